This design comes from an exercise in tuning for small area, a short achievable clock period and few clock cycles on the open sky130 flow, not from production work.
RTL that was checked went through simulation tests only; none was proved equivalent to the original.
Runs are listed by start time; runs that overlapped did not see each other's results, and the first one shown may already differ from the original design.
Some runs may be left out. An edit can pass the tests and still lose a function that they never use.
No functional check of the RTL was part of runs 5, 6 and 17.
Power and IR drop assume default switching activity.

[design.v]
package ctw_pkg;
	localparam int TIMER_COUNT = 16;
	localparam int TIME_BITS   = 32;
	localparam int EXP_BITS    = 16;   
	localparam int ID_W        = $clog2(TIMER_COUNT);
	typedef enum logic [1:0] {
		OP_SCHED = 2'd0,
		OP_STOP  = 2'd1,
		OP_TICK  = 2'd2,
		OP_NONE  = 2'd3
	} op_t;
	typedef enum logic [1:0] {
		KIND_SCHED      = 2'd0,
		KIND_STOP       = 2'd1,
		KIND_FIRED      = 2'd2,
		KIND_IDLE_TICK  = 2'd3
	} kind_t;
endpackage
module ctw_mem (
	input  logic                                              clk,
	input  logic                                              wr_en,
	input  logic [ctw_pkg::ID_W-1:0]                          wr_addr,
	input  logic [ctw_pkg::EXP_BITS-1:0]                      wr_data,
	output logic [ctw_pkg::TIMER_COUNT*ctw_pkg::EXP_BITS-1:0] rd_all
);
	logic [ctw_pkg::EXP_BITS-1:0] mem [0:ctw_pkg::TIMER_COUNT-1];
	for (genvar i = 0; i < ctw_pkg::TIMER_COUNT; i++) begin : g_ent
		always_ff @(posedge clk) begin
			if (wr_en && (wr_addr == ctw_pkg::ID_W'(i))) begin
				mem[i] <= wr_data;
			end
		end
		assign rd_all[i*ctw_pkg::EXP_BITS +: ctw_pkg::EXP_BITS] = mem[i];
	end
endmodule
module callout_timer_wheel (
	input  logic        clk,
	input  logic        arst_n,
	input  logic        s_axis_tvalid,
	output logic        s_axis_tready,
	input  logic [23:0] s_axis_tdata,   
	input  logic [1:0]  s_axis_tuser,   
	output logic        m_axis_tvalid,
	input  logic        m_axis_tready,
	output logic [39:0] m_axis_tdata,   
	output logic [1:0]  m_axis_tuser,   
	output logic        m_axis_tlast
);
	localparam int N = ctw_pkg::TIMER_COUNT;
	localparam int E = ctw_pkg::EXP_BITS;
	logic        c_valid_q;
	logic [1:0]  c_op_q;
	logic [3:0]  c_id_q;
	logic [15:0] c_dly_q;    
	logic [31:0]  time_q;
	logic [N-1:0] pending_q;
	logic [N-1:0] fire_q;      
	logic         busy_q;      
	logic [N-1:0] older_q [N];   
	logic         out_valid_q;
	logic [1:0]   out_kind_q;
	logic [3:0]   out_id_q;
	logic         out_pend_q;
	logic [31:0]  out_time_q;
	logic         out_last_q;
	logic         out_free, exec, accept, is_none;
	logic         do_sched, do_stop, do_tick, emit;
	logic [N-1:0] id_dec;
	logic [N*E-1:0] exp_all;
	logic [31:0]  sum, tinc;
	logic [E-1:0] target;
	logic [N-1:0] due;
	logic [N-1:0] oldest, rest;
	logic         more;
	logic [3:0]   oid;
	logic [N-1:0] older [N];   
	assign is_none  = c_op_q == ctw_pkg::OP_NONE;
	assign out_free = !out_valid_q || m_axis_tready;
	assign exec     = c_valid_q && (is_none || (!busy_q && out_free));
	assign s_axis_tready = !c_valid_q || exec;
	assign accept   = s_axis_tvalid && s_axis_tready;
	assign do_sched = exec && (c_op_q == ctw_pkg::OP_SCHED);
	assign do_stop  = exec && (c_op_q == ctw_pkg::OP_STOP);
	assign do_tick  = exec && (c_op_q == ctw_pkg::OP_TICK);
	assign emit     = busy_q && out_free;
	always_comb begin
		id_dec = '0;
		id_dec[c_id_q] = 1'b1;
	end
	assign sum  = time_q + {16'd0, c_dly_q};
	assign tinc = time_q + 32'd1;
	assign target = time_q[E-1:0] + (busy_q ? E'(1) : E'(2));
	ctw_mem u_mem (
		.clk     (clk),
		.wr_en   (do_sched),
		.wr_addr (c_id_q),
		.wr_data (sum[E-1:0]),
		.rd_all  (exp_all)
	);
	for (genvar i = 0; i < N; i++) begin : g_due
		assign due[i] = exp_all[i*E +: E] == target;
	end
	for (genvar i = 0; i < N; i++) begin : g_old_i
		for (genvar j = 0; j < N; j++) begin : g_old_j
			if (i < j) begin : g_lo
				always_ff @(posedge clk) begin
					if (do_sched && (id_dec[i] || id_dec[j])) begin
						older_q[i][j] <= id_dec[j];
					end
				end
				assign older[i][j] = older_q[i][j];
			end else if (i > j) begin : g_hi
				assign older[i][j] = !older_q[j][i];
			end else begin : g_eq
				assign older[i][j] = 1'b0;
			end
		end
	end
	for (genvar i = 0; i < N; i++) begin : g_sel
		logic [N-1:0] beat;
		for (genvar j = 0; j < N; j++) begin : g_b
			assign beat[j] = fire_q[j] && older[j][i];
		end
		assign oldest[i] = fire_q[i] && !(|beat);
	end
	assign rest = fire_q & ~oldest;
	assign more = |rest;
	always_comb begin
		oid = 4'd0;
		for (int i = 0; i < N; i++) begin
			if (oldest[i]) oid = oid | 4'(i);
		end
	end
	always_ff @(posedge clk or negedge arst_n) begin
		if (!arst_n) begin
			c_valid_q <= 1'b0;
		end else begin
			c_valid_q <= accept || (c_valid_q && !exec);
		end
	end
	always_ff @(posedge clk) begin
		if (accept) begin
			c_op_q  <= s_axis_tuser;
			c_id_q  <= s_axis_tdata[3:0];
			c_dly_q <= {s_axis_tdata[19:5], s_axis_tdata[4] || (s_axis_tdata[19:5] == 15'd0)};
		end
	end
	always_ff @(posedge clk or negedge arst_n) begin
		if (!arst_n) begin
			time_q    <= '0;
			pending_q <= '0;
			fire_q    <= '0;
			busy_q    <= 1'b0;
		end else begin
			if (do_sched) begin
				pending_q[c_id_q] <= 1'b1;
				fire_q[c_id_q]    <= c_dly_q == 16'd1;
			end
			if (do_stop) begin
				pending_q[c_id_q] <= 1'b0;
				fire_q[c_id_q]    <= 1'b0;
			end
			if (do_tick) begin
				time_q    <= tinc;
				pending_q <= pending_q & ~fire_q;
				if (more) begin
					busy_q <= 1'b1;
					fire_q <= rest;
				end else begin
					fire_q <= due & pending_q & ~fire_q;
				end
			end
			if (emit) begin
				if (more) begin
					fire_q <= rest;
				end else begin
					busy_q <= 1'b0;
					fire_q <= due & pending_q;
				end
			end
		end
	end
	always_ff @(posedge clk or negedge arst_n) begin
		if (!arst_n) begin
			out_valid_q <= 1'b0;
		end else if (do_sched || do_stop || do_tick || emit) begin
			out_valid_q <= 1'b1;
		end else if (m_axis_tready) begin
			out_valid_q <= 1'b0;
		end
	end
	always_ff @(posedge clk) begin
		if (do_sched || do_stop) begin
			out_kind_q <= do_sched ? ctw_pkg::KIND_SCHED : ctw_pkg::KIND_STOP;
			out_id_q   <= c_id_q;
			out_pend_q <= pending_q[c_id_q];
			out_time_q <= do_sched ? sum : 32'd0;
			out_last_q <= 1'b1;
		end
		if (do_tick || emit) begin
			out_kind_q <= (fire_q != '0) ? ctw_pkg::KIND_FIRED : ctw_pkg::KIND_IDLE_TICK;
			out_id_q   <= oid;
			out_pend_q <= 1'b0;
			out_last_q <= !more;
		end
		if (do_tick) begin
			out_time_q <= (fire_q != '0) ? tinc : 32'd0;
		end
	end
	assign m_axis_tvalid = out_valid_q;
	assign m_axis_tdata  = {3'b000, out_time_q, out_pend_q, out_id_q};
	assign m_axis_tuser  = out_kind_q;
	assign m_axis_tlast  = out_last_q;
endmodule
[run.sh]
#!/bin/bash
# synth_recipe.tcl (not shown) runs the flow's synth.tcl, then flattens the netlist and writes it again
# the make line also repeats each setting of config.mk as NAME=value (left out here)
make -C /OpenROAD-flow-scripts/flow DESIGN_CONFIG=/design/flow/config.mk WORK_HOME=/design/flow/orfs CLKGATE_MAP_FILE= SYNTH_SCRIPT=/design/flow/synth_recipe.tcl finish
[config.mk]
export PLATFORM = sky130hd
export DESIGN_NAME = callout_timer_wheel
export DESIGN_NICKNAME = callout_timer_wheel
export VERILOG_FILES = /design/flow/design.v
export SDC_FILE = /design/flow/constraint.sdc
export NUM_CORES = 4
export LEC_CHECK = 0
export CAP_MARGIN = 20
export CORE_MARGIN = 2
export CORE_UTILIZATION = 40
export SLEW_MARGIN = 20
[constraint.sdc]
create_clock -name core_clock -period 5.0 [get_ports {clk}]
set_input_delay 1.0000 -clock core_clock [delete_from_list [all_inputs] [get_ports {clk}]]
set_output_delay 1.0000 -clock core_clock [all_outputs]
set_load 0.01 [all_outputs]
==> impl_metrics.csv, run 1 <==
group,metric,value,unit
synth,async_flop_share,13.3,%
critical_path,path_class,"reg -> reg",
power,p_clk_share,31.4,%
drt,vias,19000,
synth,synth_area_per_cell,11.8,um^2
drt,dr.pass1.iters,5,
power,switchingPower,4.54,mW
clock_network,cts_resized,0,
placement,dpl_cell_area,0.0272,mm^2
placement,routabilityCongestion,1.01,
critical_path,worstPathArrival,4.63,ns
min_path,hold_class,"reg -> reg",
timing,tightestPinTransition,1.07,ns
placement,dpl.cell_count,3025,
timing,relSlewSlack,28.7,%
timing,setup_ws,0.852,ns
power,p_sw_share,34.1,%
floorplan,die_y,254,um
clock_network,cts_tree,"built",
power,p_int,8.80,mW
floorplan,num_rows,91,
global_route,track_usage,27.0,%
power,peakVddDrop,0.317,mV
drt,ant_nets,0,
synth,syn_area,0.0251,mm^2
status,status,"no timing/DRC/antenna violations",
timing,period_needed,4.15,ns
synth,synth_seq_cells,505,
global_route,grt_antenna_before_repair,0,
power,p_comb_share,27.9,%
finish,nets,2301,
clock_network,clock-sinks,505,
timing,whs,0.503,ns
synth,ys_top_cells_by_area,"edfxtp_1 52%, dfrtp_1 6.7%, xor2_1 5.6%",
timing,period_share,83.0,%
finish,design_area,0.0290,mm^2
timing,rsz0062_at_grt,"false",
timing,setup_viol,0,
synth,synth_common_cells,"437 x edfxtp_1, 231 x nand2_1, 161 x xor2_1",
synth,yosysWarnings,5,
clock_network,clock_path_buffers,3,
timing,fin_skew,0.0131,ns
synth,synth_top_area_share,52.3,%
synth,synth_edf_count,437,
synth,synth_cell_type_count,96,
placement,dp_hpwl,62.1,mm
global_route,grt_pass1_vias,18200,
floorplan,core,0.0618,mm^2
placement,pre_cts_ws,0.780,ns
drt,first_iter_violations,2383,
power,leakagePower,10.3,nW
placement,numPortBuffers,67,
global_route,overflow,0,
synth,synth_top_cell_by_area,"edfxtp_1",
clock_network,numCtsBuffers,55,
timing,final_hold_viol_count,0,
finish,drive_gt1_share,11.7,%
critical_path,worstPathRequired,5.48,ns
synth,yosysMostFrequentCell,"edfxtp_1",
clock_network,cts.repair_timing.setup_buffer_count,0,
synth,synthFlopType,"edfxtp_1",
power,pwr-share-seq,40.8,%
timing,clock.fmax,0.241,GHz
drt,viasPerCell,6.08,
synth,synth_cells,2133,
drt,wl,87.9,mm
critical_path,reg2reg_slack,0.85,ns
clock_network,cts_root_buf,"clkbuf_16",
floorplan,die_w,254,um
finish,finish.cell_count_without_fillers,3129,
clock_network,cts_hold_buf,0,
finish,synthToLayoutAreaGrowth,15.7,%
global_route,grt_pass1_wl,126,mm
drt,drc,0,
floorplan,start_util,40.6,%
finish,diodes,0,
flow_run,drv_cap,0,
clock_network,h-tree-depth,2,
critical_path,start_kind,"flip-flop",
drt,wl_per_cell,28.1,um
clock_network,worstSkewPairLatency,0.64,ns
global_route,grt_max_degree,68,
power,power.density,459,mW/mm^2
timing,drv_slew,0,
critical_path,cp_max_fo,14,
clock_network,clkTransAtPathRegs,0.06,ns
floorplan,dieArea,0.0648,mm^2
floorplan,ios,75,
critical_path,cp-end-kind,"flip-flop",
timing,setup_tns,0,ns
synth,synth_seq_area_share,59.1,%
registers in the layout, summed over array words and instances (netlist names), 2 cells and up, named ones only:
| name | cells |
|---|---|
| fire_q | 16 |
| c_op_q | 2 |
| out_kind_q | 2 |
| time_q | 32 |
| out_id_q | 4 |
| u_mem.mem | 256 |
| out_time_q | 32 |
| c_dly_q | 16 |
| c_id_q | 4 |
| older_q | 120 |
cell type report:
class / instances / area (um^2)
clock buffers: 67 / 1440
clock inverters: 36 / 383
fillers: 5624 / 32800
inverters: 42 / 176
multi-input cells: 1457 / 9600
flip-flops and latches: 505 / 14800
well taps: 837 / 1050
repair buffers: 185 / 1570
final timing paths:
path	start	to	cells after the start
hold reg to reg	time_q[31]$_DFFE_PN0P_	time_q[31]$_DFFE_PN0P_	1
hold / removal	time_q[31]$_DFFE_PN0P_	time_q[31]$_DFFE_PN0P_	1
setup reg to reg	fire_q[7]$_DFF_PN0_	fire_q[0]$_DFF_PN0_	10
max in group asynchronous	arst_n	fire_q[12]$_DFF_PN0_	1
setup / recovery	fire_q[7]$_DFF_PN0_	fire_q[0]$_DFF_PN0_	10
min in group asynchronous	arst_n	time_q[28]$_DFFE_PN0P_	1
per-stage QoR:
| step | utilization, % | total power, mW |
|---|---|---|
| floorplan | - | 7.52 |
| global placement | 44.0 | 9.12 |
| detailed placement | 44.0 | 9.16 |
| CTS | 47.0 | 13.3 |
| global route | 47.0 | 13.8 |
| finish | 47.0 | 13.3 |
worst max-delay path, cell delays in order (launching register included):
cell      delay, ns
dfrtp_1        0.72
a222oi_1       0.66
nand4_1        0.15
nor3_1         0.63
nand2b_1       0.24
o21ai_0        0.15
nor4_4         0.30
buf_4          0.25
nand2_2        0.11
buf_4          0.23
o41ai_1        0.51
logic make-up (layout without fill, tap and decap cells):
family / Yosys count / after routing / share of synthesized area, %
DFF: 505 / 505 / 59.1
and+or+nand+nor: 646 / 646 / 12.4
AOI/OAI and AO/OA: 465 / 465 / 12.5
adders and majority gates: 25 / 25 / 1.31
buffers and inverters: 173 / 330 / 3.21
other: 1 / 3 / 0.0149
xor gates and xnor gates: 310 / 310 / 11.0
muxes: 8 / 8 / 0.578
metal layers:
layer	global-route usage [%]	wire length (um)
met1	37.7	35900
met2	41.8	39600
met3	4.66	8490
met4	11.2	3960
met5	0	0
power by group through the flow:
stage	registers, mW	logic, mW	clock network [mW]
after floorplan	5.39	2.13	0
after global placement	5.51	3.61	0
after detailed placement	5.51	3.65	0
after CTS	5.43	3.67	4.23
after global routing	5.46	3.95	4.38
final	5.44	3.72	4.18
cell usage in the layout, fill, tap and decap left out, drive strengths merged, types with 45 or more instances in the layout:
cell,Yosys,layout
nand2,232,232
clkbuf,75,68
nor2,127,127
a22oi,45,45
nand4,46,46
nand3,65,65
nor3,67,67
a21oi,93,93
xnor2,148,148
edfxtp,437,437
xor2,161,161
dfrtp,67,67
clkdlybuf4s50,0,66
o21ai,115,115
buf,56,118
Testbench counts, summed over its fixed seeds: cycles 3,314.
==> run 2, diff against run 1 <==
--- a/config.mk
+++ b/config.mk
@@ -8,4 +8,5 @@
 export CAP_MARGIN = 20
 export CORE_MARGIN = 2
 export CORE_UTILIZATION = 40
+export SETUP_SLACK_MARGIN = 2.5
 export SLEW_MARGIN = 20
==> impl_metrics.csv, run 2 <==
group,metric,value,unit
status,status,"no timing/DRC/antenna violations",
power,pwr-share-seq,37.6,%
synth,yosysMostFrequentCell,"edfxtp_1",
synth,synth_comb_area_leader,"compound AO/OA/AOI/OAI gates",
global_route,grt_pass1_vias,19200,
global_route,overflow,0,
critical_path,crit_top_cell,"buf_6",
finish,diodes,0,
floorplan,dieArea,0.0648,mm^2
synth,synth_cell_type_count,96,
critical_path,path_class,"reg -> reg",
timing,rsz0062_at_grt,"true",
global_route,grt_max_degree,68,
floorplan,die_y,254,um
floorplan,start_util,40.6,%
power,p_comb_share,35.5,%
floorplan,core,0.0618,mm^2
clock_network,cts_root_buf,"clkbuf_16",
finish,finish.cell_count_without_fillers,3322,
drt,ant_nets,0,
critical_path,worstPathArrival,3.69,ns
clock_network,h-tree-depth,2,
synth,synth_compound_area_share,12.5,%
critical_path,cp_slowest_stage_delay,0.58,ns
critical_path,rr_worst_depth,12,
clock_network,cts_tree,"built",
timing,tightestPinTransition,1.10,ns
timing,period_share,63.5,%
critical_path,cp.depth,12,
critical_path,crit_start,"fire_q[1]$_DFF_PN0_",
finish,regMostFlops,"u_mem.mem",
floorplan,die_w,254,um
synth,yosys.area_share.simple,12.4,%
finish,drive_gt1_share,31.1,%
synth,synthAdderAreaFrac,1.31,%
timing,fin_skew,0.0284,ns
critical_path,reg2reg_from,"fire_q[1]$_DFF_PN0_",
timing,final_hold_viol_count,0,
drt,dr.pass1.iters,9,
global_route,grt_pass1_wl,135,mm
drt,first_iter_violations,2537,
critical_path,reg2reg_slack,1.83,ns
floorplan,num_rows,91,
synth,syn_area,0.0251,mm^2
clock_network,clock-sinks,505,
synth,synth_seq_area_share,59.1,%
critical_path,cp-end-kind,"flip-flop",
critical_path,path_cells,"buf_6, buf_4, nand2_1, o21ai_0, nor2_1, a31oi_4, or4b_4, nor4_4, buf_6, nand2_4, buf_8, o41ai_2",
power,p_int,9.44,mW
placement,dp_hpwl,62.3,mm
placement,routabilityCongestion,0.988,
clock_network,worstSkewPairLatency,0.64,ns
power,p_clk_share,26.9,%
finish,n_fill_cell,5219,
synth,synth_common_cells,"437 x edfxtp_1, 231 x nand2_1, 161 x xor2_1",
synth,synth_top_cell_by_area,"edfxtp_1",
clock_network,cts_hold_buf,0,
placement,numPortBuffers,67,
finish,nets,2500,
clock_network,clock_path_buffers,3,
power,leakagePower,12.0,nW
finish,largest_reg_flops,256,
power,switchingPower,5.05,mW
placement,dpl_cell_area,0.0276,mm^2
synth,async_flop_share,13.3,%
clock_network,numCtsBuffers,53,
drt,viasPerCell,6.01,
drt,vias,20000,
synth,synth_seq_cells,505,
synth,ys_top_cells_by_area,"edfxtp_1 52%, dfrtp_1 6.7%, xor2_1 5.6%",
critical_path,crit_buf_inv,4,
synth,synth_area_per_cell,11.8,um^2
flow_run,drv_cap,0,
power,power,14.5,mW
clock_network,clkTransAtPathRegs,0.06,ns
timing,setup_viol,0,
critical_path,reg2reg_to,"fire_q[2]$_DFF_PN0_",
timing,whs,0.511,ns
timing,drv_slew,0,
power,peakVddDrop,0.299,mV
critical_path,cp_slowest_cell,"or4b_4",
timing,setup_tns,0,ns
floorplan,ios,75,
drt,wl_per_cell,28.6,um
finish,top_regs,"u_mem.mem (256), older_q (120)",
synth,synth_cells,2133,
synth,synth_top_area_share,52.3,%
power,power.density,436,mW/mm^2
synth,synthFlopType,"edfxtp_1",
critical_path,worstPathRequired,5.51,ns
timing,relSlewSlack,26.4,%
finish,design_area,0.0332,mm^2
finish,final_common_cell,"edfxtp_1",
synth,yosysWarnings,5,
critical_path,start_kind,"flip-flop",
power,p_sw_share,34.9,%
synth,synth-xor-area-share,11.0,%
critical_path,crit_family,"simple AND/OR/NAND/NOR gates",
critical_path,cp_max_fo,5,
global_route,grt_antenna_before_repair,2,
finish,final_cell_mix,"437 x edfxtp_1, 213 x buf_4, 159 x nand2_1",
synth,synthMuxAreaShare,0.578,%
global_route,track_usage,29.0,%
min_path,hold_class,"reg -> reg",
timing,clock.fmax,0.315,GHz
finish,synthToLayoutAreaGrowth,32.4,%
placement,dpl.cell_count,2987,
critical_path,critPathCapture,"fire_q[2]$_DFF_PN0_",
timing,period_needed,3.17,ns
synth,synth_edf_count,437,
drt,wl,95.1,mm
drt,drc,0,
## run 2: cell counts after synthesis
Identical to the previous run, type by type.
## run 2: cell families after synthesis
family / count (synthesis)
compound gates: 465
xor+xnor: 310
mux: 8
flops: 505
buf+inv: 173
simple gates: 646
fa+ha+maj: 25
other cells: 1
## run 2: cell type report
class | instances | area (um^2) | area share, %
clock inverter | 30 | 267 | 0.802
clock buffer | 65 | 1380 | 4.16
timing repair inverter | 1 | 7.51 | 0.0226
inverter | 42 | 233 | 0.700
sequential | 505 | 14900 | 44.8
tap | 837 | 1050 | 3.15
multi-input combinational | 1457 | 11600 | 34.8
timing repair buffer | 385 | 3860 | 11.6
## run 2: how the worst min path moves through the flow
stage                                          to                     from  cells past startpoint
after detailed placement   time_q[31]$_DFFE_PN0P_   time_q[31]$_DFFE_PN0P_                      1
after floorplan           out_pend_q$_SDFFE_PN0P_  out_pend_q$_SDFFE_PN0P_                      2
after global routing       time_q[31]$_DFFE_PN0P_   time_q[31]$_DFFE_PN0P_                      1
after global placement     time_q[31]$_DFFE_PN0P_   time_q[31]$_DFFE_PN0P_                      1
after CTS                  time_q[31]$_DFFE_PN0P_   time_q[31]$_DFFE_PN0P_                      1
final                      time_q[31]$_DFFE_PN0P_   time_q[31]$_DFFE_PN0P_                      1
## run 2: worst reg2reg max path, delay by kind of cell, from the launching register on
kind            cells  cell delay (ns)
compound gates      3             0.65
buf+inv             4             0.62
flops               1             0.55
simple gates        5             1.25
## run 2: power groups by stage
stage                     sequential (mW)  combinational, mW  clock [mW]
after global routing                 5.46               5.40        4.09
after global placement               5.55               3.69           0
final                                5.44               5.15        3.89
after detailed placement             5.55               3.73           0
after CTS                            5.43               4.62        3.92
after floorplan                      5.40               2.31           0
## run 2: metrics by stage
step	worst slack [ns]	utilization, %
floorplan	2.14	-
global placement	1.03	44.6
detailed placement	0.965	44.6
CTS	1.83	51.6
global route	1.80	53.7
finish	1.83	53.7
## run 2: repair_timing
item | CTS | global route
gates resized for setup | 305 | 151
setup buffers | 158 | 76
pin swaps | 88 | 69
setup endpoints to repair | 787 | 275
cloned | 4 | 2
## run 2: per-layer routing
layer	up-vias	GRT usage, %	part of all wire [%]
met1	10000	39.4	40
met4	2	11.2	4.4
li1	8591	-	-
met2	1110	46.1	46
met5	-	0	0.012
met3	242	5.63	9.5
==> run 3, diff against run 2 <==
--- a/config.mk
+++ b/config.mk
@@ -5,6 +5,7 @@
 export SDC_FILE = /design/flow/constraint.sdc
 export NUM_CORES = 4
 export LEC_CHECK = 0
+export ABC_AREA = 1
 export CAP_MARGIN = 20
 export CORE_MARGIN = 2
 export CORE_UTILIZATION = 40
==> impl_metrics.csv, run 3 <==
group,metric,value,unit
critical_path,cp_slowest_stage_delay,0.42,ns
synth,ys_top_cells_by_area,"edfxtp_1 49%, nand2_1 13%, dfrtp_1 6.3%",
finish,final_cell_mix,"833 x nand2_1, 437 x edfxtp_1, 313 x inv_1",
drt,wl_met3,6.73,mm
power,leakagePower,14.5,nW
global_route,overflow,0,
floorplan,die_w,262,um
drt,viasPerCell,5.31,
timing,drv_slew,0,
critical_path,reg2reg_from,"busy_q$_DFF_PN0_",
drt,wl_met2,43.0,mm
min_path,hold_class,"in -> async",
timing,tightestPinTransition,0.829,ns
synth,yosysWarnings,5,
floorplan,core,0.0657,mm^2
floorplan,start_util,40.4,%
placement,dp_hpwl,58.8,mm
critical_path,path_class,"reg -> reg",
status,status,"no timing/DRC/antenna violations",
floorplan,num_rows,94,
drt,m1WireLength,36.4,mm
critical_path,crit_family,"simple AND/OR/NAND/NOR gates",
finish,finish.cell_count_without_fillers,4175,
power,peakVddDrop,0.412,mV
global_route,grt_max_degree,68,
critical_path,path_cells,"ha_2, inv_2, fa_2, nor2_8, nand2_2, nor2_4, nand2_4, nand2_8, buf_4, xor2_1, nand4_1, nor2_2, nand2_2, nand3_1, nand2_1, inv_1",
critical_path,worstPathArrival,3.43,ns
floorplan,dieArea,0.0685,mm^2
finish,synthToLayoutAreaGrowth,27.8,%
global_route,grt_pass1_vias,21000,
synth,syn_area,0.0266,mm^2
drt,wl_per_cell,21.7,um
finish,nets,3319,
critical_path,crit_top_cell,"nand2_2",
drt,wl,90.7,mm
timing,rsz0062_at_grt,"true",
clock_network,worstSkewPairLatency,0.64,ns
critical_path,cp_slowest_cell,"fa_2",
drt,drc,0,
drt,vias,22200,
synth,synth_cell_type_count,58,
critical_path,rr_worst_depth,16,
clock_network,cts_hold_buf,0,
timing,period_share,57.7,%
critical_path,crit_buf_inv,3,
timing,clock.fmax,0.346,GHz
drt,ant_nets,0,
critical_path,start_kind,"flip-flop",
synth,synth_seq_area_share,55.8,%
timing,fin_skew,0.0440,ns
drt,dr.pass1.iters,6,
synth,synth_common_cells,"896 x nand2_1, 437 x edfxtp_1, 336 x nor2_1",
clock_network,h-tree-depth,2,
finish,fin_util,51.6,%
placement,dpl.cell_count,3838,
synth,synth_top_cell_by_area,"edfxtp_1",
power,power.density,582,mW/mm^2
finish,largest_reg_flops,256,
critical_path,crit_start,"busy_q$_DFF_PN0_",
finish,final_common_cell,"nand2_1",
timing,whs,0.258,ns
critical_path,reg2reg_slack,2.11,ns
global_route,grt_pass1_wl,130,mm
placement,routabilityCongestion,0.945,
clock_network,cts_tree,"built",
finish,top_regs,"u_mem.mem (256), older_q (120)",
synth,synth_edf_count,437,
finish,drive_gt1_share,20.0,%
synth,synth_top_area_share,49.4,%
flow_run,drv_cap,0,
timing,setup_tns,0,ns
floorplan,ios,75,
clock_network,numCtsBuffers,57,
finish,diodes,0,
global_route,grt_antenna_before_repair,0,
placement,numPortBuffers,67,
critical_path,worstPathRequired,5.54,ns
floorplan,die_y,262,um
synth,synth_area_per_cell,8.95,um^2
timing,final_hold_viol_count,0,
global_route,track_usage,25.6,%
clock_network,cts_root_buf,"clkbuf_16",
synth,yosysMostFrequentCell,"nand2_1",
clock_network,clock_path_buffers,3,
clock_network,clkTransAtPathRegs,0.06,ns
critical_path,cp-end-kind,"flip-flop",
synth,synthFlopType,"edfxtp_1",
critical_path,cp_max_fo,7,
synth,async_flop_share,13.3,%
drt,first_iter_violations,2335,
timing,setup_viol,0,
clock_network,clock-sinks,505,
synth,synth_cells,2966,
critical_path,reg2reg_to,"fire_q[10]$_DFF_PN0_",
synth,synth_seq_cells,505,
timing,relSlewSlack,44.5,%
finish,regMostFlops,"u_mem.mem",
drt,top_layer_used,"met4",
timing,period_needed,2.89,ns
==> run 3: kinds of logic (layout without fill, tap and decap cells) <==
group                    count (synthesis)  after routing  share of synthesized area [%]
AO/OA/AOI/OAI                          280            280                           5.83
XOR/XNOR                               198            198                           6.56
adder cells (fa/ha/maj)                 25             25                           1.23
buffers and inverters                  439            777                           6.93
flip-flops                             505            505                           55.8
other                                    1              3                         0.0141
AND/OR/NAND/NOR                       1518           1523                           23.6
==> run 3: through the flow <==
step	setup WS, ns	power [mW]	instance area, um^2
final	2.11	19.8	33900
after global routing	1.96	20.6	33900
after CTS	2.19	18.6	32500
after detailed placement	0.725	12.8	28300
after global placement	0.782	12.7	28300
after floorplan	2.42	10.4	26800
==> run 3: where the power goes <==
group          internal [mW]  total (mW)  switching, mW
Combinational           3.52        8.93           5.42
Sequential              5.84        6.50          0.664
Clock                   2.54        4.33           1.79
==> run 3: how the worst max path moves through the flow <==
stage                                 endpoint  cells after the start  slack, ns
floorplan           u_mem.mem[12][0]$_DFFE_PP_                      9       2.42
global placement           fire_q[2]$_DFF_PN0_                     17       0.78
detailed placement  u_mem.mem[13][5]$_DFFE_PP_                     11       0.72
CTS                        fire_q[4]$_DFF_PN0_                     16       2.19
global route              fire_q[10]$_DFF_PN0_                     15       1.96
finish                    fire_q[10]$_DFF_PN0_                     16       2.11
==> run 3: metal layers <==
metal,track usage [%],up-vias
met5,0,-
met4,10.8,0
met3,3.52,235
met2,42.7,951
met1,33.5,10700
li1,-,10300
==> run 3: layout make-up <==
cell class,instances,area (um^2)
fillers,5905,31800
flip-flops and latches,505,14900
multi-input cells,2029,11500
repair buffers,330,3260
clock buffers,77,1550
inverters,339,1330
well taps,864,1080
clock inverters,29,362
repair inverters,2,15.0
==> run 3: timing repair <==
action	CTS	global route
setup buffers	122	97
endpoints found under the setup margin	752	274
pin swaps	60	48
gates cloned	7	4
gates resized for setup	293	147
==> run 4, diff against run 3 <==
--- a/design.v
+++ b/design.v
@@ -52,10 +52,19 @@
 	logic [1:0]  c_op_q;
 	logic [3:0]  c_id_q;
 	logic [15:0] c_dly_q;    
+	logic        c1_valid_q;
+	logic [1:0]  c1_op_q;
+	logic [3:0]  c1_id_q;
+	logic [15:0] c1_dly_q;
+	logic        ready_q;
+	logic [1:0]  in_op;
+	logic [3:0]  in_id;
+	logic [15:0] in_dly;
 	logic [31:0]  time_q;
 	logic [N-1:0] pending_q;
 	logic [N-1:0] fire_q;      
 	logic         busy_q;      
+	logic [15:0]  due_t_q;     
 	logic [N-1:0] older_q [N];   
 	logic         out_valid_q;
 	logic [1:0]   out_kind_q;
@@ -63,7 +72,7 @@
 	logic         out_pend_q;
 	logic [31:0]  out_time_q;
 	logic         out_last_q;
-	logic         out_free, exec, accept, is_none;
+	logic         out_free, exec, accept, is_none, wr_sched;
 	logic         do_sched, do_stop, do_tick, emit;
 	logic [N-1:0] id_dec;
 	logic [N*E-1:0] exp_all;
@@ -77,22 +86,23 @@
 	assign is_none  = c_op_q == ctw_pkg::OP_NONE;
 	assign out_free = !out_valid_q || m_axis_tready;
 	assign exec     = c_valid_q && (is_none || (!busy_q && out_free));
-	assign s_axis_tready = !c_valid_q || exec;
+	assign s_axis_tready = ready_q;
 	assign accept   = s_axis_tvalid && s_axis_tready;
 	assign do_sched = exec && (c_op_q == ctw_pkg::OP_SCHED);
 	assign do_stop  = exec && (c_op_q == ctw_pkg::OP_STOP);
 	assign do_tick  = exec && (c_op_q == ctw_pkg::OP_TICK);
 	assign emit     = busy_q && out_free;
+	assign wr_sched = c_valid_q && (c_op_q == ctw_pkg::OP_SCHED) && !busy_q;
 	always_comb begin
 		id_dec = '0;
 		id_dec[c_id_q] = 1'b1;
 	end
 	assign sum  = time_q + {16'd0, c_dly_q};
 	assign tinc = time_q + 32'd1;
-	assign target = time_q[E-1:0] + (busy_q ? E'(1) : E'(2));
+	assign target = due_t_q;
 	ctw_mem u_mem (
 		.clk     (clk),
-		.wr_en   (do_sched),
+		.wr_en   (wr_sched),
 		.wr_addr (c_id_q),
 		.wr_data (sum[E-1:0]),
 		.rd_all  (exp_all)
@@ -104,7 +114,7 @@
 		for (genvar j = 0; j < N; j++) begin : g_old_j
 			if (i < j) begin : g_lo
 				always_ff @(posedge clk) begin
-					if (do_sched && (id_dec[i] || id_dec[j])) begin
+					if (wr_sched && (id_dec[i] || id_dec[j])) begin
 						older_q[i][j] <= id_dec[j];
 					end
 				end
@@ -124,30 +134,67 @@
 		assign oldest[i] = fire_q[i] && !(|beat);
 	end
 	assign rest = fire_q & ~oldest;
-	assign more = |rest;
+	always_comb begin
+		logic any;
+		any  = 1'b0;
+		more = 1'b0;
+		for (int i = 0; i < N; i++) begin
+			more = more | (any & fire_q[i]);
+			any  = any | fire_q[i];
+		end
+	end
 	always_comb begin
 		oid = 4'd0;
 		for (int i = 0; i < N; i++) begin
 			if (oldest[i]) oid = oid | 4'(i);
 		end
 	end
+	assign in_op  = s_axis_tuser;
+	assign in_id  = s_axis_tdata[3:0];
+	assign in_dly = {s_axis_tdata[19:5], s_axis_tdata[4] || (s_axis_tdata[19:5] == 15'd0)};
 	always_ff @(posedge clk or negedge arst_n) begin
 		if (!arst_n) begin
-			c_valid_q <= 1'b0;
+			c_valid_q  <= 1'b0;
+			c1_valid_q <= 1'b0;
+			ready_q    <= 1'b1;
 		end else begin
-			c_valid_q <= accept || (c_valid_q && !exec);
+			if (exec) begin
+				c_valid_q  <= c1_valid_q || accept;
+				c1_valid_q <= c1_valid_q && accept;
+				ready_q    <= 1'b1;
+			end else begin
+				c_valid_q  <= c_valid_q || accept;
+				c1_valid_q <= c1_valid_q || (c_valid_q && accept);
+				ready_q    <= !(c1_valid_q || (c_valid_q && accept));
+			end
 		end
 	end
 	always_ff @(posedge clk) begin
-		if (accept) begin
-			c_op_q  <= s_axis_tuser;
-			c_id_q  <= s_axis_tdata[3:0];
-			c_dly_q <= {s_axis_tdata[19:5], s_axis_tdata[4] || (s_axis_tdata[19:5] == 15'd0)};
+		if (exec ? c1_valid_q : !c_valid_q) begin
+			if (c1_valid_q) begin
+				c_op_q  <= c1_op_q;
+				c_id_q  <= c1_id_q;
+				c_dly_q <= c1_dly_q;
+			end else begin
+				c_op_q  <= in_op;
+				c_id_q  <= in_id;
+				c_dly_q <= in_dly;
+			end
+		end else if (exec && accept) begin
+			c_op_q  <= in_op;
+			c_id_q  <= in_id;
+			c_dly_q <= in_dly;
+		end
+		if (accept && c_valid_q && !(exec && !c1_valid_q)) begin
+			c1_op_q  <= in_op;
+			c1_id_q  <= in_id;
+			c1_dly_q <= in_dly;
 		end
 	end
 	always_ff @(posedge clk or negedge arst_n) begin
 		if (!arst_n) begin
 			time_q    <= '0;
+			due_t_q   <= 16'd2;
 			pending_q <= '0;
 			fire_q    <= '0;
 			busy_q    <= 1'b0;
@@ -159,6 +206,9 @@
 			if (do_stop) begin
 				pending_q[c_id_q] <= 1'b0;
 				fire_q[c_id_q]    <= 1'b0;
+			end
+			if ((do_tick || emit) && !more) begin
+				due_t_q <= due_t_q + 16'd1;
 			end
 			if (do_tick) begin
 				time_q    <= tinc;
--- a/config.mk
+++ b/config.mk
@@ -9,5 +9,5 @@
 export CAP_MARGIN = 20
 export CORE_MARGIN = 2
 export CORE_UTILIZATION = 40
-export SETUP_SLACK_MARGIN = 2.5
+export SETUP_SLACK_MARGIN = 3.0
 export SLEW_MARGIN = 20
==> impl_metrics.csv, run 4 <==
group,metric,value,unit
clock_network,clock_path_buffers,3,
finish,n_fill_cell,5323,
timing,drv_slew,0,
finish,nets,3310,
clock_network,clock-sinks,545,
synth,synth_cell_type_count,57,
timing,period_needed,2.44,ns
floorplan,die_w,266,um
clock_network,clkTransAtPathRegs,0.06,ns
finish,fin_util,58.1,%
finish,drive_gt1_share,36.1,%
critical_path,worstPathArrival,2.82,ns
synth,synthFlopType,"edfxtp_1",
timing,final_hold_viol_count,0,
timing,setup_viol,0,
drt,vias,24700,
synth,synth_common_cells,"651 x nand2_1, 459 x edfxtp_1, 319 x nor2_1",
critical_path,path_cells,"ha_4, nand2_4, nand2_4, a21oi_4, o21ai_4, buf_4, nand2_2, nand2_4, nand2_4, nand2_4, xor2_4, buf_6, buf_16",
synth,synth_top_area_share,50.3,%
finish,final_cell_mix,"552 x nand2_1, 459 x edfxtp_1, 204 x buf_4",
synth,yosysWarnings,5,
clock_network,worstSkewPairLatency,0.64,ns
drt,first_iter_violations,2856,
timing,relSlewSlack,39.8,%
finish,multiInputGateArea,0.0136,mm^2
finish,register_area,0.0160,mm^2
synth,synth_edf_count,459,
global_route,track_usage,27.4,%
critical_path,path_class,"reg -> reg",
clock_network,cts_root_buf,"clkbuf_16",
synth,syn_area,0.0274,mm^2
critical_path,cp_slowest_stage_delay,0.49,ns
status,status,"no timing/DRC/antenna violations",
drt,drc,0,
floorplan,die_y,266,um
synth,async_flop_share,15.6,%
critical_path,rr_worst_depth,13,
global_route,grt_pass1_vias,23500,
finish,regMostFlops,"u_mem.mem",
placement,routabilityCongestion,0.950,
synth,synth_cells,2823,
critical_path,worstPathRequired,5.38,ns
placement,dp_hpwl,60.0,mm
critical_path,cp-end-kind,"flip-flop",
floorplan,ios,75,
floorplan,num_rows,95,
timing,tightestPinTransition,0.903,ns
global_route,grt_pass1_wl,146,mm
drt,wl,105,mm
drt,ant_nets,0,
min_path,hold_class,"in -> async",
finish,synthToLayoutAreaGrowth,43.1,%
finish,largest_reg_flops,256,
critical_path,crit_top_cell,"nand2_4",
synth,ys_top_cells_by_area,"edfxtp_1 50%, nand2_1 8.9%, dfrtp_1 7.6%",
floorplan,start_util,40.6,%
timing,period_share,48.7,%
timing,setup_tns,0,ns
synth,yosysMostFrequentCell,"nand2_1",
global_route,grt_antenna_before_repair,0,
synth,synth_seq_cells,545,
floorplan,dieArea,0.0706,mm^2
finish,top_regs,"u_mem.mem (256), older_q (120)",
finish,diodes,0,
global_route,grt_max_degree,63,
synth,synth_area_per_cell,9.71,um^2
placement,numPortBuffers,67,
drt,dr.pass1.iters,8,
flow_run,drv_cap,0,
drt,wl_per_cell,25.1,um
drt,viasPerCell,5.92,
critical_path,start_kind,"flip-flop",
synth,synth_seq_area_share,58.1,%
critical_path,cp_slowest_cell,"edfxtp_1",
floorplan,core,0.0675,mm^2
global_route,overflow,0,
clock_network,cts_tree,"built",
clock_network,numCtsBuffers,58,
synth,synth_top_cell_by_area,"edfxtp_1",
clock_network,h-tree-depth,2,
finish,final_common_cell,"nand2_1",
timing,clock.fmax,0.410,GHz
timing,fin_skew,0.0162,ns
timing,rsz0062_at_grt,"true",
critical_path,cp_max_fo,8,
==> run 4: stage by stage <==
stage / setup slack [ns] / instance area [um^2] / hold slack (ns) / std cells
global route: 2.56 / 39200 / 0.504 / 4179
detailed placement: 1.37 / 29500 / 0.507 / 3685
floorplan: 2.73 / 28100 / 0.469 / 2825
global placement: 1.44 / 29400 / 0.493 / 3685
finish: 2.56 / 39200 / 0.456 / 4179
CTS: 2.66 / 36100 / 0.468 / 4063
==> run 4: worst max-delay path, delay by kind of cell (launching register included) <==
family / cells / cell delay [ns]
DFF: 1 / 0.49
buffers and inverters: 3 / 0.44
AOI/OAI and AO/OA: 2 / 0.28
and+or+nand+nor: 6 / 0.46
xor gates and xnor gates: 1 / 0.19
adders and majority gates: 1 / 0.30
==> run 4: metal layers <==
layer / GRT usage (%) / part of all wire [%] / up-vias
li1: - / - / 10700
met2: 45.5 / 47 / 1465
met1: 35.2 / 38 / 12200
met4: 12.6 / 6.2 / 0
met3: 4.73 / 8.5 / 412
met5: 0 / 0 / -
==> run 4: cell families after synthesis <==
family / count (synthesis) / synth area share [%]
muxes: 18 / 0.740
DFF: 545 / 58.1
adders and majority gates: 23 / 1.08
xor gates and xnor gates: 166 / 5.31
and+or+nand+nor: 1290 / 20.0
other: 1 / 0.0137
AOI/OAI and AO/OA: 472 / 10.1
buffers and inverters: 308 / 4.57
==> run 4: final timing paths <==
check,from,endpoint,slack [ns]
max,c_dly_q[4]$_DFFE_PP_,u_mem.mem[9][11]$_DFFE_PP_,2.56
min,arst_n,time_q[0]$_DFFE_PN0P_,0.46
max reg2reg,c_dly_q[4]$_DFFE_PP_,u_mem.mem[9][11]$_DFFE_PP_,2.56
min reg2reg,flip-flop,flip-flop,0.52
max in group asynchronous,arst_n,time_q[14]$_DFFE_PN0P_,3.46
min in group core_clock,flip-flop,flip-flop,0.52
==> run 4: layout make-up <==
type                       count  share of cell area (%)
sequential                   545                    40.8
clock inverter                39                    1.34
timing repair buffer         480                    13.7
tap                          873                    2.79
timing repair inverter         7                   0.160
clock buffer                  70                    3.87
multi-input combinational   1977                    34.7
inverter                     188                    2.67
==> run 4: repair_timing <==
item                                    4_1_cts  5_1_grt
gates resized for setup                     728      425
gates cloned                                 18        9
pin swaps                                   158      164
hold buffers                                  0        0
setup buffers                               251      107
endpoints found under the setup margin      956      558
Testbench counts for the RTL of run 4, summed over its fixed seeds: cycles 3,314.
Power of run 4 is not shown: the default activity estimate is doubtful for this run.
==> run 5, diff against run 4 <==
--- a/design.v
+++ b/design.v
@@ -63,6 +63,7 @@
 	logic [31:0]  time_q;
 	logic [N-1:0] pending_q;
 	logic [N-1:0] fire_q;      
+	logic [N-1:0] emit_q;      
 	logic         busy_q;      
 	logic [15:0]  due_t_q;     
 	logic [N-1:0] older_q [N];   
@@ -79,7 +80,7 @@
 	logic [31:0]  sum, tinc;
 	logic [E-1:0] target;
 	logic [N-1:0] due;
-	logic [N-1:0] oldest, rest;
+	logic [N-1:0] sel, oldest, rest;
 	logic         more;
 	logic [3:0]   oid;
 	logic [N-1:0] older [N];   
@@ -126,21 +127,22 @@
 			end
 		end
 	end
+	assign sel = busy_q ? emit_q : fire_q;
 	for (genvar i = 0; i < N; i++) begin : g_sel
 		logic [N-1:0] beat;
 		for (genvar j = 0; j < N; j++) begin : g_b
-			assign beat[j] = fire_q[j] && older[j][i];
-		end
-		assign oldest[i] = fire_q[i] && !(|beat);
-	end
-	assign rest = fire_q & ~oldest;
+			assign beat[j] = sel[j] && older[j][i];
+		end
+		assign oldest[i] = sel[i] && !(|beat);
+	end
+	assign rest = sel & ~oldest;
 	always_comb begin
 		logic any;
 		any  = 1'b0;
 		more = 1'b0;
 		for (int i = 0; i < N; i++) begin
-			more = more | (any & fire_q[i]);
-			any  = any | fire_q[i];
+			more = more | (any & sel[i]);
+			any  = any | sel[i];
 		end
 	end
 	always_comb begin
@@ -197,6 +199,7 @@
 			due_t_q   <= 16'd2;
 			pending_q <= '0;
 			fire_q    <= '0;
+			emit_q    <= '0;
 			busy_q    <= 1'b0;
 		end else begin
 			if (do_sched) begin
@@ -207,26 +210,15 @@
 				pending_q[c_id_q] <= 1'b0;
 				fire_q[c_id_q]    <= 1'b0;
 			end
-			if ((do_tick || emit) && !more) begin
-				due_t_q <= due_t_q + 16'd1;
-			end
 			if (do_tick) begin
 				time_q    <= tinc;
+				due_t_q   <= due_t_q + 16'd1;
 				pending_q <= pending_q & ~fire_q;
-				if (more) begin
-					busy_q <= 1'b1;
-					fire_q <= rest;
-				end else begin
-					fire_q <= due & pending_q & ~fire_q;
-				end
-			end
-			if (emit) begin
-				if (more) begin
-					fire_q <= rest;
-				end else begin
-					busy_q <= 1'b0;
-					fire_q <= due & pending_q;
-				end
+				fire_q    <= due & pending_q & ~fire_q;
+			end
+			if (do_tick || emit) begin
+				emit_q <= rest;
+				busy_q <= more;
 			end
 		end
 	end
@@ -248,7 +240,7 @@
 			out_last_q <= 1'b1;
 		end
 		if (do_tick || emit) begin
-			out_kind_q <= (fire_q != '0) ? ctw_pkg::KIND_FIRED : ctw_pkg::KIND_IDLE_TICK;
+			out_kind_q <= (sel != '0) ? ctw_pkg::KIND_FIRED : ctw_pkg::KIND_IDLE_TICK;
 			out_id_q   <= oid;
 			out_pend_q <= 1'b0;
 			out_last_q <= !more;
--- a/config.mk
+++ b/config.mk
@@ -9,5 +9,5 @@
 export CAP_MARGIN = 20
 export CORE_MARGIN = 2
 export CORE_UTILIZATION = 40
-export SETUP_SLACK_MARGIN = 3.0
+export SETUP_SLACK_MARGIN = 2.5
 export SLEW_MARGIN = 20
==> impl_metrics.csv, run 5 <==
group,metric,value,unit
status,status,"no timing/DRC/antenna violations",
floorplan,dieArea,0.0707,mm^2
critical_path,path_class,"reg -> reg",
timing,final_hold_viol_count,0,
synth,synth_cell_type_count,64,
synth,synth_common_cells,"503 x nand2_1, 459 x edfxtp_1, 241 x nor2_1",
global_route,track_usage,24.7,%
critical_path,cp_slowest_cell,"dfrtp_4",
synth,synth_edf_count,459,
floorplan,core,0.0682,mm^2
min_path,hold_class,"reg -> reg",
critical_path,cp.depth,14,
finish,synthToLayoutAreaGrowth,22.5,%
critical_path,crit_buf_inv,4,
critical_path,reg2reg_from,"busy_q$_DFFE_PN0N_",
floorplan,die_y,266,um
finish,largest_reg_flops,256,
critical_path,cp_max_fo,7,
synth,async_flop_share,18.0,%
timing,rsz0062_at_grt,"true",
finish,final_common_cell,"nand2_1",
critical_path,rr_worst_depth,14,
min_path,hold_path_depth,2,
finish,finish.cell_count_without_fillers,3812,
global_route,grt_pass1_vias,20500,
clock_network,clock-sinks,561,
clock_network,clock_path_buffers,3,
timing,relSlewSlack,28.5,%
floorplan,die_w,266,um
global_route,grt_max_degree,59,
critical_path,crit_top_cell,"nand2_1",
critical_path,reg2reg_slack,2.39,ns
min_path,hold_end,"emit_q[2]$_DFFE_PN0N_",
finish,fin_util,49.2,%
critical_path,cp-end-kind,"flip-flop",
drt,drc,0,
drt,wl,89.9,mm
global_route,overflow,0,
finish,drive_gt1_share,19.3,%
synth,synth_seq_cells,561,
clock_network,worstSkewPairLatency,0.65,ns
drt,vias,21400,
synth,synth_cells,2673,
drt,first_iter_violations,2104,
critical_path,crit_family,"simple AND/OR/NAND/NOR gates",
timing,drv_slew,0,
synth,ys_top_cells_by_area,"edfxtp_1 50%, dfrtp_1 9.0%, nand2_1 6.9%",
synth,syn_area,0.0274,mm^2
finish,final_cell_mix,"464 x nand2_1, 459 x edfxtp_1, 211 x nor2_1",
timing,period_share,52.2,%
critical_path,reg2reg_to,"out_id_q[1]$_DFFE_PP_",
timing,setup_viol,0,
drt,viasPerCell,5.62,
floorplan,start_util,40.2,%
drt,dr.pass1.iters,7,
timing,clock.fmax,0.383,GHz
critical_path,path_cells,"buf_12, nand2_1, nand2_2, clkinvlp_4, buf_12, nand2_1, nand4_1, nor2_1, nand4_1, o21ai_0, nor2_1, nand3b_1, nand2_1, inv_1",
floorplan,ios,75,
clock_network,h-tree-depth,2,
critical_path,start_kind,"flip-flop",
clock_network,cts_root_buf,"clkbuf_16",
placement,pre_cts_ws,1.18,ns
clock_network,numCtsBuffers,59,
placement,dp_hpwl,59.1,mm
finish,diodes,0,
placement,dpl.cell_count,3587,
timing,setup_tns,0,ns
synth,synthFlopType,"edfxtp_1",
flow_run,drv_cap,0,
timing,period_needed,2.61,ns
timing,setup_ws,2.39,ns
global_route,grt_pass1_wl,130,mm
synth,synth_area_per_cell,10.3,um^2
synth,yosysWarnings,5,
timing,fin_skew,0.0329,ns
floorplan,num_rows,96,
placement,routabilityCongestion,0.981,
finish,nets,2932,
synth,synth_top_cell_by_area,"edfxtp_1",
clock_network,clkTransAtPathRegs,0.06,ns
finish,top_regs,"u_mem.mem (256), older_q (120)",
synth,synth_top_area_share,50.3,%
critical_path,worstPathArrival,3.13,ns
global_route,grt_antenna_before_repair,4,
synth,synth_seq_area_share,59.6,%
finish,regMostFlops,"u_mem.mem",
clock_network,cts_tree,"built",
timing,tightestPinTransition,1.07,ns
critical_path,cp_slowest_stage_delay,0.61,ns
synth,yosysMostFrequentCell,"nand2_1",
critical_path,worstPathRequired,5.52,ns
min_path,hold_start,"emit_q[2]$_DFFE_PN0N_",
drt,ant_nets,0,
drt,wl_per_cell,23.6,um
placement,numPortBuffers,67,
-- run 5: logic make-up (layout without fill, tap and decap cells) --
family | Yosys count | in the layout | synth area share, %
buffers and inverters | 335 | 588 | 4.96
AOI/OAI and AO/OA | 412 | 412 | 8.54
DFF | 561 | 561 | 59.6
and+or+nand+nor | 1081 | 1083 | 17.4
muxes | 16 | 16 | 0.657
adders and majority gates | 23 | 23 | 1.08
xor gates and xnor gates | 244 | 244 | 7.79
other | 1 | 3 | 0.0137
-- run 5: worst register-to-register path: cells and delay by family, from the launching register on --
kind            cells  cell delay, ns
buf+inv             4            0.57
compound gates      1            0.24
flops               1            0.61
simple gates        9            1.05
-- run 5: what timing repair did --
item | 4_1_cts | 5_1_grt
hold buffers | 0 | 0
gates resized for setup | 159 | 172
cloned | 3 | 7
setup buffers | 45 | 58
endpoints found under the setup margin | 557 | 323
pin swaps | 13 | 23
-- run 5: cell type report --
class | count | area [um^2]
clock buffer | 73 | 1600
fill | 6121 | 34600
timing repair inverter | 5 | 51.3
inverter | 232 | 980
clock inverter | 39 | 563
sequential | 561 | 16400
timing repair buffer | 239 | 2250
multi-input combinational | 1781 | 10700
tap | 882 | 1100
-- run 5: how the worst max path moves through the flow --
| stage | start | end | slack [ns] |
|---|---|---|---|
| 6_report | busy_q$_DFFE_PN0N_ | out_id_q[1]$_DFFE_PP_ | 2.39 |
| 3_3_place_gp | m_axis_tready | out_time_q[16]$_DFFE_PP_ | 1.19 |
| 3_5_place_dp | m_axis_tready | out_time_q[16]$_DFFE_PP_ | 1.18 |
| 5_1_grt | busy_q$_DFFE_PN0N_ | out_id_q[1]$_DFFE_PP_ | 2.35 |
| 4_1_cts | c_id_q[0]$_DFFE_PP_ | fire_q[5]$_DFF_PN0_ | 2.48 |
| 2_1_floorplan | busy_q$_DFFE_PN0N_ | u_mem.mem[4][0]$_DFFE_PP_ | 2.43 |
-- run 5: through the flow --
step	area (um^2)	hold WS [ns]
after floorplan	27500	0.449
after global placement	29400	0.462
after detailed placement	29400	0.468
after CTS	32400	0.488
after global routing	33600	0.522
final	33600	0.484
-- run 5: routing by layer --
layer  wire length, um  global-route usage (%)  vias up
li1                  -                       -     9678
met2             42000                    40.1     1018
met5                13                       0        -
met3              6620                    3.33      218
met4              4660                    11.2        2
met1             36600                    33.0    10500
Power of run 5 is not shown: the default activity estimate is doubtful for this run.
==> run 6, diff against run 5 <==
--- a/config.mk
+++ b/config.mk
@@ -9,5 +9,5 @@
 export CAP_MARGIN = 20
 export CORE_MARGIN = 2
 export CORE_UTILIZATION = 40
-export SETUP_SLACK_MARGIN = 2.5
+export SETUP_SLACK_MARGIN = 2.75
 export SLEW_MARGIN = 20
==> impl_metrics.csv, run 6 <==
group,metric,value,unit
finish,design_area,0.0369,mm^2
synth,synth_top_cell_by_area,"edfxtp_1",
synth,synth_top_area_share,50.3,%
floorplan,ios,75,
timing,period_share,49.9,%
floorplan,core,0.0682,mm^2
timing,drv_slew,0,
placement,dp_hpwl,58.3,mm
placement,numPortBuffers,67,
clock_network,numCtsBuffers,66,
timing,tightestPinTransition,0.875,ns
synth,synth_seq_area_share,59.6,%
finish,nets,3086,
floorplan,num_rows,96,
synth,synth_area_per_cell,10.3,um^2
global_route,grt_pass1_wl,135,mm
clock_network,cts_root_buf,"clkbuf_16",
global_route,grt_pass1_vias,21200,
floorplan,start_util,40.2,%
synth,async_flop_share,18.0,%
timing,fin_skew,0.0326,ns
critical_path,cp_max_fo,8,
critical_path,cp_slowest_stage_delay,0.58,ns
floorplan,dieArea,0.0707,mm^2
synth,synth_seq_cells,561,
timing,final_hold_viol_count,0,
finish,finish.cell_count_without_fillers,3967,
critical_path,path_cells,"buf_12, clkinv_16, buf_4, nand2_2, nand2_4, nand2_1, nand4_1, nor2_2, nand4_1, o21ai_1, nor2_1, nand3b_1, nand2_2, inv_2",
clock_network,h-tree-depth,3,
timing,whs,0.355,ns
timing,period_needed,2.50,ns
synth,synth_cell_type_count,64,
critical_path,crit_start,"busy_q$_DFFE_PN0N_",
global_route,overflow,0,
critical_path,path_class,"reg -> reg",
drt,wl,98.6,mm
timing,relSlewSlack,41.6,%
timing,clock.fmax,0.401,GHz
min_path,hold_class,"in -> async",
timing,rsz0062_at_grt,"true",
timing,setup_tns,0,ns
placement,dpl_cell_area,0.0294,mm^2
placement,routabilityCongestion,0.927,
synth,ys_top_cells_by_area,"edfxtp_1 50%, dfrtp_1 9.0%, nand2_1 6.9%",
drt,vias,22900,
status,status,"no timing/DRC/antenna violations",
finish,drive_gt1_share,30.6,%
critical_path,cp_slowest_cell,"dfrtp_4",
synth,synth_common_cells,"503 x nand2_1, 459 x edfxtp_1, 241 x nor2_1",
finish,regMostFlops,"u_mem.mem",
critical_path,rr_worst_depth,14,
critical_path,reg2reg_slack,2.50,ns
drt,dr.pass1.iters,9,
finish,n_fill_cell,5585,
synth,synth_edf_count,459,
placement,dpl.cell_count,3570,
drt,ant_nets,0,
timing,setup_viol,0,
clock_network,cts_tree,"built",
flow_run,drv_cap,0,
finish,top_regs,"u_mem.mem (256), older_q (120)",
global_route,track_usage,25.8,%
synth,yosysMostFrequentCell,"nand2_1",
finish,largest_reg_flops,256,
clock_network,worstSkewPairLatency,0.61,ns
clock_network,clkTransAtPathRegs,0.06,ns
critical_path,worstPathRequired,5.49,ns
drt,wl_per_cell,24.9,um
global_route,grt_max_degree,68,
floorplan,die_y,266,um
finish,register_area,0.0164,mm^2
synth,synth_cells,2673,
clock_network,clock_path_buffers,3,
critical_path,reg2reg_to,"out_id_q[1]$_DFFE_PP_",
critical_path,reg2reg_from,"busy_q$_DFFE_PN0N_",
drt,first_iter_violations,2865,
floorplan,die_w,266,um
critical_path,start_kind,"flip-flop",
synth,synthFlopType,"edfxtp_1",
critical_path,worstPathArrival,2.98,ns
finish,multiInputGateArea,0.0121,mm^2
drt,viasPerCell,5.77,
finish,final_common_cell,"edfxtp_1",
critical_path,critPathCapture,"out_id_q[1]$_DFFE_PP_",
clock_network,cts_hold_buf,0,
clock_network,clock-sinks,561,
synth,syn_area,0.0274,mm^2
finish,synthToLayoutAreaGrowth,34.4,%
global_route,grt_antenna_before_repair,4,
drt,drc,0,
synth,yosysWarnings,5,
finish,final_cell_mix,"459 x edfxtp_1, 394 x nand2_1, 201 x buf_4",
critical_path,cp-end-kind,"flip-flop",
## run 6: cell counts after synthesis
Identical to the previous run, type by type.
## run 6: repair_timing
action	4_1_cts	5_1_grt
resized for setup	470	363
setup endpoints to repair	941	298
pin swaps	67	107
setup buffers	123	128
cloned	13	12
## run 6: cells by family (layout without fill, tap and decap cells)
| family | count (synthesis) | after routing | share of synthesized area [%] |
|---|---|---|---|
| buffers and inverters | 335 | 737 | 4.96 |
| multiplexers | 16 | 16 | 0.657 |
| AO/OA/AOI/OAI | 412 | 412 | 8.54 |
| adder cells (fa/ha/maj) | 23 | 23 | 1.08 |
| AND/OR/NAND/NOR | 1081 | 1088 | 17.4 |
| other | 1 | 4 | 0.0137 |
| flip-flops | 561 | 561 | 59.6 |
| XOR/XNOR | 244 | 244 | 7.79 |
## run 6: worst min path at each step
| stage | slack (ns) | cells after the start | to | from |
|---|---|---|---|---|
| after floorplan | 0.45 | 2 | emit_q[2]$_DFFE_PN0N_ | emit_q[2]$_DFFE_PN0N_ |
| after global placement | 0.47 | 2 | emit_q[2]$_DFFE_PN0N_ | emit_q[2]$_DFFE_PN0N_ |
| after detailed placement | 0.47 | 2 | emit_q[2]$_DFFE_PN0N_ | emit_q[2]$_DFFE_PN0N_ |
| after CTS | 0.50 | 2 | emit_q[2]$_DFFE_PN0N_ | emit_q[2]$_DFFE_PN0N_ |
| after global routing | 0.38 | 1 | emit_q[12]$_DFFE_PN0N_ | arst_n |
| final | 0.35 | 1 | emit_q[12]$_DFFE_PN0N_ | arst_n |
## run 6: layer usage
layer	global-route usage, %	routed length, um
met2	41.6	45700
met4	11.9	5740
met1	33.9	37800
met3	4.73	9330
met5	0	41
## run 6: metrics by stage
stage	util, %	setup slack [ns]
global placement	43.1	1.40
CTS	50.3	2.53
finish	54.0	2.50
global route	54.0	2.47
detailed placement	43.1	1.35
floorplan	-	2.43
## run 6: worst max-delay path: cells and delay by family (launching register included)
family / cells / cell delay, ns
AND/OR/NAND/NOR: 9 / 1.16
flip-flops: 1 / 0.58
buffers and inverters: 4 / 0.44
AO/OA/AOI/OAI: 1 / 0.17
## run 6: cell type report
type | instances | area share [%]
clock buffer | 92 | 5.14
sequential | 561 | 44.4
antenna | 1 | 0.00679
clock inverter | 27 | 0.896
multi-input combinational | 1786 | 32.7
timing repair inverter | 10 | 0.302
tap | 882 | 2.99
inverter | 232 | 2.80
timing repair buffer | 376 | 10.7
Power of run 6 is not shown: the default activity estimate is doubtful for this run.
==> run 7, diff against run 6 <==
--- a/design.v
+++ b/design.v
@@ -63,7 +63,6 @@
 	logic [31:0]  time_q;
 	logic [N-1:0] pending_q;
 	logic [N-1:0] fire_q;      
-	logic [N-1:0] emit_q;      
 	logic         busy_q;      
 	logic [15:0]  due_t_q;     
 	logic [N-1:0] older_q [N];   
@@ -80,7 +79,7 @@
 	logic [31:0]  sum, tinc;
 	logic [E-1:0] target;
 	logic [N-1:0] due;
-	logic [N-1:0] sel, oldest, rest;
+	logic [N-1:0] oldest, rest;
 	logic         more;
 	logic [3:0]   oid;
 	logic [N-1:0] older [N];   
@@ -127,22 +126,21 @@
 			end
 		end
 	end
-	assign sel = busy_q ? emit_q : fire_q;
 	for (genvar i = 0; i < N; i++) begin : g_sel
 		logic [N-1:0] beat;
 		for (genvar j = 0; j < N; j++) begin : g_b
-			assign beat[j] = sel[j] && older[j][i];
-		end
-		assign oldest[i] = sel[i] && !(|beat);
-	end
-	assign rest = sel & ~oldest;
+			assign beat[j] = fire_q[j] && older[j][i];
+		end
+		assign oldest[i] = fire_q[i] && !(|beat);
+	end
+	assign rest = fire_q & ~oldest;
 	always_comb begin
 		logic any;
 		any  = 1'b0;
 		more = 1'b0;
 		for (int i = 0; i < N; i++) begin
-			more = more | (any & sel[i]);
-			any  = any | sel[i];
+			more = more | (any & fire_q[i]);
+			any  = any | fire_q[i];
 		end
 	end
 	always_comb begin
@@ -199,7 +197,6 @@
 			due_t_q   <= 16'd2;
 			pending_q <= '0;
 			fire_q    <= '0;
-			emit_q    <= '0;
 			busy_q    <= 1'b0;
 		end else begin
 			if (do_sched) begin
@@ -210,15 +207,26 @@
 				pending_q[c_id_q] <= 1'b0;
 				fire_q[c_id_q]    <= 1'b0;
 			end
+			if ((do_tick || emit) && !more) begin
+				due_t_q <= due_t_q + 16'd1;
+			end
 			if (do_tick) begin
 				time_q    <= tinc;
-				due_t_q   <= due_t_q + 16'd1;
 				pending_q <= pending_q & ~fire_q;
-				fire_q    <= due & pending_q & ~fire_q;
-			end
-			if (do_tick || emit) begin
-				emit_q <= rest;
-				busy_q <= more;
+				if (more) begin
+					busy_q <= 1'b1;
+					fire_q <= rest;
+				end else begin
+					fire_q <= due & pending_q & ~fire_q;
+				end
+			end
+			if (emit) begin
+				if (more) begin
+					fire_q <= rest;
+				end else begin
+					busy_q <= 1'b0;
+					fire_q <= due & pending_q;
+				end
 			end
 		end
 	end
@@ -240,7 +248,7 @@
 			out_last_q <= 1'b1;
 		end
 		if (do_tick || emit) begin
-			out_kind_q <= (sel != '0) ? ctw_pkg::KIND_FIRED : ctw_pkg::KIND_IDLE_TICK;
+			out_kind_q <= (fire_q != '0) ? ctw_pkg::KIND_FIRED : ctw_pkg::KIND_IDLE_TICK;
 			out_id_q   <= oid;
 			out_pend_q <= 1'b0;
 			out_last_q <= !more;
--- a/config.mk
+++ b/config.mk
@@ -9,5 +9,6 @@
 export CAP_MARGIN = 20
 export CORE_MARGIN = 2
 export CORE_UTILIZATION = 40
-export SETUP_SLACK_MARGIN = 2.75
+export SETUP_SLACK_MARGIN = 2.5
 export SLEW_MARGIN = 20
+export TNS_END_PERCENT = 10
==> impl_metrics.csv, run 7 <==
group,metric,value,unit
synth,yosysMostFrequentCell,"nand2_1",
critical_path,path_class,"reg -> out",
synth,synth_edf_count,459,
floorplan,dieArea,0.0706,mm^2
synth,synth_area_per_cell,9.71,um^2
critical_path,crit_buf_inv,1,
synth,synth_seq_cells,545,
synth,synthFlopType,"edfxtp_1",
timing,period_share,52.1,%
drt,ant_nets,0,
flow_run,drv_cap,0,
drt,viasPerCell,5.67,
finish,design_area,0.0326,mm^2
clock_network,cts_root_buf,"clkbuf_16",
synth,synth_cells,2823,
critical_path,cp_slowest_stage_delay,0.57,ns
drt,first_iter_violations,2235,
global_route,grt_pass1_wl,129,mm
drt,wl_per_cell,22.6,um
floorplan,ios,75,
finish,synthToLayoutAreaGrowth,18.8,%
finish,regMostFlops,"u_mem.mem",
drt,wl,88.2,mm
synth,synth_cell_type_count,57,
clock_network,clock-sinks,545,
synth,async_flop_share,15.6,%
drt,drc,0,
clock_network,clkTransAtPathRegs,0.06,ns
finish,finish.cell_count_without_fillers,3910,
synth,ys_top_cells_by_area,"edfxtp_1 50%, nand2_1 8.9%, dfrtp_1 7.6%",
critical_path,worstPathArrival,1.61,ns
clock_network,cts_tree,"built",
floorplan,core,0.0675,mm^2
timing,rsz0062_at_grt,"true",
finish,drive_gt1_share,15.5,%
critical_path,crit_family,"buffers and inverters",
timing,tightestPinTransition,1.00,ns
drt,m1WireLength,35.8,mm
drt,vias,22200,
global_route,track_usage,24.1,%
timing,setup_viol,0,
synth,yosysWarnings,5,
clock_network,clock_path_buffers,3,
timing,clock.fmax,0.384,GHz
finish,final_cell_mix,"624 x nand2_1, 459 x edfxtp_1, 300 x nor2_1",
floorplan,die_w,266,um
floorplan,die_y,266,um
timing,period_needed,2.61,ns
floorplan,start_util,40.6,%
synth,synth_common_cells,"651 x nand2_1, 459 x edfxtp_1, 319 x nor2_1",
global_route,grt_pass1_vias,21400,
synth,synth_seq_area_share,58.1,%
timing,drv_slew,0,
drt,dr.pass1.iters,6,
placement,dp_hpwl,60.3,mm
drt,wl_met2,42.5,mm
synth,syn_area,0.0274,mm^2
global_route,overflow,0,
timing,setup_tns,0,ns
floorplan,num_rows,95,
critical_path,path_cells,"clkdlybuf4s50_1",
critical_path,cp-end-kind,"output port",
finish,final_common_cell,"nand2_1",
critical_path,start_kind,"flip-flop",
synth,synth_top_area_share,50.3,%
finish,nets,3043,
clock_network,numCtsBuffers,58,
finish,top_regs,"u_mem.mem (256), older_q (120)",
critical_path,cp_slowest_cell,"clkdlybuf4s50_1",
drt,top_layer_used,"met4",
placement,routabilityCongestion,1.05,
finish,largest_reg_flops,256,
synth,synth_top_cell_by_area,"edfxtp_1",
critical_path,cp_max_fo,2,
placement,dpl_cell_area,0.0292,mm^2
timing,fin_skew,0.0168,ns
min_path,hold_class,"in -> async",
global_route,grt_antenna_before_repair,0,
clock_network,worstSkewPairLatency,0.63,ns
global_route,grt_max_degree,56,
placement,numPortBuffers,67,
placement,dpl.cell_count,3713,
clock_network,h-tree-depth,2,
timing,final_hold_viol_count,0,
critical_path,worstPathRequired,4.00,ns
status,status,"no timing/DRC/antenna violations",
drt,wl_met3,6.32,mm
finish,diodes,0,
clock_network,cts_hold_buf,0,
timing,relSlewSlack,32.8,%
-- run 7: cell types whose count changed after synthesis, sizes merged, moves of 32 or more --
cell,change
o2111ai,+40
inv,-47
nor2,+79
xnor2,-68
o21ai,+39
nand2,+143
clkbuf,+32
-- run 7: kinds of logic (layout without fill, tap and decap cells) --
kind of cell,after synthesis,after routing,share of synthesized area (%)
mux,18,18,0.740
fa+ha+maj,23,23,1.08
xor+xnor,166,166,5.31
flops,545,545,58.1
simple gates,1290,1292,20.0
buf+inv,308,518,4.57
compound gates,472,472,10.1
other cells,1,3,0.0137
-- run 7: cell type report --
type	count	area, um^2
flip-flops and latches	545	16000
multi-input cells	1974	10700
well taps	873	1090
repair inverters	6	37.5
clock inverters	29	313
fillers	6236	34900
clock buffers	78	1570
inverters	188	823
repair buffers	217	2040
-- run 7: path summary, 6_finish.rpt --
| kind | from | end | slack [ns] | depth (start not counted) |
|---|---|---|---|---|
| hold reg to reg | flip-flop | flip-flop | 0.51 | 2 |
| setup / recovery | out_pend_q$_SDFFE_PN0P_ | m_axis_tdata[4] | 2.39 | 1 |
| min in group core_clock | flip-flop | flip-flop | 0.51 | 2 |
| setup reg to reg | c_id_q[0]$_DFFE_PP_ | older_q[8][11]$_DFFE_PP_ | 2.42 | 8 |
| hold / removal | arst_n | due_t_q[0]$_DFFE_PN0P_ | 0.35 | 1 |
| max in group asynchronous | arst_n | time_q[0]$_DFFE_PN0P_ | 3.72 | 2 |
-- run 7: layer usage --
| layer | GRT usage [%] | up-vias |
|---|---|---|
| met2 | 41.1 | 960 |
| met3 | 3.66 | 216 |
| met5 | 0 | - |
| li1 | - | 10100 |
| met4 | 9.16 | 0 |
| met1 | 31.1 | 10900 |
-- run 7: through the flow --
| stage | hold WS [ns] | setup WS, ns | util, % |
|---|---|---|---|
| after floorplan | 0.469 | 2.24 | - |
| after detailed placement | 0.499 | 1.28 | 43.2 |
| after global routing | 0.374 | 2.34 | 48.2 |
| after CTS | 0.344 | 2.36 | 46.9 |
| final | 0.349 | 2.39 | 48.2 |
| after global placement | 0.495 | 1.31 | 43.2 |
-- run 7: timing repair --
action / CTS / global route
resized for setup: 99 / 111
pin swaps: 8 / 13
cloned: 3 / 7
setup buffers: 26 / 54
endpoints found under the setup margin: 763 / 562
hold endpoints to repair: 0 / 0
Testbench counts for the RTL of run 7, summed over its fixed seeds: cycles 3,314.
Power of run 7 is not shown: the default activity estimate is doubtful for this run.
==> run 8, diff against run 7 <==
--- a/config.mk
+++ b/config.mk
@@ -8,7 +8,6 @@
 export ABC_AREA = 1
 export CAP_MARGIN = 20
 export CORE_MARGIN = 2
-export CORE_UTILIZATION = 40
+export CORE_UTILIZATION = 60
 export SETUP_SLACK_MARGIN = 2.5
 export SLEW_MARGIN = 20
-export TNS_END_PERCENT = 10
==> impl_metrics.csv, run 8 <==
group,metric,value,unit
clock_network,worstSkewPairLatency,0.65,ns
critical_path,reg2reg_to,"out_id_q[0]$_DFFE_PP_",
synth,async_flop_share,15.6,%
clock_network,h-tree-depth,2,
critical_path,worstPathArrival,1.48,ns
floorplan,dieArea,0.0474,mm^2
finish,final_common_cell,"nand2_1",
synth,synth_common_cells,"651 x nand2_1, 459 x edfxtp_1, 319 x nor2_1",
timing,fin_skew,0.0477,ns
synth,yosysWarnings,5,
drt,wl,89.9,mm
synth,synthAdderAreaFrac,1.08,%
finish,synthToLayoutAreaGrowth,18.4,%
synth,synth_area_per_cell,9.71,um^2
synth,synth_top_area_share,50.3,%
timing,final_hold_viol_count,0,
finish,drive_gt1_share,16.1,%
drt,vias,23000,
synth,synth_top_cell_by_area,"edfxtp_1",
timing,rsz0062_at_grt,"true",
synth,synth_compound_area_share,10.1,%
critical_path,reg2reg_from,"fire_q[5]$_DFF_PN0_",
critical_path,cp_slowest_cell,"dfstp_2",
critical_path,worstPathRequired,4.00,ns
drt,ant_nets,0,
critical_path,rr_worst_depth,9,
critical_path,path_class,"reg -> out",
drt,dr.pass1.iters,5,
synth,synth-xor-area-share,5.31,%
global_route,grt_pass1_wl,133,mm
clock_network,clock-sinks,545,
synth,synth_seq_cells,545,
timing,relSlewSlack,33.5,%
global_route,grt_pass1_vias,21900,
flow_run,drv_cap,0,
floorplan,num_rows,78,
min_path,hold_class,"in -> async",
timing,period_needed,2.48,ns
clock_network,cts_tree,"built",
global_route,track_usage,37.7,%
synth,synth_cell_type_count,57,
timing,period_share,49.6,%
global_route,grt_max_degree,64,
synth,synth_cells,2823,
placement,routabilityCongestion,0.994,
synth,yosys.area_share.simple,20.0,%
critical_path,cp_max_fo,3,
floorplan,core,0.0452,mm^2
synth,synthMuxAreaShare,0.740,%
drt,first_iter_violations,3174,
critical_path,cp-end-kind,"output port",
drt,wl_per_cell,24.6,um
timing,setup_tns,0,ns
finish,largest_reg_flops,256,
timing,drv_slew,0,
finish,final_cell_mix,"624 x nand2_1, 459 x edfxtp_1, 287 x nor2_1",
timing,tightestPinTransition,0.997,ns
drt,viasPerCell,6.30,
finish,finish.cell_count_without_fillers,3650,
placement,numPortBuffers,67,
floorplan,start_util,60.6,%
synth,yosysMostFrequentCell,"nand2_1",
timing,setup_viol,0,
clock_network,clock_path_buffers,3,
floorplan,die_y,218,um
finish,top_regs,"u_mem.mem (256), older_q (120)",
synth,syn_area,0.0274,mm^2
clock_network,clkTransAtPathRegs,0.07,ns
finish,nets,3059,
floorplan,die_w,218,um
status,status,"no timing/DRC/antenna violations",
critical_path,path_cells,"clkdlybuf4s15_1",
critical_path,cp_slowest_stage_delay,0.59,ns
synth,synth_seq_area_share,58.1,%
synth,synth_edf_count,459,
placement,dp_hpwl,58.3,mm
critical_path,crit_family,"flip-flops",
global_route,overflow,0,
critical_path,start_kind,"flip-flop",
clock_network,cts_root_buf,"clkbuf_16",
synth,ys_top_cells_by_area,"edfxtp_1 50%, nand2_1 8.9%, dfrtp_1 7.6%",
clock_network,numCtsBuffers,57,
drt,drc,0,
finish,diodes,0,
finish,regMostFlops,"u_mem.mem",
global_route,grt_antenna_before_repair,0,
timing,whs,0.444,ns
synth,synth_comb_area_leader,"simple AND/OR/NAND/NOR gates",
timing,clock.fmax,0.403,GHz
critical_path,reg2reg_slack,2.52,ns
synth,synthFlopType,"edfxtp_1",
critical_path,crit_buf_inv,1,
placement,dpl.cell_count,3442,
floorplan,ios,75,
[run 8: worst max-delay path by stage]
stage                                  start                         to  slack (ns)  cells past startpoint
floorplan                c_id_q[0]$_DFFE_PP_  u_mem.mem[4][0]$_DFFE_PP_        2.36                      5
global placement               m_axis_tready        fire_q[0]$_DFF_PN0_        1.27                     11
detailed placement             m_axis_tready        fire_q[0]$_DFF_PN0_        1.15                     11
CTS                 out_time_q[11]$_DFFE_PP_           m_axis_tdata[16]        2.50                      1
global route            c_dly_q[6]$_DFFE_PP_   out_time_q[25]$_DFFE_PP_        2.41                     15
finish                     ready_q$_DFF_PN1_              s_axis_tready        2.52                      1
[run 8: logic make-up after synthesis]
group	after synthesis
buf+inv	308
xor+xnor	166
other cells	1
flops	545
simple gates	1290
mux	18
fa+ha+maj	23
compound gates	472
[run 8: area by class of cell]
class | instances | area, um^2
inverters | 188 | 832
repair buffers | 238 | 2240
fillers | 3336 | 12700
clock buffers | 76 | 1520
flip-flops and latches | 545 | 16000
multi-input cells | 1974 | 10900
repair inverters | 2 | 12.5
clock inverters | 27 | 260
well taps | 600 | 751
[run 8: through the flow]
step                utilization [%]  cell area (um^2)  worst slack [ns]
floorplan                         -             27400              2.36
global placement               63.9             28900              1.27
detailed placement             63.9             28900              1.15
CTS                            70.1             31700              2.50
global route                   71.8             32400              2.41
finish                         71.8             32400              2.52
[run 8: metal layers]
metal  up-vias  wire length (um)  track usage, %  part of all wire [%]
met4         0              4540            16.7                   5.1
met1     11100             34400            52.1                    38
met2      1499             40000            58.1                    45
met5         -                 0               0                     0
li1      10100                 -               -                     -
met3       302             10900            7.91                    12
[run 8: timing repair]
item                                    4_1_cts  5_1_grt
pin swaps                                    15       19
hold buffers                                  0        0
cloned                                        6        2
setup buffers                                45       52
endpoints found under the setup margin      636      289
resized for setup                           174       93
hold endpoints to repair                      0        0
Power of run 8 is not shown: the default activity estimate is doubtful for this run.
==> run 9, diff against run 8 <==
--- a/config.mk
+++ b/config.mk
@@ -8,6 +8,6 @@
 export ABC_AREA = 1
 export CAP_MARGIN = 20
 export CORE_MARGIN = 2
-export CORE_UTILIZATION = 60
+export CORE_UTILIZATION = 40
 export SETUP_SLACK_MARGIN = 2.5
 export SLEW_MARGIN = 20
==> impl_metrics.csv, run 9 <==
group,metric,value,unit
timing,period_needed,2.49,ns
synth,synth_cells,2823,
synth,yosysWarnings,5,
timing,tightestPinTransition,1.04,ns
synth,async_flop_share,15.6,%
clock_network,cts_root_buf,"clkbuf_16",
finish,fin_util,48.5,%
timing,fin_skew,0.0138,ns
floorplan,ios,75,
synth,synth_cell_type_count,57,
synth,synthFlopType,"edfxtp_1",
critical_path,crit_buf_inv,4,
flow_run,drv_cap,0,
finish,final_common_cell,"nand2_1",
global_route,grt_pass1_wl,134,mm
global_route,overflow,0,
critical_path,reg2reg_slack,2.51,ns
finish,nets,3055,
drt,first_iter_violations,2368,
timing,setup_viol,0,
finish,largest_reg_flops,256,
synth,synth_area_per_cell,9.71,um^2
clock_network,clock-sinks,545,
drt,viasPerCell,5.71,
critical_path,crit_family,"simple AND/OR/NAND/NOR gates",
clock_network,clock_path_buffers,3,
timing,drv_slew,0,
floorplan,core,0.0675,mm^2
placement,numPortBuffers,67,
finish,top_regs,"u_mem.mem (256), older_q (120)",
drt,wl,89.7,mm
floorplan,die_w,266,um
finish,final_cell_mix,"619 x nand2_1, 459 x edfxtp_1, 297 x nor2_1",
critical_path,start_kind,"flip-flop",
drt,dr.pass1.iters,6,
critical_path,crit_top_cell,"buf_6",
drt,drc,0,
finish,regMostFlops,"u_mem.mem",
placement,dpl.cell_count,3716,
synth,synth_common_cells,"651 x nand2_1, 459 x edfxtp_1, 319 x nor2_1",
clock_network,cts_tree,"built",
global_route,grt_antenna_before_repair,1,
placement,routabilityCongestion,0.978,
critical_path,cp_max_fo,5,
min_path,hold_class,"in -> async",
finish,finish.cell_count_without_fillers,3918,
critical_path,path_cells,"nor2_4, nand2_4, nor2_4, nand2_2, nand2_4, nand4_1, buf_6, buf_6, nor3_4, buf_12, buf_6, nand4_1, nand2_1, nor2_1",
timing,final_hold_viol_count,0,
global_route,track_usage,25.0,%
critical_path,path_class,"reg -> reg",
synth,synth_top_cell_by_area,"edfxtp_1",
synth,yosysMostFrequentCell,"nand2_1",
drt,ant_nets,0,
synth,synth_seq_cells,545,
placement,dp_hpwl,60.2,mm
critical_path,cp_slowest_cell,"dfrtp_4",
timing,relSlewSlack,29.8,%
finish,n_fill_cell,6132,
finish,diodes,0,
critical_path,cp_slowest_stage_delay,0.53,ns
status,status,"no timing/DRC/antenna violations",
finish,synthToLayoutAreaGrowth,19.5,%
timing,clock.fmax,0.401,GHz
floorplan,die_y,266,um
clock_network,clkTransAtPathRegs,0.07,ns
clock_network,worstSkewPairLatency,0.64,ns
global_route,grt_pass1_vias,22000,
floorplan,dieArea,0.0706,mm^2
global_route,grt_max_degree,59,
synth,synth_edf_count,459,
synth,syn_area,0.0274,mm^2
timing,setup_tns,0,ns
timing,rsz0062_at_grt,"true",
floorplan,start_util,40.6,%
clock_network,h-tree-depth,2,
drt,vias,22400,
timing,period_share,49.9,%
synth,synth_top_area_share,50.3,%
finish,drive_gt1_share,16.2,%
critical_path,worstPathRequired,5.53,ns
critical_path,worstPathArrival,3.02,ns
synth,ys_top_cells_by_area,"edfxtp_1 50%, nand2_1 8.9%, dfrtp_1 7.6%",
critical_path,cp-end-kind,"flip-flop",
floorplan,num_rows,95,
clock_network,numCtsBuffers,55,
drt,wl_per_cell,22.9,um
synth,synth_seq_area_share,58.1,%
==> run 9: cell counts after synthesis <==
No cell type changed its count.
==> run 9: area by class of cell <==
cell class              instances  area (um^2)  area share, %
repair inverters                6         40.0          0.122
repair buffers                232         2230           6.81
clock buffers                  67         1450           4.44
inverters                     188          803           2.45
clock inverters                33          348           1.06
well taps                     873         1090           3.34
flip-flops and latches        545        16000           48.8
multi-input cells            1974        10800           33.0
==> run 9: worst paths after layout <==
| kind | startpoint | to | cells past startpoint |
|---|---|---|---|
| worst max-delay path | fire_q[2]$_DFF_PN0_ | fire_q[7]$_DFF_PN0_ | 14 |
| worst min-delay path | arst_n | due_t_q[2]$_DFFE_PN0P_ | 1 |
| worst max register to register | fire_q[2]$_DFF_PN0_ | fire_q[7]$_DFF_PN0_ | 14 |
| worst min register to register | flip-flop | flip-flop | 2 |
| max in group asynchronous | arst_n | ready_q$_DFF_PN1_ | 2 |
| min in group core_clock | flip-flop | flip-flop | 2 |
==> run 9: metrics by stage <==
stage / hold slack (ns) / cell area (um^2) / setup slack, ns
final: 0.453 / 32700 / 2.51
after global routing: 0.512 / 32700 / 2.43
after CTS: 0.474 / 32000 / 2.41
after detailed placement: 0.501 / 29200 / 1.19
after global placement: 0.494 / 29200 / 1.22
after floorplan: 0.469 / 27400 / 2.36
==> run 9: routing by layer <==
metal | track usage [%] | vias to the layer above | wire, um
met3 | 4.05 | 228 | 6550
li1 | - | 10200 | -
met5 | 0 | - | 0
met1 | 32.4 | 11000 | 36500
met2 | 42.1 | 1005 | 43000
met4 | 9.20 | 0 | 3650
==> run 9: logic make-up (layout without fill, tap and decap cells) <==
| kind of cell | Yosys count | count (layout) | share of synthesized area (%) |
|---|---|---|---|
| AND/OR/NAND/NOR | 1290 | 1292 | 20.0 |
| flip-flops | 545 | 545 | 58.1 |
| AO/OA/AOI/OAI | 472 | 472 | 10.1 |
| buffers and inverters | 308 | 526 | 4.57 |
| XOR/XNOR | 166 | 166 | 5.31 |
| adder cells (fa/ha/maj) | 23 | 23 | 1.08 |
| multiplexers | 18 | 18 | 0.740 |
| other | 1 | 3 | 0.0137 |
==> run 9: worst reg2reg max path, cell delays in order, from the launching register on <==
cell and delay (ns):
dfrtp_4 0.53, nor2_4 0.17, nand2_4 0.08, nor2_4 0.17, nand2_2 0.11, nand2_4 0.10
nand4_1 0.10, buf_6 0.15, buf_6 0.12, nor3_4 0.21, buf_12 0.17, buf_6 0.11
nand4_1 0.19, nand2_1 0.12, nor2_1 0.05
==> run 9: timing repair <==
action / in CTS / in global routing
resized for setup: 156 / 106
pin swaps: 15 / 25
hold buffers: 0 / 0
setup endpoints to repair: 522 / 423
setup buffers: 50 / 41
cloned: 6 / 5
Power of run 9 is not shown: the default activity estimate is doubtful for this run.
==> run 10, diff against run 9 <==
--- a/config.mk
+++ b/config.mk
@@ -9,5 +9,6 @@
 export CAP_MARGIN = 20
 export CORE_MARGIN = 2
 export CORE_UTILIZATION = 40
-export SETUP_SLACK_MARGIN = 2.5
+export CTS_BUF_LIST = sky130_fd_sc_hd__clkbuf_8
+export SETUP_SLACK_MARGIN = 2.25
 export SLEW_MARGIN = 20
==> impl_metrics.csv, run 10 <==
group,metric,value,unit
drt,viasPerCell,5.67,
finish,nets,3019,
flow_run,drv_cap,0,
clock_network,cts_root_buf,"clkbuf_8",
finish,largest_reg_flops,256,
clock_network,clock_path_buffers,3,
critical_path,cp-end-kind,"flip-flop",
floorplan,core,0.0675,mm^2
global_route,grtUsageMet2,40.6,%
synth,synth_cells,2823,
finish,final_cell_mix,"628 x nand2_1, 459 x edfxtp_1, 304 x nor2_1",
timing,drv_slew,0,
critical_path,reg2reg_slack,2.21,ns
timing,tightestPinTransition,1.08,ns
finish,multiInputGateArea,0.0106,mm^2
drt,first_iter_violations,2403,
drt,wl_per_cell,22.2,um
critical_path,cp_max_fo,15,
finish,synthToLayoutAreaGrowth,16.2,%
floorplan,start_util,40.6,%
floorplan,ios,75,
synth,yosysMostFrequentCell,"nand2_1",
global_route,grt_pass1_wl,130,mm
clock_network,clock-sinks,545,
timing,setup_viol,0,
timing,period_needed,2.79,ns
min_path,hold_class,"in -> async",
finish,n_fill_cell,6300,
finish,final_common_cell,"nand2_1",
critical_path,cp_slowest_cell,"dfrtp_1",
timing,period_share,55.8,%
finish,drive_gt1_share,13.4,%
critical_path,worstPathArrival,3.27,ns
floorplan,die_w,266,um
drt,dr.pass1.iters,6,
global_route,track_usage,24.3,%
finish,top_regs,"u_mem.mem (256), older_q (120)",
synth,yosysWarnings,5,
floorplan,dieArea,0.0706,mm^2
timing,relSlewSlack,27.1,%
global_route,grtUsageMet3,3.70,%
critical_path,crit_family,"simple AND/OR/NAND/NOR gates",
synth,synthFlopType,"edfxtp_1",
drt,vias,22200,
critical_path,crit_top_cell,"nor2_1",
global_route,use_met1,31.0,%
floorplan,num_rows,95,
placement,numPortBuffers,67,
synth,synth_top_cell_by_area,"edfxtp_1",
timing,setup_tns,0,ns
placement,dp_hpwl,59.6,mm
synth,synth_common_cells,"651 x nand2_1, 459 x edfxtp_1, 319 x nor2_1",
clock_network,cts_tree,"built",
synth,synth_top_area_share,50.3,%
clock_network,cts_hold_buf,0,
synth,synth_area_per_cell,9.71,um^2
synth,synth_edf_count,459,
critical_path,path_class,"reg -> reg",
status,status,"no timing/DRC/antenna violations",
global_route,grt_antenna_before_repair,1,
floorplan,die_y,266,um
synth,synth_cell_type_count,57,
global_route,overflow,0,
timing,clock.fmax,0.359,GHz
drt,drc,0,
synth,synth_seq_area_share,58.1,%
drt,wl,86.9,mm
synth,ys_top_cells_by_area,"edfxtp_1 50%, nand2_1 8.9%, dfrtp_1 7.6%",
finish,regMostFlops,"u_mem.mem",
critical_path,path_cells,"clkinvlp_4, o22ai_1, nor2_1, nor3b_1, nand3_1, nand2_1, nor2_1, a21oi_1",
placement,routabilityCongestion,1.01,
timing,fin_skew,0.0413,ns
drt,ant_nets,0,
clock_network,clkTransAtPathRegs,0.06,ns
critical_path,start_kind,"flip-flop",
clock_network,numCtsBuffers,93,
global_route,grt_max_degree,44,
critical_path,cp_slowest_stage_delay,0.52,ns
synth,synth_seq_cells,545,
critical_path,crit_buf_inv,1,
global_route,grt-busiest-layer,"met2",
clock_network,worstSkewPairLatency,0.72,ns
timing,rsz0062_at_grt,"true",
synth,syn_area,0.0274,mm^2
finish,fin_util,47.2,%
finish,register_area,0.0159,mm^2
timing,final_hold_viol_count,0,
global_route,grt_pass1_vias,21800,
clock_network,h-tree-depth,3,
critical_path,worstPathRequired,5.49,ns
synth,async_flop_share,15.6,%
-- run 10: cell types whose count changed in the layout (fill, tap and decap cells not counted), sizes merged, moves of 5 or more --
cell,delta
inv,+34
clkbuf,+32
dlygate4sd2,-38
clkinv,+5
buf,-68
clkinvlp,-9
clkdlybuf4s50,+41
-- run 10: worst register-to-register path: stages (launching register included) --
cell        delay (ns)
dfrtp_1           0.52
clkinvlp_4        0.33
o22ai_1           0.14
nor2_1            0.20
nor3b_1           0.50
nand3_1           0.33
nand2_1           0.18
nor2_1            0.07
a21oi_1           0.28
-- run 10: layout make-up --
class                      count  share of cell area, %
inverter                     188                   2.44
clock inverter                71                   1.67
tap                          873                   3.43
clock buffer                 101                   4.36
timing repair buffer         162                   4.81
antenna                        1                0.00786
multi-input combinational   1976                   33.2
sequential                   545                   50.1
-- run 10: final timing paths --
path,to,cells after the start,startpoint
worst max register to register,out_id_q[2]$_DFFE_PP_,8,fire_q[13]$_DFF_PN0_
worst min-delay path,due_t_q[0]$_DFFE_PN0P_,1,arst_n
min in group core_clock,flip-flop,2,flip-flop
worst max-delay path,out_id_q[2]$_DFFE_PP_,8,fire_q[13]$_DFF_PN0_
worst min register to register,flip-flop,2,flip-flop
max in group asynchronous,ready_q$_DFF_PN1_,2,arst_n
-- run 10: per-stage QoR --
step | cells | hold slack, ns | area, um^2 | worst slack, ns
final | 3917 | 0.302 | 31900 | 2.21
after global routing | 3917 | 0.316 | 31900 | 2.16
after CTS | 3902 | 0.274 | 31500 | 2.25
after detailed placement | 3709 | 0.496 | 29200 | 1.19
after global placement | 3709 | 0.494 | 29200 | 1.18
after floorplan | 2825 | 0.469 | 27400 | 2.24
-- run 10: logic make-up (layout without fill, tap and decap cells) --
logic type               count (synthesis)  after routing  synth area share [%]
flip-flops                             545            545                  58.1
AO/OA/AOI/OAI                          472            472                  10.1
adder cells (fa/ha/maj)                 23             23                  1.08
buffers and inverters                  308            522                  4.57
multiplexers                            18             18                 0.740
other                                    1              4                0.0137
XOR/XNOR                               166            166                  5.31
AND/OR/NAND/NOR                       1290           1294                  20.0
-- run 10: timing repair --
| item | in CTS | in global routing |
|---|---|---|
| setup buffers | 19 | 10 |
| pin swaps | 4 | 6 |
| setup endpoints to repair | 598 | 394 |
| cloned | 2 | 3 |
| endpoints found under the hold margin | 0 | 0 |
| resized for setup | 61 | 55 |
-- run 10: per-layer routing --
layer | routed length [um] | up-vias
met5 | 0 | -
met4 | 3930 | 0
met3 | 6560 | 236
met2 | 41800 | 1046
met1 | 34600 | 10800
li1 | - | 10100
Power of run 10 is not shown: the default activity estimate is doubtful for this run.
==> run 11, diff against run 10 <==
--- a/design.v
+++ b/design.v
@@ -114,9 +114,7 @@
 		for (genvar j = 0; j < N; j++) begin : g_old_j
 			if (i < j) begin : g_lo
 				always_ff @(posedge clk) begin
-					if (wr_sched && (id_dec[i] || id_dec[j])) begin
-						older_q[i][j] <= id_dec[j];
-					end
+					older_q[i][j] <= (older_q[i][j] || (wr_sched && id_dec[j])) && !(wr_sched && id_dec[i]);
 				end
 				assign older[i][j] = older_q[i][j];
 			end else if (i > j) begin : g_hi
--- a/config.mk
+++ b/config.mk
@@ -9,6 +9,5 @@
 export CAP_MARGIN = 20
 export CORE_MARGIN = 2
 export CORE_UTILIZATION = 40
-export CTS_BUF_LIST = sky130_fd_sc_hd__clkbuf_8
-export SETUP_SLACK_MARGIN = 2.25
+export SETUP_SLACK_MARGIN = 2.6
 export SLEW_MARGIN = 20
==> impl_metrics.csv, run 11 <==
group,metric,value,unit
timing,tightestPinTransition,0.980,ns
floorplan,die_w,261,um
critical_path,crit_top_cell,"buf_6",
synth,syn_area,0.0263,mm^2
critical_path,start_kind,"flip-flop",
clock_network,clock-sinks,545,
timing,period_share,50.4,%
drt,vias,22900,
global_route,grt_pass1_wl,137,mm
global_route,track_usage,27.0,%
drt,wl,94.9,mm
drt,first_iter_violations,2905,
clock_network,clkTransAtPathRegs,0.06,ns
global_route,overflow,0,
floorplan,num_rows,94,
timing,fin_skew,0.0345,ns
finish,largest_reg_flops,256,
synth,synth_common_cells,"544 x nand2_1, 339 x edfxtp_1, 300 x inv_1",
global_route,grt_max_degree,49,
synth,synthFlopType,"edfxtp_1",
global_route,grt_pass1_vias,21900,
min_path,hold_class,"in -> async",
drt,ant_nets,0,
critical_path,path_class,"reg -> reg",
timing,rsz0062_at_grt,"true",
finish,drive_gt1_share,18.6,%
finish,top_regs,"u_mem.mem (256), older_q (120)",
synth,synth_top_cell_by_area,"edfxtp_1",
drt,dr.pass1.iters,6,
placement,numPortBuffers,67,
critical_path,cp_slowest_cell,"dfrtp_1",
floorplan,die_y,261,um
synth,yosysMostFrequentCell,"nand2_1",
floorplan,start_util,40.2,%
clock_network,clock_path_buffers,3,
placement,routabilityCongestion,0.962,
synth,synth_edf_count,339,
timing,relSlewSlack,34.6,%
synth,synth_cells,2837,
synth,synth_top_area_share,38.6,%
timing,setup_tns,0,ns
timing,final_hold_viol_count,0,
synth,async_flop_share,15.6,%
synth,yosysWarnings,5,
synth,ys_top_cells_by_area,"edfxtp_1 39%, dfxtp_1 9.2%, dfrtp_1 7.9%",
floorplan,ios,75,
flow_run,drv_cap,0,
clock_network,numCtsBuffers,55,
global_route,grt_antenna_before_repair,1,
drt,drc,0,
floorplan,core,0.0655,mm^2
critical_path,worstPathArrival,3.00,ns
drt,wl_per_cell,23.9,um
synth,synth_seq_area_share,55.9,%
critical_path,cp_slowest_stage_delay,0.41,ns
clock_network,worstSkewPairLatency,0.65,ns
synth,synth_seq_cells,545,
timing,drv_slew,0,
floorplan,dieArea,0.0679,mm^2
finish,final_common_cell,"nand2_1",
critical_path,cp_max_fo,9,
status,status,"no timing/DRC/antenna violations",
synth,synth_area_per_cell,9.28,um^2
synth,synth_cell_type_count,56,
critical_path,cp-end-kind,"flip-flop",
finish,synthToLayoutAreaGrowth,25.1,%
timing,clock.fmax,0.396,GHz
finish,nets,3114,
critical_path,worstPathRequired,5.48,ns
timing,period_needed,2.52,ns
finish,final_cell_mix,"506 x nand2_1, 339 x edfxtp_1, 267 x inv_1",
finish,regMostFlops,"u_mem.mem",
clock_network,cts_tree,"built",
critical_path,path_cells,"ha_2, inv_2, fa_2, o21ai_2, buf_4, nand3_2, nand2_2, buf_6, buf_6, xor2_4, buf_12",
clock_network,cts_root_buf,"clkbuf_16",
timing,setup_viol,0,
clock_network,h-tree-depth,2,
drt,viasPerCell,5.77,
placement,dp_hpwl,58.8,mm
## run 11: cell types whose count changed after synthesis, moves of 40 or more
cell / delta
nand2_1: -107
o21ai_0: +46
inv_1: +123
edfxtp_1: -120
xnor2_1: -40
nor2_1: -93
dfxtp_1: +120
## run 11: routing by layer
metal | global-route usage (%) | up-vias | share of wire [%]
met5 | 0 | - | 0
met2 | 42.8 | 1351 | 45
met3 | 4.50 | 275 | 9.8
met4 | 13.7 | 0 | 5.5
met1 | 35.8 | 11100 | 39
li1 | - | 10200 | -
## run 11: through the flow
stage	area, um^2	setup slack (ns)	hold WS (ns)	util, %	std cells
global route	32900	2.43	0.374	50.3	3969
detailed placement	28100	1.15	0.455	43.0	3697
CTS	31700	2.47	0.364	48.5	3894
finish	32900	2.48	0.366	50.3	3970
global placement	28100	1.22	0.450	42.9	3696
floorplan	26400	2.51	0.439	-	2839
## run 11: critical path: cells and delay by family (launching register included)
family                   cells  cell delay, ns
AND/OR/NAND/NOR              2            0.19
AO/OA/AOI/OAI                1            0.21
buffers and inverters        5            0.62
XOR/XNOR                     1            0.32
flip-flops                   1            0.41
adder cells (fa/ha/maj)      2            0.61
## run 11: cells by family after synthesis
group	count (synthesis)	synth area share, %
AND/OR/NAND/NOR	1097	18.1
AO/OA/AOI/OAI	563	12.4
flip-flops	545	55.9
buffers and inverters	435	6.53
XOR/XNOR	154	5.18
adder cells (fa/ha/maj)	24	1.17
multiplexers	18	0.770
other	1	0.0142
## run 11: area by class of cell
type | instances | area (um^2)
clock inverter | 26 | 387
timing repair inverter | 10 | 70.1
fill | 5778 | 32600
multi-input combinational | 1861 | 10900
antenna | 1 | 2.50
inverter | 311 | 1280
sequential | 545 | 14800
clock buffer | 76 | 1550
timing repair buffer | 276 | 2910
tap | 864 | 1080
## run 11: repair_timing
item                                    in CTS  in global routing
pin swaps                                   33                 46
endpoints found under the setup margin     763                525
endpoints found under the hold margin        0                  0
gates resized for setup                    262                133
setup buffers                               81                 70
gates cloned                                14                  5
hold buffers                                 0                  0
## run 11: final timing paths
kind	slack (ns)	start	cells past startpoint	end
min in group core_clock	0.47	older_q[0][2]$_DFF_P_	2	older_q[0][2]$_DFF_P_
worst max register to register	2.48	time_q[0]$_DFFE_PN0P_	11	u_mem.mem[1][6]$_DFFE_PP_
worst min register to register	0.47	older_q[0][2]$_DFF_P_	2	older_q[0][2]$_DFF_P_
worst max-delay path	2.48	time_q[0]$_DFFE_PN0P_	11	u_mem.mem[1][6]$_DFFE_PP_
worst min-delay path	0.37	arst_n	1	c_valid_q$_DFF_PN0_
max in group asynchronous	3.40	arst_n	2	fire_q[9]$_DFF_PN0_
Testbench counts for the RTL of run 11, summed over its fixed seeds: cycles 3,314.
Power of run 11 is not shown: the default activity estimate is doubtful for this run.
==> run 12, diff against run 11 <==
--- a/config.mk
+++ b/config.mk
@@ -9,5 +9,5 @@
 export CAP_MARGIN = 20
 export CORE_MARGIN = 2
 export CORE_UTILIZATION = 40
-export SETUP_SLACK_MARGIN = 2.6
+export SETUP_SLACK_MARGIN = 2.5
 export SLEW_MARGIN = 20
==> impl_metrics.csv, run 12 <==
group,metric,value,unit
timing,tightestPinTransition,1.05,ns
drt,dr.pass1.iters,5,
clock_network,cts_tree,"built",
critical_path,start_kind,"flip-flop",
flow_run,drv_cap,0,
finish,largest_reg_flops,256,
floorplan,dieArea,0.0679,mm^2
drt,vias,22500,
finish,final_cell_mix,"514 x nand2_1, 339 x edfxtp_1, 267 x inv_1",
synth,synth_seq_cells,545,
synth,synth_top_cell_by_area,"edfxtp_1",
global_route,grt_pass1_wl,135,mm
drt,first_iter_violations,2520,
drt,drc,0,
clock_network,clock_path_buffers,3,
global_route,overflow,0,
critical_path,worstPathArrival,3.07,ns
synth,synthFlopType,"edfxtp_1",
drt,ant_nets,0,
timing,final_hold_viol_count,0,
timing,whs,0.470,ns
synth,synth_top_area_share,38.6,%
finish,diodes,0,
timing,setup_ws,2.48,ns
timing,fin_skew,0.0363,ns
synth,yosysWarnings,5,
floorplan,num_rows,94,
floorplan,die_y,261,um
timing,rsz0062_at_grt,"true",
global_route,grt_pass1_vias,21300,
critical_path,cp-end-kind,"flip-flop",
timing,period_share,50.5,%
min_path,hold_class,"reg -> reg",
finish,drive_gt1_share,16.1,%
timing,period_needed,2.52,ns
synth,syn_area,0.0263,mm^2
timing,setup_tns,0,ns
timing,clock.fmax,0.396,GHz
synth,async_flop_share,15.6,%
floorplan,start_util,40.2,%
status,status,"no timing/DRC/antenna violations",
synth,synth_common_cells,"544 x nand2_1, 339 x edfxtp_1, 300 x inv_1",
synth,synth_area_per_cell,9.28,um^2
synth,ys_top_cells_by_area,"edfxtp_1 39%, dfxtp_1 9.2%, dfrtp_1 7.9%",
clock_network,clkTransAtPathRegs,0.06,ns
clock_network,clock-sinks,545,
drt,wl_per_cell,23.6,um
floorplan,core,0.0655,mm^2
clock_network,cts_root_buf,"clkbuf_16",
timing,relSlewSlack,30.0,%
timing,setup_viol,0,
critical_path,worstPathRequired,5.55,ns
placement,dpl_cell_area,0.0281,mm^2
synth,synth_cell_type_count,56,
finish,design_area,0.0320,mm^2
finish,top_regs,"u_mem.mem (256), older_q (120)",
clock_network,numCtsBuffers,55,
global_route,grt_antenna_before_repair,1,
critical_path,path_class,"reg -> reg",
finish,final_common_cell,"nand2_1",
clock_network,h-tree-depth,2,
floorplan,die_w,261,um
synth,yosysMostFrequentCell,"nand2_1",
clock_network,worstSkewPairLatency,0.64,ns
critical_path,cp_max_fo,15,
drt,viasPerCell,5.74,
timing,drv_slew,0,
global_route,track_usage,26.7,%
placement,numPortBuffers,67,
clock_network,cts_hold_buf,0,
global_route,grt_max_degree,62,
finish,nets,3070,
critical_path,reg2reg_slack,2.48,ns
finish,synthToLayoutAreaGrowth,21.7,%
placement,dp_hpwl,58.7,mm
placement,pre_cts_ws,1.12,ns
synth,synth_seq_area_share,55.9,%
synth,synth_edf_count,339,
placement,routabilityCongestion,0.939,
floorplan,ios,75,
synth,synth_cells,2837,
finish,regMostFlops,"u_mem.mem",
drt,wl,92.7,mm
-- run 12: changes by cell type in the layout (fill, tap and decap cells not counted), moves of 5 or more --
cell            before  now
buf_12              41   26
dlygate4sd2_1       38   33
nand2_1            506  514
clkbuf_1            13   18
buf_6               14    5
dlymetal6s2s_1       1    9
buf_4              147  130
o21ai_1             40   33
o21ai_0            203  215
-- run 12: cell type report --
type / instances / area [um^2]
multi-input cells: 1861 / 10700
repair buffers: 236 / 2400
flip-flops and latches: 545 / 14800
repair inverters: 6 / 45.0
clock inverters: 21 / 260
fillers: 5896 / 33500
well taps: 864 / 1080
clock buffers: 78 / 1520
inverters: 311 / 1280
-- run 12: routing by layer --
| layer | vias up | part of all wire [%] | GRT usage, % |
|---|---|---|---|
| li1 | 10100 | - | - |
| met1 | 10900 | 40 | 36.0 |
| met2 | 1288 | 46 | 43.5 |
| met3 | 221 | 9.2 | 3.82 |
| met4 | 0 | 4.3 | 10.5 |
| met5 | - | 0 | 0 |
-- run 12: worst paths after layout --
| check | to | depth (start not counted) | from |
|---|---|---|---|
| hold / removal | older_q[0][4]$_DFF_P_ | 2 | older_q[0][4]$_DFF_P_ |
| hold reg to reg | older_q[0][4]$_DFF_P_ | 2 | older_q[0][4]$_DFF_P_ |
| setup reg to reg | fire_q[3]$_DFF_PN0_ | 8 | due_t_q[4]$_DFFE_PN0P_ |
| setup / recovery | fire_q[3]$_DFF_PN0_ | 8 | due_t_q[4]$_DFFE_PN0P_ |
| min in group asynchronous | due_t_q[2]$_DFFE_PN0P_ | 1 | arst_n |
| max in group asynchronous | fire_q[9]$_DFF_PN0_ | 2 | arst_n |
-- run 12: stage by stage --
step / instances / util [%]
CTS: 3863 / 47.4
global placement: 3702 / 43.0
detailed placement: 3702 / 43.0
floorplan: 2839 / -
finish: 3922 / 48.9
global route: 3922 / 48.9
-- run 12: critical path, stage by stage (launching register included) --
cell        delay [ns]
dfrtp_1           0.32
buf_4             0.39
clkinvlp_4        0.48
a22o_1            0.32
nor2_1            0.08
nand2_1           0.06
nor2_1            0.41
nand4_1           0.18
o211ai_1          0.21
-- run 12: what timing repair did --
action                     4_1_cts  5_1_grt
setup buffers                   51       57
gates cloned                    11        2
pin swaps                       15       27
hold endpoints to repair         0        0
resized for setup              183      128
setup endpoints to repair      575      295
-- run 12: logic make-up (layout without fill, tap and decap cells) --
logic type | after synthesis | in the layout | synth area share, %
adders and majority gates | 24 | 24 | 1.17
and+or+nand+nor | 1097 | 1099 | 18.1
xor gates and xnor gates | 154 | 154 | 5.18
DFF | 545 | 545 | 55.9
other | 1 | 3 | 0.0142
buffers and inverters | 435 | 652 | 6.53
AOI/OAI and AO/OA | 563 | 563 | 12.4
muxes | 18 | 18 | 0.770
Power of run 12 is not shown: the default activity estimate is doubtful for this run.
==> run 13, diff against run 12 <==
--- a/config.mk
+++ b/config.mk
@@ -5,7 +5,6 @@
 export SDC_FILE = /design/flow/constraint.sdc
 export NUM_CORES = 4
 export LEC_CHECK = 0
-export ABC_AREA = 1
 export CAP_MARGIN = 20
 export CORE_MARGIN = 2
 export CORE_UTILIZATION = 40
==> impl_metrics.csv, run 13 <==
group,metric,value,unit
finish,largest_reg_flops,256,
floorplan,die_y,255,um
critical_path,cp_max_fo,16,
finish,top_regs,"u_mem.mem (256), older_q (120)",
finish,drive_gt1_share,22.9,%
flow_run,drv_cap,0,
min_path,hold_class,"in -> async",
floorplan,num_rows,92,
timing,final_hold_viol_count,0,
status,status,"no timing/DRC/antenna violations",
placement,dpl_cell_area,0.0273,mm^2
clock_network,clock_path_buffers,3,
synth,synth_seq_area_share,58.4,%
critical_path,worstPathArrival,3.08,ns
global_route,grt_antenna_before_repair,1,
power,p_clk_share,22.1,%
finish,regMostFlops,"u_mem.mem",
drt,vias,19300,
critical_path,cp_slowest_stage_delay,0.40,ns
synth,synth_cell_type_count,86,
critical_path,start_kind,"flip-flop",
finish,final_common_cell,"edfxtp_1",
drt,drc,0,
critical_path,worstPathRequired,5.34,ns
power,power.density,584,mW/mm^2
global_route,grt_pass1_vias,18500,
synth,synth_area_per_cell,11.3,um^2
synth,synth_seq_cells,545,
finish,design_area,0.0315,mm^2
clock_network,h-tree-depth,2,
synth,synth_common_cells,"339 x edfxtp_1, 318 x nor2_1, 249 x xnor2_1",
placement,dp_hpwl,52.0,mm
finish,synthToLayoutAreaGrowth,24.9,%
drt,wl_per_cell,24.7,um
clock_network,worstSkewPairLatency,0.64,ns
global_route,track_usage,25.0,%
drt,wl,82.6,mm
timing,period_needed,2.74,ns
critical_path,cp-end-kind,"flip-flop",
clock_network,clkTransAtPathRegs,0.06,ns
timing,rsz0062_at_grt,"true",
critical_path,path_class,"reg -> reg",
finish,final_cell_mix,"339 x edfxtp_1, 301 x nor2_1, 239 x xnor2_1",
clock_network,cts_tree,"built",
critical_path,crit_buf_inv,5,
clock_network,numCtsBuffers,56,
drt,dr.pass1.iters,6,
timing,setup_viol,0,
timing,relSlewSlack,30.6,%
clock_network,cts_root_buf,"clkbuf_16",
synth,async_flop_share,15.6,%
timing,setup_tns,0,ns
power,peakVddDrop,0.370,mV
synth,synth_top_area_share,40.3,%
power,leakagePower,11.2,nW
floorplan,start_util,40.2,%
power,p_int,11.4,mW
timing,fin_skew,0.0458,ns
placement,numPortBuffers,67,
floorplan,dieArea,0.0651,mm^2
power,p_comb_share,37.6,%
global_route,grt_pass1_wl,121,mm
timing,drv_slew,0,
floorplan,core,0.0627,mm^2
drt,viasPerCell,5.77,
drt,first_iter_violations,2245,
synth,ys_top_cells_by_area,"edfxtp_1 40%, dfxtp_1 9.6%, xnor2_1 8.6%",
clock_network,clock-sinks,545,
synth,yosysWarnings,5,
critical_path,path_cells,"ha_2, buf_4, buf_6, a21oi_4, o211ai_1, buf_4, a31oi_4, buf_4, nor2_4, o41ai_4, xnor2_2, buf_12",
critical_path,crit_family,"compound AO/OA/AOI/OAI gates",
critical_path,cp_slowest_cell,"edfxtp_1",
synth,synth_cells,2232,
placement,routabilityCongestion,0.932,
clock_network,cts_hold_buf,0,
global_route,overflow,0,
synth,synth_top_cell_by_area,"edfxtp_1",
synth,syn_area,0.0252,mm^2
timing,clock.fmax,0.365,GHz
finish,diodes,0,
synth,synth_edf_count,339,
synth,yosysMostFrequentCell,"edfxtp_1",
global_route,grt_max_degree,52,
floorplan,die_w,255,um
critical_path,reg2reg_slack,2.26,ns
power,pwr-share-seq,40.3,%
power,p_sw_share,38.1,%
timing,period_share,54.8,%
finish,nets,2511,
drt,ant_nets,0,
timing,tightestPinTransition,1.03,ns
power,switchingPower,7.02,mW
critical_path,crit_top_cell,"buf_4",
synth,synthFlopType,"edfxtp_1",
floorplan,ios,75,
## run 13: changes by cell type after synthesis, moves of 32 or more
cell,delta
nand3_1,-58
xnor2_1,+213
a22oi_1,+32
xor2_1,-33
o21ai_0,-135
nand2_1,-407
a21oi_1,-61
nor2_1,+92
inv_1,-265
## run 13: final timing paths
path                                              from                    endpoint  cells after the start
max in group asynchronous                       arst_n      due_t_q[4]$_DFFE_PN0P_                      2
worst max register to register    c_dly_q[0]$_DFFE_PP_  u_mem.mem[9][15]$_DFFE_PP_                     12
worst min register to register  older_q[7][15]$_DFF_P_      older_q[7][15]$_DFF_P_                      2
worst min-delay path                            arst_n      time_q[27]$_DFFE_PN0P_                      1
worst max-delay path              c_dly_q[0]$_DFFE_PP_  u_mem.mem[9][15]$_DFFE_PP_                     12
min in group core_clock         older_q[7][15]$_DFF_P_      older_q[7][15]$_DFF_P_                      2
## run 13: worst register-to-register path, delay by kind of cell (launching register included)
family                   cells  cell delay, ns
AO/OA/AOI/OAI                4            0.83
buffers and inverters        5            0.79
flip-flops                   1            0.40
adder cells (fa/ha/maj)      1            0.21
XOR/XNOR                     1            0.16
AND/OR/NAND/NOR              1            0.05
## run 13: what timing repair did
action / in CTS / in global routing
resized for setup: 226 / 124
gates cloned: 2 / 1
pin swaps: 52 / 40
setup endpoints to repair: 633 / 306
setup buffers: 86 / 58
## run 13: through the flow
step / std cells / hold WS [ns] / setup WS, ns / total power, mW / util (%)
after floorplan: 2234 / 0.454 / 2.42 / 10.1 / -
final: 3348 / 0.438 / 2.26 / 18.4 / 50.3
after CTS: 3289 / 0.440 / 2.27 / 17.8 / 48.7
after global placement: 3097 / 0.472 / 0.944 / 12.8 / 43.4
after detailed placement: 3098 / 0.483 / 0.884 / 12.9 / 43.5
after global routing: 3348 / 0.477 / 2.19 / 19.1 / 50.3
## run 13: cell type report
class | count | area, um^2
clock buffers | 71 | 1510
fillers | 5422 | 31200
well taps | 846 | 1060
clock inverters | 32 | 238
repair buffers | 291 | 2620
repair inverters | 1 | 7.51
multi-input cells | 1525 | 11100
flip-flops and latches | 545 | 14800
inverters | 37 | 179
## run 13: power by group through the flow
stage          clock network [mW]  logic [mW]  registers (mW)
2_1_floorplan                   0        3.05            7.09
3_3_place_gp                    0        5.27            7.51
3_5_place_dp                    0        5.34            7.53
4_1_cts                      4.11        6.26            7.40
5_1_grt                      4.28        7.29            7.50
6_report                     4.07        6.92            7.42
## run 13: cell families after synthesis
kind of cell / Yosys count / synth area share (%)
compound gates: 400 / 10.6
xor+xnor: 332 / 11.5
fa+ha+maj: 24 / 1.22
buf+inv: 166 / 2.82
flops: 545 / 58.4
mux: 32 / 1.63
other cells: 1 / 0.0149
simple gates: 732 / 13.8
## run 13: per-layer routing
metal,routed length (um),global-route usage (%),vias to the layer above
met5,13,0,-
met4,2820,9.07,2
met3,6350,3.55,182
met2,39500,40.8,981
met1,33900,34.1,9606
li1,-,-,8555
==> run 14, diff against run 13 <==
--- a/config.mk
+++ b/config.mk
@@ -5,8 +5,10 @@
 export SDC_FILE = /design/flow/constraint.sdc
 export NUM_CORES = 4
 export LEC_CHECK = 0
+export ABC_AREA = 1
 export CAP_MARGIN = 20
 export CORE_MARGIN = 2
 export CORE_UTILIZATION = 40
+export CTS_BUF_LIST = sky130_fd_sc_hd__clkbuf_8
 export SETUP_SLACK_MARGIN = 2.5
 export SLEW_MARGIN = 20
==> impl_metrics.csv, run 14 <==
group,metric,value,unit
drt,wl,93.1,mm
critical_path,cp_max_fo,12,
finish,regMostFlops,"u_mem.mem",
critical_path,path_cells,"clkinvlp_4, or2_2, nand3_1, nor4_1, nand2_1, nand2_1, inv_1, nand3_1, nand2_1, inv_1",
clock_network,cts_hold_buf,0,
synth,synth_top_cell_by_area,"edfxtp_1",
critical_path,cp_slowest_stage_delay,0.72,ns
synth,synth_cells,2837,
drt,dr.pass1.iters,8,
critical_path,reg2reg_slack,2.51,ns
synth,synth_top_area_share,38.6,%
timing,rsz0062_at_grt,"true",
clock_network,clock-sinks,545,
critical_path,cp-end-kind,"flip-flop",
drt,viasPerCell,5.71,
floorplan,dieArea,0.0679,mm^2
synth,synthFlopType,"edfxtp_1",
clock_network,clock_path_buffers,3,
synth,yosysMostFrequentCell,"nand2_1",
synth,synth_seq_area_share,55.9,%
timing,final_hold_viol_count,0,
status,status,"no timing/DRC/antenna violations",
synth,synth_seq_cells,545,
timing,relSlewSlack,30.4,%
global_route,track_usage,26.7,%
finish,final_cell_mix,"515 x nand2_1, 339 x edfxtp_1, 306 x inv_1",
floorplan,die_y,261,um
finish,drive_gt1_share,17.6,%
finish,final_common_cell,"nand2_1",
synth,synth_area_per_cell,9.28,um^2
clock_network,h-tree-depth,3,
finish,nets,3102,
clock_network,worstSkewPairLatency,0.71,ns
floorplan,num_rows,94,
timing,tightestPinTransition,1.04,ns
floorplan,start_util,40.2,%
clock_network,clkTransAtPathRegs,0.06,ns
timing,setup_tns,0,ns
finish,largest_reg_flops,256,
placement,dp_hpwl,58.7,mm
placement,numPortBuffers,67,
floorplan,die_w,261,um
timing,fin_skew,0.0479,ns
timing,clock.fmax,0.402,GHz
finish,top_regs,"u_mem.mem (256), older_q (120)",
drt,first_iter_violations,2569,
clock_network,cts_root_buf,"clkbuf_8",
global_route,grt_pass1_vias,21600,
synth,ys_top_cells_by_area,"edfxtp_1 39%, dfxtp_1 9.2%, dfrtp_1 7.9%",
drt,vias,22800,
floorplan,ios,75,
synth,yosysWarnings,5,
critical_path,start_kind,"flip-flop",
drt,drc,0,
global_route,overflow,0,
critical_path,worstPathArrival,3.05,ns
placement,routabilityCongestion,0.939,
timing,drv_slew,0,
flow_run,drv_cap,0,
min_path,hold_class,"in -> async",
synth,synth_edf_count,339,
critical_path,path_class,"reg -> reg",
synth,synth_cell_type_count,56,
global_route,grt_pass1_wl,135,mm
clock_network,numCtsBuffers,90,
critical_path,worstPathRequired,5.56,ns
critical_path,cp_slowest_cell,"nor4_1",
clock_network,cts_tree,"built",
drt,wl_per_cell,23.3,um
finish,synthToLayoutAreaGrowth,21.7,%
timing,period_share,49.8,%
synth,synth_common_cells,"544 x nand2_1, 339 x edfxtp_1, 300 x inv_1",
timing,period_needed,2.49,ns
critical_path,crit_buf_inv,3,
global_route,grt_max_degree,62,
critical_path,crit_top_cell,"nand2_1",
drt,ant_nets,0,
critical_path,crit_family,"simple AND/OR/NAND/NOR gates",
global_route,grt_antenna_before_repair,1,
synth,syn_area,0.0263,mm^2
synth,async_flop_share,15.6,%
floorplan,core,0.0655,mm^2
timing,setup_viol,0,
==> run 14: cell count changes after synthesis, moves of 61 or more <==
cell,change
inv_1,+265
xnor2_1,-213
a21oi_1,+61
nor2_1,-92
nand2_1,+407
o21ai_0,+135
==> run 14: cell families after synthesis <==
kind of cell	after synthesis	share of synthesized area (%)
xor gates and xnor gates	154	5.18
adders and majority gates	24	1.17
muxes	18	0.770
DFF	545	55.9
other	1	0.0142
and+or+nand+nor	1097	18.1
AOI/OAI and AO/OA	563	12.4
buffers and inverters	435	6.53
==> run 14: through the flow <==
stage	cell area [um^2]	hold WS, ns	util [%]	instances	worst slack [ns]
floorplan	26400	0.439	-	2839	2.09
global placement	28100	0.447	43.0	3702	1.08
detailed placement	28100	0.455	43.0	3702	1.12
CTS	30900	0.440	47.2	3927	2.37
global route	32000	0.489	48.9	3989	2.43
finish	32000	0.426	48.9	3989	2.51
==> run 14: final timing paths <==
path                                       start                endpoint  cells after the start
setup / recovery            fire_q[15]$_DFF_PN0_   out_id_q[2]$_DFFE_PP_                     10
hold reg to reg            older_q[0][2]$_DFF_P_   older_q[0][2]$_DFF_P_                      2
min in group core_clock    older_q[0][2]$_DFF_P_   older_q[0][2]$_DFF_P_                      2
max in group asynchronous                 arst_n    fire_q[11]$_DFF_PN0_                      2
setup reg to reg            fire_q[15]$_DFF_PN0_   out_id_q[2]$_DFFE_PP_                     10
hold / removal                            arst_n  due_t_q[2]$_DFFE_PN0P_                      1
==> run 14: layer usage <==
layer | wire length [um] | part of all wire [%] | GRT usage [%]
met1 | 36800 | 40 | 35.1
met2 | 43000 | 46 | 43.6
met3 | 8460 | 9.1 | 4.19
met4 | 4810 | 5.2 | 12.2
met5 | 0 | 0 | 0
==> run 14: layout make-up <==
class / count / area [um^2]
flip-flops and latches: 545 / 14800
clock inverters: 64 / 359
repair inverters: 5 / 37.5
multi-input cells: 1861 / 10700
inverters: 311 / 1280
well taps: 864 / 1080
diodes: 1 / 2.50
clock buffers: 104 / 1430
fillers: 5941 / 33500
repair buffers: 234 / 2340
==> run 14: what timing repair did <==
item | CTS | global route
setup endpoints to repair | 563 | 427
setup buffers | 50 | 57
resized for setup | 179 | 147
cloned | 7 | 4
pin swaps | 15 | 26
Power of run 14 is not shown: the default activity estimate is doubtful for this run.
==> run 15, diff against run 14 <==
--- a/config.mk
+++ b/config.mk
@@ -9,6 +9,7 @@
 export CAP_MARGIN = 20
 export CORE_MARGIN = 2
 export CORE_UTILIZATION = 40
-export CTS_BUF_LIST = sky130_fd_sc_hd__clkbuf_8
+export CTS_CLUSTER_DIAMETER = 80
+export CTS_CLUSTER_SIZE = 20
 export SETUP_SLACK_MARGIN = 2.5
 export SLEW_MARGIN = 20
==> impl_metrics.csv, run 15 <==
group,metric,value,unit
timing,rsz0062_at_grt,"true",
critical_path,crit_buf_inv,5,
critical_path,crit_start,"m_axis_tready",
flow_run,drv_cap,0,
finish,regMostFlops,"u_mem.mem",
critical_path,path_cells,"clkdlybuf4s50_1, inv_2, nand2_2, nand2_2, nand2_2, nand2_4, inv_4, nand3_4, inv_2, buf_12, nand3_1, o21ai_0",
global_route,track_usage,26.3,%
critical_path,reg2reg_slack,2.52,ns
synth,yosysMostFrequentCell,"nand2_1",
floorplan,start_util,40.2,%
clock_network,cts_hold_buf,0,
global_route,grt_antenna_before_repair,0,
drt,first_iter_violations,2544,
clock_network,clock-sinks,545,
timing,drv_slew,0,
placement,numPortBuffers,67,
drt,viasPerCell,5.77,
synth,synth_top_cell_by_area,"edfxtp_1",
finish,final_common_cell,"nand2_1",
floorplan,core,0.0655,mm^2
floorplan,die_w,261,um
global_route,grt_pass1_wl,133,mm
clock_network,cts_root_buf,"clkbuf_16",
drt,vias,22300,
floorplan,dieArea,0.0679,mm^2
synth,yosysWarnings,5,
timing,fin_skew,0.0439,ns
synth,ys_top_cells_by_area,"edfxtp_1 39%, dfxtp_1 9.2%, dfrtp_1 7.9%",
drt,drc,0,
critical_path,worstPathRequired,5.38,ns
min_path,hold_class,"reg -> reg",
clock_network,worstSkewPairLatency,0.66,ns
critical_path,reg2reg_from,"c_op_q[1]$_DFFE_PP_",
timing,tightestPinTransition,1.12,ns
min_path,hold_start,"older_q[0][3]$_DFF_P_",
finish,largest_reg_flops,256,
clock_network,clock_path_buffers,3,
timing,final_hold_viol_count,0,
critical_path,cp_slowest_cell,"clkdlybuf4s50_1",
critical_path,cp_max_fo,14,
floorplan,die_y,261,um
critical_path,start_kind,"input pin",
finish,drive_gt1_share,14.7,%
clock_network,clkTransAtPathRegs,0.10,ns
synth,syn_area,0.0263,mm^2
finish,top_regs,"u_mem.mem (256), older_q (120)",
clock_network,h-tree-depth,1,
synth,synth_common_cells,"544 x nand2_1, 339 x edfxtp_1, 300 x inv_1",
synth,synth_area_per_cell,9.28,um^2
timing,period_share,50.3,%
drt,wl_per_cell,23.7,um
finish,nets,3038,
global_route,grt_max_degree,62,
synth,synth_seq_cells,545,
synth,synth_seq_area_share,55.9,%
drt,ant_nets,0,
critical_path,crit_family,"buffers and inverters",
finish,n_fill_cell,5981,
placement,dp_hpwl,58.7,mm
placement,routabilityCongestion,0.939,
timing,clock.fmax,0.397,GHz
critical_path,path_class,"in -> reg",
finish,synthToLayoutAreaGrowth,17.7,%
critical_path,cp_slowest_stage_delay,0.47,ns
critical_path,cp-end-kind,"flip-flop",
synth,synthFlopType,"edfxtp_1",
drt,dr.pass1.iters,7,
timing,setup_viol,0,
global_route,overflow,0,
clock_network,numCtsBuffers,31,
critical_path,crit_top_cell,"nand2_2",
synth,synth_cells,2837,
synth,synth_top_area_share,38.6,%
timing,relSlewSlack,25.3,%
timing,setup_ws,2.48,ns
finish,final_cell_mix,"515 x nand2_1, 339 x edfxtp_1, 270 x inv_1",
floorplan,ios,75,
drt,wl,91.8,mm
floorplan,num_rows,94,
finish,diodes,0,
critical_path,worstPathArrival,2.90,ns
status,status,"no timing/DRC/antenna violations",
global_route,grt_pass1_vias,21100,
timing,setup_tns,0,ns
placement,pre_cts_ws,1.12,ns
timing,period_needed,2.52,ns
synth,async_flop_share,15.6,%
synth,synth_edf_count,339,
synth,synth_cell_type_count,56,
clock_network,cts_tree,"built",
-- run 15: cell count changes in the layout (fill, tap and decap cells not counted), moves of 4 or more --
cell / before / now
clkbuf_16: 3 / 31
inv_1: 306 / 270
buf_12: 27 / 21
clkbuf_1: 0 / 20
o21ai_0: 216 / 221
o21ai_2: 5 / 1
clkinv_2: 14 / 1
clkbuf_8: 104 / 0
-- run 15: worst paths after layout --
path | depth (start not counted) | end
min reg2reg | 2 | older_q[0][3]$_DFF_P_
max | 12 | out_time_q[10]$_DFFE_PP_
min in group asynchronous | 1 | due_t_q[0]$_DFFE_PN0P_
max in group asynchronous | 2 | fire_q[9]$_DFF_PN0_
min | 2 | older_q[0][3]$_DFF_P_
max reg2reg | 6 | u_mem.mem[15][9]$_DFFE_PP_
-- run 15: repair_timing --
action                     CTS  global route
gates cloned                11             3
setup endpoints to repair  585           507
pin swaps                   12            14
setup buffers               47            52
resized for setup          176           114
-- run 15: cells by family (layout without fill, tap and decap cells) --
group | Yosys count | count (layout) | synth area share (%)
mux | 18 | 18 | 0.770
buf+inv | 435 | 599 | 6.53
fa+ha+maj | 24 | 24 | 1.17
simple gates | 1097 | 1100 | 18.1
compound gates | 563 | 563 | 12.4
flops | 545 | 545 | 55.9
xor+xnor | 154 | 154 | 5.18
other cells | 1 | 3 | 0.0142
-- run 15: layer usage --
| layer | track usage (%) | vias up | wire length [um] |
|---|---|---|---|
| met4 | 9.78 | 0 | 3700 |
| met1 | 35.4 | 10900 | 36900 |
| met3 | 3.25 | 210 | 8160 |
| met5 | 0 | - | 0 |
| met2 | 43.5 | 1242 | 43100 |
| li1 | - | 10000 | - |
-- run 15: stage by stage --
stage | hold slack, ns | std cells | utilization [%] | cell area [um^2]
6_report | 0.476 | 3870 | 47.3 | 31000
5_1_grt | 0.495 | 3870 | 47.3 | 31000
4_1_cts | 0.470 | 3815 | 45.9 | 30100
3_5_place_dp | 0.455 | 3702 | 43.0 | 28100
3_3_place_gp | 0.447 | 3702 | 43.0 | 28100
2_1_floorplan | 0.439 | 2839 | - | 26400
-- run 15: worst register-to-register path, cell delays in order, from the launching register on --
cell,delay (ns)
edfxtp_1,0.48
nor2_1,0.25
nand3_2,0.35
inv_8,0.31
nand2_1,0.24
nor2_1,0.24
buf_4,0.28
-- run 15: layout make-up --
| class | count | area (um^2) | area share, % |
|---|---|---|---|
| Tap cell | 864 | 1080 | 3.49 |
| Clock buffer | 51 | 851 | 2.75 |
| Multi-Input combinational cell | 1862 | 10700 | 34.5 |
| Clock inverter | 4 | 66.3 | 0.214 |
| Inverter | 311 | 1270 | 4.09 |
| Timing Repair Buffer | 226 | 2210 | 7.13 |
| Timing Repair inverter | 7 | 50.0 | 0.162 |
| Sequential cell | 545 | 14800 | 47.7 |
Power of run 15 is not shown: the default activity estimate is doubtful for this run.
==> run 16, diff against run 15 <==
--- a/config.mk
+++ b/config.mk
@@ -9,7 +9,7 @@
 export CAP_MARGIN = 20
 export CORE_MARGIN = 2
 export CORE_UTILIZATION = 40
-export CTS_CLUSTER_DIAMETER = 80
-export CTS_CLUSTER_SIZE = 20
+export CTS_CLUSTER_DIAMETER = 100
+export CTS_CLUSTER_SIZE = 24
 export SETUP_SLACK_MARGIN = 2.5
 export SLEW_MARGIN = 20
==> impl_metrics.csv, run 16 <==
group,metric,value,unit
floorplan,ios,75,
critical_path,crit_start,"c_op_q[1]$_DFFE_PP_",
finish,fin_util,46.9,%
floorplan,die_w,261,um
critical_path,reg2reg_from,"c_op_q[1]$_DFFE_PP_",
clock_network,clkTransAtPathRegs,0.11,ns
finish,final_cell_mix,"517 x nand2_1, 339 x edfxtp_1, 269 x inv_1",
min_path,hold_class,"reg -> reg",
synth,synth_area_per_cell,9.28,um^2
placement,numPortBuffers,67,
synth,synth_edf_count,339,
global_route,grt_antenna_before_repair,0,
critical_path,cp-end-kind,"flip-flop",
drt,drc,0,
clock_network,cts_hold_buf,0,
finish,regMostFlops,"u_mem.mem",
finish,drive_gt1_share,14.2,%
timing,drv_slew,0,
finish,largest_reg_flops,256,
global_route,grt_max_degree,62,
synth,synth_seq_cells,545,
critical_path,reg2reg_slack,2.49,ns
clock_network,h-tree-depth,1,
floorplan,dieArea,0.0679,mm^2
synth,syn_area,0.0263,mm^2
synth,synth_seq_area_share,55.9,%
flow_run,drv_cap,0,
floorplan,core,0.0655,mm^2
drt,first_iter_violations,2597,
clock_network,numCtsBuffers,26,
timing,relSlewSlack,24.9,%
synth,synth_common_cells,"544 x nand2_1, 339 x edfxtp_1, 300 x inv_1",
drt,dr.pass1.iters,6,
critical_path,path_class,"reg -> reg",
clock_network,cts_root_buf,"clkbuf_16",
critical_path,critPathCapture,"u_mem.mem[15][7]$_DFFE_PP_",
drt,ant_nets,0,
synth,yosysMostFrequentCell,"nand2_1",
global_route,overflow,0,
finish,top_regs,"u_mem.mem (256), older_q (120)",
timing,rsz0062_at_grt,"true",
finish,final_common_cell,"nand2_1",
timing,fin_skew,0.0274,ns
floorplan,start_util,40.2,%
placement,dpl_cell_area,0.0281,mm^2
timing,tightestPinTransition,1.13,ns
critical_path,start_kind,"flip-flop",
timing,final_hold_viol_count,0,
clock_network,cts_tree,"built",
global_route,grt_pass1_wl,133,mm
timing,period_needed,2.51,ns
timing,period_share,50.1,%
drt,viasPerCell,5.78,
clock_network,worstSkewPairLatency,0.63,ns
critical_path,rr_worst_depth,6,
finish,nets,3023,
synth,synth_top_cell_by_area,"edfxtp_1",
clock_network,clock_path_buffers,3,
synth,async_flop_share,15.6,%
drt,vias,22300,
synth,synth_top_area_share,38.6,%
global_route,grt_pass1_vias,21100,
timing,setup_viol,0,
drt,wl_per_cell,23.7,um
global_route,track_usage,26.2,%
finish,diodes,0,
placement,dp_hpwl,58.7,mm
critical_path,reg2reg_to,"u_mem.mem[15][7]$_DFFE_PP_",
floorplan,num_rows,94,
drt,wl,91.2,mm
synth,synthFlopType,"edfxtp_1",
clock_network,clock-sinks,545,
critical_path,cp_max_fo,17,
status,status,"no timing/DRC/antenna violations",
synth,yosysWarnings,5,
synth,ys_top_cells_by_area,"edfxtp_1 39%, dfxtp_1 9.2%, dfrtp_1 7.9%",
synth,synth_cell_type_count,56,
finish,design_area,0.0307,mm^2
synth,synth_cells,2837,
critical_path,worstPathArrival,2.82,ns
timing,setup_tns,0,ns
critical_path,worstPathRequired,5.31,ns
timing,clock.fmax,0.399,GHz
placement,routabilityCongestion,0.939,
finish,synthToLayoutAreaGrowth,16.6,%
floorplan,die_y,261,um
==> run 16: metrics by stage <==
stage	std cells	hold WS, ns	setup WS (ns)
5_1_grt	3851	0.495	2.43
3_5_place_dp	3702	0.455	1.12
2_1_floorplan	2839	0.439	2.09
6_report	3851	0.475	2.49
4_1_cts	3805	0.470	2.42
3_3_place_gp	3702	0.447	1.08
==> run 16: worst max-delay path: stages (launching register included) <==
cell	delay (ns)
edfxtp_1	0.50
nor2_1	0.26
nand3_2	0.33
clkinv_4	0.32
nand2_1	0.26
nor2_1	0.24
buf_4	0.28
==> run 16: kinds of logic after synthesis <==
family | Yosys count | synth area share, %
and+or+nand+nor | 1097 | 18.1
buffers and inverters | 435 | 6.53
AOI/OAI and AO/OA | 563 | 12.4
xor gates and xnor gates | 154 | 5.18
muxes | 18 | 0.770
adders and majority gates | 24 | 1.17
other | 1 | 0.0142
DFF | 545 | 55.9
==> run 16: how the worst min path moves through the flow <==
stage	end	from	slack, ns	cells past startpoint
floorplan	older_q[0][14]$_DFF_P_	older_q[0][14]$_DFF_P_	0.44	2
global placement	older_q[0][2]$_DFF_P_	older_q[0][2]$_DFF_P_	0.45	2
detailed placement	older_q[0][3]$_DFF_P_	older_q[0][3]$_DFF_P_	0.46	2
CTS	older_q[0][3]$_DFF_P_	older_q[0][3]$_DFF_P_	0.47	2
global route	older_q[0][3]$_DFF_P_	older_q[0][3]$_DFF_P_	0.50	2
finish	older_q[0][3]$_DFF_P_	older_q[0][3]$_DFF_P_	0.48	2
==> run 16: cell type report <==
class / instances / area, um^2
Multi-Input combinational cell: 1861 / 10600
Timing Repair Buffer: 216 / 2150
Clock buffer: 44 / 739
Clock inverter: 2 / 21.3
Timing Repair inverter: 8 / 57.6
Fill cell: 6039 / 34800
Inverter: 311 / 1270
Tap cell: 864 / 1080
Sequential cell: 545 / 14800
==> run 16: what timing repair did <==
| action | in CTS | in global routing |
|---|---|---|
| cloned | 11 | 2 |
| setup endpoints to repair | 587 | 251 |
| pin swaps | 16 | 15 |
| setup buffers | 46 | 44 |
| gates resized for setup | 189 | 97 |
==> run 16: routing by layer <==
layer / global-route usage (%) / vias to the layer above / routed length, um
li1: - / 9965 / -
met1: 35.2 / 10800 / 36600
met2: 43.6 / 1266 / 43100
met3: 3.38 / 219 / 8120
met4: 9.51 / 0 / 3410
met5: 0 / - / 0
Power of run 16 is not shown: the default activity estimate is doubtful for this run.
==> run 17, diff against run 16 <==
--- a/design.v
+++ b/design.v
@@ -63,6 +63,7 @@
 	logic [31:0]  time_q;
 	logic [N-1:0] pending_q;
 	logic [N-1:0] fire_q;      
+	logic [N-1:0] emit_q;      
 	logic         busy_q;      
 	logic [15:0]  due_t_q;     
 	logic [N-1:0] older_q [N];   
@@ -79,7 +80,7 @@
 	logic [31:0]  sum, tinc;
 	logic [E-1:0] target;
 	logic [N-1:0] due;
-	logic [N-1:0] oldest, rest;
+	logic [N-1:0] sel, oldest, rest;
 	logic         more;
 	logic [3:0]   oid;
 	logic [N-1:0] older [N];   
@@ -124,21 +125,22 @@
 			end
 		end
 	end
+	assign sel = busy_q ? emit_q : fire_q;
 	for (genvar i = 0; i < N; i++) begin : g_sel
 		logic [N-1:0] beat;
 		for (genvar j = 0; j < N; j++) begin : g_b
-			assign beat[j] = fire_q[j] && older[j][i];
-		end
-		assign oldest[i] = fire_q[i] && !(|beat);
-	end
-	assign rest = fire_q & ~oldest;
+			assign beat[j] = sel[j] && older[j][i];
+		end
+		assign oldest[i] = sel[i] && !(|beat);
+	end
+	assign rest = sel & ~oldest;
 	always_comb begin
 		logic any;
 		any  = 1'b0;
 		more = 1'b0;
 		for (int i = 0; i < N; i++) begin
-			more = more | (any & fire_q[i]);
-			any  = any | fire_q[i];
+			more = more | (any & sel[i]);
+			any  = any | sel[i];
 		end
 	end
 	always_comb begin
@@ -195,6 +197,7 @@
 			due_t_q   <= 16'd2;
 			pending_q <= '0;
 			fire_q    <= '0;
+			emit_q    <= '0;
 			busy_q    <= 1'b0;
 		end else begin
 			if (do_sched) begin
@@ -205,26 +208,15 @@
 				pending_q[c_id_q] <= 1'b0;
 				fire_q[c_id_q]    <= 1'b0;
 			end
-			if ((do_tick || emit) && !more) begin
-				due_t_q <= due_t_q + 16'd1;
-			end
 			if (do_tick) begin
 				time_q    <= tinc;
+				due_t_q   <= due_t_q + 16'd1;
 				pending_q <= pending_q & ~fire_q;
-				if (more) begin
-					busy_q <= 1'b1;
-					fire_q <= rest;
-				end else begin
-					fire_q <= due & pending_q & ~fire_q;
-				end
-			end
-			if (emit) begin
-				if (more) begin
-					fire_q <= rest;
-				end else begin
-					busy_q <= 1'b0;
-					fire_q <= due & pending_q;
-				end
+				fire_q    <= due & pending_q & ~fire_q;
+			end
+			if (do_tick || emit) begin
+				emit_q <= rest;
+				busy_q <= more;
 			end
 		end
 	end
@@ -246,7 +238,7 @@
 			out_last_q <= 1'b1;
 		end
 		if (do_tick || emit) begin
-			out_kind_q <= (fire_q != '0) ? ctw_pkg::KIND_FIRED : ctw_pkg::KIND_IDLE_TICK;
+			out_kind_q <= (sel != '0) ? ctw_pkg::KIND_FIRED : ctw_pkg::KIND_IDLE_TICK;
 			out_id_q   <= oid;
 			out_pend_q <= 1'b0;
 			out_last_q <= !more;
==> impl_metrics.csv, run 17 <==
group,metric,value,unit
finish,design_area,0.0313,mm^2
finish,diodes,0,
floorplan,dieArea,0.0682,mm^2
timing,setup_viol,0,
synth,yosysMostFrequentCell,"nand2_1",
synth,async_flop_share,18.0,%
finish,finish.cell_count_without_fillers,3782,
critical_path,cp_slowest_cell,"dfrtp_1",
status,status,"no timing/DRC/antenna violations",
timing,period_share,50.7,%
min_path,hold_class,"in -> async",
timing,setup_ws,2.46,ns
critical_path,start_kind,"flip-flop",
timing,relSlewSlack,39.2,%
critical_path,worstPathArrival,2.92,ns
floorplan,num_rows,94,
global_route,grt_pass1_vias,20100,
drt,vias,21200,
critical_path,crit_top_cell,"buf_12",
finish,regMostFlops,"u_mem.mem",
timing,fin_skew,0.0302,ns
synth,synth_cells,2714,
clock_network,worstSkewPairLatency,0.63,ns
placement,routabilityCongestion,0.955,
finish,nets,2952,
critical_path,cp-end-kind,"flip-flop",
drt,dr.pass1.iters,5,
global_route,overflow,0,
synth,ys_top_cells_by_area,"edfxtp_1 39%, dfrtp_1 9.4%, dfxtp_1 9.2%",
placement,dpl_cell_area,0.0284,mm^2
clock_network,clkTransAtPathRegs,0.10,ns
clock_network,h-tree-depth,1,
critical_path,cp_slowest_stage_delay,0.39,ns
drt,first_iter_violations,2217,
synth,synth_area_per_cell,9.74,um^2
clock_network,cts_tree,"built",
critical_path,cp.depth,12,
drt,wl_per_cell,22.8,um
synth,syn_area,0.0264,mm^2
floorplan,ios,75,
placement,numPortBuffers,67,
timing,clock.fmax,0.394,GHz
timing,tightestPinTransition,0.905,ns
critical_path,crit_family,"adder cells",
finish,synthToLayoutAreaGrowth,18.4,%
finish,final_cell_mix,"422 x nand2_1, 339 x edfxtp_1, 276 x inv_1",
global_route,track_usage,24.6,%
drt,ant_nets,0,
timing,drv_slew,0,
flow_run,drv_cap,0,
finish,n_fill_cell,6094,
synth,synth_common_cells,"466 x nand2_1, 339 x edfxtp_1, 296 x inv_1",
finish,largest_reg_flops,256,
synth,yosysWarnings,5,
global_route,grt_pass1_wl,126,mm
synth,synth_top_cell_by_area,"edfxtp_1",
finish,top_regs,"u_mem.mem (256), older_q (120)",
synth,synthFlopType,"edfxtp_1",
drt,wl,86.2,mm
timing,rsz0062_at_grt,"true",
timing,setup_tns,0,ns
placement,dp_hpwl,55.7,mm
floorplan,core,0.0656,mm^2
timing,final_hold_viol_count,0,
critical_path,rr_worst_depth,12,
critical_path,crit_buf_inv,3,
critical_path,path_cells,"ha_2, inv_2, fa_2, nand3b_1, nand2_2, nand3_2, nand2_4, a21boi_4, o31ai_4, xor2_2, buf_12, buf_12",
drt,viasPerCell,5.60,
clock_network,clock-sinks,561,
critical_path,cp_max_fo,10,
synth,synth_seq_cells,561,
timing,period_needed,2.54,ns
clock_network,numCtsBuffers,28,
finish,final_common_cell,"nand2_1",
critical_path,path_class,"reg -> reg",
global_route,grt_max_degree,80,
finish,drive_gt1_share,16.3,%
synth,synth_edf_count,339,
floorplan,start_util,40.3,%
floorplan,die_y,261,um
synth,synth_seq_area_share,57.2,%
synth,synth_top_area_share,38.5,%
placement,dpl.cell_count,3610,
placement,pre_cts_ws,1.11,ns
synth,synth_cell_type_count,57,
drt,drc,0,
clock_network,cts_root_buf,"clkbuf_16",
global_route,grt_antenna_before_repair,0,
floorplan,die_w,261,um
critical_path,worstPathRequired,5.38,ns
clock_network,clock_path_buffers,3,
## run 17: changes by cell type in the layout (fill, tap and decap cells not counted), moves of 20 or more
cell     change
xnor2_1    +107
nand2_1     -95
xor2_1      -45
buf_4       +39
dfrtp_1     +28
o21ai_1     -24
nor3_1      -23
nand3_1     -22
nor2_1      -22
a21oi_1     -20
## run 17: area by class of cell
cell class / instances / area [um^2] / share of cell area (%)
Sequential cell: 561 / 15100 / 48.4
Tap cell: 864 / 1080 / 3.45
Clock buffer: 46 / 778 / 2.49
Timing Repair inverter: 4 / 31.3 / 0.100
Inverter: 311 / 1270 / 4.06
Multi-Input combinational cell: 1745 / 10700 / 34.2
Timing Repair Buffer: 247 / 2230 / 7.13
Clock inverter: 4 / 60.1 / 0.192
## run 17: logic make-up after synthesis
| family | after synthesis | share of synthesized area (%) |
|---|---|---|
| DFF | 561 | 57.2 |
| adders and majority gates | 24 | 1.16 |
| other | 1 | 0.0142 |
| buffers and inverters | 411 | 6.18 |
| AOI/OAI and AO/OA | 513 | 11.3 |
| and+or+nand+nor | 971 | 16.2 |
| muxes | 18 | 0.767 |
| xor gates and xnor gates | 215 | 7.15 |
## run 17: final timing paths
kind / start / end / slack (ns)
worst max-delay path: time_q[0]$_DFFE_PN0P_ / u_mem.mem[13][12]$_DFFE_PP_ / 2.46
worst min-delay path: arst_n / time_q[15]$_DFFE_PN0P_ / 0.39
worst max register to register: time_q[0]$_DFFE_PN0P_ / u_mem.mem[13][12]$_DFFE_PP_ / 2.46
worst min register to register: older_q[9][14]$_DFF_P_ / older_q[9][14]$_DFF_P_ / 0.48
max in group asynchronous: arst_n / due_t_q[13]$_DFFE_PN0P_ / 3.67
min in group core_clock: older_q[9][14]$_DFF_P_ / older_q[9][14]$_DFF_P_ / 0.48
## run 17: worst reg2reg max path, delay by kind of cell (launching register included)
kind,cells,cell delay [ns]
compound gates,2,0.37
xor+xnor,1,0.12
fa+ha+maj,2,0.56
buf+inv,3,0.34
flops,1,0.39
simple gates,4,0.51
## run 17: repair_timing
| action | CTS | global route |
|---|---|---|
| gates resized for setup | 197 | 122 |
| setup buffers | 53 | 63 |
| cloned | 4 | 2 |
| setup endpoints to repair | 722 | 172 |
| pin swaps | 17 | 48 |
| hold buffers | 0 | 0 |
| endpoints found under the hold margin | 0 | 0 |
## run 17: per-stage QoR
| stage | utilization (%) | hold WS [ns] |
|---|---|---|
| finish | 47.7 | 0.394 |
| global route | 47.7 | 0.416 |
| CTS | 46.1 | 0.400 |
| detailed placement | 43.3 | 0.460 |
| global placement | 43.3 | 0.459 |
| floorplan | - | 0.443 |
## run 17: routing by layer
metal  global-route usage, %  wire (um)  vias up
met3                    2.52       6300      144
met2                    40.1      39900      929
met1                    34.7      37200    10500
li1                        -          -     9630
met4                    7.88       2860        0
met5                       0          0        -
Power of run 17 is not shown: the default activity estimate is doubtful for this run.
==> run 18, diff against run 17 <==
--- a/design.v
+++ b/design.v
@@ -63,7 +63,6 @@
 	logic [31:0]  time_q;
 	logic [N-1:0] pending_q;
 	logic [N-1:0] fire_q;      
-	logic [N-1:0] emit_q;      
 	logic         busy_q;      
 	logic [15:0]  due_t_q;     
 	logic [N-1:0] older_q [N];   
@@ -80,7 +79,7 @@
 	logic [31:0]  sum, tinc;
 	logic [E-1:0] target;
 	logic [N-1:0] due;
-	logic [N-1:0] sel, oldest, rest;
+	logic [N-1:0] oldest, rest;
 	logic         more;
 	logic [3:0]   oid;
 	logic [N-1:0] older [N];   
@@ -125,22 +124,21 @@
 			end
 		end
 	end
-	assign sel = busy_q ? emit_q : fire_q;
 	for (genvar i = 0; i < N; i++) begin : g_sel
 		logic [N-1:0] beat;
 		for (genvar j = 0; j < N; j++) begin : g_b
-			assign beat[j] = sel[j] && older[j][i];
-		end
-		assign oldest[i] = sel[i] && !(|beat);
-	end
-	assign rest = sel & ~oldest;
+			assign beat[j] = fire_q[j] && older[j][i];
+		end
+		assign oldest[i] = fire_q[i] && !(|beat);
+	end
+	assign rest = fire_q & ~oldest;
 	always_comb begin
 		logic any;
 		any  = 1'b0;
 		more = 1'b0;
 		for (int i = 0; i < N; i++) begin
-			more = more | (any & sel[i]);
-			any  = any | sel[i];
+			more = more | (any & fire_q[i]);
+			any  = any | fire_q[i];
 		end
 	end
 	always_comb begin
@@ -197,7 +195,6 @@
 			due_t_q   <= 16'd2;
 			pending_q <= '0;
 			fire_q    <= '0;
-			emit_q    <= '0;
 			busy_q    <= 1'b0;
 		end else begin
 			if (do_sched) begin
@@ -208,15 +205,26 @@
 				pending_q[c_id_q] <= 1'b0;
 				fire_q[c_id_q]    <= 1'b0;
 			end
+			if ((do_tick || emit) && !more) begin
+				due_t_q <= due_t_q + 16'd1;
+			end
 			if (do_tick) begin
 				time_q    <= tinc;
-				due_t_q   <= due_t_q + 16'd1;
 				pending_q <= pending_q & ~fire_q;
-				fire_q    <= due & pending_q & ~fire_q;
-			end
-			if (do_tick || emit) begin
-				emit_q <= rest;
-				busy_q <= more;
+				if (more) begin
+					busy_q <= 1'b1;
+					fire_q <= rest;
+				end else begin
+					fire_q <= due & pending_q & ~fire_q;
+				end
+			end
+			if (emit) begin
+				if (more) begin
+					fire_q <= rest;
+				end else begin
+					busy_q <= 1'b0;
+					fire_q <= due & pending_q;
+				end
 			end
 		end
 	end
@@ -238,7 +246,7 @@
 			out_last_q <= 1'b1;
 		end
 		if (do_tick || emit) begin
-			out_kind_q <= (sel != '0) ? ctw_pkg::KIND_FIRED : ctw_pkg::KIND_IDLE_TICK;
+			out_kind_q <= (fire_q != '0) ? ctw_pkg::KIND_FIRED : ctw_pkg::KIND_IDLE_TICK;
 			out_id_q   <= oid;
 			out_pend_q <= 1'b0;
 			out_last_q <= !more;
--- a/config.mk
+++ b/config.mk
@@ -11,5 +11,5 @@
 export CORE_UTILIZATION = 40
 export CTS_CLUSTER_DIAMETER = 100
 export CTS_CLUSTER_SIZE = 24
-export SETUP_SLACK_MARGIN = 2.5
+export SETUP_SLACK_MARGIN = 2.4
 export SLEW_MARGIN = 20
==> impl_metrics.csv, run 18 <==
group,metric,value,unit
placement,dp_hpwl,58.0,mm
clock_network,h-tree-depth,1,
finish,synthToLayoutAreaGrowth,15.0,%
clock_network,cts_root_buf,"clkbuf_16",
clock_network,cts_tree,"built",
critical_path,start_kind,"flip-flop",
min_path,hold_class,"reg -> reg",
global_route,overflow,0,
floorplan,core,0.0655,mm^2
finish,final_cell_mix,"520 x nand2_1, 339 x edfxtp_1, 276 x inv_1",
critical_path,cp_slowest_stage_delay,0.56,ns
placement,numPortBuffers,67,
floorplan,num_rows,94,
floorplan,dieArea,0.0679,mm^2
drt,wl,89.8,mm
timing,setup_tns,0,ns
min_path,hold_start,"older_q[0][2]$_DFF_P_",
drt,first_iter_violations,2463,
critical_path,reg2reg_slack,2.47,ns
finish,regMostFlops,"u_mem.mem",
drt,ant_nets,0,
global_route,grt_pass1_vias,21100,
critical_path,reg2reg_from,"c_op_q[1]$_DFFE_PP_",
clock_network,numCtsBuffers,26,
timing,relSlewSlack,30.3,%
synth,synth_seq_area_share,55.9,%
flow_run,drv_cap,0,
timing,final_hold_viol_count,0,
timing,whs,0.474,ns
critical_path,rr_worst_depth,6,
critical_path,path_cells,"clkdlybuf4s50_1",
synth,yosysWarnings,5,
critical_path,cp-end-kind,"output port",
global_route,track_usage,25.9,%
synth,synth_top_cell_by_area,"edfxtp_1",
timing,period_needed,2.54,ns
synth,synth_top_area_share,38.6,%
clock_network,cts_hold_buf,0,
status,status,"no timing/DRC/antenna violations",
synth,async_flop_share,15.6,%
floorplan,ios,75,
critical_path,cp_max_fo,1,
clock_network,clock_path_buffers,3,
drt,wl_per_cell,23.5,um
placement,routabilityCongestion,0.986,
clock_network,clkTransAtPathRegs,0.10,ns
timing,fin_skew,0.0175,ns
global_route,grt_antenna_before_repair,2,
synth,ys_top_cells_by_area,"edfxtp_1 39%, dfxtp_1 9.2%, dfrtp_1 7.9%",
timing,tightestPinTransition,1.05,ns
critical_path,crit_family,"buffers and inverters",
critical_path,cp_slowest_cell,"clkdlybuf4s50_1",
timing,rsz0062_at_grt,"true",
timing,period_share,50.9,%
synth,synth_cells,2837,
drt,dr.pass1.iters,6,
finish,nets,3000,
synth,synth_common_cells,"544 x nand2_1, 339 x edfxtp_1, 300 x inv_1",
finish,drive_gt1_share,12.6,%
clock_network,worstSkewPairLatency,0.61,ns
timing,setup_viol,0,
finish,top_regs,"u_mem.mem (256), older_q (120)",
min_path,hold_end,"older_q[0][2]$_DFF_P_",
global_route,grt_pass1_wl,132,mm
global_route,grt_max_degree,65,
synth,yosysMostFrequentCell,"nand2_1",
critical_path,crit_buf_inv,1,
timing,drv_slew,0,
synth,synth_seq_cells,545,
clock_network,clock-sinks,545,
finish,largest_reg_flops,256,
floorplan,die_w,261,um
finish,final_common_cell,"nand2_1",
synth,synth_area_per_cell,9.28,um^2
synth,syn_area,0.0263,mm^2
synth,synth_cell_type_count,56,
critical_path,reg2reg_to,"u_mem.mem[13][1]$_DFFE_PP_",
min_path,hold_path_depth,2,
drt,viasPerCell,5.75,
floorplan,start_util,40.2,%
critical_path,worstPathArrival,1.54,ns
critical_path,path_class,"reg -> out",
floorplan,die_y,261,um
synth,synthFlopType,"edfxtp_1",
timing,clock.fmax,0.393,GHz
critical_path,worstPathRequired,4.00,ns
synth,synth_edf_count,339,
drt,drc,0,
drt,vias,22000,
[run 18: cell count changes in the layout (fill, tap and decap cells not counted), sizes merged, moves of 17 or more]
cell and delta:
dlygate4sd2 -34, nand3 +19, nor2 +30, o21ai +17
clkdlybuf4s50 +35, buf -54, nand2 +74, xor2 +46
xnor2 -107
[run 18: how the worst max path moves through the flow]
stage,cells past startpoint,startpoint,slack (ns),endpoint
final,1,out_time_q[1]$_DFFE_PP_,2.46,m_axis_tdata[6]
after global routing,11,c_dly_q[8]$_DFFE_PP_,2.36,out_time_q[31]$_DFFE_PP_
after CTS,12,c_id_q[2]$_DFFE_PP_,2.37,fire_q[14]$_DFF_PN0_
after detailed placement,15,m_axis_tready,0.97,due_t_q[2]$_DFFE_PN0P_
after global placement,15,m_axis_tready,0.94,due_t_q[2]$_DFFE_PN0P_
after floorplan,5,c_id_q[0]$_DFFE_PP_,2.09,u_mem.mem[4][0]$_DFFE_PP_
[run 18: metrics by stage]
step	instance area, um^2	cells	setup WS [ns]	util (%)
floorplan	26400	2839	2.09	-
finish	30300	3830	2.46	46.2
global route	30300	3829	2.36	46.2
CTS	29900	3811	2.37	45.7
detailed placement	28200	3699	0.966	43.0
global placement	28100	3698	0.935	42.9
[run 18: cell type report]
class / instances / area (um^2)
multi-input combinational: 1861 / 10500
inverter: 311 / 1260
timing repair inverter: 7 / 46.3
tap: 864 / 1080
antenna: 1 / 2.50
sequential: 545 / 14800
clock buffer: 45 / 722
fill: 6121 / 35200
timing repair buffer: 194 / 1930
clock inverter: 2 / 25.0
[run 18: cells by family after synthesis]
family | after synthesis | share of synthesized area, %
simple gates | 1097 | 18.1
compound gates | 563 | 12.4
xor+xnor | 154 | 5.18
flops | 545 | 55.9
other cells | 1 | 0.0142
fa+ha+maj | 24 | 1.17
buf+inv | 435 | 6.53
mux | 18 | 0.770
[run 18: routing by layer]
metal  track usage [%]  up-vias  routed length, um
met5                 0        -                 12
met2              42.7     1153              41900
met4              10.4        2               3960
li1                  -     9922                  -
met3              3.26      212               8010
met1              34.7    10700              36000
[run 18: what timing repair did]
action                                  in CTS  in global routing
setup buffers                               56                 16
gates cloned                                 9                  2
endpoints found under the setup margin     587                276
pin swaps                                    8                 12
gates resized for setup                    112                 74
Testbench counts for the RTL of run 18, summed over its fixed seeds: cycles 3,314.
Power of run 18 is not shown: the default activity estimate is doubtful for this run.
==> run 19, diff against run 18 <==
--- a/config.mk
+++ b/config.mk
@@ -9,7 +9,7 @@
 export CAP_MARGIN = 20
 export CORE_MARGIN = 2
 export CORE_UTILIZATION = 40
-export CTS_CLUSTER_DIAMETER = 100
-export CTS_CLUSTER_SIZE = 24
-export SETUP_SLACK_MARGIN = 2.4
+export CTS_CLUSTER_DIAMETER = 90
+export CTS_CLUSTER_SIZE = 27
+export SETUP_SLACK_MARGIN = 2.5
 export SLEW_MARGIN = 20
==> impl_metrics.csv, run 19 <==
group,metric,value,unit
min_path,hold_class,"reg -> reg",
finish,regMostFlops,"u_mem.mem",
placement,routabilityCongestion,0.939,
synth,synthFlopType,"edfxtp_1",
global_route,grt_pass1_vias,20900,
synth,async_flop_share,15.6,%
timing,fin_skew,0.0149,ns
clock_network,clock_path_buffers,3,
floorplan,core,0.0655,mm^2
critical_path,cp_slowest_stage_delay,0.63,ns
critical_path,cp-end-kind,"flip-flop",
synth,ys_top_cells_by_area,"edfxtp_1 39%, dfxtp_1 9.2%, dfrtp_1 7.9%",
synth,yosysMostFrequentCell,"nand2_1",
critical_path,rr_worst_depth,9,
timing,drv_slew,0,
critical_path,worstPathRequired,5.49,ns
synth,synth_seq_area_share,55.9,%
critical_path,cp_max_fo,14,
clock_network,cts_tree,"built",
synth,synth_seq_cells,545,
critical_path,crit_family,"simple AND/OR/NAND/NOR gates",
drt,wl_per_cell,23.7,um
finish,top_regs,"u_mem.mem (256), older_q (120)",
synth,synth_area_per_cell,9.28,um^2
global_route,grt_antenna_before_repair,0,
timing,relSlewSlack,26.4,%
clock_network,clkTransAtPathRegs,0.11,ns
timing,whs,0.474,ns
critical_path,cp.depth,9,
placement,dp_hpwl,58.7,mm
timing,clock.fmax,0.401,GHz
timing,final_hold_viol_count,0,
synth,yosysWarnings,5,
floorplan,ios,75,
floorplan,die_y,261,um
timing,rsz0062_at_grt,"true",
placement,numPortBuffers,67,
synth,synth_common_cells,"544 x nand2_1, 339 x edfxtp_1, 300 x inv_1",
global_route,track_usage,26.2,%
finish,nets,3027,
drt,viasPerCell,5.76,
critical_path,crit_buf_inv,2,
global_route,grt_pass1_wl,133,mm
timing,setup_viol,0,
clock_network,worstSkewPairLatency,0.61,ns
drt,ant_nets,0,
clock_network,h-tree-depth,1,
global_route,grt_max_degree,62,
synth,synth_top_area_share,38.6,%
min_path,hold_path_depth,2,
clock_network,clock-sinks,545,
finish,synthToLayoutAreaGrowth,16.9,%
finish,final_cell_mix,"517 x nand2_1, 339 x edfxtp_1, 271 x inv_1",
drt,dr.pass1.iters,6,
synth,synth_cells,2837,
synth,synth_top_cell_by_area,"edfxtp_1",
global_route,overflow,0,
synth,synth_edf_count,339,
critical_path,path_class,"reg -> reg",
floorplan,num_rows,94,
flow_run,drv_cap,0,
timing,setup_tns,0,ns
finish,largest_reg_flops,256,
synth,synth_cell_type_count,56,
drt,wl,91.2,mm
critical_path,start_kind,"flip-flop",
drt,first_iter_violations,2631,
synth,syn_area,0.0263,mm^2
clock_network,cts_root_buf,"clkbuf_16",
drt,drc,0,
timing,period_needed,2.49,ns
critical_path,worstPathArrival,2.99,ns
finish,drive_gt1_share,14.3,%
critical_path,path_cells,"clkinvlp_2, o22ai_1, nor4_1, nand2_1, nor2_1, nor2_1, nand3_1, nand2_1, inv_1",
drt,vias,22200,
placement,dpl_cell_area,0.0281,mm^2
timing,period_share,49.9,%
floorplan,die_w,261,um
floorplan,dieArea,0.0679,mm^2
floorplan,start_util,40.2,%
timing,tightestPinTransition,1.10,ns
finish,design_area,0.0308,mm^2
finish,final_common_cell,"nand2_1",
clock_network,numCtsBuffers,24,
status,status,"no timing/DRC/antenna violations",
critical_path,cp_slowest_cell,"nor4_1",
run 19: layout make-up:
cell class / instances / area, um^2
fill: 6004 / 34700
sequential: 545 / 14800
multi-input combinational: 1861 / 10700
timing repair buffer: 223 / 2200
inverter: 311 / 1270
tap: 864 / 1080
clock buffer: 37 / 659
clock inverter: 6 / 71.3
timing repair inverter: 7 / 50.0
antenna: 1 / 2.50
run 19: tightest hold or removal path, delay by kind of cell, from the launching register on:
| family | cells | cell delay, ns |
|---|---|---|
| AO/OA/AOI/OAI | 1 | 0.05 |
| buffers and inverters | 1 | 0.05 |
| flip-flops | 1 | 0.34 |
run 19: path summary, 6_finish.rpt:
path                                        from                endpoint  slack, ns
max                         fire_q[11]$_DFF_PN0_   out_id_q[1]$_DFFE_PP_       2.51
min                        older_q[0][2]$_DFF_P_   older_q[0][2]$_DFF_P_       0.47
max reg2reg                 fire_q[11]$_DFF_PN0_   out_id_q[1]$_DFFE_PP_       2.51
min reg2reg                older_q[0][2]$_DFF_P_   older_q[0][2]$_DFF_P_       0.47
max in group asynchronous                 arst_n     fire_q[9]$_DFF_PN0_       3.46
min in group asynchronous                 arst_n  due_t_q[2]$_DFFE_PN0P_       0.52
run 19: per-layer routing:
| layer | GRT usage (%) | routed length [um] | vias up | share of wire (%) |
|---|---|---|---|---|
| li1 | - | - | 9967 | - |
| met1 | 35.7 | 36800 | 10800 | 40 |
| met2 | 43.5 | 43100 | 1215 | 47 |
| met3 | 2.95 | 7880 | 212 | 8.6 |
| met4 | 8.81 | 3430 | 0 | 3.8 |
| met5 | 0 | 0 | - | 0 |
run 19: stage by stage:
| stage | instances | utilization (%) | setup slack, ns |
|---|---|---|---|
| final | 3855 | 47.0 | 2.51 |
| after global routing | 3854 | 47.0 | 2.39 |
| after CTS | 3800 | 45.6 | 2.45 |
| after detailed placement | 3702 | 43.0 | 1.12 |
| after global placement | 3702 | 43.0 | 1.08 |
| after floorplan | 2839 | - | 2.09 |
run 19: logic make-up after synthesis:
group / share of synthesized area, %
simple gates: 18.1
flops: 55.9
fa+ha+maj: 1.17
mux: 0.770
buf+inv: 6.53
other cells: 0.0142
compound gates: 12.4
xor+xnor: 5.18
run 19: what timing repair did:
item	in CTS	in global routing
setup buffers	45	53
setup endpoints to repair	578	259
gates resized for setup	180	109
hold buffers	0	0
gates cloned	10	1
pin swaps	16	19
Power of run 19 is not shown: the default activity estimate is doubtful for this run.
==> run 20, diff against run 19 <==
--- a/design.v
+++ b/design.v
@@ -132,15 +132,25 @@
 		assign oldest[i] = fire_q[i] && !(|beat);
 	end
 	assign rest = fire_q & ~oldest;
-	always_comb begin
-		logic any;
-		any  = 1'b0;
-		more = 1'b0;
-		for (int i = 0; i < N; i++) begin
-			more = more | (any & fire_q[i]);
-			any  = any | fire_q[i];
-		end
-	end
+	logic [N-1:0] t_any1, t_two1;
+	logic [N/2-1:0] t_any2, t_two2;
+	logic [N/4-1:0] t_any3, t_two3;
+	logic [N/8-1:0] t_any4, t_two4;
+	assign t_any1 = fire_q;
+	assign t_two1 = '0;
+	for (genvar k = 0; k < N/2; k++) begin : g_m2
+		assign t_any2[k] = t_any1[2*k] | t_any1[2*k+1];
+		assign t_two2[k] = t_any1[2*k] & t_any1[2*k+1];
+	end
+	for (genvar k = 0; k < N/4; k++) begin : g_m3
+		assign t_any3[k] = t_any2[2*k] | t_any2[2*k+1];
+		assign t_two3[k] = t_two2[2*k] | t_two2[2*k+1] | (t_any2[2*k] & t_any2[2*k+1]);
+	end
+	for (genvar k = 0; k < N/8; k++) begin : g_m4
+		assign t_any4[k] = t_any3[2*k] | t_any3[2*k+1];
+		assign t_two4[k] = t_two3[2*k] | t_two3[2*k+1] | (t_any3[2*k] & t_any3[2*k+1]);
+	end
+	assign more = t_two4[0] | t_two4[1] | (t_any4[0] & t_any4[1]);
 	always_comb begin
 		oid = 4'd0;
 		for (int i = 0; i < N; i++) begin
--- a/config.mk
+++ b/config.mk
@@ -11,5 +11,5 @@
 export CORE_UTILIZATION = 40
 export CTS_CLUSTER_DIAMETER = 90
 export CTS_CLUSTER_SIZE = 27
-export SETUP_SLACK_MARGIN = 2.5
+export SETUP_SLACK_MARGIN = 2.45
 export SLEW_MARGIN = 20
==> impl_metrics.csv, run 20 <==
group,metric,value,unit
critical_path,crit_family,"simple AND/OR/NAND/NOR gates",
status,status,"no timing/DRC/antenna violations",
floorplan,die_w,269,um
global_route,overflow,0,
finish,final_cell_mix,"981 x nand2_1, 409 x inv_1, 339 x edfxtp_1",
floorplan,dieArea,0.0723,mm^2
synth,yosysWarnings,5,
min_path,hold_class,"in -> async",
floorplan,num_rows,97,
clock_network,clkTransAtPathRegs,0.10,ns
global_route,grt_antenna_before_repair,5,
synth,yosysMostFrequentCell,"nand2_1",
synth,synth_seq_cells,545,
critical_path,worstPathArrival,2.88,ns
synth,synth_seq_area_share,52.5,%
finish,synthToLayoutAreaGrowth,11.9,%
synth,syn_area,0.0280,mm^2
placement,routabilityCongestion,0.937,
global_route,grt_max_degree,57,
drt,drc,0,
clock_network,numCtsBuffers,29,
timing,final_hold_viol_count,0,
synth,ys_top_cells_by_area,"edfxtp_1 36%, nand2_1 13%, dfxtp_1 8.6%",
critical_path,cp_slowest_stage_delay,0.48,ns
drt,ant_nets,0,
timing,setup_tns,0,ns
synth,synth_edf_count,339,
placement,dp_hpwl,61.6,mm
clock_network,cts_root_buf,"clkbuf_16",
timing,setup_viol,0,
floorplan,ios,75,
timing,period_share,50.9,%
finish,regMostFlops,"u_mem.mem",
global_route,grt_pass1_vias,21500,
synth,synthFlopType,"edfxtp_1",
critical_path,cp_max_fo,8,
timing,period_needed,2.54,ns
timing,drv_slew,0,
clock_network,clock-sinks,545,
critical_path,path_cells,"ha_2, nand2_1, nor2_1, and2_1, nand2_1, nand2_2, nand2_1, and2_4",
flow_run,drv_cap,0,
placement,numPortBuffers,67,
synth,synth_cell_type_count,54,
global_route,track_usage,24.2,%
timing,fin_skew,0.0157,ns
critical_path,path_class,"reg -> reg",
critical_path,worstPathRequired,5.34,ns
finish,nets,3506,
synth,synth_top_cell_by_area,"edfxtp_1",
timing,clock.fmax,0.393,GHz
synth,async_flop_share,15.6,%
drt,dr.pass1.iters,6,
drt,wl_per_cell,19.9,um
finish,top_regs,"u_mem.mem (256), older_q (120)",
critical_path,cp-end-kind,"flip-flop",
drt,first_iter_violations,2100,
synth,synth_area_per_cell,8.29,um^2
clock_network,cts_tree,"built",
finish,drive_gt1_share,8.64,%
clock_network,h-tree-depth,1,
synth,synth_cells,3384,
drt,vias,22900,
clock_network,clock_path_buffers,3,
critical_path,cp_slowest_cell,"dfrtp_1",
floorplan,die_y,269,um
global_route,grt_pass1_wl,132,mm
critical_path,crit_top_cell,"nand2_1",
timing,tightestPinTransition,0.969,ns
floorplan,start_util,40.2,%
synth,synth_common_cells,"986 x nand2_1, 412 x inv_1, 339 x edfxtp_1",
critical_path,crit_buf_inv,0,
floorplan,core,0.0698,mm^2
clock_network,worstSkewPairLatency,0.61,ns
timing,rsz0062_at_grt,"true",
synth,synth_top_area_share,36.3,%
finish,final_common_cell,"nand2_1",
timing,relSlewSlack,35.4,%
critical_path,start_kind,"flip-flop",
finish,largest_reg_flops,256,
drt,wl,88.0,mm
drt,viasPerCell,5.18,
## run 20: changes by cell type after synthesis, sizes merged, moves of 30 or more
cell	previous run	this run
buf	57	90
clkbuf	67	37
inv	302	428
nand2	545	997
nand3	126	180
nor2	234	332
nor4	32	1
o22ai	61	26
xor2	117	84
## run 20: what timing repair did
action / CTS / global route
pin swaps: 3 / 12
setup endpoints to repair: 287 / 236
hold buffers: 0 / 0
cloned: 3 / 2
setup buffers: 12 / 17
gates resized for setup: 64 / 62
endpoints found under the hold margin: 0 / 0
## run 20: final timing paths
check / end / slack (ns) / from / depth (start not counted)
setup / recovery: u_mem.mem[4][14]$_DFFE_PP_ / 2.46 / time_q[13]$_DFFE_PN0P_ / 8
hold / removal: c1_valid_q$_DFF_PN0_ / 0.45 / arst_n / 1
setup reg to reg: u_mem.mem[4][14]$_DFFE_PP_ / 2.46 / time_q[13]$_DFFE_PN0P_ / 8
hold reg to reg: older_q[0][8]$_DFF_P_ / 0.48 / older_q[0][8]$_DFF_P_ / 2
max in group asynchronous: time_q[0]$_DFFE_PN0P_ / 3.54 / arst_n / 2
min in group core_clock: older_q[0][8]$_DFF_P_ / 0.48 / older_q[0][8]$_DFF_P_ / 2
## run 20: per-layer routing
metal  share of wire (%)  wire [um]  global-route usage, %  vias up
met5               0.026         23                      0        -
met4                 3.6       3200                   7.85        4
met3                 6.0       5280                   3.00      148
met2                  48      42500                   41.4      696
met1                  42      37000                   31.8    10900
li1                    -          -                      -    11100
## run 20: final cells by class
| class | instances | area [um^2] |
|---|---|---|
| antenna | 1 | 2.50 |
| clock buffer | 38 | 791 |
| clock inverter | 15 | 184 |
| fill | 6788 | 38400 |
| inverter | 433 | 1660 |
| multi-input combinational | 2284 | 11400 |
| sequential | 545 | 14700 |
| tap | 940 | 1180 |
| timing repair buffer | 157 | 1470 |
| timing repair inverter | 2 | 15.0 |
## run 20: cell families (layout without fill, tap and decap cells)
logic type	after synthesis	after routing	synth area share (%)
adders and majority gates	24	24	1.10
AOI/OAI and AO/OA	407	407	7.67
DFF	545	545	52.5
and+or+nand+nor	1695	1698	25.7
muxes	13	13	0.522
buffers and inverters	560	645	8.08
xor gates and xnor gates	139	139	4.34
other	1	4	0.0134
## run 20: worst reg2reg max path, stage by stage (launching register included)
cell and delay, ns:
dfrtp_1 0.48, ha_2 0.46, nand2_1 0.13, nor2_1 0.25
and2_1 0.21, nand2_1 0.07, nand2_2 0.14, nand2_1 0.23
and2_4 0.31
## run 20: through the flow
stage | worst slack, ns | cells | area (um^2) | hold WS, ns | utilization, %
after global routing | 2.39 | 4414 | 31400 | 0.497 | 45.0
final | 2.46 | 4415 | 31400 | 0.450 | 45.0
after floorplan | 2.07 | 3386 | 28100 | 0.440 | -
after CTS | 2.44 | 4395 | 31000 | 0.473 | 44.4
after detailed placement | 1.36 | 4327 | 29700 | 0.460 | 42.6
after global placement | 1.43 | 4327 | 29700 | 0.456 | 42.6
Testbench counts for the RTL of run 20, summed over its fixed seeds: cycles 3,314.
Power of run 20 is not shown: the default activity estimate is doubtful for this run.
==> run 21, diff against run 20 <==
--- a/config.mk
+++ b/config.mk
@@ -9,7 +9,7 @@
 export CAP_MARGIN = 20
 export CORE_MARGIN = 2
 export CORE_UTILIZATION = 40
-export CTS_CLUSTER_DIAMETER = 90
-export CTS_CLUSTER_SIZE = 27
-export SETUP_SLACK_MARGIN = 2.45
+export CTS_CLUSTER_DIAMETER = 100
+export CTS_CLUSTER_SIZE = 24
+export SETUP_SLACK_MARGIN = 2.4
 export SLEW_MARGIN = 20
==> impl_metrics.csv, run 21 <==
group,metric,value,unit
drt,wl_per_cell,19.9,um
clock_network,cts_root_buf,"clkbuf_16",
timing,drv_slew,0,
timing,rsz0062_at_grt,"true",
clock_network,numCtsBuffers,27,
finish,final_common_cell,"nand2_1",
synth,synthFlopType,"edfxtp_1",
drt,dr.pass1.iters,5,
synth,yosysMostFrequentCell,"nand2_1",
synth,synth_top_area_share,36.3,%
timing,clock.fmax,0.387,GHz
synth,synth_common_cells,"986 x nand2_1, 412 x inv_1, 339 x edfxtp_1",
critical_path,worstPathRequired,5.33,ns
global_route,track_usage,24.1,%
min_path,hold_class,"in -> async",
timing,relSlewSlack,35.0,%
placement,numPortBuffers,67,
floorplan,start_util,40.2,%
finish,nets,3494,
finish,top_regs,"u_mem.mem (256), older_q (120)",
timing,period_share,51.6,%
finish,regMostFlops,"u_mem.mem",
synth,synth_top_cell_by_area,"edfxtp_1",
status,status,"no timing/DRC/antenna violations",
critical_path,start_kind,"flip-flop",
synth,synth_cell_type_count,54,
global_route,grt_antenna_before_repair,2,
global_route,grt_pass1_wl,131,mm
finish,largest_reg_flops,256,
clock_network,cts_tree,"built",
critical_path,path_class,"reg -> reg",
clock_network,worstSkewPairLatency,0.62,ns
global_route,grt_pass1_vias,21400,
floorplan,die_y,269,um
timing,setup_viol,0,
timing,final_hold_viol_count,0,
drt,first_iter_violations,2019,
placement,dp_hpwl,61.6,mm
timing,setup_tns,0,ns
drt,wl,87.5,mm
floorplan,die_w,269,um
finish,final_cell_mix,"982 x nand2_1, 409 x inv_1, 339 x edfxtp_1",
timing,fin_skew,0.0246,ns
synth,syn_area,0.0280,mm^2
finish,synthToLayoutAreaGrowth,10.5,%
global_route,grt_max_degree,57,
flow_run,drv_cap,0,
clock_network,h-tree-depth,1,
critical_path,worstPathArrival,2.91,ns
synth,yosysWarnings,5,
global_route,overflow,0,
clock_network,clkTransAtPathRegs,0.10,ns
synth,synth_cells,3384,
floorplan,num_rows,97,
floorplan,core,0.0698,mm^2
drt,ant_nets,0,
synth,synth_seq_area_share,52.5,%
synth,synth_seq_cells,545,
clock_network,clock-sinks,545,
floorplan,ios,75,
drt,vias,22800,
timing,period_needed,2.58,ns
timing,tightestPinTransition,0.974,ns
critical_path,cp_max_fo,8,
critical_path,cp-end-kind,"flip-flop",
floorplan,dieArea,0.0723,mm^2
critical_path,rr_worst_depth,8,
drt,viasPerCell,5.17,
synth,ys_top_cells_by_area,"edfxtp_1 36%, nand2_1 13%, dfxtp_1 8.6%",
synth,synth_area_per_cell,8.29,um^2
clock_network,clock_path_buffers,3,
drt,drc,0,
placement,routabilityCongestion,0.937,
synth,async_flop_share,15.6,%
synth,synth_edf_count,339,
finish,drive_gt1_share,7.92,%
run 21: cell counts after synthesis:
Identical to the previous run, type by type.
run 21: kinds of logic after synthesis:
group	Yosys count	synth area share [%]
simple gates	1695	25.7
buf+inv	560	8.08
flops	545	52.5
compound gates	407	7.67
xor+xnor	139	4.34
fa+ha+maj	24	1.10
mux	13	0.522
other cells	1	0.0134
run 21: timing repair:
action	CTS	global route
setup buffers	10	10
cloned	2	2
pin swaps	4	5
setup endpoints to repair	255	166
gates resized for setup	44	47
hold buffers	0	0
run 21: worst paths after layout:
| kind | from | slack, ns | end |
|---|---|---|---|
| worst max-delay path | c_dly_q[0]$_DFFE_PP_ | 2.42 | u_mem.mem[12][12]$_DFFE_PP_ |
| worst min-delay path | arst_n | 0.46 | c1_valid_q$_DFF_PN0_ |
| worst max register to register | c_dly_q[0]$_DFFE_PP_ | 2.42 | u_mem.mem[12][12]$_DFFE_PP_ |
| worst min register to register | older_q[0][8]$_DFF_P_ | 0.48 | older_q[0][8]$_DFF_P_ |
| max in group asynchronous | arst_n | 3.55 | time_q[21]$_DFFE_PN0P_ |
| min in group core_clock | older_q[0][8]$_DFF_P_ | 0.48 | older_q[0][8]$_DFF_P_ |
run 21: layout make-up:
cell class                 count  area (um^2)
fill                        6798        38800
sequential                   545        14800
multi-input combinational   2284        11200
inverter                     433         1650
timing repair buffer         148         1360
tap                          940         1180
clock buffer                  43          746
clock inverter                 6         63.8
timing repair inverter         1         7.51
antenna                        1         2.50
run 21: through the flow:
| stage | setup slack [ns] | area (um^2) | util, % | hold slack [ns] | std cells |
|---|---|---|---|---|---|
| 2_1_floorplan | 2.07 | 28100 | - | 0.440 | 3386 |
| 3_3_place_gp | 1.43 | 29700 | 42.6 | 0.456 | 4327 |
| 3_5_place_dp | 1.36 | 29700 | 42.6 | 0.460 | 4327 |
| 4_1_cts | 2.40 | 30700 | 44.1 | 0.473 | 4388 |
| 5_1_grt | 2.36 | 31000 | 44.4 | 0.497 | 4400 |
| 6_report | 2.42 | 31000 | 44.4 | 0.457 | 4401 |
run 21: worst max-delay path: stages, from the launching register on:
cell      delay, ns
edfxtp_1       0.52
ha_2           0.26
fa_1           0.43
nand2_1        0.10
o21ai_1        0.12
nand3_1        0.12
nand3_2        0.14
or2_4          0.31
and2_2         0.29
run 21: layer usage:
layer	part of all wire, %	wire length (um)	up-vias	GRT usage (%)
met5	0.015	13	-	0
li1	-	-	11100	-
met4	3.4	2990	2	7.31
met2	48	42000	748	41.3
met3	6.4	5600	139	2.77
met1	42	36900	10800	32.0
Power of run 21 is not shown: the default activity estimate is doubtful for this run.
==> run 22, diff against run 21 <==
--- a/config.mk
+++ b/config.mk
@@ -11,5 +11,5 @@
 export CORE_UTILIZATION = 40
 export CTS_CLUSTER_DIAMETER = 100
 export CTS_CLUSTER_SIZE = 24
-export SETUP_SLACK_MARGIN = 2.4
+export SETUP_SLACK_MARGIN = 2.5
 export SLEW_MARGIN = 20
==> impl_metrics.csv, run 22 <==
group,metric,value,unit
drt,ant_nets,0,
critical_path,rr_worst_depth,10,
finish,finish.cell_count_without_fillers,4417,
drt,vias,22900,
finish,drive_gt1_share,8.86,%
floorplan,die_w,269,um
placement,pre_cts_ws,1.36,ns
placement,dp_hpwl,61.6,mm
global_route,overflow,0,
critical_path,cp_max_fo,8,
clock_network,cts_root_buf,"clkbuf_16",
finish,final_cell_mix,"978 x nand2_1, 407 x inv_1, 339 x edfxtp_1",
drt,drc,0,
clock_network,clkTransAtPathRegs,0.10,ns
drt,viasPerCell,5.19,
synth,synth_top_area_share,36.3,%
timing,tightestPinTransition,0.853,ns
timing,clock.fmax,0.406,GHz
drt,wl_per_cell,20.1,um
timing,period_share,49.3,%
timing,final_hold_viol_count,0,
critical_path,worstPathArrival,2.81,ns
critical_path,reg2reg_to,"u_mem.mem[10][14]$_DFFE_PP_",
critical_path,reg2reg_slack,2.54,ns
timing,setup_viol,0,
synth,syn_area,0.0280,mm^2
clock_network,clock-sinks,545,
critical_path,start_kind,"flip-flop",
floorplan,start_util,40.2,%
timing,setup_ws,2.54,ns
synth,async_flop_share,15.6,%
timing,rsz0062_at_grt,"true",
clock_network,numCtsBuffers,27,
min_path,hold_class,"in -> async",
global_route,track_usage,24.3,%
synth,synth_cell_type_count,54,
timing,drv_slew,0,
timing,fin_skew,0.0253,ns
clock_network,worstSkewPairLatency,0.62,ns
floorplan,num_rows,97,
drt,wl,88.8,mm
drt,first_iter_violations,2100,
global_route,grt_antenna_before_repair,2,
timing,setup_tns,0,ns
placement,dpl.cell_count,4327,
finish,top_regs,"u_mem.mem (256), older_q (120)",
drt,dr.pass1.iters,5,
finish,design_area,0.0314,mm^2
synth,yosysMostFrequentCell,"nand2_1",
synth,synthFlopType,"edfxtp_1",
floorplan,ios,75,
flow_run,drv_cap,0,
clock_network,clock_path_buffers,3,
finish,synthToLayoutAreaGrowth,11.8,%
timing,relSlewSlack,43.1,%
placement,dpl_cell_area,0.0297,mm^2
critical_path,reg2reg_from,"c_dly_q[0]$_DFFE_PP_",
finish,final_common_cell,"nand2_1",
finish,regMostFlops,"u_mem.mem",
synth,synth_cells,3384,
clock_network,h-tree-depth,1,
clock_network,cts_tree,"built",
critical_path,cp-end-kind,"flip-flop",
critical_path,path_class,"reg -> reg",
timing,period_needed,2.46,ns
synth,yosysWarnings,5,
status,status,"no timing/DRC/antenna violations",
synth,synth_area_per_cell,8.29,um^2
synth,ys_top_cells_by_area,"edfxtp_1 36%, nand2_1 13%, dfxtp_1 8.6%",
synth,synth_common_cells,"986 x nand2_1, 412 x inv_1, 339 x edfxtp_1",
floorplan,dieArea,0.0723,mm^2
placement,routabilityCongestion,0.937,
global_route,grt_pass1_vias,21500,
synth,synth_edf_count,339,
synth,synth_seq_cells,545,
floorplan,core,0.0698,mm^2
clock_network,cts_hold_buf,0,
synth,synth_seq_area_share,52.5,%
global_route,grt_max_degree,57,
synth,synth_top_cell_by_area,"edfxtp_1",
finish,nets,3510,
critical_path,worstPathRequired,5.35,ns
global_route,grt_pass1_wl,132,mm
floorplan,die_y,269,um
placement,numPortBuffers,67,
finish,largest_reg_flops,256,
-- run 22: changes by cell type in the layout (fill, tap and decap cells not counted), moves of 3 or more --
cell,change
ha_4,+8
buf_4,+5
nand2_1,-4
nand2_2,+3
buf_6,+3
nor2_4,+3
clkdlybuf4s50_1,-30
ha_1,-8
nor2_2,-4
dlygate4sd2_1,+28
buf_12,+4
-- run 22: worst max-delay path by stage --
stage / start / to / slack, ns / cells past startpoint
global placement: m_axis_tready / due_t_q[15]$_DFFE_PN0P_ / 1.43 / 12
floorplan: c_id_q[0]$_DFFE_PP_ / u_mem.mem[4][0]$_DFFE_PP_ / 2.07 / 6
global route: c_dly_q[0]$_DFFE_PP_ / u_mem.mem[11][14]$_DFFE_PP_ / 2.47 / 10
CTS: c_dly_q[0]$_DFFE_PP_ / u_mem.mem[10][14]$_DFFE_PP_ / 2.46 / 10
detailed placement: m_axis_tready / due_t_q[15]$_DFFE_PN0P_ / 1.36 / 12
finish: c_dly_q[0]$_DFFE_PP_ / u_mem.mem[10][14]$_DFFE_PP_ / 2.54 / 10
-- run 22: routing by layer --
layer | wire length [um] | vias up | GRT usage [%]
met5 | 9 | - | 0
met4 | 3220 | 2 | 8.05
met3 | 5780 | 153 | 2.94
met2 | 42500 | 796 | 41.3
met1 | 37300 | 10900 | 32.1
li1 | - | 11100 | -
-- run 22: cells by family after synthesis --
| family | synth area share, % |
|---|---|
| buf+inv | 8.08 |
| flops | 52.5 |
| mux | 0.522 |
| compound gates | 7.67 |
| xor+xnor | 4.34 |
| other cells | 0.0134 |
| simple gates | 25.7 |
| fa+ha+maj | 1.10 |
-- run 22: worst max-delay path, cell delays in order (launching register included) --
cell and delay (ns):
edfxtp_1 0.53, ha_4 0.22, fa_2 0.37, nand2_1 0.11, nand3_1 0.07, nand3_1 0.09
nand2_2 0.10, nand2_2 0.09, nand2_4 0.08, or2_4 0.31, and2_4 0.21
-- run 22: cell type report --
cell class	count	area, um^2
inverters	433	1670
clock buffers	43	746
diodes	1	2.50
repair inverters	2	15.0
well taps	940	1180
repair buffers	162	1520
multi-input cells	2285	11400
flip-flops and latches	545	14800
fillers	6776	38400
clock inverters	6	63.8
-- run 22: repair_timing --
item / in CTS / in global routing
gates cloned: 4 / 3
setup buffers: 17 / 16
endpoints found under the setup margin: 305 / 287
resized for setup: 101 / 65
pin swaps: 6 / 13
-- run 22: through the flow --
stage / hold slack, ns / utilization (%)
4_1_cts: 0.473 / 44.3
3_3_place_gp: 0.456 / 42.6
2_1_floorplan: 0.440 / -
3_5_place_dp: 0.460 / 42.6
5_1_grt: 0.497 / 44.9
6_report: 0.456 / 44.9
Power of run 22 is not shown: the default activity estimate is doubtful for this run.
==> run 23, diff against run 22 <==
--- a/config.mk
+++ b/config.mk
@@ -11,5 +11,5 @@
 export CORE_UTILIZATION = 40
 export CTS_CLUSTER_DIAMETER = 100
 export CTS_CLUSTER_SIZE = 24
-export SETUP_SLACK_MARGIN = 2.5
+export SETUP_SLACK_MARGIN = 2.55
 export SLEW_MARGIN = 20
==> impl_metrics.csv, run 23 <==
group,metric,value,unit
synth,synth_seq_area_share,52.5,%
finish,multiInputGateArea,0.0114,mm^2
min_path,hold_start,"older_q[0][11]$_DFF_P_",
timing,relSlewSlack,38.3,%
critical_path,worstPathRequired,5.36,ns
synth,synth_cells,3384,
status,status,"no timing/DRC/antenna violations",
timing,clock.fmax,0.407,GHz
synth,synth_seq_cells,545,
critical_path,reg2reg_slack,2.54,ns
critical_path,cp_max_fo,8,
finish,regMostFlops,"u_mem.mem",
floorplan,die_w,269,um
placement,dp_hpwl,61.3,mm
global_route,grt_max_degree,60,
timing,drv_slew,0,
finish,final_cell_mix,"973 x nand2_1, 405 x inv_1, 339 x edfxtp_1",
drt,wl_per_cell,20.3,um
flow_run,drv_cap,0,
drt,viasPerCell,5.19,
synth,synth_top_area_share,36.3,%
critical_path,path_cells,"ha_2, nand2_1, nor2_2, and2_1, nand2_2, nand2_4, nand2_2, and2_4",
finish,top_regs,"u_mem.mem (256), older_q (120)",
critical_path,reg2reg_to,"u_mem.mem[8][14]$_DFFE_PP_",
critical_path,crit_start,"time_q[10]$_DFFE_PN0P_",
critical_path,crit_family,"simple AND/OR/NAND/NOR gates",
timing,rsz0062_at_grt,"true",
drt,ant_nets,0,
global_route,grt_pass1_wl,132,mm
floorplan,ios,75,
timing,setup_tns,0,ns
critical_path,worstPathArrival,2.82,ns
finish,register_area,0.0148,mm^2
finish,n_fill_cell,6792,
timing,fin_skew,0.0285,ns
drt,drc,0,
global_route,grt_pass1_vias,21200,
min_path,hold_path_depth,2,
global_route,overflow,0,
finish,final_common_cell,"nand2_1",
synth,synth_top_cell_by_area,"edfxtp_1",
min_path,hold_end,"older_q[0][11]$_DFF_P_",
timing,whs,0.473,ns
drt,wl,90.3,mm
synth,yosysWarnings,5,
global_route,track_usage,24.5,%
floorplan,num_rows,97,
clock_network,numCtsBuffers,27,
global_route,grt_antenna_before_repair,4,
finish,drive_gt1_share,9.97,%
timing,tightestPinTransition,0.925,ns
finish,nets,3545,
synth,syn_area,0.0280,mm^2
clock_network,h-tree-depth,1,
clock_network,clock_path_buffers,3,
clock_network,cts_root_buf,"clkbuf_16",
timing,setup_viol,0,
timing,period_share,49.2,%
synth,async_flop_share,15.6,%
synth,synth_area_per_cell,8.29,um^2
drt,vias,23100,
critical_path,crit_buf_inv,0,
placement,numPortBuffers,67,
critical_path,cp_slowest_stage_delay,0.49,ns
floorplan,core,0.0698,mm^2
floorplan,dieArea,0.0723,mm^2
floorplan,die_y,269,um
min_path,hold_class,"reg -> reg",
clock_network,worstSkewPairLatency,0.63,ns
clock_network,cts_hold_buf,0,
synth,ys_top_cells_by_area,"edfxtp_1 36%, nand2_1 13%, dfxtp_1 8.6%",
synth,synth_cell_type_count,54,
critical_path,cp-end-kind,"flip-flop",
drt,dr.pass1.iters,6,
finish,synthToLayoutAreaGrowth,13.4,%
drt,first_iter_violations,2490,
critical_path,crit_top_cell,"nand2_2",
critical_path,rr_worst_depth,8,
placement,routabilityCongestion,0.946,
synth,synth_edf_count,339,
critical_path,reg2reg_from,"time_q[10]$_DFFE_PN0P_",
synth,yosysMostFrequentCell,"nand2_1",
clock_network,clkTransAtPathRegs,0.10,ns
critical_path,start_kind,"flip-flop",
critical_path,cp_slowest_cell,"dfrtp_1",
timing,period_needed,2.46,ns
critical_path,path_class,"reg -> reg",
timing,final_hold_viol_count,0,
synth,synth_common_cells,"986 x nand2_1, 412 x inv_1, 339 x edfxtp_1",
clock_network,clock-sinks,545,
floorplan,start_util,40.2,%
finish,largest_reg_flops,256,
clock_network,cts_tree,"built",
synth,synthFlopType,"edfxtp_1",
run 23: changes by cell type in the layout (fill, tap and decap cells not counted), moves of 5 or more:
cell,change
nor2_1,-5
o21ai_0,-10
buf_6,+5
buf_4,+16
buf_12,+8
nand2_1,-5
o21ai_1,+9
clkinvlp_4,+6
run 23: cell type report:
class,instances,share of cell area [%]
antenna,2,0.0157
clock buffer,45,2.40
clock inverter,4,0.177
inverter,433,5.29
multi-input combinational,2285,35.9
sequential,545,46.4
tap,940,3.70
timing repair buffer,194,6.01
timing repair inverter,5,0.118
run 23: logic make-up (layout without fill, tap and decap cells):
family | count (synthesis) | count (layout) | synth area share (%)
and+or+nand+nor | 1695 | 1699 | 25.7
xor gates and xnor gates | 139 | 139 | 4.34
DFF | 545 | 545 | 52.5
muxes | 13 | 13 | 0.522
other | 1 | 5 | 0.0134
AOI/OAI and AO/OA | 407 | 407 | 7.67
buffers and inverters | 560 | 681 | 8.08
adders and majority gates | 24 | 24 | 1.10
run 23: metal layers:
layer,up-vias,wire length [um],global-route usage (%),part of all wire (%)
li1,11200,-,-,-
met1,10900,36800,32.0,41
met2,928,42900,41.6,48
met4,0,4070,9.53,4.5
met3,175,6460,2.58,7.2
met5,-,0,0,0
run 23: timing repair:
action	4_1_cts	5_1_grt
pin swaps	9	16
endpoints found under the setup margin	417	438
setup buffers	32	28
gates cloned	7	4
gates resized for setup	118	77
run 23: worst max path at each step:
| stage | end | slack, ns | cells after the start |
|---|---|---|---|
| 3_5_place_dp | out_time_q[1]$_DFFE_PP_ | 1.32 | 10 |
| 6_report | u_mem.mem[8][14]$_DFFE_PP_ | 2.54 | 8 |
| 3_3_place_gp | out_time_q[1]$_DFFE_PP_ | 1.33 | 10 |
| 5_1_grt | fire_q[2]$_DFF_PN0_ | 2.49 | 12 |
| 4_1_cts | out_time_q[14]$_DFFE_PP_ | 2.44 | 7 |
| 2_1_floorplan | u_mem.mem[12][0]$_DFFE_PP_ | 2.53 | 6 |
run 23: worst reg2reg max path, delay by kind of cell, from the launching register on:
kind | cells | cell delay [ns]
AND/OR/NAND/NOR | 7 | 1.26
adder cells (fa/ha/maj) | 1 | 0.44
flip-flops | 1 | 0.49
run 23: through the flow:
stage | std cells | instance area, um^2 | setup slack [ns] | utilization, %
CTS | 4419 | 31200 | 2.44 | 44.7
detailed placement | 4331 | 29800 | 1.32 | 42.7
global route | 4451 | 31800 | 2.49 | 45.6
floorplan | 3386 | 28100 | 2.53 | -
global placement | 4330 | 29800 | 1.33 | 42.7
finish | 4453 | 31800 | 2.54 | 45.6
Power of run 23 is not shown: the default activity estimate is doubtful for this run.

## re-timing with driven ports
No port has a modelled driver above. Below, the same layouts with a new extraction and two added sets of constraints. Step 1 sets driving cells, clkbuf_16 on the clock port and buf_2 on the other inputs (assumed; they add their load-dependent delay and slew). Step 2 also shifts input and output timing later by t, the mid clock arrival at the registers, as if the neighbouring blocks saw the same clock. a / b / c = no drivers / after step 1 / after step 2; a / b = the first two.
| run | shift t [ns] | setup slack, ns | worst slew at a driven data input, ns |
|---|---|---|---|
| run 1 | 0.691 | 0.852 / 0.852 / 0.633 | 0.04 |
| run 2 | 0.689 | 1.825 / 1.825 / 1.691 | 0.04 |
| run 3 | 0.682 | 2.113 / 2.113 / 1.762 | 0.04 |
| run 4 | 0.697 | 2.563 / 2.563 / 2.167 | 0.03 |
| run 5 | 0.700 | 2.390 / 2.390 / 2.018 | 0.04 |
| run 6 | 0.664 | 2.505 / 2.505 / 2.152 | 0.04 |
| run 7 | 0.681 | 2.394 / 2.334 / 2.001 | 0.04 |
| run 8 | 0.690 | 2.520 / 2.462 / 1.938 | 0.04 |
| run 9 | 0.690 | 2.506 / 2.506 / 1.876 | 0.04 |
| run 10 | 0.755 | 2.211 / 2.211 / 1.672 | 0.04 |
| run 11 | 0.695 | 2.478 / 2.478 / 2.095 | 0.05 |
| run 12 | 0.683 | 2.476 / 2.465 / 1.951 | 0.03 |
| run 13 | 0.682 | 2.260 / 2.260 / 1.979 | 0.05 |
| run 14 | 0.746 | 2.510 / 2.473 / 1.836 | 0.03 |
| run 15 | 0.697 | 2.483 / 2.467 / 1.815 | 0.03 |
| run 16 | 0.675 | 2.493 / 2.464 / 1.900 | 0.03 |
| run 17 | 0.679 | 2.463 / 2.463 / 2.209 | 0.05 |
| run 18 | 0.671 | 2.455 / 2.389 / 1.951 | 0.04 |
| run 19 | 0.665 | 2.505 / 2.461 / 1.895 | 0.03 |
| run 20 | 0.665 | 2.456 / 2.432 / 1.919 | 0.05 |
| run 21 | 0.671 | 2.419 / 2.353 / 1.848 | 0.06 |
| run 22 | 0.674 | 2.536 / 2.485 / 1.948 | 0.06 |
| run 23 | 0.684 | 2.541 / 2.498 / 1.999 | 0.06 |
After both steps every run listed still meets setup and hold. For run 14, which loses most, drivers alone change the setup slack by -0.037 ns; drivers and shift together by -0.674 ns.
